Source: an optimization exercise on an open RTL-to-GDS flow (aim: small area, a short achievable clock period and few clock cycles per item). Production flows keep margins and buffers that such runs may drop.
The RTL was checked by simulation tests, not by an equivalence proof against the original design.
The runs stand in the order in which they began. Some may have run side by side, so a run need not build on the results above it, and the first need not be the original design.
Some runs may be left out. An edit can pass the tests and still lose a function that they never use.
Power and IR drop assume default switching activity.

<file path="constraint.sdc">
create_clock -name core_clock -period 11.0 [get_ports {clk}]
set_input_delay 2.2000 -clock core_clock [delete_from_list [all_inputs] [get_ports {clk}]]
set_output_delay 2.2000 -clock core_clock [all_outputs]
set_load 0.01 [all_outputs]
</file>
<file path="design.v">
`timescale 1ns / 1ps
package ran_pkg;
  localparam int WIDTH_DEF = 32;
  localparam int FIELD_W = 32;
  localparam int OP_W = 3;
  localparam int ST_W = 2;
  typedef enum logic [OP_W-1:0] {
    OP_ADD = 3'd0, OP_SUB = 3'd1, OP_MUL = 3'd2, OP_DIV = 3'd3,
    OP_NEG = 3'd4, OP_INC = 3'd5, OP_DEC = 3'd6, OP_NORM = 3'd7
  } op_t;
  typedef enum logic [ST_W-1:0] {
    ST_OK = 2'd0, ST_ZERO_DEN = 2'd1, ST_OVERFLOW = 2'd2
  } status_t;
endpackage
`timescale 1ns / 1ps
module ran_divu #(
  parameter int DW = 2 * ran_pkg::WIDTH_DEF + 1
) (
  input  logic          clk,
  input  logic          rst_n,
  input  logic          start,
  input  logic [DW-1:0] dividend,
  input  logic [DW-1:0] divisor,
  output logic          done,
  output logic [DW-1:0] quotient,
  output logic [DW-1:0] remainder
);
  localparam int CW = $clog2(DW + 1);
  logic [DW-1:0] q_r, q_nxt, rem_r, rem_nxt, dvs_r;
  logic [CW-1:0] cnt_r, cnt_nxt;
  logic busy_r, busy_nxt, done_r, done_nxt;
  logic [DW:0] trial;
  always_comb begin
    trial = {rem_r, q_r[DW-1]} - {1'b0, dvs_r};
    q_nxt = q_r;
    rem_nxt = rem_r;
    cnt_nxt = cnt_r;
    busy_nxt = busy_r;
    done_nxt = 1'b0;
    if (busy_r) begin
      if (!trial[DW]) begin
        rem_nxt = trial[DW-1:0];
        q_nxt = {q_r[DW-2:0], 1'b1};
      end else begin
        rem_nxt = {rem_r[DW-2:0], q_r[DW-1]};
        q_nxt = {q_r[DW-2:0], 1'b0};
      end
      cnt_nxt = cnt_r - 1'b1;
      if (cnt_r == CW'(1)) begin
        busy_nxt = 1'b0;
        done_nxt = 1'b1;
      end
    end
  end
  always_ff @(posedge clk) begin
    if (!rst_n) begin
      busy_r <= 1'b0;
      done_r <= 1'b0;
      cnt_r <= '0;
    end else if (start) begin
      busy_r <= 1'b1;
      done_r <= 1'b0;
      cnt_r <= CW'(DW);
    end else begin
      busy_r <= busy_nxt;
      done_r <= done_nxt;
      cnt_r <= cnt_nxt;
    end
  end
  always_ff @(posedge clk) begin
    if (start) begin
      q_r <= dividend;
      rem_r <= '0;
      dvs_r <= divisor;
    end else begin
      q_r <= q_nxt;
      rem_r <= rem_nxt;
    end
  end
  assign done = done_r;
  assign quotient = q_r;
  assign remainder = rem_r;
endmodule
`timescale 1ns / 1ps
import ran_pkg::*;
module rational_arith_normalize_core #(
  parameter int WIDTH = ran_pkg::WIDTH_DEF
) (
  input  logic clk,
  input  logic rst_n,
  input  logic in_valid,
  output logic in_ready,
  input  logic [ran_pkg::OP_W-1:0] in_operation,
  input  logic signed [ran_pkg::FIELD_W-1:0] in_left_num,
  input  logic signed [ran_pkg::FIELD_W-1:0] in_left_den,
  input  logic signed [ran_pkg::FIELD_W-1:0] in_right_num,
  input  logic signed [ran_pkg::FIELD_W-1:0] in_right_den,
  output logic out_valid,
  input  logic out_ready,
  output logic signed [ran_pkg::FIELD_W-1:0] out_result_num,
  output logic signed [ran_pkg::FIELD_W-1:0] out_result_den,
  output logic [ran_pkg::ST_W-1:0] out_status
);
  localparam int MW = 2 * WIDTH;      
  localparam int DW = MW + 1;         
  typedef enum logic [3:0] {
    S_IDLE, S_M0, S_M1, S_M2, S_SUM, S_CHECK, S_GCD_GO, S_GCD_WT,
    S_DN_GO, S_DN_WT, S_DD_GO, S_DD_WT, S_FIN, S_OUT
  } state_t;
  state_t state_r;
  logic [OP_W-1:0] op_r;
  logic [WIDTH-1:0] lnm_r, ldm_r, rnm_r, rdm_r;
  logic lns_r, lds_r, rns_r, rds_r;
  logic [MW-1:0] p0_r, p1_r, pd_r;    
  logic [DW-1:0] nm_r, dm_r, ga_r, gb_r, qn_r;
  logic nneg_r, dneg_r;
  logic signed [FIELD_W-1:0] onum_r, oden_r;
  logic [ST_W-1:0] ost_r;
  logic ovalid_r;
  logic [WIDTH-1:0] ma, mb;
  logic [MW-1:0] mp;
  assign mp = MW'(ma) * MW'(mb);
  function automatic logic [WIDTH:0] take(input logic [FIELD_W-1:0] raw);
    logic [WIDTH-1:0] x;
    x = raw[WIDTH-1:0];
    take = {x[WIDTH-1], x[WIDTH-1] ? (~x + 1'b1) : x};
  endfunction
  logic [WIDTH:0] tln, tld, trn, trd;
  assign tln = take(in_left_num);
  assign tld = take(in_left_den);
  assign trn = take(in_right_num);
  assign trd = take(in_right_den);
  logic s0, s1;
  assign s0 = lns_r ^ ((op_r == OP_MUL) ? rns_r : rds_r);
  assign s1 = rns_r ^ lds_r ^ (op_r == OP_SUB);
  logic dv_start, dv_done;
  logic [DW-1:0] dv_a, dv_b, dv_q, dv_rem;
  ran_divu #(.DW(DW)) u_div (
    .clk(clk), .rst_n(rst_n), .start(dv_start), .dividend(dv_a),
    .divisor(dv_b), .done(dv_done), .quotient(dv_q), .remainder(dv_rem)
  );
  always_comb begin
    ma = lnm_r;
    mb = rdm_r;
    case (state_r)
      S_M0: begin ma = lnm_r; mb = (op_r == OP_MUL) ? rnm_r : rdm_r; end
      S_M1: begin ma = rnm_r; mb = ldm_r; end
      S_M2: begin ma = ldm_r; mb = (op_r == OP_DIV) ? rnm_r : rdm_r; end
      default: begin ma = lnm_r; mb = rdm_r; end
    endcase
    dv_start = (state_r == S_GCD_GO) || (state_r == S_DN_GO) || (state_r == S_DD_GO);
    case (state_r)
      S_DN_GO: begin dv_a = nm_r; dv_b = ga_r; end
      S_DD_GO: begin dv_a = dm_r; dv_b = ga_r; end
      default: begin dv_a = ga_r; dv_b = gb_r; end
    endcase
  end
  function automatic logic [DW:0] sadd(input logic as, input logic [DW-1:0] am,
                                       input logic bs, input logic [DW-1:0] bm);
    logic [DW-1:0] m;
    logic s;
    if (as == bs) begin m = am + bm; s = as; end
    else if (am >= bm) begin m = am - bm; s = as; end
    else begin m = bm - am; s = bs; end
    sadd = {s && (m != '0), m};
  endfunction
  logic [DW:0] sum;
  logic [DW-1:0] lim;
  logic neg_res;
  assign lim = DW'(1) << (WIDTH - 1);
  assign neg_res = nneg_r ^ dneg_r;
  always_comb begin
    sum = '0;
    case (op_r)
      OP_ADD, OP_SUB: sum = sadd(s0, DW'(p0_r), s1, DW'(p1_r));
      OP_INC: sum = sadd(lns_r, DW'(lnm_r), lds_r, DW'(ldm_r));
      OP_DEC: sum = sadd(lns_r, DW'(lnm_r), !lds_r, DW'(ldm_r));
      OP_NEG: sum = {!lns_r && (lnm_r != '0), DW'(lnm_r)};
      OP_MUL, OP_DIV: sum = {s0 && (p0_r != '0), DW'(p0_r)};
      default: sum = {lns_r, DW'(lnm_r)};
    endcase
  end
  always_ff @(posedge clk) begin
    if (!rst_n) begin
      state_r <= S_IDLE;
      ovalid_r <= 1'b0;
    end else begin
      case (state_r)
        S_IDLE: if (in_valid) begin
          op_r <= in_operation;
          {lns_r, lnm_r} <= tln;
          {lds_r, ldm_r} <= tld;
          {rns_r, rnm_r} <= trn;
          {rds_r, rdm_r} <= trd;
          state_r <= S_M0;
        end
        S_M0: begin p0_r <= mp; state_r <= S_M1; end
        S_M1: begin p1_r <= mp; state_r <= S_M2; end
        S_M2: begin pd_r <= mp; state_r <= S_SUM; end
        S_SUM: begin
          {nneg_r, nm_r} <= sum;
          if (op_r == OP_ADD || op_r == OP_SUB || op_r == OP_MUL || op_r == OP_DIV) begin
            dm_r <= DW'(pd_r);
            dneg_r <= (pd_r != '0) && (lds_r ^ ((op_r == OP_DIV) ? rns_r : rds_r));
          end else begin
            dm_r <= DW'(ldm_r);
            dneg_r <= lds_r;
          end
          state_r <= S_CHECK;
        end
        S_CHECK: begin
          ga_r <= nm_r;
          gb_r <= dm_r;
          if (dm_r == '0) begin
            onum_r <= '0; oden_r <= '0; ost_r <= ST_ZERO_DEN;
            state_r <= S_OUT;
          end else if (nm_r == '0) begin
            onum_r <= '0;
            oden_r <= dneg_r ? {FIELD_W{1'b1}} : FIELD_W'(1);
            ost_r <= ST_OK;
            state_r <= S_OUT;
          end else begin
            state_r <= S_GCD_GO;
          end
        end
        S_GCD_GO: state_r <= S_GCD_WT;
        S_GCD_WT: if (dv_done) begin
          ga_r <= gb_r;
          gb_r <= dv_rem;
          state_r <= (dv_rem == '0) ? S_DN_GO : S_GCD_GO;
        end
        S_DN_GO: state_r <= S_DN_WT;
        S_DN_WT: if (dv_done) begin qn_r <= dv_q; state_r <= S_DD_GO; end
        S_DD_GO: state_r <= S_DD_WT;
        S_DD_WT: if (dv_done) begin gb_r <= dv_q; state_r <= S_FIN; end
        S_FIN: begin
          if (gb_r > lim - 1'b1 || qn_r > (neg_res ? lim : lim - 1'b1)) begin
            onum_r <= '0; oden_r <= '0; ost_r <= ST_OVERFLOW;
          end else begin
            onum_r <= FIELD_W'($signed(neg_res ? (~qn_r[WIDTH-1:0] + 1'b1)
                                               : qn_r[WIDTH-1:0]));
            oden_r <= FIELD_W'(gb_r[WIDTH-1:0]);
            ost_r <= ST_OK;
          end
          state_r <= S_OUT;
        end
        S_OUT: begin
          if (!ovalid_r) begin
            ovalid_r <= 1'b1;
          end else if (out_ready) begin
            ovalid_r <= 1'b0;
            state_r <= S_IDLE;
          end
        end
        default: state_r <= S_IDLE;
      endcase
    end
  end
  assign in_ready = (state_r == S_IDLE);
  assign out_valid = ovalid_r;
  assign out_result_num = onum_r;
  assign out_result_den = oden_r;
  assign out_status = ost_r;
endmodule
</file>
<file path="run.sh">
#!/bin/bash
# synth_recipe.tcl (not shown) runs the flow's synth.tcl, then flattens the netlist and writes it again
# the make line also repeats each setting of config.mk as NAME=value (left out here)
make -C /OpenROAD-flow-scripts/flow DESIGN_CONFIG=/design/flow/config.mk WORK_HOME=/design/flow/orfs CLKGATE_MAP_FILE= SYNTH_SCRIPT=/design/flow/synth_recipe.tcl finish
</file>
<file path="config.mk">
export PLATFORM = sky130hd
export DESIGN_NAME = rational_arith_normalize_core
export DESIGN_NICKNAME = rational_arith_normalize_core
export VERILOG_FILES = /design/flow/design.v
export SDC_FILE = /design/flow/constraint.sdc
export NUM_CORES = 4
export LEC_CHECK = 0
export CAP_MARGIN = 20
export CORE_MARGIN = 2
export CORE_UTILIZATION = 40
export SLEW_MARGIN = 20
</file>
==> results of run 1 <==
## per-stage QoR
step / hold slack [ns] / worst slack [ns]
2_1_floorplan: 0.451 / 0.819
6_report: 0.470 / 0.520
3_3_place_gp: 0.468 / 0.335
4_1_cts: 0.472 / 0.343
3_5_place_dp: 0.468 / 0.387
5_1_grt: 0.482 / 0.00636
## logic make-up after synthesis
| family | after synthesis | share of synthesized area |
|---|---|---|
| compound gates | 2243 | 0.151 |
| xor+xnor | 392 | 0.0358 |
| fa+ha+maj | 1558 | 0.274 |
| buf+inv | 1846 | 0.0733 |
| flops | 928 | 0.283 |
| mux | 206 | 0.0235 |
| simple gates | 3434 | 0.159 |
## registers in the layout, indices dropped and copies added (netlist names), 65 cells and up
register and flops:
ga_r 65, u_div.dvs_r 65, u_div.q_r 65, qn_r 65, gb_r 65, u_div.rem_r 65, nm_r 65
## layout make-up
class                      count  area (um2)  share of cell area
inverter                    1280        4810              0.0457
tap                         3167        3960              0.0377
sequential                   928       27100               0.257
clock buffer                 140        2790              0.0265
timing repair buffer         465        4070              0.0387
clock inverter                52         546             0.00518
antenna                       17        42.5            0.000404
multi-input combinational   7833       61900               0.589
## path summary, 6_finish.rpt
kind                                start                  to  slack (ns)  cells after the start
setup / recovery  state_r[0]$_SDFFE_PN0P_  p0_r[63]$_DFFE_PP_        0.52                     35
hold / removal    u_div.q_r[44]$_DFFE_PP_  qn_r[44]$_DFFE_PP_        0.47                      0
setup reg to reg  state_r[0]$_SDFFE_PN0P_  p0_r[63]$_DFFE_PP_        0.52                     35
hold reg to reg   u_div.q_r[44]$_DFFE_PP_  qn_r[44]$_DFFE_PP_        0.47                      0
## cell usage after synthesis (179+ instances only)
cell type,number,share of area
nand3_1,179,0.0094
xnor2_1,310,0.028
edfxtp_1,849,0.27
ha_1,655,0.086
nand2_1,1234,0.048
fa_1,903,0.19
a21oi_1,625,0.033
inv_1,1271,0.050
clkbuf_1,480,0.019
a21o_1,195,0.015
o21ai_0,434,0.023
nor2_1,1191,0.047
## layer usage
layer	global-route usage	part of all wire
met3	0.0562	0.087
met2	0.513	0.45
met5	0	0.00030
met1	0.431	0.40
met4	0.182	0.065
## timing repair
action	in CTS	in global routing
resized for setup	0	13
setup buffers	0	1
endpoints found under the setup margin	0	27
==> flow_metrics.env, run 1 <==
export IMPL_synth_edff_count=849
export IMPL_cpMostUsedCell="fa_1"
export IMPL_area_delta_synth_final_pct=9.87
export IMPL_antenna_found_initial=40
export IMPL_slowest_stage="fa_1"
export IMPL_ctsHoldBuffers=0
export IMPL_ys_types=100
export IMPL_cp_required_ns=11.46
export IMPL_port_buffers=202
export IMPL_cp_start_kind="flip-flop"
export IMPL_num_fill_cells=23300
export IMPL_route_vias_total=83700
export IMPL_final_area_mm2=0.105
export IMPL_min_path_type="reg2reg"
export IMPL_drtAntennaViolNets=0
export IMPL_core_area_mm2=0.238
export IMPL_first_global_vias=82300
export IMPL_final_hold_viol_count=0
export IMPL_async_flop_share=0
export IMPL_cp_max_fo=27
export IMPL_max_cap_violations=0
export IMPL_grtUsageTotal=0.328
export IMPL_yosysSeqAreaShare=0.283
export IMPL_clockBufferDepth=3
export IMPL_rsz0062_at_grt="false"
export IMPL_path_class="reg2reg"
export IMPL_start_util=0.402
export IMPL_grt_overflow=0
export IMPL_die_w_um=493
export IMPL_netlist_area_mm2=0.0958
export IMPL_endpoint_kind="flip-flop"
export IMPL_synthFlopType="edfxtp_1"
export IMPL_syn_avg_cell_area_um2=9.03
export IMPL_post_route_period_util=0.953
export IMPL_fin_skew_ns=0.0632
export IMPL_finalSetupViolCount=0
export IMPL_place_inst=13700
export IMPL_hpwl_um=322000
export IMPL_drc=0
export IMPL_synthCells=10600
export IMPL_drive_gt1_frac=0.0611
export IMPL_grt_pass1_wl_um=584000
export IMPL_fp_row_count=179
export IMPL_layout_commonest_cell="inv_1"
export IMPL_finalNetCount=12300
export IMPL_clk_pin_slew_ns=0.07
export IMPL_clock_tree_root_cell="clkbuf_16"
export IMPL_crit_buf_inv=8
export IMPL_max_freq_ghz=0.0954
export IMPL_slew_headroom=0.0734
export IMPL_dieHeight_um=493
export IMPL_fin_util=0.442
export IMPL_period_minus_slack_ns=10.48
export IMPL_finalMaxSlewViolations=0
export IMPL_ios=203
export IMPL_first_iter_violations=9686
export IMPL_die_area_mm2=0.243
export IMPL_arrival_ns=10.94
export IMPL_cts_tree="done"
export IMPL_worst_slew_pin_slew_ns=1.38
export IMPL_detail_route_wl_per_cell_um=29.3
export IMPL_max_stage_delay_ns=0.55
export IMPL_grt_max_degree=111
export IMPL_status="finished clean"
export IMPL_firstDrtPassIters=8
export IMPL_routabilityCongestion=1.03
export IMPL_place_area_mm2=0.102
export IMPL_path_delay_family="adder cells"
export IMPL_vias_per_cell=6.03
export IMPL_clkLatencyLatePin_ns=0.78
export IMPL_ys_warn_count=2
export IMPL_synth_nets=12300
export IMPL_layout_common_cells="1269 x inv_1, 1232 x nand2_1, 1187 x nor2_1"
export IMPL_stdcell_count=13900
export IMPL_h_tree_depth=3
export IMPL_clock_sinks=928
export IMPL_cts_buffers=103
export IMPL_wl_um=406000
export IMPL_tns_ns=0
export IMPL_ys_seq_elements=928
Testbench counts, summed over its fixed seeds: cycles 870,224, items 960.
Power of run 1 is left out: the tool's default activity adds up to more than one toggle a clock period on the data nets, which glitch-free logic cannot reach.
==> run 2: changes to the inputs <==
==> design.v (replaced) <==
`timescale 1ns / 1ps
package ran_pkg;
  localparam int WIDTH_DEF = 32;
  localparam int FIELD_W = 32;
  localparam int OP_W = 3;
  localparam int ST_W = 2;
  typedef enum logic [OP_W-1:0] {
    OP_ADD = 3'd0, OP_SUB = 3'd1, OP_MUL = 3'd2, OP_DIV = 3'd3,
    OP_NEG = 3'd4, OP_INC = 3'd5, OP_DEC = 3'd6, OP_NORM = 3'd7
  } op_t;
  typedef enum logic [ST_W-1:0] {
    ST_OK = 2'd0, ST_ZERO_DEN = 2'd1, ST_OVERFLOW = 2'd2
  } status_t;
endpackage
`timescale 1ns / 1ps
module ran_divu (
  input  logic [31:0] x,
  input  logic [16:0] yv,
  output logic [48:0] p
);
  assign p = $signed(x) * $signed(yv);
endmodule
`timescale 1ns / 1ps
import ran_pkg::*;
module rational_arith_normalize_core #(
  parameter int WIDTH = ran_pkg::WIDTH_DEF
) (
  input  logic clk,
  input  logic rst_n,
  input  logic in_valid,
  output logic in_ready,
  input  logic [ran_pkg::OP_W-1:0] in_operation,
  input  logic signed [ran_pkg::FIELD_W-1:0] in_left_num,
  input  logic signed [ran_pkg::FIELD_W-1:0] in_left_den,
  input  logic signed [ran_pkg::FIELD_W-1:0] in_right_num,
  input  logic signed [ran_pkg::FIELD_W-1:0] in_right_den,
  output logic out_valid,
  input  logic out_ready,
  output logic signed [ran_pkg::FIELD_W-1:0] out_result_num,
  output logic signed [ran_pkg::FIELD_W-1:0] out_result_den,
  output logic [ran_pkg::ST_W-1:0] out_status
);
  typedef enum logic [2:0] { S_IDLE, S_P, S_CHK, S_G, S_R, S_Z, S_W, S_OUT } state_t;
  localparam logic [2:0] X_NSL = 3'd0, X_NSH = 3'd1, X_DSL = 3'd2, X_ONE = 3'd3,
                         X_A = 3'd4, X_B = 3'd5;
  localparam logic [2:0] Y_DSH = 3'd0, Y_DSL = 3'd1, Y_NSH = 3'd2, Y_ONE = 3'd3,
                         Y_X0 = 3'd4, Y_XR = 3'd5;
  localparam logic [1:0] B_0 = 2'd0, B_2 = 2'd1, B_A = 2'd2, B_B = 2'd3;
  localparam logic [1:0] D_NONE = 2'd0, D_A = 2'd1, D_B = 2'd2, D_XR = 2'd3;
  function automatic logic [7:0] inv8(input logic [6:0] i);
    case (i)
      7'd0: inv8 = 8'h01;
      7'd1: inv8 = 8'hab;
      7'd2: inv8 = 8'hcd;
      7'd3: inv8 = 8'hb7;
      7'd4: inv8 = 8'h39;
      7'd5: inv8 = 8'ha3;
      7'd6: inv8 = 8'hc5;
      7'd7: inv8 = 8'hef;
      7'd8: inv8 = 8'hf1;
      7'd9: inv8 = 8'h1b;
      7'd10: inv8 = 8'h3d;
      7'd11: inv8 = 8'ha7;
      7'd12: inv8 = 8'h29;
      7'd13: inv8 = 8'h13;
      7'd14: inv8 = 8'h35;
      7'd15: inv8 = 8'hdf;
      7'd16: inv8 = 8'he1;
      7'd17: inv8 = 8'h8b;
      7'd18: inv8 = 8'had;
      7'd19: inv8 = 8'h97;
      7'd20: inv8 = 8'h19;
      7'd21: inv8 = 8'h83;
      7'd22: inv8 = 8'ha5;
      7'd23: inv8 = 8'hcf;
      7'd24: inv8 = 8'hd1;
      7'd25: inv8 = 8'hfb;
      7'd26: inv8 = 8'h1d;
      7'd27: inv8 = 8'h87;
      7'd28: inv8 = 8'h09;
      7'd29: inv8 = 8'hf3;
      7'd30: inv8 = 8'h15;
      7'd31: inv8 = 8'hbf;
      7'd32: inv8 = 8'hc1;
      7'd33: inv8 = 8'h6b;
      7'd34: inv8 = 8'h8d;
      7'd35: inv8 = 8'h77;
      7'd36: inv8 = 8'hf9;
      7'd37: inv8 = 8'h63;
      7'd38: inv8 = 8'h85;
      7'd39: inv8 = 8'haf;
      7'd40: inv8 = 8'hb1;
      7'd41: inv8 = 8'hdb;
      7'd42: inv8 = 8'hfd;
      7'd43: inv8 = 8'h67;
      7'd44: inv8 = 8'he9;
      7'd45: inv8 = 8'hd3;
      7'd46: inv8 = 8'hf5;
      7'd47: inv8 = 8'h9f;
      7'd48: inv8 = 8'ha1;
      7'd49: inv8 = 8'h4b;
      7'd50: inv8 = 8'h6d;
      7'd51: inv8 = 8'h57;
      7'd52: inv8 = 8'hd9;
      7'd53: inv8 = 8'h43;
      7'd54: inv8 = 8'h65;
      7'd55: inv8 = 8'h8f;
      7'd56: inv8 = 8'h91;
      7'd57: inv8 = 8'hbb;
      7'd58: inv8 = 8'hdd;
      7'd59: inv8 = 8'h47;
      7'd60: inv8 = 8'hc9;
      7'd61: inv8 = 8'hb3;
      7'd62: inv8 = 8'hd5;
      7'd63: inv8 = 8'h7f;
      7'd64: inv8 = 8'h81;
      7'd65: inv8 = 8'h2b;
      7'd66: inv8 = 8'h4d;
      7'd67: inv8 = 8'h37;
      7'd68: inv8 = 8'hb9;
      7'd69: inv8 = 8'h23;
      7'd70: inv8 = 8'h45;
      7'd71: inv8 = 8'h6f;
      7'd72: inv8 = 8'h71;
      7'd73: inv8 = 8'h9b;
      7'd74: inv8 = 8'hbd;
      7'd75: inv8 = 8'h27;
      7'd76: inv8 = 8'ha9;
      7'd77: inv8 = 8'h93;
      7'd78: inv8 = 8'hb5;
      7'd79: inv8 = 8'h5f;
      7'd80: inv8 = 8'h61;
      7'd81: inv8 = 8'h0b;
      7'd82: inv8 = 8'h2d;
      7'd83: inv8 = 8'h17;
      7'd84: inv8 = 8'h99;
      7'd85: inv8 = 8'h03;
      7'd86: inv8 = 8'h25;
      7'd87: inv8 = 8'h4f;
      7'd88: inv8 = 8'h51;
      7'd89: inv8 = 8'h7b;
      7'd90: inv8 = 8'h9d;
      7'd91: inv8 = 8'h07;
      7'd92: inv8 = 8'h89;
      7'd93: inv8 = 8'h73;
      7'd94: inv8 = 8'h95;
      7'd95: inv8 = 8'h3f;
      7'd96: inv8 = 8'h41;
      7'd97: inv8 = 8'heb;
      7'd98: inv8 = 8'h0d;
      7'd99: inv8 = 8'hf7;
      7'd100: inv8 = 8'h79;
      7'd101: inv8 = 8'he3;
      7'd102: inv8 = 8'h05;
      7'd103: inv8 = 8'h2f;
      7'd104: inv8 = 8'h31;
      7'd105: inv8 = 8'h5b;
      7'd106: inv8 = 8'h7d;
      7'd107: inv8 = 8'he7;
      7'd108: inv8 = 8'h69;
      7'd109: inv8 = 8'h53;
      7'd110: inv8 = 8'h75;
      7'd111: inv8 = 8'h1f;
      7'd112: inv8 = 8'h21;
      7'd113: inv8 = 8'hcb;
      7'd114: inv8 = 8'hed;
      7'd115: inv8 = 8'hd7;
      7'd116: inv8 = 8'h59;
      7'd117: inv8 = 8'hc3;
      7'd118: inv8 = 8'he5;
      7'd119: inv8 = 8'h0f;
      7'd120: inv8 = 8'h11;
      7'd121: inv8 = 8'h3b;
      7'd122: inv8 = 8'h5d;
      7'd123: inv8 = 8'hc7;
      7'd124: inv8 = 8'h49;
      7'd125: inv8 = 8'h33;
      7'd126: inv8 = 8'h55;
      7'd127: inv8 = 8'hff;
      default: inv8 = 8'h01;
    endcase
  endfunction
  state_t state_r;
  logic [3:0] step_r;
  logic [2:0] op_r;
  logic [64:0] a_r;           
  logic [63:0] b_r;           
  logic [63:0] ns_r, ds_r;    
  logic [31:0] xr_r;          
  logic nneg_r, dneg_r;
  logic [ST_W-1:0] ost_r;
  logic [2:0] xsel, ysel;
  logic [1:0] bsel, dest;
  logic yhi, msub;
  logic [5:0] xs_r;           
  logic [9:0] ys_r;           
  logic [1:0] bsel1_r, dest1_r;
  logic sub1_r, hi1_r;
  logic [7:0] x0_r;
  logic [31:0] mx;
  logic [16:0] my;
  logic [48:0] mp;
  logic [48:0] p_r;
  logic [1:0] bsel_r, dest_r;
  logic hi_r, sub_r;
  logic [64:0] mbase, pe, macc;
  always_comb begin
    mx = ({32{xs_r[0]}} & ns_r[31:0]) | ({32{xs_r[1]}} & ns_r[63:32]) |
         ({32{xs_r[2]}} & ds_r[31:0]) | {31'd0, xs_r[3]} |
         ({32{xs_r[4]}} & a_r[31:0]) | ({32{xs_r[5]}} & b_r[31:0]);
    my[15:0] = ({16{ys_r[0]}} & ds_r[47:32]) | ({16{ys_r[1]}} & ds_r[63:48]) |
               ({16{ys_r[2]}} & ds_r[15:0]) | ({16{ys_r[3]}} & ds_r[31:16]) |
               ({16{ys_r[4]}} & ns_r[47:32]) | ({16{ys_r[5]}} & ns_r[63:48]) |
               {15'd0, ys_r[6]} | ({16{ys_r[7]}} & {8'd0, x0_r}) |
               ({16{ys_r[8]}} & xr_r[15:0]) | ({16{ys_r[9]}} & xr_r[31:16]);
    my[16] = (ys_r[1] & ds_r[63]) | (ys_r[3] & ds_r[31]) | (ys_r[5] & ns_r[63]) |
             (ys_r[9] & xr_r[31]);
  end
  ran_divu u_mul (.x(mx), .yv(my), .p(mp));
  always_comb begin
    case (bsel_r)
      B_2: mbase = 65'd2;
      B_A: mbase = a_r;
      B_B: mbase = {b_r[63], b_r};
      default: mbase = '0;
    endcase
    pe = hi_r ? {p_r, 16'd0} : {{16{p_r[48]}}, p_r};
    macc = mbase + (pe ^ {65{sub_r}}) + {64'd0, sub_r};
  end
  logic [64:0] dab, dba;
  logic [63:0] gsel, gsh;
  logic a_ge_b, a_zero, b_zero, g_to_a;
  assign dab = {1'b0, a_r[63:0]} - {1'b0, b_r};
  assign dba = {1'b0, (state_r == S_CHK) ? 64'd0 : b_r} - {1'b0, a_r[63:0]};
  assign a_ge_b = !dab[64];
  assign a_zero = (a_r == '0);
  assign b_zero = (b_r == '0);
  always_comb begin
    if (!a_r[0]) gsel = a_r[63:0];
    else if (!b_r[0]) gsel = b_r;
    else if (a_ge_b) gsel = dab[63:0];
    else gsel = dba[63:0];
    if (gsel[1]) gsh = {1'b0, gsel[63:1]};
    else if (gsel[2]) gsh = {2'b0, gsel[63:2]};
    else if (gsel[3]) gsh = {3'b0, gsel[63:3]};
    else gsh = {4'b0, gsel[63:4]};
  end
  assign g_to_a = !a_r[0] || (b_r[0] && a_ge_b);
  logic hsmall, ge_n, eq_n, ge_d, neg_res;
  assign hsmall = (b_r[63:33] == '0);
  assign ge_n = hsmall && (ns_r[63:31] >= b_r[32:0]);
  assign eq_n = hsmall && (ns_r[63:31] == b_r[32:0]) && (ns_r[30:0] == '0);
  assign ge_d = hsmall && (ds_r[63:31] >= b_r[32:0]);
  assign neg_res = nneg_r ^ dneg_r;
  state_t state_n;
  logic [3:0] step_n;
  logic [2:0] op_n;
  logic plast;
  always_comb begin
    case (op_r)
      3'd0, 3'd1: plast = (step_r == 4'd6);
      3'd2, 3'd3: plast = (step_r == 4'd4);
      3'd4, 3'd7: plast = (step_r == 4'd2);
      default: plast = (step_r == 4'd3);
    endcase
    state_n = state_r;
    step_n = step_r;
    case (state_r)
      S_IDLE: if (in_valid) begin state_n = S_P; step_n = '0; end
      S_P: begin
        if (plast) begin state_n = S_CHK; step_n = '0; end
        else step_n = step_r + 4'd1;
      end
      S_CHK: state_n = b_zero ? S_OUT : (a_zero ? S_Z : S_G);
      S_Z: state_n = S_W;
      S_W: state_n = S_OUT;
      S_G: if (a_zero && (ns_r[0] || ds_r[0])) begin state_n = S_R; step_n = '0; end
      S_R: begin
        if (step_r == 4'd12) begin state_n = S_OUT; step_n = '0; end
        else step_n = step_r + 4'd1;
      end
      S_OUT: if (out_ready) state_n = S_IDLE;
      default: state_n = S_IDLE;
    endcase
    op_n = (state_r == S_IDLE) ? in_operation : op_r;
  end
  logic dsign;
  always_comb begin
    case (op_r)
      3'd0, 3'd1, 3'd2: dsign = ds_r[31] ^ ds_r[63];
      3'd3: dsign = ds_r[31] ^ ns_r[63];
      default: dsign = ds_r[31];
    endcase
  end
  always_comb begin
    xsel = X_ONE; ysel = Y_ONE; yhi = 1'b0; msub = 1'b0; bsel = B_0; dest = D_NONE;
    case (state_n)
      S_P: begin
        if (op_n[2] == 1'b0 && op_n[1] == 1'b0) begin
          case (step_n)
            4'd0: begin xsel = X_NSL; ysel = Y_DSH; dest = D_A; end
            4'd1: begin xsel = X_NSL; ysel = Y_DSH; yhi = 1'b1; bsel = B_A; dest = D_A; end
            4'd2: begin xsel = X_NSH; ysel = Y_DSL; msub = op_n[0]; bsel = B_A; dest = D_A; end
            4'd3: begin xsel = X_NSH; ysel = Y_DSL; yhi = 1'b1; msub = op_n[0]; bsel = B_A; dest = D_A; end
            4'd4: begin xsel = X_DSL; ysel = Y_DSH; msub = dsign; dest = D_B; end
            4'd5: begin xsel = X_DSL; ysel = Y_DSH; yhi = 1'b1; msub = dsign; bsel = B_B; dest = D_B; end
            default: ;
          endcase
        end else if (op_n[2] == 1'b0) begin
          case (step_n)
            4'd0: begin xsel = X_NSL; ysel = op_n[0] ? Y_DSH : Y_NSH; dest = D_A; end
            4'd1: begin xsel = X_NSL; ysel = op_n[0] ? Y_DSH : Y_NSH; yhi = 1'b1; bsel = B_A; dest = D_A; end
            4'd2: begin xsel = X_DSL; ysel = op_n[0] ? Y_NSH : Y_DSH; msub = dsign; dest = D_B; end
            4'd3: begin xsel = X_DSL; ysel = op_n[0] ? Y_NSH : Y_DSH; yhi = 1'b1; msub = dsign; bsel = B_B; dest = D_B; end
            default: ;
          endcase
        end else if (op_n[1:0] == 2'd0 || op_n[1:0] == 2'd3) begin
          case (step_n)
            4'd0: begin xsel = X_NSL; msub = !op_n[0]; dest = D_A; end
            4'd1: begin xsel = X_DSL; msub = dsign; dest = D_B; end
            default: ;
          endcase
        end else begin
          case (step_n)
            4'd0: begin xsel = X_NSL; dest = D_A; end
            4'd1: begin xsel = X_DSL; msub = op_n[1]; bsel = B_A; dest = D_A; end
            4'd2: begin xsel = X_DSL; msub = dsign; dest = D_B; end
            default: ;
          endcase
        end
      end
      S_Z: begin
        xsel = X_ONE; ysel = Y_ONE; msub = dneg_r; dest = D_B;
      end
      S_R: begin
        case (step_n)
          4'd0: begin xsel = X_B; ysel = Y_X0; bsel = B_2; msub = 1'b1; dest = D_A; end
          4'd2: begin xsel = X_A; ysel = Y_X0; dest = D_XR; end
          4'd4: begin xsel = X_B; ysel = Y_XR; bsel = B_2; msub = 1'b1; dest = D_A; end
          4'd6: begin xsel = X_A; ysel = Y_XR; dest = D_XR; end
          4'd8: begin xsel = X_NSL; ysel = Y_XR; msub = neg_res; dest = D_A; end
          4'd9: begin xsel = X_NSL; ysel = Y_XR; yhi = 1'b1; msub = neg_res; bsel = B_A; dest = D_A; end
          4'd10: begin xsel = X_DSL; ysel = Y_XR; dest = D_B; end
          4'd11: begin xsel = X_DSL; ysel = Y_XR; yhi = 1'b1; bsel = B_B; dest = D_B; end
          default: ;
        endcase
      end
      default: ;
    endcase
  end
  always_ff @(posedge clk) begin
    if (!rst_n) begin
      state_r <= S_IDLE;
      step_r <= '0;
      dest1_r <= D_NONE;
      dest_r <= D_NONE;
    end else begin
      state_r <= state_n;
      step_r <= step_n;
      dest1_r <= dest;
      dest_r <= dest1_r;
    end
  end
  always_ff @(posedge clk) begin
    xs_r <= '0;
    case (xsel)
      X_NSL: xs_r[0] <= 1'b1;
      X_NSH: xs_r[1] <= 1'b1;
      X_DSL: xs_r[2] <= 1'b1;
      X_A: xs_r[4] <= 1'b1;
      X_B: xs_r[5] <= 1'b1;
      default: xs_r[3] <= 1'b1;
    endcase
    ys_r <= '0;
    case (ysel)
      Y_DSH: ys_r[yhi ? 1 : 0] <= 1'b1;
      Y_DSL: ys_r[yhi ? 3 : 2] <= 1'b1;
      Y_NSH: ys_r[yhi ? 5 : 4] <= 1'b1;
      Y_X0: ys_r[7] <= 1'b1;
      Y_XR: ys_r[yhi ? 9 : 8] <= 1'b1;
      default: ys_r[6] <= 1'b1;
    endcase
    bsel1_r <= bsel;
    hi1_r <= yhi;
    sub1_r <= msub;
    x0_r <= inv8(b_r[7:1]);
    p_r <= mp;
    bsel_r <= bsel1_r;
    hi_r <= hi1_r;
    sub_r <= sub1_r;
    case (dest_r)
      D_A: a_r <= macc;
      D_B: b_r <= macc[63:0];
      D_XR: xr_r <= macc[31:0];
      default: ;
    endcase
    if (state_r == S_IDLE) begin
      ns_r <= {in_right_num, in_left_num};
      ds_r <= {in_right_den, in_left_den};
      op_r <= in_operation;
    end
    if (state_r == S_P && step_r == 4'd0) dneg_r <= dsign;
    if (state_r == S_CHK) begin
      nneg_r <= a_r[64];
      if (a_r[64]) a_r <= {1'b0, dba[63:0]};
      ns_r <= a_r[64] ? dba[63:0] : a_r[63:0];
      ds_r <= b_r;
      ost_r <= b_zero ? ST_ZERO_DEN : ST_OK;
    end
    if (state_r == S_G) begin
      if (!ns_r[0] && !ds_r[0]) begin
        ns_r <= {1'b0, ns_r[63:1]};
        ds_r <= {1'b0, ds_r[63:1]};
      end
      if (!a_zero) begin
        if (g_to_a) a_r <= {1'b0, gsh};
        else b_r <= gsh;
      end
    end
    if (state_r == S_R && step_r == 4'd0) begin
      ost_r <= ((neg_res ? (ge_n && !eq_n) : ge_n) || ge_d) ? ST_OVERFLOW : ST_OK;
    end
  end
  logic ok;
  assign ok = (ost_r == ST_OK);
  assign in_ready = (state_r == S_IDLE);
  assign out_valid = (state_r == S_OUT);
  assign out_result_num = ok ? a_r[31:0] : '0;
  assign out_result_den = ok ? b_r[31:0] : '0;
  assign out_status = ost_r;
endmodule
==> run 2 against run 1 <==
Net effect:
- utilization increased by 0.084 points
- register-to-register slack improved by 0.98 ns
- worst hold slack got worse by 0.14 ns
- critical endpoint is now p_r[47]$_DFF_P_
- sequential cell count decreased by 541
==> flow_metrics.env, run 2 <==
export IMPL_netlist_area_mm2=0.0570
export IMPL_first_iter_violations=7613
export IMPL_largest_register="a_r"
export IMPL_ys_types=103
export IMPL_drtAntennaViolNets=0
export IMPL_cpMostUsedCell="fa_1"
export IMPL_tns_ns=0
export IMPL_die_area_mm2=0.146
export IMPL_die_w_um=381
export IMPL_area_delta_synth_final_pct=9.87
export IMPL_status="finished clean"
export IMPL_synth_area_top_cells="fa_1 18%, dfxtp_1 12%, ha_1 8.3%"
export IMPL_wl_um=294000
export IMPL_max_stage_delay_ns=0.77
export IMPL_period_minus_slack_ns=9.50
export IMPL_slowest_stage="a221oi_4"
export IMPL_vias_per_cell=6.32
export IMPL_ctsHoldBuffers=0
export IMPL_final_hold_viol_count=0
export IMPL_cts_tree="done"
export IMPL_synthTopCellsByCount="832 x nor2_1, 796 x nand2_1, 769 x inv_1, 582 x a21oi_1, 524 x fa_1"
export IMPL_grt_pass1_wl_um=413000
export IMPL_multi_input_area_mm2=0.0444
export IMPL_ys_seq_elements=387
export IMPL_regArea_mm2=0.00813
export IMPL_grtUsageTotal=0.390
export IMPL_layout_common_cells="830 x nor2_1, 794 x nand2_1, 768 x inv_1"
export IMPL_synth_most_common_cell="nor2_1"
export IMPL_slew_headroom=0.120
export IMPL_grt_overflow=0
export IMPL_finalMaxSlewViolations=0
export IMPL_first_global_vias=55900
export IMPL_ios=203
export IMPL_num_fill_cells=14400
export IMPL_route_vias_total=59400
export IMPL_dieHeight_um=381
export IMPL_start_util=0.403
export IMPL_fin_skew_ns=0.0655
export IMPL_max_cap_violations=0
export IMPL_drive_gt1_frac=0.0477
export IMPL_post_cts_buffers=0
export IMPL_firstDrtPassIters=9
export IMPL_synth_edff_count=36
export IMPL_routabilityCongestion=1.10
export IMPL_yosysSeqAreaShare=0.142
export IMPL_fp_row_count=138
export IMPL_clk_pin_slew_ns=0.07
export IMPL_antenna_found_initial=14
export IMPL_yosysTopAreaCellShare=0.184
export IMPL_arrival_ns=10.04
export IMPL_clock_tree_root_cell="clkbuf_16"
export IMPL_endpoint_kind="flip-flop"
export IMPL_hpwl_um=239000
export IMPL_post_route_period_util=0.864
export IMPL_finalSetupViolCount=0
export IMPL_drc=0
export IMPL_finalNetCount=8503
export IMPL_post_cts_resized=0
export IMPL_grt_max_degree=202
export IMPL_largest_reg_flops=65
export IMPL_rsz0062_at_grt="false"
export IMPL_synth_nets=8576
export IMPL_synthCells=7541
export IMPL_detail_route_wl_per_cell_um=31.2
export IMPL_cp_start_kind="flip-flop"
export IMPL_synthFlopType="dfxtp_1"
export IMPL_cp_required_ns=11.54
export IMPL_layout_commonest_cell="nor2_1"
export IMPL_min_path_type="reg2reg"
export IMPL_path_class="reg2reg"
export IMPL_clockBufferDepth=3
export IMPL_synth_top_area_cell="fa_1"
export IMPL_port_buffers=202
export IMPL_max_freq_ghz=0.105
export IMPL_core_area_mm2=0.141
export IMPL_clkLatencyLatePin_ns=0.67
export IMPL_ys_warn_count=1
export IMPL_h_tree_depth=2
export IMPL_cp_max_fo=20
export IMPL_syn_avg_cell_area_um2=7.56
export IMPL_worst_slew_pin_slew_ns=1.32
export IMPL_clock_sinks=387
export IMPL_async_flop_share=0
export IMPL_cts_buffers=47
run 2: cell types whose count changed after synthesis, sizes merged, moves of 279 or more:
| cell | before | now |
|---|---|---|
| edfxtp | 849 | 36 |
| inv | 1275 | 771 |
| nand2 | 1234 | 801 |
| fa | 903 | 524 |
| nor2 | 1192 | 832 |
| ha | 655 | 376 |
run 2: layout make-up:
class                           count  area share
Clock inverter                     26     0.00463
Multi-Input combinational cell   5899       0.709
Inverter                          772      0.0463
Antenna cell                        2   0.0000799
Timing Repair Buffer              361      0.0519
Tap cell                         1890      0.0378
Sequential cell                   387       0.130
Clock buffer                       61      0.0208
run 2: kinds of logic (layout without fill, tap and decap cells):
kind of cell / count (synthesis) / after routing / synth area share
AOI/OAI and AO/OA: 2043 / 2043 / 0.228
DFF: 387 / 387 / 0.142
adders and majority gates: 900 / 900 / 0.267
buffers and inverters: 1255 / 1220 / 0.0835
muxes: 238 / 238 / 0.0423
and+or+nand+nor: 2431 / 2431 / 0.193
xor gates and xnor gates: 287 / 287 / 0.0441
other: 0 / 2 / 0
run 2: worst paths after layout:
path / startpoint / endpoint / slack, ns / cells after the start
worst min-delay path: bsel1_r[0]$_DFF_P_ / bsel_r[0]$_DFF_P_ / 0.33 / 0
worst min register to register: bsel1_r[0]$_DFF_P_ / bsel_r[0]$_DFF_P_ / 0.33 / 0
worst max-delay path: ys_r[2]$_DFF_P_ / p_r[47]$_DFF_P_ / 1.50 / 29
worst max register to register: ys_r[2]$_DFF_P_ / p_r[47]$_DFF_P_ / 1.50 / 29
run 2: worst max-delay path, delay by kind of cell, from the launching register on:
kind | cells | cell delay, ns
AO/OA/AOI/OAI | 11 | 3.97
adder cells (fa/ha/maj) | 7 | 3.30
AND/OR/NAND/NOR | 5 | 0.76
buffers and inverters | 5 | 0.61
flip-flops | 1 | 0.54
XOR/XNOR | 1 | 0.16
run 2: metal layers:
| metal | global-route usage | wire, um | vias up |
|---|---|---|---|
| met5 | 0 | 97 | - |
| met4 | 0.196 | 18000 | 14 |
| met3 | 0.108 | 33200 | 787 |
| met2 | 0.568 | 122000 | 3577 |
| met1 | 0.527 | 120000 | 29100 |
| li1 | - | - | 25900 |
run 2: metrics by stage:
step | setup slack, ns | utilization | cells | area (um2) | hold WS [ns]
6_report | 1.50 | 0.443 | 9398 | 62600 | 0.325
3_5_place_dp | 1.84 | 0.431 | 9309 | 61000 | 0.312
5_1_grt | 1.14 | 0.443 | 9396 | 62600 | 0.332
3_3_place_gp | 1.94 | 0.431 | 9309 | 61000 | 0.309
2_1_floorplan | 3.34 | - | 7541 | 57000 | 0.310
4_1_cts | 1.74 | 0.443 | 9396 | 62600 | 0.325
Testbench counts for the RTL of run 2, summed over its fixed seeds: cycles 40,701, items 960.
Power of run 2 is left out for the same reason.
==> run 3: too many edits to list; what changed since run 2 <==
design.v: 431 -> 1912 lines; modules unchanged: 0
  ran_divu: edited, 7 -> 1437 lines, shown in part
  rational_arith_normalize_core: edited, 407 -> 458 lines
==> module ran_divu, changes in run 3, first 59 of 1441 lines <==
@@ -1,7 +1,1437 @@
 module ran_divu (
   input  logic [31:0] x,
-  input  logic [16:0] yv,
-  output logic [48:0] p
+  input  logic [15:0] y,
+  output logic [47:0] s,
+  output logic [47:0] c
 );
-  assign p = $signed(x) * $signed(yv);
+  logic [31:0] pp0;
+  assign pp0 = x & {32{y[0]}};
+  logic [31:0] pp1;
+  assign pp1 = x & {32{y[1]}};
+  logic [31:0] pp2;
+  assign pp2 = x & {32{y[2]}};
+  logic [31:0] pp3;
+  assign pp3 = x & {32{y[3]}};
+  logic [31:0] pp4;
+  assign pp4 = x & {32{y[4]}};
+  logic [31:0] pp5;
+  assign pp5 = x & {32{y[5]}};
+  logic [31:0] pp6;
+  assign pp6 = x & {32{y[6]}};
+  logic [31:0] pp7;
+  assign pp7 = x & {32{y[7]}};
+  logic [31:0] pp8;
+  assign pp8 = x & {32{y[8]}};
+  logic [31:0] pp9;
+  assign pp9 = x & {32{y[9]}};
+  logic [31:0] pp10;
+  assign pp10 = x & {32{y[10]}};
+  logic [31:0] pp11;
+  assign pp11 = x & {32{y[11]}};
+  logic [31:0] pp12;
+  assign pp12 = x & {32{y[12]}};
+  logic [31:0] pp13;
+  assign pp13 = x & {32{y[13]}};
+  logic [31:0] pp14;
+  assign pp14 = x & {32{y[14]}};
+  logic [31:0] pp15;
+  assign pp15 = x & {32{y[15]}};
+  logic hs0, hc0;
+  assign hs0 = pp0[13] ^ pp1[12];
+  assign hc0 = pp0[13] & pp1[12];
+  logic fs1, fc1;
+  assign fs1 = pp0[14] ^ pp1[13] ^ pp2[12];
+  assign fc1 = (pp0[14] & pp1[13]) | (pp0[14] & pp2[12]) | (pp1[13] & pp2[12]);
+  logic hs2, hc2;
+  assign hs2 = pp3[11] ^ pp4[10];
+  assign hc2 = pp3[11] & pp4[10];
+  logic fs3, fc3;
+  assign fs3 = pp0[15] ^ pp1[14] ^ pp2[13];
+  assign fc3 = (pp0[15] & pp1[14]) | (pp0[15] & pp2[13]) | (pp1[14] & pp2[13]);
+  logic fs4, fc4;
+  assign fs4 = pp3[12] ^ pp4[11] ^ pp5[10];
+  assign fc4 = (pp3[12] & pp4[11]) | (pp3[12] & pp5[10]) | (pp4[11] & pp5[10]);
+  logic hs5, hc5;
+  assign hs5 = pp6[9] ^ pp7[8];
==> module rational_arith_normalize_core as of run 3 <==
module rational_arith_normalize_core #(
  parameter int WIDTH = ran_pkg::WIDTH_DEF
) (
  input  logic clk,
  input  logic rst_n,
  input  logic in_valid,
  output logic in_ready,
  input  logic [ran_pkg::OP_W-1:0] in_operation,
  input  logic signed [ran_pkg::FIELD_W-1:0] in_left_num,
  input  logic signed [ran_pkg::FIELD_W-1:0] in_left_den,
  input  logic signed [ran_pkg::FIELD_W-1:0] in_right_num,
  input  logic signed [ran_pkg::FIELD_W-1:0] in_right_den,
  output logic out_valid,
  input  logic out_ready,
  output logic signed [ran_pkg::FIELD_W-1:0] out_result_num,
  output logic signed [ran_pkg::FIELD_W-1:0] out_result_den,
  output logic [ran_pkg::ST_W-1:0] out_status
);
  typedef enum logic [2:0] { F_IDLE, F_P, F_CHK, F_G, F_DONE } fstate_t;
  typedef enum logic [2:0] { B_IDLE, B_R, B_F1, B_F2, B_OUT } bstate_t;
  localparam logic [2:0] X_NSL = 3'd0, X_NSH = 3'd1, X_DSL = 3'd2, X_HB = 3'd3,
                         X_EB = 3'd4, X_NB = 3'd5, X_DB = 3'd6;
  localparam logic [2:0] Y_DSH = 3'd0, Y_DSL = 3'd1, Y_NSH = 3'd2, Y_ONE = 3'd3,
                         Y_X0 = 3'd4, Y_XR = 3'd5;
  localparam logic [2:0] B_0 = 3'd0, B_2 = 3'd1, B_A = 3'd2, B_B = 3'd3, B_EB = 3'd4;
  localparam logic [2:0] D_NONE = 3'd0, D_A = 3'd1, D_B = 3'd2, D_EB = 3'd3,
                         D_XR = 3'd4, D_NB = 3'd5, D_DB = 3'd6;
  function automatic logic [7:0] inv8(input logic [6:0] i);
    case (i)
      7'd0: inv8 = 8'h01;
      7'd1: inv8 = 8'hab;
      7'd2: inv8 = 8'hcd;
      7'd3: inv8 = 8'hb7;
      7'd4: inv8 = 8'h39;
      7'd5: inv8 = 8'ha3;
      7'd6: inv8 = 8'hc5;
      7'd7: inv8 = 8'hef;
      7'd8: inv8 = 8'hf1;
      7'd9: inv8 = 8'h1b;
      7'd10: inv8 = 8'h3d;
      7'd11: inv8 = 8'ha7;
      7'd12: inv8 = 8'h29;
      7'd13: inv8 = 8'h13;
      7'd14: inv8 = 8'h35;
      7'd15: inv8 = 8'hdf;
      7'd16: inv8 = 8'he1;
      7'd17: inv8 = 8'h8b;
      7'd18: inv8 = 8'had;
      7'd19: inv8 = 8'h97;
      7'd20: inv8 = 8'h19;
      7'd21: inv8 = 8'h83;
      7'd22: inv8 = 8'ha5;
      7'd23: inv8 = 8'hcf;
      7'd24: inv8 = 8'hd1;
      7'd25: inv8 = 8'hfb;
      7'd26: inv8 = 8'h1d;
      7'd27: inv8 = 8'h87;
      7'd28: inv8 = 8'h09;
      7'd29: inv8 = 8'hf3;
      7'd30: inv8 = 8'h15;
      7'd31: inv8 = 8'hbf;
      7'd32: inv8 = 8'hc1;
      7'd33: inv8 = 8'h6b;
      7'd34: inv8 = 8'h8d;
      7'd35: inv8 = 8'h77;
      7'd36: inv8 = 8'hf9;
      7'd37: inv8 = 8'h63;
      7'd38: inv8 = 8'h85;
      7'd39: inv8 = 8'haf;
      7'd40: inv8 = 8'hb1;
      7'd41: inv8 = 8'hdb;
      7'd42: inv8 = 8'hfd;
      7'd43: inv8 = 8'h67;
      7'd44: inv8 = 8'he9;
      7'd45: inv8 = 8'hd3;
      7'd46: inv8 = 8'hf5;
      7'd47: inv8 = 8'h9f;
      7'd48: inv8 = 8'ha1;
      7'd49: inv8 = 8'h4b;
      7'd50: inv8 = 8'h6d;
      7'd51: inv8 = 8'h57;
      7'd52: inv8 = 8'hd9;
      7'd53: inv8 = 8'h43;
      7'd54: inv8 = 8'h65;
      7'd55: inv8 = 8'h8f;
      7'd56: inv8 = 8'h91;
      7'd57: inv8 = 8'hbb;
      7'd58: inv8 = 8'hdd;
      7'd59: inv8 = 8'h47;
      7'd60: inv8 = 8'hc9;
      7'd61: inv8 = 8'hb3;
      7'd62: inv8 = 8'hd5;
      7'd63: inv8 = 8'h7f;
      7'd64: inv8 = 8'h81;
      7'd65: inv8 = 8'h2b;
      7'd66: inv8 = 8'h4d;
      7'd67: inv8 = 8'h37;
      7'd68: inv8 = 8'hb9;
      7'd69: inv8 = 8'h23;
      7'd70: inv8 = 8'h45;
      7'd71: inv8 = 8'h6f;
      7'd72: inv8 = 8'h71;
      7'd73: inv8 = 8'h9b;
      7'd74: inv8 = 8'hbd;
      7'd75: inv8 = 8'h27;
      7'd76: inv8 = 8'ha9;
      7'd77: inv8 = 8'h93;
      7'd78: inv8 = 8'hb5;
      7'd79: inv8 = 8'h5f;
      7'd80: inv8 = 8'h61;
      7'd81: inv8 = 8'h0b;
      7'd82: inv8 = 8'h2d;
      7'd83: inv8 = 8'h17;
      7'd84: inv8 = 8'h99;
      7'd85: inv8 = 8'h03;
      7'd86: inv8 = 8'h25;
      7'd87: inv8 = 8'h4f;
      7'd88: inv8 = 8'h51;
      7'd89: inv8 = 8'h7b;
      7'd90: inv8 = 8'h9d;
      7'd91: inv8 = 8'h07;
      7'd92: inv8 = 8'h89;
      7'd93: inv8 = 8'h73;
      7'd94: inv8 = 8'h95;
      7'd95: inv8 = 8'h3f;
      7'd96: inv8 = 8'h41;
      7'd97: inv8 = 8'heb;
      7'd98: inv8 = 8'h0d;
      7'd99: inv8 = 8'hf7;
      7'd100: inv8 = 8'h79;
      7'd101: inv8 = 8'he3;
      7'd102: inv8 = 8'h05;
      7'd103: inv8 = 8'h2f;
      7'd104: inv8 = 8'h31;
      7'd105: inv8 = 8'h5b;
      7'd106: inv8 = 8'h7d;
      7'd107: inv8 = 8'he7;
      7'd108: inv8 = 8'h69;
      7'd109: inv8 = 8'h53;
      7'd110: inv8 = 8'h75;
      7'd111: inv8 = 8'h1f;
      7'd112: inv8 = 8'h21;
      7'd113: inv8 = 8'hcb;
      7'd114: inv8 = 8'hed;
      7'd115: inv8 = 8'hd7;
      7'd116: inv8 = 8'h59;
      7'd117: inv8 = 8'hc3;
      7'd118: inv8 = 8'he5;
      7'd119: inv8 = 8'h0f;
      7'd120: inv8 = 8'h11;
      7'd121: inv8 = 8'h3b;
      7'd122: inv8 = 8'h5d;
      7'd123: inv8 = 8'hc7;
      7'd124: inv8 = 8'h49;
      7'd125: inv8 = 8'h33;
      7'd126: inv8 = 8'h55;
      7'd127: inv8 = 8'hff;
      default: inv8 = 8'h01;
    endcase
  endfunction
  function automatic logic [31:0] mag(input logic [31:0] v);
    mag = v[31] ? (~v + 32'd1) : v;
  endfunction
  fstate_t fs_r;
  logic [3:0] step_r;
  logic [2:0] op_r;
  logic [3:0] sg_r;           
  logic [64:0] a_r;           
  logic [63:0] b_r;           
  logic [63:0] ns_r, ds_r;    
  logic nneg_r, dneg_r;
  logic zden_r, znum_r;       
  bstate_t bs_r;
  logic [3:0] bstep_r;
  logic bjust_r;              
  logic [31:0] hb_r, eb_r, nb_r, db_r, xr_r;
  logic [7:0] x0_r;
  logic bneg_r;
  logic [ST_W-1:0] bst_r;
  logic [2:0] xsel, ysel, bsel, dest;
  logic yhi, msub;
  logic [6:0] xs_r;           
  logic [9:0] ys_r;           
  logic [2:0] bsel1_r, dest1_r, bsel_r, dest_r;
  logic sub1_r, hi1_r, hi_r, sub_r;
  logic [31:0] mx;
  logic [15:0] my;
  logic [47:0] ms, mc, s_r, c_r;
  logic [64:0] mbase, sv, cv, ts, tc, macc;
  always_comb begin
    mx = ({32{xs_r[0]}} & ns_r[31:0]) | ({32{xs_r[1]}} & ns_r[63:32]) |
         ({32{xs_r[2]}} & ds_r[31:0]) | ({32{xs_r[3]}} & hb_r) |
         ({32{xs_r[4]}} & eb_r) | ({32{xs_r[5]}} & nb_r) | ({32{xs_r[6]}} & db_r);
    my = ({16{ys_r[0]}} & ds_r[47:32]) | ({16{ys_r[1]}} & ds_r[63:48]) |
         ({16{ys_r[2]}} & ds_r[15:0]) | ({16{ys_r[3]}} & ds_r[31:16]) |
         ({16{ys_r[4]}} & ns_r[47:32]) | ({16{ys_r[5]}} & ns_r[63:48]) |
         {15'd0, ys_r[6]} | ({16{ys_r[7]}} & {8'd0, x0_r}) |
         ({16{ys_r[8]}} & xr_r[15:0]) | ({16{ys_r[9]}} & xr_r[31:16]);
  end
  ran_divu u_mul (.x(mx), .y(my), .s(ms), .c(mc));
  always_comb begin
    case (bsel_r)
      B_2: mbase = 65'd2;
      B_A: mbase = a_r;
      B_B: mbase = {1'b0, b_r};
      B_EB: mbase = {33'd0, eb_r};
      default: mbase = '0;
    endcase
    sv = (hi_r ? {1'b0, s_r, 16'd0} : {17'd0, s_r}) ^ {65{sub_r}};
    cv = (hi_r ? {1'b0, c_r, 16'd0} : {17'd0, c_r}) ^ {65{sub_r}};
    ts = mbase ^ sv ^ cv;
    tc = (mbase & sv) | (mbase & cv) | (sv & cv);
    macc = ts + {tc[63:0], sub_r} + {64'd0, sub_r};
  end
  logic [64:0] dab, dba;
  logic [63:0] gsel, gsh;
  logic a_ge_b, a_zero, b_zero, g_to_a;
  assign dab = {1'b0, a_r[63:0]} - {1'b0, b_r};
  assign dba = {1'b0, (fs_r == F_CHK) ? 64'd0 : b_r} - {1'b0, a_r[63:0]};
  assign a_ge_b = !dab[64];
  assign a_zero = (a_r == '0);
  assign b_zero = (b_r == '0);
  always_comb begin
    if (!a_r[0]) gsel = a_r[63:0];
    else if (!b_r[0]) gsel = b_r;
    else if (a_ge_b) gsel = dab[63:0];
    else gsel = dba[63:0];
    if (gsel[1]) gsh = {1'b0, gsel[63:1]};
    else if (gsel[2]) gsh = {2'b0, gsel[63:2]};
    else if (gsel[3]) gsh = {3'b0, gsel[63:3]};
    else gsh = {4'b0, gsel[63:4]};
  end
  assign g_to_a = !a_r[0] || (b_r[0] && a_ge_b);
  logic hsmall, ge_n, eq_n, ge_d, neg_res, ovf;
  assign hsmall = (b_r[63:33] == '0);
  assign ge_n = hsmall && (ns_r[63:31] >= b_r[32:0]);
  assign eq_n = hsmall && (ns_r[63:31] == b_r[32:0]) && (ns_r[30:0] == '0);
  assign ge_d = hsmall && (ds_r[63:31] >= b_r[32:0]);
  assign neg_res = nneg_r ^ dneg_r;
  assign ovf = (neg_res ? (ge_n && !eq_n) : ge_n) || ge_d;
  logic handoff, take;
  assign handoff = (fs_r == F_DONE) && (bs_r == B_IDLE);
  assign in_ready = (fs_r == F_IDLE) || handoff;
  assign take = in_ready && in_valid;
  fstate_t fs_n;
  logic [3:0] step_n;
  logic [2:0] op_n;
  logic [3:0] sg_n;
  logic plast;
  always_comb begin
    case (op_r)
      3'd0, 3'd1: plast = (step_r == 4'd6);
      3'd2, 3'd3: plast = (step_r == 4'd4);
      3'd4, 3'd7: plast = (step_r == 4'd2);
      default: plast = (step_r == 4'd3);
    endcase
    fs_n = fs_r;
    step_n = step_r;
    case (fs_r)
      F_IDLE, F_DONE: begin
        if (take) begin fs_n = F_P; step_n = '0; end
        else if (handoff) fs_n = F_IDLE;
      end
      F_P: begin
        if (plast) begin fs_n = F_CHK; step_n = '0; end
        else step_n = step_r + 4'd1;
      end
      F_CHK: fs_n = (b_zero || a_zero) ? F_DONE : F_G;
      F_G: if (a_zero && (ns_r[0] || ds_r[0])) fs_n = F_DONE;
      default: fs_n = F_IDLE;
    endcase
    op_n = take ? in_operation : op_r;
    sg_n = take ? {in_right_den[31], in_right_num[31], in_left_den[31], in_left_num[31]} : sg_r;
  end
  logic dsign;
  always_comb begin
    case (op_r)
      3'd0, 3'd1, 3'd2: dsign = sg_r[1] ^ sg_r[3];
      3'd3: dsign = sg_r[1] ^ sg_r[2];
      default: dsign = sg_r[1];
    endcase
  end
  logic fwant, bactive, bwant, bissue;
  logic [2:0] bxsel, bysel, bbsel, bdest;
  logic byhi, bsub, bdep;
  always_comb begin
    xsel = X_NSL; ysel = Y_ONE; yhi = 1'b0; msub = 1'b0; bsel = B_0; dest = D_NONE;
    if (fs_n == F_P) begin
      if (op_n[2] == 1'b0 && op_n[1] == 1'b0) begin
        case (step_n)
          4'd0: begin xsel = X_NSL; ysel = Y_DSH; msub = sg_n[0] ^ sg_n[3]; dest = D_A; end
          4'd1: begin xsel = X_NSL; ysel = Y_DSH; yhi = 1'b1; msub = sg_n[0] ^ sg_n[3]; bsel = B_A; dest = D_A; end
          4'd2: begin xsel = X_NSH; ysel = Y_DSL; msub = sg_n[2] ^ sg_n[1] ^ op_n[0]; bsel = B_A; dest = D_A; end
          4'd3: begin xsel = X_NSH; ysel = Y_DSL; yhi = 1'b1; msub = sg_n[2] ^ sg_n[1] ^ op_n[0]; bsel = B_A; dest = D_A; end
          4'd4: begin xsel = X_DSL; ysel = Y_DSH; dest = D_B; end
          4'd5: begin xsel = X_DSL; ysel = Y_DSH; yhi = 1'b1; bsel = B_B; dest = D_B; end
          default: ;
        endcase
      end else if (op_n[2] == 1'b0) begin
        case (step_n)
          4'd0: begin xsel = X_NSL; ysel = op_n[0] ? Y_DSH : Y_NSH; msub = sg_n[0] ^ (op_n[0] ? sg_n[3] : sg_n[2]); dest = D_A; end
          4'd1: begin xsel = X_NSL; ysel = op_n[0] ? Y_DSH : Y_NSH; yhi = 1'b1; msub = sg_n[0] ^ (op_n[0] ? sg_n[3] : sg_n[2]); bsel = B_A; dest = D_A; end
          4'd2: begin xsel = X_DSL; ysel = op_n[0] ? Y_NSH : Y_DSH; dest = D_B; end
          4'd3: begin xsel = X_DSL; ysel = op_n[0] ? Y_NSH : Y_DSH; yhi = 1'b1; bsel = B_B; dest = D_B; end
          default: ;
        endcase
      end else if (op_n[1:0] == 2'd0 || op_n[1:0] == 2'd3) begin
        case (step_n)
          4'd0: begin xsel = X_NSL; msub = sg_n[0] ^ !op_n[0]; dest = D_A; end
          4'd1: begin xsel = X_DSL; dest = D_B; end
          default: ;
        endcase
      end else begin
        case (step_n)
          4'd0: begin xsel = X_NSL; msub = sg_n[0]; dest = D_A; end
          4'd1: begin xsel = X_DSL; msub = sg_n[1] ^ op_n[1]; bsel = B_A; dest = D_A; end
          4'd2: begin xsel = X_DSL; dest = D_B; end
          default: ;
        endcase
      end
    end
    fwant = (dest != D_NONE);
    bxsel = X_HB; bysel = Y_X0; byhi = 1'b0; bsub = 1'b0; bbsel = B_0; bdest = D_NONE;
    bdep = 1'b1;
    case (bstep_r)
      4'd0: begin bxsel = X_HB; bysel = Y_X0; bbsel = B_2; bsub = 1'b1; bdest = D_EB; end
      4'd1: begin bxsel = X_EB; bysel = Y_X0; bdest = D_XR; end
      4'd2: begin bxsel = X_HB; bysel = Y_XR; bbsel = B_2; bsub = 1'b1; bdest = D_EB; end
      4'd3: begin bxsel = X_EB; bysel = Y_XR; bdest = D_XR; end
      4'd4: begin bxsel = X_NB; bysel = Y_XR; bsub = bneg_r; bdest = D_EB; end
      4'd5: begin bxsel = X_NB; bysel = Y_XR; byhi = 1'b1; bsub = bneg_r; bbsel = B_EB; bdest = D_NB; bdep = 1'b0; end
      4'd6: begin bxsel = X_DB; bysel = Y_XR; bdest = D_EB; bdep = 1'b0; end
      default: begin bxsel = X_DB; bysel = Y_XR; byhi = 1'b1; bbsel = B_EB; bdest = D_DB; bdep = 1'b0; end
    endcase
    bactive = (bs_r == B_R) || (handoff && !zden_r && !znum_r);
    bwant = bactive && !(bdep && bjust_r);
    bissue = bwant && !fwant;
    if (bissue) begin
      xsel = bxsel; ysel = bysel; yhi = byhi; msub = bsub; bsel = bbsel; dest = bdest;
    end
  end
  always_ff @(posedge clk) begin
    if (!rst_n) begin
      fs_r <= F_IDLE;
      step_r <= '0;
      bs_r <= B_IDLE;
      bstep_r <= '0;
      bjust_r <= 1'b0;
      dest1_r <= D_NONE;
      dest_r <= D_NONE;
    end else begin
      fs_r <= fs_n;
      step_r <= step_n;
      dest1_r <= dest;
      dest_r <= dest1_r;
      bjust_r <= bissue;
      case (bs_r)
        B_IDLE: if (handoff) begin
          bs_r <= (zden_r || znum_r) ? B_OUT : B_R;
          bstep_r <= bissue ? 4'd1 : 4'd0;
        end
        B_R: if (bissue) begin
          bstep_r <= bstep_r + 4'd1;
          if (bstep_r == 4'd7) bs_r <= B_F1;
        end
        B_F1: bs_r <= B_F2;
        B_F2: bs_r <= B_OUT;
        B_OUT: if (out_ready) begin bs_r <= B_IDLE; bstep_r <= '0; end
        default: bs_r <= B_IDLE;
      endcase
    end
  end
  always_ff @(posedge clk) begin
    xs_r <= '0;
    case (xsel)
      X_NSL: xs_r[0] <= 1'b1;
      X_NSH: xs_r[1] <= 1'b1;
      X_DSL: xs_r[2] <= 1'b1;
      X_HB: xs_r[3] <= 1'b1;
      X_EB: xs_r[4] <= 1'b1;
      X_NB: xs_r[5] <= 1'b1;
      default: xs_r[6] <= 1'b1;
    endcase
    ys_r <= '0;
    case (ysel)
      Y_DSH: ys_r[yhi ? 1 : 0] <= 1'b1;
      Y_DSL: ys_r[yhi ? 3 : 2] <= 1'b1;
      Y_NSH: ys_r[yhi ? 5 : 4] <= 1'b1;
      Y_X0: ys_r[7] <= 1'b1;
      Y_XR: ys_r[yhi ? 9 : 8] <= 1'b1;
      default: ys_r[6] <= 1'b1;
    endcase
    bsel1_r <= bsel;
    hi1_r <= yhi;
    sub1_r <= msub;
    s_r <= ms;
    c_r <= mc;
    bsel_r <= bsel1_r;
    hi_r <= hi1_r;
    sub_r <= sub1_r;
    case (dest_r)
      D_A: a_r <= macc;
      D_B: b_r <= macc[63:0];
      D_EB: eb_r <= macc[31:0];
      D_XR: xr_r <= macc[31:0];
      D_NB: nb_r <= macc[31:0];
      D_DB: db_r <= macc[31:0];
      default: ;
    endcase
    if (take) begin
      ns_r <= {mag(in_right_num), mag(in_left_num)};
      ds_r <= {mag(in_right_den), mag(in_left_den)};
      sg_r <= {in_right_den[31], in_right_num[31], in_left_den[31], in_left_num[31]};
      op_r <= in_operation;
    end
    if (fs_r == F_P && step_r == 4'd0) dneg_r <= dsign;
    if (fs_r == F_CHK) begin
      nneg_r <= a_r[64];
      if (a_r[64]) a_r <= {1'b0, dba[63:0]};
      ns_r <= a_r[64] ? dba[63:0] : a_r[63:0];
      ds_r <= b_r;
      zden_r <= b_zero;
      znum_r <= a_zero;
    end
    if (fs_r == F_G) begin
      if (!ns_r[0] && !ds_r[0]) begin
        ns_r <= {1'b0, ns_r[63:1]};
        ds_r <= {1'b0, ds_r[63:1]};
      end
      if (!a_zero) begin
        if (g_to_a) a_r <= {1'b0, gsh};
        else b_r <= gsh;
      end
    end
    if (handoff) begin
      hb_r <= b_r[31:0];
      x0_r <= inv8(b_r[7:1]);
      bneg_r <= neg_res;
      if (zden_r) begin
        bst_r <= ST_ZERO_DEN;
      end else if (znum_r) begin
        bst_r <= ST_OK;
        nb_r <= '0;
        db_r <= dneg_r ? 32'hffff_ffff : 32'd1;
      end else begin
        bst_r <= ovf ? ST_OVERFLOW : ST_OK;
        nb_r <= ns_r[31:0];
        db_r <= ds_r[31:0];
      end
    end
  end
  logic ok;
  assign ok = (bst_r == ST_OK);
  assign out_valid = (bs_r == B_OUT);
  assign out_result_num = ok ? nb_r : '0;
  assign out_result_den = ok ? db_r : '0;
  assign out_status = bst_r;
endmodule
==> run 3 against run 2 <==
Net effect:
- non-clock buffer count increased by 83
- maximum frequency increased by 36%
- count of clock-buffer cells in the layout increased by 32
- highest routed layer unchanged
- global-route usage rose by 3.1 points
- synthesized cell count grew 9.8%
- sequential cell count up 190
- die area grew 13%
- synthesized area up 13%
- setup slack improved by 2.5 ns
- critical path type unchanged
- first-iteration DRC count increased by 47%
- critical endpoint is now b_r[18]$_DFF_P_
==> flow_metrics.env, run 3 <==
export IMPL_first_global_vias=64800
export IMPL_min_path_cells=0
export IMPL_start_util=0.402
export IMPL_cts_tree="done"
export IMPL_tns_ns=0
export IMPL_clock_tree_root_cell="clkbuf_16"
export IMPL_layout_common_cells="917 x nor2_1, 882 x nand2_1, 708 x inv_1"
export IMPL_area_delta_synth_final_pct=11.3
export IMPL_cp_required_ns=11.50
export IMPL_ys_seq_elements=577
export IMPL_cp_start_kind="flip-flop"
export IMPL_min_path_type="reg2reg"
export IMPL_syn_avg_cell_area_um2=7.77
export IMPL_ys_warn_count=1
export IMPL_die_w_um=405
export IMPL_period_minus_slack_ns=6.98
export IMPL_finalNetCount=9140
export IMPL_synth_comb_area_leader="compound AO/OA/AOI/OAI gates"
export IMPL_rsz0062_at_grt="false"
export IMPL_fp_row_count=147
export IMPL_min_from="bsel1_r[2]$_SDFF_PP0_"
export IMPL_final_hold_viol_count=0
export IMPL_firstDrtPassIters=13
export IMPL_wl_um=354000
export IMPL_max_freq_ghz=0.143
export IMPL_synth_compound_area_share=0.240
export IMPL_post_cts_buffers=0
export IMPL_drtAntennaViolNets=0
export IMPL_slew_headroom=0.0540
export IMPL_path_class="reg2reg"
export IMPL_routabilityCongestion=1.15
export IMPL_max_cap_violations=0
export IMPL_multi_input_area_mm2=0.0470
export IMPL_cp_max_fo=63
export IMPL_clockBufferDepth=3
export IMPL_status="finished clean"
export IMPL_grt_pass1_wl_um=490000
export IMPL_drive_gt1_frac=0.0617
export IMPL_synth_nets=9187
export IMPL_fin_skew_ns=0.0921
export IMPL_grt_overflow=0
export IMPL_vias_per_cell=6.57
export IMPL_h_tree_depth=3
export IMPL_hpwl_um=273000
export IMPL_synth_area_top_cells="fa_1 15%, dfxtp_1 15%, ha_1 5.6%"
export IMPL_r2r_start="b_r[1]$_DFF_P_"
export IMPL_synthCells=8281
export IMPL_cp_startpoint="b_r[1]$_DFF_P_"
export IMPL_synthSimpleGateAreaFrac=0.186
export IMPL_die_area_mm2=0.164
export IMPL_antenna_found_initial=37
export IMPL_port_buffers=202
export IMPL_netlist_area_mm2=0.0643
export IMPL_ios=203
export IMPL_grt_max_degree=150
export IMPL_arrival_ns=7.48
export IMPL_synth_most_common_cell="nor2_1"
export IMPL_layout_commonest_cell="nor2_1"
export IMPL_async_flop_share=0
export IMPL_synth_top_area_cell="fa_1"
export IMPL_post_route_period_util=0.634
export IMPL_synthFlopType="dfxtp_1"
export IMPL_grtUsageTotal=0.421
export IMPL_drc=0
export IMPL_first_iter_violations=11200
export IMPL_route_vias_total=68900
export IMPL_largest_register="a_r"
export IMPL_dieHeight_um=405
export IMPL_worst_slew_pin_slew_ns=1.41
export IMPL_finalSetupViolCount=0
export IMPL_finalMaxSlewViolations=0
export IMPL_ctsHoldBuffers=0
export IMPL_regArea_mm2=0.0127
export IMPL_synth_edff_count=108
export IMPL_post_cts_resized=0
export IMPL_yosysSeqAreaShare=0.196
export IMPL_synthTopCellsByCount="921 x nor2_1, 885 x nand2_1, 709 x inv_1, 559 x a21oi_1, 550 x o21ai_0"
export IMPL_ys_types=115
export IMPL_clkLatencyLatePin_ns=0.75
export IMPL_reg2reg_depth=15
export IMPL_cts_buffers=74
export IMPL_synth_xor_xnor_area_share=0.0572
export IMPL_synthAdderAreaFrac=0.206
export IMPL_core_area_mm2=0.160
export IMPL_yosysTopAreaCellShare=0.151
export IMPL_detail_route_wl_per_cell_um=33.8
export IMPL_clock_sinks=577
export IMPL_endpoint_kind="flip-flop"
export IMPL_synthMuxAreaShare=0.0382
export IMPL_num_fill_cells=16100
export IMPL_clk_pin_slew_ns=0.07
export IMPL_largest_reg_flops=65
-- run 3: cell count changes in the layout (fill, tap and decap cells not counted), sizes merged, moves of 59 or more --
cell / before / now
buf: 159 / 241
inv: 777 / 718
nand2: 801 / 886
dfxtp: 351 / 469
o21ai: 495 / 580
edfxtp: 36 / 108
xor2: 67 / 190
nor2: 832 / 923
ha: 376 / 287
-- run 3: through the flow --
stage           util  hold WS (ns)  worst slack [ns]  cells  cell area (um2)
2_1_floorplan      -         0.310              5.79   8281            64300
3_3_place_gp   0.429         0.330              4.43  10300            68800
3_5_place_dp   0.429         0.352              4.41  10300            68800
4_1_cts        0.446         0.358              4.46  10500            71500
5_1_grt        0.447         0.364              3.93  10500            71500
6_report       0.447         0.359              4.02  10500            71600
-- run 3: final cells by class --
class	count	share of cell area
multi-input cells	6426	0.656
flip-flops and latches	577	0.177
repair buffers	444	0.0539
well taps	2160	0.0377
inverters	711	0.0374
clock buffers	93	0.0292
clock inverters	44	0.00825
diodes	28	0.000978
-- run 3: worst paths after layout --
kind                        to  slack (ns)
max            b_r[18]$_DFF_P_        4.02
min          bsel_r[2]$_DFF_P_        0.36
max reg2reg    b_r[18]$_DFF_P_        4.02
min reg2reg  bsel_r[2]$_DFF_P_        0.36
-- run 3: per-layer routing --
metal,vias to the layer above,GRT usage,wire length [um]
li1,28800,-,-
met2,5503,0.591,140000
met1,33000,0.501,126000
met5,-,0,47
met4,8,0.359,39200
met3,1577,0.164,49100
-- run 3: worst max-delay path, cell delays in order, from the launching register on --
cell      delay (ns)
dfxtp_1         0.51
inv_1           0.35
fa_1            0.54
a21o_1          0.19
a21oi_2         0.23
o31ai_2         0.14
a31oi_1         0.53
o32a_1          0.61
o21a_2          0.63
buf_4           0.44
nor2_1          0.16
nor3_4          0.14
buf_4           0.68
nand2_1         0.92
o221ai_1        0.48
a21oi_1         0.07
-- run 3: kinds of logic after synthesis --
logic type,Yosys count
AND/OR/NAND/NOR,2639
adder cells (fa/ha/maj),771
buffers and inverters,1278
AO/OA/AOI/OAI,2354
multiplexers,242
XOR/XNOR,420
flip-flops,577
Testbench counts for the RTL of run 3, summed over its fixed seeds: cycles 28,600, items 960.
Power of run 3 is not shown: the default activity estimate is doubtful for this run.
==> run 4: changes to the inputs <==
--- a/design.v
+++ b/design.v
@@ -14,6 +14,132 @@
 endpackage
 `timescale 1ns / 1ps
 module ran_divu (
+  input  logic        clk,
+  input  logic        rst_n,
+  input  logic        p_first,    
+  input  logic        p_last,     
+  input  logic        p_dneg,     
+  input  logic        we_a,       
+  input  logic        we_b,       
+  input  logic [64:0] macc,
+  input  logic        release_i,  
+  output logic        idle,       
+  output logic        done,       
+  output logic [64:0] a,          
+  output logic [63:0] b,
+  output logic [63:0] h,
+  output logic [31:0] ns_lo,
+  output logic [31:0] ds_lo,
+  output logic        ovf,
+  output logic        neg_res,
+  output logic        zden,
+  output logic        znum,
+  output logic        dneg
+);
+  typedef enum logic [2:0] { P_IDLE, P_P, P_D1, P_D2, P_FULL } pstate_t;
+  typedef enum logic [1:0] { G_IDLE, G_RUN, G_DONE } gstate_t;
+  pstate_t ps_r;
+  gstate_t gs_r;
+  logic [64:0] pa_r;          
+  logic [63:0] pb_r;          
+  logic pdneg_r;
+  logic [63:0] a_r;           
+  logic [63:0] b_r;
+  logic [63:0] ns_r, ds_r;    
+  logic nneg_r, dneg_r, zden_r, znum_r;
+  logic [63:0] pabs;
+  logic pa_zero, pb_zero, load;
+  assign pabs = pa_r[64] ? (~pa_r[63:0] + 64'd1) : pa_r[63:0];
+  assign pa_zero = (pa_r == '0);
+  assign pb_zero = (pb_r == '0);
+  assign load = (ps_r == P_FULL) && ((gs_r == G_IDLE) || release_i);
+  logic [64:0] dab, dba, sab, gx;
+  logic [63:0] gsh;
+  logic a_ge_b, g_to_a, g_eq, both_odd, g_done;
+  assign dab = {1'b0, a_r} - {1'b0, b_r};
+  assign dba = {1'b0, b_r} - {1'b0, a_r};
+  assign sab = {1'b0, a_r} + {1'b0, b_r};
+  assign a_ge_b = !dab[64];
+  assign g_eq = (a_r == b_r);
+  assign both_odd = a_r[0] && b_r[0];
+  assign g_done = (gs_r == G_RUN) && both_odd && g_eq && (ns_r[0] || ds_r[0]);
+  always_comb begin
+    if (!a_r[0]) gx = {1'b0, a_r};
+    else if (!b_r[0]) gx = {1'b0, b_r};
+    else if (a_r[1] != b_r[1]) gx = sab;
+    else if (a_ge_b) gx = dab;
+    else gx = {1'b0, dba[63:0]};
+    if (gx[1]) gsh = gx[64:1];
+    else if (gx[2]) gsh = gx[64:2];
+    else if (gx[3]) gsh = {1'b0, gx[64:3]};
+    else if (gx[4]) gsh = {2'b0, gx[64:4]};
+    else if (gx[5]) gsh = {3'b0, gx[64:5]};
+    else if (gx[6]) gsh = {4'b0, gx[64:6]};
+    else if (gx[7]) gsh = {5'b0, gx[64:7]};
+    else gsh = {6'b0, gx[64:8]};
+  end
+  assign g_to_a = !a_r[0] || (b_r[0] && a_ge_b);
+  logic hsmall, ge_n, eq_n, ge_d;
+  assign hsmall = (b_r[63:33] == '0);
+  assign ge_n = hsmall && (ns_r[63:31] >= b_r[32:0]);
+  assign eq_n = hsmall && (ns_r[63:31] == b_r[32:0]) && (ns_r[30:0] == '0);
+  assign ge_d = hsmall && (ds_r[63:31] >= b_r[32:0]);
+  assign neg_res = nneg_r ^ dneg_r;
+  assign ovf = (neg_res ? (ge_n && !eq_n) : ge_n) || ge_d;
+  always_ff @(posedge clk) begin
+    if (!rst_n) begin
+      ps_r <= P_IDLE;
+      gs_r <= G_IDLE;
+    end else begin
+      case (ps_r)
+        P_IDLE: if (p_last) ps_r <= P_D1; else if (p_first) ps_r <= P_P;
+        P_P: if (p_last) ps_r <= P_D1;
+        P_D1: ps_r <= P_D2;
+        P_D2: ps_r <= P_FULL;
+        P_FULL: if (load) ps_r <= P_IDLE;
+        default: ps_r <= P_IDLE;
+      endcase
+      if (load) gs_r <= (pa_zero || pb_zero) ? G_DONE : G_RUN;
+      else if (release_i) gs_r <= G_IDLE;
+      else if (g_done) gs_r <= G_DONE;
+    end
+  end
+  always_ff @(posedge clk) begin
+    if (we_a) pa_r <= macc;
+    if (we_b) pb_r <= macc[63:0];
+    if (p_last) pdneg_r <= p_dneg;
+    if (load) begin
+      a_r <= pabs;
+      b_r <= pb_r;
+      ns_r <= pabs;
+      ds_r <= pb_r;
+      nneg_r <= pa_r[64];
+      dneg_r <= pdneg_r;
+      zden_r <= pb_zero;
+      znum_r <= pa_zero;
+    end else if (gs_r == G_RUN) begin
+      if (!ns_r[0] && !ds_r[0]) begin
+        ns_r <= {1'b0, ns_r[63:1]};
+        ds_r <= {1'b0, ds_r[63:1]};
+      end
+      if (!(both_odd && g_eq)) begin
+        if (g_to_a) a_r <= gsh;
+        else b_r <= gsh;
+      end
+    end
+  end
+  assign idle = (ps_r == P_IDLE);
+  assign done = (gs_r == G_DONE) || g_done;
+  assign a = pa_r;
+  assign b = pb_r;
+  assign h = b_r;
+  assign ns_lo = ns_r[31:0];
+  assign ds_lo = ds_r[31:0];
+  assign zden = zden_r;
+  assign znum = znum_r;
+  assign dneg = dneg_r;
+endmodule
+module ran_mul (
   input  logic [31:0] x,
   input  logic [15:0] y,
   output logic [47:0] s,
@@ -1470,15 +1596,14 @@
   output logic signed [ran_pkg::FIELD_W-1:0] out_result_den,
   output logic [ran_pkg::ST_W-1:0] out_status
 );
-  typedef enum logic [2:0] { F_IDLE, F_P, F_CHK, F_G, F_DONE } fstate_t;
-  typedef enum logic [2:0] { B_IDLE, B_R, B_F1, B_F2, B_OUT } bstate_t;
+  typedef enum logic [0:0] { B_IDLE, B_R } bstate_t;
   localparam logic [2:0] X_NSL = 3'd0, X_NSH = 3'd1, X_DSL = 3'd2, X_HB = 3'd3,
                          X_EB = 3'd4, X_NB = 3'd5, X_DB = 3'd6;
   localparam logic [2:0] Y_DSH = 3'd0, Y_DSL = 3'd1, Y_NSH = 3'd2, Y_ONE = 3'd3,
                          Y_X0 = 3'd4, Y_XR = 3'd5;
   localparam logic [2:0] B_0 = 3'd0, B_2 = 3'd1, B_A = 3'd2, B_B = 3'd3, B_EB = 3'd4;
-  localparam logic [2:0] D_NONE = 3'd0, D_A = 3'd1, D_B = 3'd2, D_EB = 3'd3,
-                         D_XR = 3'd4, D_NB = 3'd5, D_DB = 3'd6;
+  localparam logic [3:0] D_NONE = 4'd0, D_A0 = 4'd1, D_B0 = 4'd2,
+                         D_EB = 4'd5, D_XR = 4'd6, D_ON = 4'd7, D_OD = 4'd8;
   function automatic logic [7:0] inv8(input logic [6:0] i);
     case (i)
       7'd0: inv8 = 8'h01;
@@ -1615,27 +1740,34 @@
   function automatic logic [31:0] mag(input logic [31:0] v);
     mag = v[31] ? (~v + 32'd1) : v;
   endfunction
-  fstate_t fs_r;
-  logic [3:0] step_r;
+  logic full_r;               
+  logic [3:0] pstep_r;        
   logic [2:0] op_r;
   logic [3:0] sg_r;           
-  logic [64:0] a_r;           
-  logic [63:0] b_r;           
   logic [63:0] ns_r, ds_r;    
-  logic nneg_r, dneg_r;
-  logic zden_r, znum_r;       
+  logic fe_idle, fe_done;
+  logic [64:0] fe_a;
+  logic [63:0] fe_b, fe_h;
+  logic [31:0] fe_ns, fe_ds;
+  logic fe_ovf, fe_neg, fe_zden, fe_znum, fe_dneg;
+  logic fe_first, fe_last;
   bstate_t bs_r;
   logic [3:0] bstep_r;
-  logic bjust_r;              
+  logic bjust_r, bjust2_r;    
   logic [31:0] hb_r, eb_r, nb_r, db_r, xr_r;
   logic [7:0] x0_r;
   logic bneg_r;
   logic [ST_W-1:0] bst_r;
-  logic [2:0] xsel, ysel, bsel, dest;
-  logic yhi, msub;
+  logic ovalid_r;
+  logic [31:0] onum_r, oden_r;
+  logic [ST_W-1:0] ost_r;
+  logic [2:0] xsel, ysel, bsel;
+  logic [3:0] dest;
+  logic yhi, msub, bfe;
   logic [6:0] xs_r;           
   logic [9:0] ys_r;           
-  logic [2:0] bsel1_r, dest1_r, bsel_r, dest_r;
+  logic [6:0] bs1_r, bs2_r;   
+  logic [3:0] dest1_r, dest_r;
   logic sub1_r, hi1_r, hi_r, sub_r;
   logic [31:0] mx;
   logic [15:0] my;
@@ -1651,81 +1783,33 @@
          {15'd0, ys_r[6]} | ({16{ys_r[7]}} & {8'd0, x0_r}) |
          ({16{ys_r[8]}} & xr_r[15:0]) | ({16{ys_r[9]}} & xr_r[31:16]);
   end
-  ran_divu u_mul (.x(mx), .y(my), .s(ms), .c(mc));
+  ran_mul u_mul (.x(mx), .y(my), .s(ms), .c(mc));
   always_comb begin
-    case (bsel_r)
-      B_2: mbase = 65'd2;
-      B_A: mbase = a_r;
-      B_B: mbase = {1'b0, b_r};
-      B_EB: mbase = {33'd0, eb_r};
-      default: mbase = '0;
-    endcase
+    mbase = {63'd0, bs2_r[0], 1'b0} | ({65{bs2_r[1]}} & fe_a) |
+            ({65{bs2_r[2]}} & {1'b0, fe_b}) | ({65{bs2_r[5]}} & {33'd0, eb_r});
     sv = (hi_r ? {1'b0, s_r, 16'd0} : {17'd0, s_r}) ^ {65{sub_r}};
     cv = (hi_r ? {1'b0, c_r, 16'd0} : {17'd0, c_r}) ^ {65{sub_r}};
     ts = mbase ^ sv ^ cv;
     tc = (mbase & sv) | (mbase & cv) | (sv & cv);
     macc = ts + {tc[63:0], sub_r} + {64'd0, sub_r};
   end
-  logic [64:0] dab, dba;
-  logic [63:0] gsel, gsh;
-  logic a_ge_b, a_zero, b_zero, g_to_a;
-  assign dab = {1'b0, a_r[63:0]} - {1'b0, b_r};
-  assign dba = {1'b0, (fs_r == F_CHK) ? 64'd0 : b_r} - {1'b0, a_r[63:0]};
-  assign a_ge_b = !dab[64];
-  assign a_zero = (a_r == '0);
-  assign b_zero = (b_r == '0);
-  always_comb begin
-    if (!a_r[0]) gsel = a_r[63:0];
-    else if (!b_r[0]) gsel = b_r;
-    else if (a_ge_b) gsel = dab[63:0];
-    else gsel = dba[63:0];
-    if (gsel[1]) gsh = {1'b0, gsel[63:1]};
-    else if (gsel[2]) gsh = {2'b0, gsel[63:2]};
-    else if (gsel[3]) gsh = {3'b0, gsel[63:3]};
-    else gsh = {4'b0, gsel[63:4]};
-  end
-  assign g_to_a = !a_r[0] || (b_r[0] && a_ge_b);
-  logic hsmall, ge_n, eq_n, ge_d, neg_res, ovf;
-  assign hsmall = (b_r[63:33] == '0);
-  assign ge_n = hsmall && (ns_r[63:31] >= b_r[32:0]);
-  assign eq_n = hsmall && (ns_r[63:31] == b_r[32:0]) && (ns_r[30:0] == '0);
-  assign ge_d = hsmall && (ds_r[63:31] >= b_r[32:0]);
-  assign neg_res = nneg_r ^ dneg_r;
-  assign ovf = (neg_res ? (ge_n && !eq_n) : ge_n) || ge_d;
-  logic handoff, take;
-  assign handoff = (fs_r == F_DONE) && (bs_r == B_IDLE);
-  assign in_ready = (fs_r == F_IDLE) || handoff;
+  logic handoff, take, bfree;
+  assign bfree = (bs_r == B_IDLE);
+  logic hzero, ofree;
+  assign ofree = !ovalid_r;
+  assign hzero = fe_zden || fe_znum;
+  assign handoff = fe_done && bfree && (!hzero || (!bjust_r && !bjust2_r && ofree));
+  ran_divu u_fe (
+    .clk(clk), .rst_n(rst_n),
+    .p_first(fe_first), .p_last(fe_last), .p_dneg(dsign),
+    .we_a(dest_r == D_A0), .we_b(dest_r == D_B0),
+    .macc(macc), .release_i(handoff),
+    .idle(fe_idle), .done(fe_done), .a(fe_a), .b(fe_b), .h(fe_h),
+    .ns_lo(fe_ns), .ds_lo(fe_ds), .ovf(fe_ovf), .neg_res(fe_neg),
+    .zden(fe_zden), .znum(fe_znum), .dneg(fe_dneg)
+  );
+  assign in_ready = !full_r;
   assign take = in_ready && in_valid;
-  fstate_t fs_n;
-  logic [3:0] step_n;
-  logic [2:0] op_n;
-  logic [3:0] sg_n;
-  logic plast;
-  always_comb begin
-    case (op_r)
-      3'd0, 3'd1: plast = (step_r == 4'd6);
-      3'd2, 3'd3: plast = (step_r == 4'd4);
-      3'd4, 3'd7: plast = (step_r == 4'd2);
-      default: plast = (step_r == 4'd3);
-    endcase
-    fs_n = fs_r;
-    step_n = step_r;
-    case (fs_r)
-      F_IDLE, F_DONE: begin
-        if (take) begin fs_n = F_P; step_n = '0; end
-        else if (handoff) fs_n = F_IDLE;
-      end
-      F_P: begin
-        if (plast) begin fs_n = F_CHK; step_n = '0; end
-        else step_n = step_r + 4'd1;
-      end
-      F_CHK: fs_n = (b_zero || a_zero) ? F_DONE : F_G;
-      F_G: if (a_zero && (ns_r[0] || ds_r[0])) fs_n = F_DONE;
-      default: fs_n = F_IDLE;
-    endcase
-    op_n = take ? in_operation : op_r;
-    sg_n = take ? {in_right_den[31], in_right_num[31], in_left_den[31], in_left_num[31]} : sg_r;
-  end
   logic dsign;
   always_comb begin
     case (op_r)
@@ -1734,46 +1818,46 @@
       default: dsign = sg_r[1];
     endcase
   end
-  logic fwant, bactive, bwant, bissue;
-  logic [2:0] bxsel, bysel, bbsel, bdest;
-  logic byhi, bsub, bdep;
+  logic [2:0] pxsel, pysel, pbsel;
+  logic [3:0] pdest;
+  logic pyhi, psub, plast, pwant, pgrant;
   always_comb begin
-    xsel = X_NSL; ysel = Y_ONE; yhi = 1'b0; msub = 1'b0; bsel = B_0; dest = D_NONE;
-    if (fs_n == F_P) begin
-      if (op_n[2] == 1'b0 && op_n[1] == 1'b0) begin
-        case (step_n)
-          4'd0: begin xsel = X_NSL; ysel = Y_DSH; msub = sg_n[0] ^ sg_n[3]; dest = D_A; end
-          4'd1: begin xsel = X_NSL; ysel = Y_DSH; yhi = 1'b1; msub = sg_n[0] ^ sg_n[3]; bsel = B_A; dest = D_A; end
-          4'd2: begin xsel = X_NSH; ysel = Y_DSL; msub = sg_n[2] ^ sg_n[1] ^ op_n[0]; bsel = B_A; dest = D_A; end
-          4'd3: begin xsel = X_NSH; ysel = Y_DSL; yhi = 1'b1; msub = sg_n[2] ^ sg_n[1] ^ op_n[0]; bsel = B_A; dest = D_A; end
-          4'd4: begin xsel = X_DSL; ysel = Y_DSH; dest = D_B; end
-          4'd5: begin xsel = X_DSL; ysel = Y_DSH; yhi = 1'b1; bsel = B_B; dest = D_B; end
-          default: ;
-        endcase
-      end else if (op_n[2] == 1'b0) begin
-        case (step_n)
-          4'd0: begin xsel = X_NSL; ysel = op_n[0] ? Y_DSH : Y_NSH; msub = sg_n[0] ^ (op_n[0] ? sg_n[3] : sg_n[2]); dest = D_A; end
-          4'd1: begin xsel = X_NSL; ysel = op_n[0] ? Y_DSH : Y_NSH; yhi = 1'b1; msub = sg_n[0] ^ (op_n[0] ? sg_n[3] : sg_n[2]); bsel = B_A; dest = D_A; end
-          4'd2: begin xsel = X_DSL; ysel = op_n[0] ? Y_NSH : Y_DSH; dest = D_B; end
-          4'd3: begin xsel = X_DSL; ysel = op_n[0] ? Y_NSH : Y_DSH; yhi = 1'b1; bsel = B_B; dest = D_B; end
-          default: ;
-        endcase
-      end else if (op_n[1:0] == 2'd0 || op_n[1:0] == 2'd3) begin
-        case (step_n)
-          4'd0: begin xsel = X_NSL; msub = sg_n[0] ^ !op_n[0]; dest = D_A; end
-          4'd1: begin xsel = X_DSL; dest = D_B; end
-          default: ;
-        endcase
-      end else begin
-        case (step_n)
-          4'd0: begin xsel = X_NSL; msub = sg_n[0]; dest = D_A; end
-          4'd1: begin xsel = X_DSL; msub = sg_n[1] ^ op_n[1]; bsel = B_A; dest = D_A; end
-          4'd2: begin xsel = X_DSL; dest = D_B; end
-          default: ;
-        endcase
-      end
+    pxsel = X_NSL; pysel = Y_ONE; pyhi = 1'b0; psub = 1'b0; pbsel = B_0; pdest = D_NONE;
+    plast = 1'b0;
+    if (op_r[2] == 1'b0 && op_r[1] == 1'b0) begin
+      case (pstep_r)
+        4'd0: begin pxsel = X_NSL; pysel = Y_DSH; psub = sg_r[0] ^ sg_r[3]; pdest = D_A0; end
+        4'd1: begin pxsel = X_NSL; pysel = Y_DSH; pyhi = 1'b1; psub = sg_r[0] ^ sg_r[3]; pbsel = B_A; pdest = D_A0; end
+        4'd2: begin pxsel = X_NSH; pysel = Y_DSL; psub = sg_r[2] ^ sg_r[1] ^ op_r[0]; pbsel = B_A; pdest = D_A0; end
+        4'd3: begin pxsel = X_NSH; pysel = Y_DSL; pyhi = 1'b1; psub = sg_r[2] ^ sg_r[1] ^ op_r[0]; pbsel = B_A; pdest = D_A0; end
+        4'd4: begin pxsel = X_DSL; pysel = Y_DSH; pdest = D_B0; end
+        default: begin pxsel = X_DSL; pysel = Y_DSH; pyhi = 1'b1; pbsel = B_B; pdest = D_B0; plast = 1'b1; end
+      endcase
+    end else if (op_r[2] == 1'b0) begin
+      case (pstep_r)
+        4'd0: begin pxsel = X_NSL; pysel = op_r[0] ? Y_DSH : Y_NSH; psub = sg_r[0] ^ (op_r[0] ? sg_r[3] : sg_r[2]); pdest = D_A0; end
+        4'd1: begin pxsel = X_NSL; pysel = op_r[0] ? Y_DSH : Y_NSH; pyhi = 1'b1; psub = sg_r[0] ^ (op_r[0] ? sg_r[3] : sg_r[2]); pbsel = B_A; pdest = D_A0; end
+        4'd2: begin pxsel = X_DSL; pysel = op_r[0] ? Y_NSH : Y_DSH; pdest = D_B0; end
+        default: begin pxsel = X_DSL; pysel = op_r[0] ? Y_NSH : Y_DSH; pyhi = 1'b1; pbsel = B_B; pdest = D_B0; plast = 1'b1; end
+      endcase
+    end else if (op_r[1:0] == 2'd0 || op_r[1:0] == 2'd3) begin
+      case (pstep_r)
+        4'd0: begin pxsel = X_NSL; psub = sg_r[0] ^ !op_r[0]; pdest = D_A0; end
+        default: begin pxsel = X_DSL; pdest = D_B0; plast = 1'b1; end
+      endcase
+    end else begin
+      case (pstep_r)
+        4'd0: begin pxsel = X_NSL; psub = sg_r[0]; pdest = D_A0; end
+        4'd1: begin pxsel = X_DSL; psub = sg_r[1] ^ op_r[1]; pbsel = B_A; pdest = D_A0; end
+        default: begin pxsel = X_DSL; pdest = D_B0; plast = 1'b1; end
+      endcase
     end
-    fwant = (dest != D_NONE);
+    pwant = full_r && (pstep_r != 4'd0 || fe_idle);
+  end
+  logic [2:0] bxsel, bysel, bbsel;
+  logic [3:0] bdest;
+  logic byhi, bsub, bdep, bactive, bwant, bissue;
+  always_comb begin
     bxsel = X_HB; bysel = Y_X0; byhi = 1'b0; bsub = 1'b0; bbsel = B_0; bdest = D_NONE;
     bdep = 1'b1;
     case (bstep_r)
@@ -1782,46 +1866,62 @@
       4'd2: begin bxsel = X_HB; bysel = Y_XR; bbsel = B_2; bsub = 1'b1; bdest = D_EB; end
       4'd3: begin bxsel = X_EB; bysel = Y_XR; bdest = D_XR; end
       4'd4: begin bxsel = X_NB; bysel = Y_XR; bsub = bneg_r; bdest = D_EB; end
-      4'd5: begin bxsel = X_NB; bysel = Y_XR; byhi = 1'b1; bsub = bneg_r; bbsel = B_EB; bdest = D_NB; bdep = 1'b0; end
+      4'd5: begin bxsel = X_NB; bysel = Y_XR; byhi = 1'b1; bsub = bneg_r; bbsel = B_EB; bdest = D_ON; bdep = !ofree; end
       4'd6: begin bxsel = X_DB; bysel = Y_XR; bdest = D_EB; bdep = 1'b0; end
-      default: begin bxsel = X_DB; bysel = Y_XR; byhi = 1'b1; bbsel = B_EB; bdest = D_DB; bdep = 1'b0; end
+      default: begin bxsel = X_DB; bysel = Y_XR; byhi = 1'b1; bbsel = B_EB; bdest = D_OD; bdep = 1'b0; end
     endcase
-    bactive = (bs_r == B_R) || (handoff && !zden_r && !znum_r);
-    bwant = bactive && !(bdep && bjust_r);
-    bissue = bwant && !fwant;
-    if (bissue) begin
+    bactive = (bs_r == B_R) || (handoff && !hzero);
+    bwant = bactive && !(bdep && bjust_r) && !(bstep_r == 4'd5 && !ofree);
+    pgrant = pwant;
+    bissue = bwant && !pwant;
+  end
+  always_comb begin
+    if (pgrant) begin
+      xsel = pxsel; ysel = pysel; yhi = pyhi; msub = psub; bsel = pbsel;
+      dest = pdest;
+      bfe = 1'b0;
+    end else if (bissue) begin
       xsel = bxsel; ysel = bysel; yhi = byhi; msub = bsub; bsel = bbsel; dest = bdest;
+      bfe = 1'b0;
+    end else begin
+      xsel = X_NSL; ysel = Y_ONE; yhi = 1'b0; msub = 1'b0; bsel = B_0; dest = D_NONE;
+      bfe = 1'b0;
     end
   end
+  assign fe_first = pgrant && (pstep_r == 4'd0);
+  assign fe_last = pgrant && plast;
   always_ff @(posedge clk) begin
     if (!rst_n) begin
-      fs_r <= F_IDLE;
-      step_r <= '0;
+      full_r <= 1'b0;
+      pstep_r <= '0;
       bs_r <= B_IDLE;
       bstep_r <= '0;
       bjust_r <= 1'b0;
+      bjust2_r <= 1'b0;
+      ovalid_r <= 1'b0;
       dest1_r <= D_NONE;
       dest_r <= D_NONE;
     end else begin
-      fs_r <= fs_n;
-      step_r <= step_n;
       dest1_r <= dest;
       dest_r <= dest1_r;
       bjust_r <= bissue;
-      case (bs_r)
-        B_IDLE: if (handoff) begin
-          bs_r <= (zden_r || znum_r) ? B_OUT : B_R;
-          bstep_r <= bissue ? 4'd1 : 4'd0;
-        end
-        B_R: if (bissue) begin
-          bstep_r <= bstep_r + 4'd1;
-          if (bstep_r == 4'd7) bs_r <= B_F1;
-        end
-        B_F1: bs_r <= B_F2;
-        B_F2: bs_r <= B_OUT;
-        B_OUT: if (out_ready) begin bs_r <= B_IDLE; bstep_r <= '0; end
-        default: bs_r <= B_IDLE;
-      endcase
+      bjust2_r <= bjust_r;
+      if ((dest_r == D_OD) || (handoff && hzero)) ovalid_r <= 1'b1;
+      else if (out_ready) ovalid_r <= 1'b0;
+      if (take) begin
+        full_r <= 1'b1;
+        pstep_r <= '0;
+      end else if (pgrant) begin
+        if (plast) full_r <= 1'b0;
+        pstep_r <= pstep_r + 4'd1;
+      end
+      if (handoff && !hzero) begin
+        bs_r <= B_R;
+        bstep_r <= bissue ? 4'd1 : 4'd0;
+      end else if (bs_r == B_R && bissue) begin
+        bstep_r <= bstep_r + 4'd1;
+        if (bstep_r == 4'd7) begin bs_r <= B_IDLE; bstep_r <= '0; end
+      end
     end
   end
   always_ff @(posedge clk) begin
@@ -1844,21 +1944,26 @@
       Y_XR: ys_r[yhi ? 9 : 8] <= 1'b1;
       default: ys_r[6] <= 1'b1;
     endcase
-    bsel1_r <= bsel;
+    bs1_r <= '0;
+    case (bsel)
+      B_2: bs1_r[0] <= 1'b1;
+      B_A: bs1_r[bfe ? 3 : 1] <= 1'b1;
+      B_B: bs1_r[bfe ? 4 : 2] <= 1'b1;
+      B_EB: bs1_r[5] <= 1'b1;
+      default: ;
+    endcase
     hi1_r <= yhi;
     sub1_r <= msub;
     s_r <= ms;
     c_r <= mc;
-    bsel_r <= bsel1_r;
+    bs2_r <= bs1_r;
     hi_r <= hi1_r;
     sub_r <= sub1_r;
     case (dest_r)
-      D_A: a_r <= macc;
-      D_B: b_r <= macc[63:0];
       D_EB: eb_r <= macc[31:0];
       D_XR: xr_r <= macc[31:0];
-      D_NB: nb_r <= macc[31:0];
-      D_DB: db_r <= macc[31:0];
+      D_ON: begin onum_r <= macc[31:0]; ost_r <= bst_r; end
+      D_OD: oden_r <= macc[31:0];
       default: ;
     endcase
     if (take) begin
@@ -1867,46 +1972,24 @@
       sg_r <= {in_right_den[31], in_right_num[31], in_left_den[31], in_left_num[31]};
       op_r <= in_operation;
     end
-    if (fs_r == F_P && step_r == 4'd0) dneg_r <= dsign;
-    if (fs_r == F_CHK) begin
-      nneg_r <= a_r[64];
-      if (a_r[64]) a_r <= {1'b0, dba[63:0]};
-      ns_r <= a_r[64] ? dba[63:0] : a_r[63:0];
-      ds_r <= b_r;
-      zden_r <= b_zero;
-      znum_r <= a_zero;
-    end
-    if (fs_r == F_G) begin
-      if (!ns_r[0] && !ds_r[0]) begin
-        ns_r <= {1'b0, ns_r[63:1]};
-        ds_r <= {1'b0, ds_r[63:1]};
-      end
-      if (!a_zero) begin
-        if (g_to_a) a_r <= {1'b0, gsh};
-        else b_r <= gsh;
-      end
-    end
     if (handoff) begin
-      hb_r <= b_r[31:0];
-      x0_r <= inv8(b_r[7:1]);
-      bneg_r <= neg_res;
-      if (zden_r) begin
-        bst_r <= ST_ZERO_DEN;
-      end else if (znum_r) begin
-        bst_r <= ST_OK;
-        nb_r <= '0;
-        db_r <= dneg_r ? 32'hffff_ffff : 32'd1;
-      end else begin
-        bst_r <= ovf ? ST_OVERFLOW : ST_OK;
-        nb_r <= ns_r[31:0];
-        db_r <= ds_r[31:0];
+      hb_r <= fe_h[31:0];
+      x0_r <= inv8(fe_h[7:1]);
+      bneg_r <= fe_neg;
+      bst_r <= fe_ovf ? ST_OVERFLOW : ST_OK;
+      nb_r <= fe_ns;
+      db_r <= fe_ds;
+      if (hzero) begin
+        onum_r <= '0;
+        oden_r <= fe_znum ? (fe_dneg ? 32'hffff_ffff : 32'd1) : 32'd0;
+        ost_r <= fe_zden ? ST_ZERO_DEN : ST_OK;
       end
     end
   end
   logic ok;
-  assign ok = (bst_r == ST_OK);
-  assign out_valid = (bs_r == B_OUT);
-  assign out_result_num = ok ? nb_r : '0;
-  assign out_result_den = ok ? db_r : '0;
-  assign out_status = bst_r;
+  assign ok = (ost_r == ST_OK);
+  assign out_valid = ovalid_r;
+  assign out_result_num = ok ? onum_r : '0;
+  assign out_result_den = ok ? oden_r : '0;
+  assign out_status = ost_r;
 endmodule
==> run 4 against run 3 <==
Net effect:
- still clean
- worst hold slack worse by 0.030 ns
- first-iteration DRC count down 17%
- setup slack worse by 0.21 ns
- count of clock-buffer cells in the layout up 23
- clock skew down 0.0043 ns
- cell area up 18%
- final cell count up 5.9%
==> flow_metrics.env, run 4 <==
export IMPL_status="finished clean"
export IMPL_wl_met2_um=161000
export IMPL_met1_length_um=138000
export IMPL_rsz0062_at_grt="false"
export IMPL_layout_commonest_cell="nand2_1"
export IMPL_path_cells="inv_1 -> ha_1 -> a21o_1 -> a221o_1 -> a211oi_2 -> o211a_1 -> a2111o_1 -> a21oi_1 -> or4_4 -> a32oi_2 -> nand2_2 -> buf_4 -> nand2_1 -> o211ai_1 -> a221oi_2 -> o21ai_0"
export IMPL_h_tree_depth=3
export IMPL_ios=203
export IMPL_largest_register="u_fe.pa_r"
export IMPL_max_stage_delay_ns=0.69
export IMPL_die_area_mm2=0.196
export IMPL_ys_warn_count=2
export IMPL_worst_slew_pin_slew_ns=1.33
export IMPL_fin_skew_ns=0.0878
export IMPL_clock_tree_root_cell="clkbuf_16"
export IMPL_cp_required_ns=11.45
export IMPL_area_delta_synth_final_pct=10.2
export IMPL_met3_length_um=34300
export IMPL_grt_overflow=0
export IMPL_cp_start_kind="flip-flop"
export IMPL_slowest_stage="edfxtp_1"
export IMPL_synthTopCellsByCount="939 x nand2_1, 817 x inv_1, 714 x nor2_1, 692 x edfxtp_1"
export IMPL_post_cts_buffers=0
export IMPL_peakVddDrop_mv=0.204
export IMPL_yosysTopAreaCellShare=0.270
export IMPL_hpwl_um=282000
export IMPL_num_fill_cells=18500
export IMPL_max_cap_violations=0
export IMPL_finalNetCount=9477
export IMPL_antenna_found_initial=18
export IMPL_die_w_um=443
export IMPL_drc=0
export IMPL_async_flop_share=0
export IMPL_netlist_area_mm2=0.0769
export IMPL_first_global_vias=68800
export IMPL_drive_gt1_frac=0.0550
export IMPL_post_cts_resized=0
export IMPL_stdcell_count=11100
export IMPL_syn_avg_cell_area_um2=9.01
export IMPL_clock_sinks=906
export IMPL_arrival_ns=7.64
export IMPL_clk_pin_slew_ns=0.06
export IMPL_yosysSeqAreaShare=0.326
export IMPL_route_vias_total=70900
export IMPL_finalMaxSlewViolations=0
export IMPL_clkLatencyLatePin_ns=0.78
export IMPL_routabilityCongestion=1.01
export IMPL_ctsHoldBuffers=0
export IMPL_grt_pass1_wl_um=506000
export IMPL_synthCells=8541
export IMPL_period_minus_slack_ns=7.19
export IMPL_largest_reg_flops=65
export IMPL_drtAntennaViolNets=0
export IMPL_min_path_type="reg2reg"
export IMPL_firstDrtPassIters=10
export IMPL_core_area_mm2=0.191
export IMPL_start_util=0.404
export IMPL_layout_common_cells="939 x nand2_1, 816 x inv_1, 701 x nor2_1"
export IMPL_tns_ns=0
export IMPL_detail_route_wl_per_cell_um=32.4
export IMPL_ys_seq_elements=906
export IMPL_synth_area_top_cells="edfxtp_1 27%, fa_1 13%, ha_1 5.8%"
export IMPL_dieHeight_um=443
export IMPL_p_per_area_mw_per_mm2=137
export IMPL_maxUsedRoutingLayer="met5"
export IMPL_ys_types=105
export IMPL_crit_buf_inv=2
export IMPL_grt_max_degree=129
export IMPL_finalSetupViolCount=0
export IMPL_first_iter_violations=9297
export IMPL_synthFlopType="edfxtp_1"
export IMPL_cts_tree="done"
export IMPL_path_delay_family="compound AO/OA/AOI/OAI gates"
export IMPL_wl_um=360000
export IMPL_vias_per_cell=6.39
export IMPL_final_hold_viol_count=0
export IMPL_cts_buffers=94
export IMPL_path_class="reg2reg"
export IMPL_grtUsageTotal=0.356
export IMPL_synth_top_area_cell="edfxtp_1"
export IMPL_port_buffers=202
export IMPL_slew_headroom=0.112
export IMPL_clockBufferDepth=3
export IMPL_place_inst=10900
export IMPL_synth_edff_count=692
export IMPL_synth_nets=9519
export IMPL_synth_most_common_cell="nand2_1"
export IMPL_p_leak_uw=0.0320
export IMPL_fp_row_count=160
export IMPL_cp_max_fo=21
export IMPL_endpoint_kind="flip-flop"
export IMPL_max_freq_ghz=0.139
export IMPL_post_route_period_util=0.654
==> run 4: cell count changes after synthesis, moves of 39 or more <==
cell      delta
ha_1        +72
nor2_1     -207
o31ai_1     +40
mux2i_1    -102
a21oi_1     -75
inv_1      +108
clkbuf_1    -51
dfxtp_1    -255
edfxtp_1   +584
nand3_1     +81
nor2b_1     +39
o21ai_0     -96
nand2_1     +54
a211oi_1   -117
==> run 4: per-layer routing <==
| layer | up-vias | global-route usage |
|---|---|---|
| met3 | 909 | 0.0658 |
| li1 | 30300 | - |
| met5 | - | 0 |
| met1 | 35300 | 0.452 |
| met4 | 12 | 0.221 |
| met2 | 4301 | 0.562 |
==> run 4: cell type report <==
class,count,area [um2],area share
inverter,820,3090,0.0364
clock buffer,116,2450,0.0288
sequential,906,25100,0.296
clock inverter,61,626,0.00738
tap,2511,3140,0.0371
antenna,7,17.5,0.000207
timing repair buffer,360,3240,0.0382
multi-input combinational,6317,47200,0.556
==> run 4: power breakdown <==
group | total (uW) | switching, uW | internal (uW)
combinational | 3980 | 2780 | 1200
sequential | 4370 | 220 | 4150
clock | 3240 | 1510 | 1740
total | 11600 | 4510 | 7080
==> run 4: final timing paths <==
| kind | to | startpoint | slack [ns] | cells after the start |
|---|---|---|---|---|
| max reg2reg | u_fe.b_r[45]$_DFFE_PP_ | u_fe.b_r[4]$_DFFE_PP_ | 3.81 | 16 |
| min reg2reg | bs2_r[2]$_DFF_P_ | bs1_r[2]$_DFF_P_ | 0.33 | 0 |
| max | u_fe.b_r[45]$_DFFE_PP_ | u_fe.b_r[4]$_DFFE_PP_ | 3.81 | 16 |
| min | bs2_r[2]$_DFF_P_ | bs1_r[2]$_DFF_P_ | 0.33 | 0 |
==> run 4: cell families (layout without fill, tap and decap cells) <==
| family | count (synthesis) | after routing | synth area share |
|---|---|---|---|
| compound gates | 2192 | 2192 | 0.192 |
| xor+xnor | 408 | 408 | 0.0464 |
| fa+ha+maj | 844 | 844 | 0.184 |
| buf+inv | 1318 | 1357 | 0.0657 |
| flops | 906 | 906 | 0.326 |
| mux | 136 | 136 | 0.0181 |
| other cells | 0 | 7 | 0 |
| simple gates | 2737 | 2737 | 0.167 |
==> run 4: per-stage QoR <==
| step | power, uW | setup WS (ns) | util | hold slack [ns] | instance area [um2] |
|---|---|---|---|---|---|
| floorplan | 6350 | 1.38 | - | 0.310 | 76900 |
| global placement | 8250 | 4.07 | 0.428 | 0.314 | 81600 |
| detailed placement | 8300 | 4.03 | 0.429 | 0.316 | 81700 |
| CTS | 11500 | 3.95 | 0.445 | 0.329 | 84800 |
| global route | 12000 | 3.60 | 0.445 | 0.330 | 84800 |
| finish | 11600 | 3.81 | 0.445 | 0.329 | 84800 |
Testbench counts for the RTL of run 4, summed over its fixed seeds: cycles 18,961, items 960.
==> run 5: changes to the inputs <==
--- a/design.v
+++ b/design.v
@@ -53,30 +53,33 @@
   assign pa_zero = (pa_r == '0);
   assign pb_zero = (pb_r == '0);
   assign load = (ps_r == P_FULL) && ((gs_r == G_IDLE) || release_i);
-  logic [64:0] dab, dba, sab, gx;
+  logic [64:0] dab, sab, gx, tzv;
   logic [63:0] gsh;
-  logic a_ge_b, g_to_a, g_eq, both_odd, g_done;
+  logic a_ge_b, g_to_a, g_eq, both_odd, g_done, g_neg;
   assign dab = {1'b0, a_r} - {1'b0, b_r};
-  assign dba = {1'b0, b_r} - {1'b0, a_r};
   assign sab = {1'b0, a_r} + {1'b0, b_r};
   assign a_ge_b = !dab[64];
   assign g_eq = (a_r == b_r);
   assign both_odd = a_r[0] && b_r[0];
-  assign g_done = (gs_r == G_RUN) && both_odd && g_eq && (ns_r[0] || ds_r[0]);
+  assign g_done = (gs_r == G_RUN) && ((both_odd && g_eq) || (a_r == '0)) && (ns_r[0] || ds_r[0]);
   always_comb begin
+    g_neg = 1'b0;
     if (!a_r[0]) gx = {1'b0, a_r};
     else if (!b_r[0]) gx = {1'b0, b_r};
     else if (a_r[1] != b_r[1]) gx = sab;
     else if (a_ge_b) gx = dab;
-    else gx = {1'b0, dba[63:0]};
-    if (gx[1]) gsh = gx[64:1];
-    else if (gx[2]) gsh = gx[64:2];
-    else if (gx[3]) gsh = {1'b0, gx[64:3]};
-    else if (gx[4]) gsh = {2'b0, gx[64:4]};
-    else if (gx[5]) gsh = {3'b0, gx[64:5]};
-    else if (gx[6]) gsh = {4'b0, gx[64:6]};
-    else if (gx[7]) gsh = {5'b0, gx[64:7]};
+    else if (dab[8:2] != '0) begin gx = ~dab; g_neg = 1'b1; end
+    else gx = sab;
+    tzv = g_neg ? dab : gx;
+    if (tzv[1]) gsh = gx[64:1];
+    else if (tzv[2]) gsh = gx[64:2];
+    else if (tzv[3]) gsh = {1'b0, gx[64:3]};
+    else if (tzv[4]) gsh = {2'b0, gx[64:4]};
+    else if (tzv[5]) gsh = {3'b0, gx[64:5]};
+    else if (tzv[6]) gsh = {4'b0, gx[64:6]};
+    else if (tzv[7]) gsh = {5'b0, gx[64:7]};
     else gsh = {6'b0, gx[64:8]};
+    if (g_neg) gsh[0] = 1'b1;
   end
   assign g_to_a = !a_r[0] || (b_r[0] && a_ge_b);
   logic hsmall, ge_n, eq_n, ge_d;
@@ -122,10 +125,8 @@
         ns_r <= {1'b0, ns_r[63:1]};
         ds_r <= {1'b0, ds_r[63:1]};
       end
-      if (!(both_odd && g_eq)) begin
-        if (g_to_a) a_r <= gsh;
-        else b_r <= gsh;
-      end
+      if (g_to_a) a_r <= gsh;
+      else b_r <= gsh;
     end
   end
   assign idle = (ps_r == P_IDLE);
@@ -1872,8 +1873,8 @@
     endcase
     bactive = (bs_r == B_R) || (handoff && !hzero);
     bwant = bactive && !(bdep && bjust_r) && !(bstep_r == 4'd5 && !ofree);
-    pgrant = pwant;
-    bissue = bwant && !pwant;
+    bissue = bwant;
+    pgrant = pwant && !bwant;
   end
   always_comb begin
     if (pgrant) begin
--- a/config.mk
+++ b/config.mk
@@ -7,5 +7,6 @@
 export LEC_CHECK = 0
 export CAP_MARGIN = 20
 export CORE_MARGIN = 2
-export CORE_UTILIZATION = 40
+export CORE_UTILIZATION = 35
+export SETUP_SLACK_MARGIN = 5
 export SLEW_MARGIN = 20
==> run 5 against run 4 <==
Net effect:
- critical endpoint is now u_fe.a_r[55]$_DFFE_PP_
- sequential power increased by 3%
- clock power increased by 9.6%
- sequential share of layout area decreased by 0.15 points
- utilization decreased by 4.3 points
- cell area increased by 0.53%
- still clean
- total power increased by 8.5%
- count of clock-buffer cells in the layout unchanged
- wire length about the same
- final cell count increased by 1.2%
==> flow_metrics.env, run 5 <==
export IMPL_finalMaxSlewViolations=0
export IMPL_wl_met2_um=157000
export IMPL_ios=203
export IMPL_met1_length_um=137000
export IMPL_grt_pass1_wl_um=505000
export IMPL_largest_register="u_fe.pa_r"
export IMPL_clkLatencyLatePin_ns=0.76
export IMPL_rsz0062_at_grt="true"
export IMPL_die_w_um=466
export IMPL_clock_tree_root_cell="clkbuf_16"
export IMPL_cp_max_fo=48
export IMPL_max_stage_delay_ns=0.66
export IMPL_fin_skew_ns=0.0670
export IMPL_netlist_area_mm2=0.0748
export IMPL_endpoint_kind="flip-flop"
export IMPL_num_fill_cells=21100
export IMPL_die_area_mm2=0.217
export IMPL_path_cells="inv_1 -> ha_1 -> nand4_1 -> nor2_1 -> nand4_1 -> nor2_2 -> o21ai_1 -> or3_1 -> a21o_4 -> clkinv_8 -> nor3_2 -> buf_4 -> a221oi_1 -> o211ai_1 -> o21ai_1 -> o21ai_0"
export IMPL_post_route_period_util=0.546
export IMPL_grtUsageTotal=0.323
export IMPL_worst_slew_pin_slew_ns=1.27
export IMPL_yosysSeqAreaShare=0.335
export IMPL_synthCells=8250
export IMPL_p_sw_uw=5080
export IMPL_firstDrtPassIters=12
export IMPL_yosysTopAreaCellShare=0.278
export IMPL_seq_power_share=0.357
export IMPL_ctsHoldBuffers=0
export IMPL_h_tree_depth=3
export IMPL_grt_overflow=0
export IMPL_finalSetupViolCount=0
export IMPL_syn_avg_cell_area_um2=9.07
export IMPL_dp_slack_ns=3.00
export IMPL_cp_start_kind="flip-flop"
export IMPL_peakVddDrop_mv=0.186
export IMPL_fp_row_count=169
export IMPL_antenna_found_initial=24
export IMPL_clkPwrFrac=0.282
export IMPL_max_freq_ghz=0.166
export IMPL_min_path_type="reg2reg"
export IMPL_comb_power_share=0.361
export IMPL_fin_ws_ns=4.99
export IMPL_clockBufferDepth=3
export IMPL_synth_compound_area_share=0.179
export IMPL_synth_area_top_cells="edfxtp_1 28%, fa_1 13%, dfxtp_1 5.7%"
export IMPL_p_leak_uw=0.0322
export IMPL_tns_ns=0
export IMPL_regArea_mm2=0.0251
export IMPL_slowest_stage="ha_1"
export IMPL_wl_um=360000
export IMPL_maxUsedRoutingLayer="met5"
export IMPL_route_vias_total=69100
export IMPL_status="finished clean"
export IMPL_multi_input_area_mm2=0.0465
export IMPL_ys_types=96
export IMPL_dieHeight_um=466
export IMPL_cts_buffers=98
export IMPL_detail_route_wl_per_cell_um=32.1
export IMPL_synth_xor_xnor_area_share=0.0508
export IMPL_layout_commonest_cell="nand2_1"
export IMPL_core_area_mm2=0.212
export IMPL_final_hold_viol_count=0
export IMPL_arrival_ns=6.44
export IMPL_hpwl_um=281000
export IMPL_ys_warn_count=2
export IMPL_stdcell_count=11200
export IMPL_drc=0
export IMPL_crit_buf_inv=3
export IMPL_vias_per_cell=6.15
export IMPL_cts_tree="done"
export IMPL_ys_seq_elements=906
export IMPL_port_buffers=202
export IMPL_slew_headroom=0.152
export IMPL_layout_common_cells="1036 x nand2_1, 729 x inv_1, 692 x edfxtp_1"
export IMPL_met3_length_um=37500
export IMPL_largest_reg_flops=65
export IMPL_period_minus_slack_ns=6.01
export IMPL_synth_comb_area_leader="adder cells"
export IMPL_first_global_vias=67200
export IMPL_finalNetCount=9231
export IMPL_synth_nets=9165
export IMPL_clock_sinks=906
export IMPL_place_inst=11000
export IMPL_area_delta_synth_final_pct=14.0
export IMPL_synth_most_common_cell="nand2_1"
export IMPL_synthAdderAreaFrac=0.179
export IMPL_drive_gt1_frac=0.0817
export IMPL_first_iter_violations=9651
export IMPL_p_int_uw=7500
export IMPL_max_cap_violations=0
export IMPL_path_class="reg2reg"
export IMPL_grt_max_degree=111
export IMPL_clk_pin_slew_ns=0.06
export IMPL_synthTopCellsByCount="1045 x nand2_1, 745 x inv_1, 692 x edfxtp_1, 662 x nor2_1, 484 x fa_1"
export IMPL_path_delay_family="simple AND/OR/NAND/NOR gates"
export IMPL_synthFlopType="edfxtp_1"
export IMPL_synthMuxAreaShare=0.0216
export IMPL_synth_edff_count=692
export IMPL_start_util=0.352
export IMPL_synthSimpleGateAreaFrac=0.173
export IMPL_netSwitchingFraction=0.404
export IMPL_synth_top_area_cell="edfxtp_1"
export IMPL_p_per_area_mw_per_mm2=148
export IMPL_routabilityCongestion=1.04
export IMPL_async_flop_share=0
export IMPL_drtAntennaViolNets=0
export IMPL_cp_required_ns=11.43
-- run 5: cell count changes in the layout (fill, tap and decap cells not counted), moves of 51 or more --
cell and change:
a21oi_1 -55, buf_4 +51, ha_1 -104, inv_1 -87, nand2_1 +97, nor2_1 -56, o21ai_0 -138
-- run 5: power by group through the flow --
stage,Sequential (uW),Combinational (uW),Clock [uW]
final,4490,4550,3550
after floorplan,4330,2180,0
after global routing,4480,4780,3670
after detailed placement,4540,4370,0
after CTS,4470,4420,3570
after global placement,4550,4330,0
-- run 5: layout make-up --
type | instances | area share
clock buffer | 116 | 0.0299
antenna | 11 | 0.000323
sequential | 906 | 0.294
timing repair buffer | 432 | 0.0460
clock inverter | 67 | 0.00917
inverter | 752 | 0.0340
multi-input combinational | 6126 | 0.545
tap | 2821 | 0.0414
-- run 5: what timing repair did --
item                                    CTS  global route
setup buffers                            24            12
gates resized for setup                 111           107
endpoints found under the setup margin  566           318
cloned                                    1             0
pin swaps                                 7             5
-- run 5: through the flow --
stage               hold slack, ns   util  cell area (um2)  power (uW)
floorplan                    0.310      -            74800        6510
global placement             0.314  0.379            80400        8870
detailed placement           0.312  0.379            80500        8910
CTS                          0.320  0.398            84600       12500
global route                 0.344  0.401            85200       12900
finish                       0.326  0.402            85200       12600
-- run 5: final timing paths --
| kind | to | slack [ns] | cells past startpoint | start |
|---|---|---|---|---|
| setup / recovery | u_fe.a_r[55]$_DFFE_PP_ | 4.99 | 16 | u_fe.b_r[24]$_DFFE_PP_ |
| hold / removal | bs2_r[0]$_DFF_P_ | 0.33 | 0 | bs1_r[0]$_DFF_P_ |
| setup reg to reg | u_fe.a_r[55]$_DFFE_PP_ | 4.99 | 16 | u_fe.b_r[24]$_DFFE_PP_ |
| hold reg to reg | bs2_r[0]$_DFF_P_ | 0.33 | 0 | bs1_r[0]$_DFF_P_ |
-- run 5: metal layers --
layer / vias to the layer above / global-route usage
li1: 29400 / -
met1: 34300 / 0.408
met2: 4468 / 0.493
met3: 918 / 0.0726
met4: 8 / 0.216
met5: - / 0
-- run 5: cell families after synthesis --
family | after synthesis
xor+xnor | 434
simple gates | 2780
mux | 155
fa+ha+maj | 780
buf+inv | 1219
compound gates | 1976
flops | 906
Testbench counts for the RTL of run 5, summed over its fixed seeds: cycles 18,149, items 960.
==> run 6: changes to the inputs <==
--- a/design.v
+++ b/design.v
@@ -56,9 +56,11 @@
   logic [64:0] dab, sab, gx, tzv;
   logic [63:0] gsh;
   logic a_ge_b, g_to_a, g_eq, both_odd, g_done, g_neg;
-  assign dab = {1'b0, a_r} - {1'b0, b_r};
-  assign sab = {1'b0, a_r} + {1'b0, b_r};
-  assign a_ge_b = !dab[64];
+  logic [64:0] dabc;
+  ran_add64 u_dab (.a(a_r), .b(~b_r), .ci(1'b1), .y(dabc));
+  ran_add64 u_sab (.a(a_r), .b(b_r), .ci(1'b0), .y(sab));
+  assign dab = {!dabc[64], dabc[63:0]};
+  assign a_ge_b = dabc[64];
   assign g_eq = (a_r == b_r);
   assign both_odd = a_r[0] && b_r[0];
   assign g_done = (gs_r == G_RUN) && ((both_odd && g_eq) || (a_r == '0)) && (ns_r[0] || ds_r[0]);
@@ -1577,6 +1579,884 @@
   assign s[47] = 1'b0;
   assign c[47] = 1'b0;
 endmodule
+module ran_add64 (
+  input  logic [63:0] a,
+  input  logic [63:0] b,
+  input  logic ci,
+  output logic [64:0] y
+);
+  logic [63:0] p0, g0;
+  assign p0 = a ^ b;
+  assign g0 = (a & b) | {{63{1'b0}}, ci & (a[0] ^ b[0])};
+  logic gn0, pn0;
+  assign gn0 = g0[1] | (p0[1] & g0[0]);
+  assign pn0 = p0[1] & p0[0];
+  logic gn1, pn1;
+  assign gn1 = g0[3] | (p0[3] & g0[2]);
+  assign pn1 = p0[3] & p0[2];
+  logic gn2, pn2;
+  assign gn2 = g0[5] | (p0[5] & g0[4]);
+  assign pn2 = p0[5] & p0[4];
+  logic gn3, pn3;
+  assign gn3 = g0[7] | (p0[7] & g0[6]);
+  assign pn3 = p0[7] & p0[6];
+  logic gn4, pn4;
+  assign gn4 = g0[9] | (p0[9] & g0[8]);
+  assign pn4 = p0[9] & p0[8];
+  logic gn5, pn5;
+  assign gn5 = g0[11] | (p0[11] & g0[10]);
+  assign pn5 = p0[11] & p0[10];
+  logic gn6, pn6;
+  assign gn6 = g0[13] | (p0[13] & g0[12]);
+  assign pn6 = p0[13] & p0[12];
+  logic gn7, pn7;
+  assign gn7 = g0[15] | (p0[15] & g0[14]);
+  assign pn7 = p0[15] & p0[14];
+  logic gn8, pn8;
+  assign gn8 = g0[17] | (p0[17] & g0[16]);
+  assign pn8 = p0[17] & p0[16];
+  logic gn9, pn9;
+  assign gn9 = g0[19] | (p0[19] & g0[18]);
+  assign pn9 = p0[19] & p0[18];
+  logic gn10, pn10;
+  assign gn10 = g0[21] | (p0[21] & g0[20]);
+  assign pn10 = p0[21] & p0[20];
+  logic gn11, pn11;
+  assign gn11 = g0[23] | (p0[23] & g0[22]);
+  assign pn11 = p0[23] & p0[22];
+  logic gn12, pn12;
+  assign gn12 = g0[25] | (p0[25] & g0[24]);
+  assign pn12 = p0[25] & p0[24];
+  logic gn13, pn13;
+  assign gn13 = g0[27] | (p0[27] & g0[26]);
+  assign pn13 = p0[27] & p0[26];
+  logic gn14, pn14;
+  assign gn14 = g0[29] | (p0[29] & g0[28]);
+  assign pn14 = p0[29] & p0[28];
+  logic gn15, pn15;
+  assign gn15 = g0[31] | (p0[31] & g0[30]);
+  assign pn15 = p0[31] & p0[30];
+  logic gn16, pn16;
+  assign gn16 = g0[33] | (p0[33] & g0[32]);
+  assign pn16 = p0[33] & p0[32];
+  logic gn17, pn17;
+  assign gn17 = g0[35] | (p0[35] & g0[34]);
+  assign pn17 = p0[35] & p0[34];
+  logic gn18, pn18;
+  assign gn18 = g0[37] | (p0[37] & g0[36]);
+  assign pn18 = p0[37] & p0[36];
+  logic gn19, pn19;
+  assign gn19 = g0[39] | (p0[39] & g0[38]);
+  assign pn19 = p0[39] & p0[38];
+  logic gn20, pn20;
+  assign gn20 = g0[41] | (p0[41] & g0[40]);
+  assign pn20 = p0[41] & p0[40];
+  logic gn21, pn21;
+  assign gn21 = g0[43] | (p0[43] & g0[42]);
+  assign pn21 = p0[43] & p0[42];
+  logic gn22, pn22;
+  assign gn22 = g0[45] | (p0[45] & g0[44]);
+  assign pn22 = p0[45] & p0[44];
+  logic gn23, pn23;
+  assign gn23 = g0[47] | (p0[47] & g0[46]);
+  assign pn23 = p0[47] & p0[46];
+  logic gn24, pn24;
+  assign gn24 = g0[49] | (p0[49] & g0[48]);
+  assign pn24 = p0[49] & p0[48];
+  logic gn25, pn25;
+  assign gn25 = g0[51] | (p0[51] & g0[50]);
+  assign pn25 = p0[51] & p0[50];
+  logic gn26, pn26;
+  assign gn26 = g0[53] | (p0[53] & g0[52]);
+  assign pn26 = p0[53] & p0[52];
+  logic gn27, pn27;
+  assign gn27 = g0[55] | (p0[55] & g0[54]);
+  assign pn27 = p0[55] & p0[54];
+  logic gn28, pn28;
+  assign gn28 = g0[57] | (p0[57] & g0[56]);
+  assign pn28 = p0[57] & p0[56];
+  logic gn29, pn29;
+  assign gn29 = g0[59] | (p0[59] & g0[58]);
+  assign pn29 = p0[59] & p0[58];
+  logic gn30, pn30;
+  assign gn30 = g0[61] | (p0[61] & g0[60]);
+  assign pn30 = p0[61] & p0[60];
+  logic gn31, pn31;
+  assign gn31 = g0[63] | (p0[63] & g0[62]);
+  assign pn31 = p0[63] & p0[62];
+  logic gn32, pn32;
+  assign gn32 = gn1 | (pn1 & gn0);
+  assign pn32 = pn1 & pn0;
+  logic gn33, pn33;
+  assign gn33 = gn3 | (pn3 & gn2);
+  assign pn33 = pn3 & pn2;
+  logic gn34, pn34;
+  assign gn34 = gn5 | (pn5 & gn4);
+  assign pn34 = pn5 & pn4;
+  logic gn35, pn35;
+  assign gn35 = gn7 | (pn7 & gn6);
+  assign pn35 = pn7 & pn6;
+  logic gn36, pn36;
+  assign gn36 = gn9 | (pn9 & gn8);
+  assign pn36 = pn9 & pn8;
+  logic gn37, pn37;
+  assign gn37 = gn11 | (pn11 & gn10);
+  assign pn37 = pn11 & pn10;
+  logic gn38, pn38;
+  assign gn38 = gn13 | (pn13 & gn12);
+  assign pn38 = pn13 & pn12;
+  logic gn39, pn39;
+  assign gn39 = gn15 | (pn15 & gn14);
+  assign pn39 = pn15 & pn14;
+  logic gn40, pn40;
+  assign gn40 = gn17 | (pn17 & gn16);
+  assign pn40 = pn17 & pn16;
+  logic gn41, pn41;
+  assign gn41 = gn19 | (pn19 & gn18);
+  assign pn41 = pn19 & pn18;
+  logic gn42, pn42;
+  assign gn42 = gn21 | (pn21 & gn20);
+  assign pn42 = pn21 & pn20;
+  logic gn43, pn43;
+  assign gn43 = gn23 | (pn23 & gn22);
+  assign pn43 = pn23 & pn22;
+  logic gn44, pn44;
+  assign gn44 = gn25 | (pn25 & gn24);
+  assign pn44 = pn25 & pn24;
+  logic gn45, pn45;
+  assign gn45 = gn27 | (pn27 & gn26);
+  assign pn45 = pn27 & pn26;
+  logic gn46, pn46;
+  assign gn46 = gn29 | (pn29 & gn28);
+  assign pn46 = pn29 & pn28;
+  logic gn47, pn47;
+  assign gn47 = gn31 | (pn31 & gn30);
+  assign pn47 = pn31 & pn30;
+  logic gn48, pn48;
+  assign gn48 = gn33 | (pn33 & gn32);
+  assign pn48 = pn33 & pn32;
+  logic gn49, pn49;
+  assign gn49 = gn35 | (pn35 & gn34);
+  assign pn49 = pn35 & pn34;
+  logic gn50, pn50;
+  assign gn50 = gn37 | (pn37 & gn36);
+  assign pn50 = pn37 & pn36;
+  logic gn51, pn51;
+  assign gn51 = gn39 | (pn39 & gn38);
+  assign pn51 = pn39 & pn38;
+  logic gn52, pn52;
+  assign gn52 = gn41 | (pn41 & gn40);
+  assign pn52 = pn41 & pn40;
+  logic gn53, pn53;
+  assign gn53 = gn43 | (pn43 & gn42);
+  assign pn53 = pn43 & pn42;
+  logic gn54, pn54;
+  assign gn54 = gn45 | (pn45 & gn44);
+  assign pn54 = pn45 & pn44;
+  logic gn55, pn55;
+  assign gn55 = gn47 | (pn47 & gn46);
+  assign pn55 = pn47 & pn46;
+  logic gn56, pn56;
+  assign gn56 = gn49 | (pn49 & gn48);
+  assign pn56 = pn49 & pn48;
+  logic gn57, pn57;
+  assign gn57 = gn51 | (pn51 & gn50);
+  assign pn57 = pn51 & pn50;
+  logic gn58, pn58;
+  assign gn58 = gn53 | (pn53 & gn52);
+  assign pn58 = pn53 & pn52;
+  logic gn59, pn59;
+  assign gn59 = gn55 | (pn55 & gn54);
+  assign pn59 = pn55 & pn54;
+  logic gn60, pn60;
+  assign gn60 = gn57 | (pn57 & gn56);
+  assign pn60 = pn57 & pn56;
+  logic gn61, pn61;
+  assign gn61 = gn59 | (pn59 & gn58);
+  assign pn61 = pn59 & pn58;
+  logic gn62, pn62;
+  assign gn62 = gn61 | (pn61 & gn60);
+  assign pn62 = pn61 & pn60;
+  logic gn63, pn63;
+  assign gn63 = gn58 | (pn58 & gn60);
+  assign pn63 = pn58 & pn60;
+  logic gn64, pn64;
+  assign gn64 = gn50 | (pn50 & gn56);
+  assign pn64 = pn50 & pn56;
+  logic gn65, pn65;
+  assign gn65 = gn52 | (pn52 & gn60);
+  assign pn65 = pn52 & pn60;
+  logic gn66, pn66;
+  assign gn66 = gn54 | (pn54 & gn63);
+  assign pn66 = pn54 & pn63;
+  logic gn67, pn67;
+  assign gn67 = gn34 | (pn34 & gn48);
+  assign pn67 = pn34 & pn48;
+  logic gn68, pn68;
+  assign gn68 = gn36 | (pn36 & gn56);
+  assign pn68 = pn36 & pn56;
+  logic gn69, pn69;
+  assign gn69 = gn38 | (pn38 & gn64);
+  assign pn69 = pn38 & pn64;
+  logic gn70, pn70;
+  assign gn70 = gn40 | (pn40 & gn60);
+  assign pn70 = pn40 & pn60;
+  logic gn71, pn71;
+  assign gn71 = gn42 | (pn42 & gn65);
+  assign pn71 = pn42 & pn65;
+  logic gn72, pn72;
+  assign gn72 = gn44 | (pn44 & gn63);
+  assign pn72 = pn44 & pn63;
+  logic gn73, pn73;
+  assign gn73 = gn46 | (pn46 & gn66);
+  assign pn73 = pn46 & pn66;
+  logic gn74, pn74;
+  assign gn74 = gn2 | (pn2 & gn32);
+  assign pn74 = pn2 & pn32;
+  logic gn75, pn75;
+  assign gn75 = gn4 | (pn4 & gn48);
+  assign pn75 = pn4 & pn48;
+  logic gn76, pn76;
+  assign gn76 = gn6 | (pn6 & gn67);
+  assign pn76 = pn6 & pn67;
+  logic gn77, pn77;
+  assign gn77 = gn8 | (pn8 & gn56);
+  assign pn77 = pn8 & pn56;
+  logic gn78, pn78;
+  assign gn78 = gn10 | (pn10 & gn68);
+  assign pn78 = pn10 & pn68;
+  logic gn79, pn79;
+  assign gn79 = gn12 | (pn12 & gn64);
+  assign pn79 = pn12 & pn64;
+  logic gn80, pn80;
+  assign gn80 = gn14 | (pn14 & gn69);
+  assign pn80 = pn14 & pn69;
+  logic gn81, pn81;
+  assign gn81 = gn16 | (pn16 & gn60);
+  assign pn81 = pn16 & pn60;
+  logic gn82, pn82;
+  assign gn82 = gn18 | (pn18 & gn70);
+  assign pn82 = pn18 & pn70;
+  logic gn83, pn83;
+  assign gn83 = gn20 | (pn20 & gn65);
+  assign pn83 = pn20 & pn65;
+  logic gn84, pn84;
+  assign gn84 = gn22 | (pn22 & gn71);
+  assign pn84 = pn22 & pn71;
+  logic gn85, pn85;
+  assign gn85 = gn24 | (pn24 & gn63);
+  assign pn85 = pn24 & pn63;
+  logic gn86, pn86;
+  assign gn86 = gn26 | (pn26 & gn72);
+  assign pn86 = pn26 & pn72;
+  logic gn87, pn87;
+  assign gn87 = gn28 | (pn28 & gn66);
+  assign pn87 = pn28 & pn66;
+  logic gn88, pn88;
+  assign gn88 = gn30 | (pn30 & gn73);
+  assign pn88 = pn30 & pn73;
+  logic gn89, pn89;
+  assign gn89 = g0[2] | (p0[2] & gn0);
+  assign pn89 = p0[2] & pn0;
+  logic gn90, pn90;
+  assign gn90 = g0[4] | (p0[4] & gn32);
+  assign pn90 = p0[4] & pn32;
+  logic gn91, pn91;
+  assign gn91 = g0[6] | (p0[6] & gn74);
+  assign pn91 = p0[6] & pn74;
+  logic gn92, pn92;
+  assign gn92 = g0[8] | (p0[8] & gn48);
+  assign pn92 = p0[8] & pn48;
+  logic gn93, pn93;
+  assign gn93 = g0[10] | (p0[10] & gn75);
+  assign pn93 = p0[10] & pn75;
+  logic gn94, pn94;
+  assign gn94 = g0[12] | (p0[12] & gn67);
+  assign pn94 = p0[12] & pn67;
+  logic gn95, pn95;
+  assign gn95 = g0[14] | (p0[14] & gn76);
+  assign pn95 = p0[14] & pn76;
+  logic gn96, pn96;
+  assign gn96 = g0[16] | (p0[16] & gn56);
+  assign pn96 = p0[16] & pn56;
+  logic gn97, pn97;
+  assign gn97 = g0[18] | (p0[18] & gn77);
+  assign pn97 = p0[18] & pn77;
+  logic gn98, pn98;
+  assign gn98 = g0[20] | (p0[20] & gn68);
+  assign pn98 = p0[20] & pn68;
+  logic gn99, pn99;
+  assign gn99 = g0[22] | (p0[22] & gn78);
+  assign pn99 = p0[22] & pn78;
+  logic gn100, pn100;
+  assign gn100 = g0[24] | (p0[24] & gn64);
+  assign pn100 = p0[24] & pn64;
+  logic gn101, pn101;
+  assign gn101 = g0[26] | (p0[26] & gn79);
+  assign pn101 = p0[26] & pn79;
+  logic gn102, pn102;
+  assign gn102 = g0[28] | (p0[28] & gn69);
+  assign pn102 = p0[28] & pn69;
+  logic gn103, pn103;
+  assign gn103 = g0[30] | (p0[30] & gn80);
+  assign pn103 = p0[30] & pn80;
+  logic gn104, pn104;
+  assign gn104 = g0[32] | (p0[32] & gn60);
+  assign pn104 = p0[32] & pn60;
+  logic gn105, pn105;
+  assign gn105 = g0[34] | (p0[34] & gn81);
+  assign pn105 = p0[34] & pn81;
+  logic gn106, pn106;
+  assign gn106 = g0[36] | (p0[36] & gn70);
+  assign pn106 = p0[36] & pn70;
+  logic gn107, pn107;
+  assign gn107 = g0[38] | (p0[38] & gn82);
+  assign pn107 = p0[38] & pn82;
+  logic gn108, pn108;
+  assign gn108 = g0[40] | (p0[40] & gn65);
+  assign pn108 = p0[40] & pn65;
+  logic gn109, pn109;
+  assign gn109 = g0[42] | (p0[42] & gn83);
+  assign pn109 = p0[42] & pn83;
+  logic gn110, pn110;
+  assign gn110 = g0[44] | (p0[44] & gn71);
+  assign pn110 = p0[44] & pn71;
+  logic gn111, pn111;
+  assign gn111 = g0[46] | (p0[46] & gn84);
+  assign pn111 = p0[46] & pn84;
+  logic gn112, pn112;
+  assign gn112 = g0[48] | (p0[48] & gn63);
+  assign pn112 = p0[48] & pn63;
+  logic gn113, pn113;
+  assign gn113 = g0[50] | (p0[50] & gn85);
+  assign pn113 = p0[50] & pn85;
+  logic gn114, pn114;
+  assign gn114 = g0[52] | (p0[52] & gn72);
+  assign pn114 = p0[52] & pn72;
+  logic gn115, pn115;
+  assign gn115 = g0[54] | (p0[54] & gn86);
+  assign pn115 = p0[54] & pn86;
+  logic gn116, pn116;
+  assign gn116 = g0[56] | (p0[56] & gn66);
+  assign pn116 = p0[56] & pn66;
+  logic gn117, pn117;
+  assign gn117 = g0[58] | (p0[58] & gn87);
+  assign pn117 = p0[58] & pn87;
+  logic gn118, pn118;
+  assign gn118 = g0[60] | (p0[60] & gn73);
+  assign pn118 = p0[60] & pn73;
+  logic gn119, pn119;
+  assign gn119 = g0[62] | (p0[62] & gn88);
+  assign pn119 = p0[62] & pn88;
+  logic [64:0] c;
+  assign c[0] = ci;
+  assign c[1] = g0[0];
+  assign c[2] = gn0;
+  assign c[3] = gn89;
+  assign c[4] = gn32;
+  assign c[5] = gn90;
+  assign c[6] = gn74;
+  assign c[7] = gn91;
+  assign c[8] = gn48;
+  assign c[9] = gn92;
+  assign c[10] = gn75;
+  assign c[11] = gn93;
+  assign c[12] = gn67;
+  assign c[13] = gn94;
+  assign c[14] = gn76;
+  assign c[15] = gn95;
+  assign c[16] = gn56;
+  assign c[17] = gn96;
+  assign c[18] = gn77;
+  assign c[19] = gn97;
+  assign c[20] = gn68;
+  assign c[21] = gn98;
+  assign c[22] = gn78;
+  assign c[23] = gn99;
+  assign c[24] = gn64;
+  assign c[25] = gn100;
+  assign c[26] = gn79;
+  assign c[27] = gn101;
+  assign c[28] = gn69;
+  assign c[29] = gn102;
+  assign c[30] = gn80;
+  assign c[31] = gn103;
+  assign c[32] = gn60;
+  assign c[33] = gn104;
+  assign c[34] = gn81;
+  assign c[35] = gn105;
+  assign c[36] = gn70;
+  assign c[37] = gn106;
+  assign c[38] = gn82;
+  assign c[39] = gn107;
+  assign c[40] = gn65;
+  assign c[41] = gn108;
+  assign c[42] = gn83;
+  assign c[43] = gn109;
+  assign c[44] = gn71;
+  assign c[45] = gn110;
+  assign c[46] = gn84;
+  assign c[47] = gn111;
+  assign c[48] = gn63;
+  assign c[49] = gn112;
+  assign c[50] = gn85;
+  assign c[51] = gn113;
+  assign c[52] = gn72;
+  assign c[53] = gn114;
+  assign c[54] = gn86;
+  assign c[55] = gn115;
+  assign c[56] = gn66;
+  assign c[57] = gn116;
+  assign c[58] = gn87;
+  assign c[59] = gn117;
+  assign c[60] = gn73;
+  assign c[61] = gn118;
+  assign c[62] = gn88;
+  assign c[63] = gn119;
+  assign c[64] = gn62;
+  assign y = {c[64], p0 ^ c[63:0]};
+endmodule
+module ran_add65 (
+  input  logic [64:0] a,
+  input  logic [64:0] b,
+  input  logic ci,
+  output logic [65:0] y
+);
+  logic [64:0] p0, g0;
+  assign p0 = a ^ b;
+  assign g0 = (a & b) | {{64{1'b0}}, ci & (a[0] ^ b[0])};
+  logic gn0, pn0;
+  assign gn0 = g0[1] | (p0[1] & g0[0]);
+  assign pn0 = p0[1] & p0[0];
+  logic gn1, pn1;
+  assign gn1 = g0[3] | (p0[3] & g0[2]);
+  assign pn1 = p0[3] & p0[2];
+  logic gn2, pn2;
+  assign gn2 = g0[5] | (p0[5] & g0[4]);
+  assign pn2 = p0[5] & p0[4];
+  logic gn3, pn3;
+  assign gn3 = g0[7] | (p0[7] & g0[6]);
+  assign pn3 = p0[7] & p0[6];
+  logic gn4, pn4;
+  assign gn4 = g0[9] | (p0[9] & g0[8]);
+  assign pn4 = p0[9] & p0[8];
+  logic gn5, pn5;
+  assign gn5 = g0[11] | (p0[11] & g0[10]);
+  assign pn5 = p0[11] & p0[10];
+  logic gn6, pn6;
+  assign gn6 = g0[13] | (p0[13] & g0[12]);
+  assign pn6 = p0[13] & p0[12];
+  logic gn7, pn7;
+  assign gn7 = g0[15] | (p0[15] & g0[14]);
+  assign pn7 = p0[15] & p0[14];
+  logic gn8, pn8;
+  assign gn8 = g0[17] | (p0[17] & g0[16]);
+  assign pn8 = p0[17] & p0[16];
+  logic gn9, pn9;
+  assign gn9 = g0[19] | (p0[19] & g0[18]);
+  assign pn9 = p0[19] & p0[18];
+  logic gn10, pn10;
+  assign gn10 = g0[21] | (p0[21] & g0[20]);
+  assign pn10 = p0[21] & p0[20];
+  logic gn11, pn11;
+  assign gn11 = g0[23] | (p0[23] & g0[22]);
+  assign pn11 = p0[23] & p0[22];
+  logic gn12, pn12;
+  assign gn12 = g0[25] | (p0[25] & g0[24]);
+  assign pn12 = p0[25] & p0[24];
+  logic gn13, pn13;
+  assign gn13 = g0[27] | (p0[27] & g0[26]);
+  assign pn13 = p0[27] & p0[26];
+  logic gn14, pn14;
+  assign gn14 = g0[29] | (p0[29] & g0[28]);
+  assign pn14 = p0[29] & p0[28];
+  logic gn15, pn15;
+  assign gn15 = g0[31] | (p0[31] & g0[30]);
+  assign pn15 = p0[31] & p0[30];
+  logic gn16, pn16;
+  assign gn16 = g0[33] | (p0[33] & g0[32]);
+  assign pn16 = p0[33] & p0[32];
+  logic gn17, pn17;
+  assign gn17 = g0[35] | (p0[35] & g0[34]);
+  assign pn17 = p0[35] & p0[34];
+  logic gn18, pn18;
+  assign gn18 = g0[37] | (p0[37] & g0[36]);
+  assign pn18 = p0[37] & p0[36];
+  logic gn19, pn19;
+  assign gn19 = g0[39] | (p0[39] & g0[38]);
+  assign pn19 = p0[39] & p0[38];
+  logic gn20, pn20;
+  assign gn20 = g0[41] | (p0[41] & g0[40]);
+  assign pn20 = p0[41] & p0[40];
+  logic gn21, pn21;
+  assign gn21 = g0[43] | (p0[43] & g0[42]);
+  assign pn21 = p0[43] & p0[42];
+  logic gn22, pn22;
+  assign gn22 = g0[45] | (p0[45] & g0[44]);
+  assign pn22 = p0[45] & p0[44];
+  logic gn23, pn23;
+  assign gn23 = g0[47] | (p0[47] & g0[46]);
+  assign pn23 = p0[47] & p0[46];
+  logic gn24, pn24;
+  assign gn24 = g0[49] | (p0[49] & g0[48]);
+  assign pn24 = p0[49] & p0[48];
+  logic gn25, pn25;
+  assign gn25 = g0[51] | (p0[51] & g0[50]);
+  assign pn25 = p0[51] & p0[50];
+  logic gn26, pn26;
+  assign gn26 = g0[53] | (p0[53] & g0[52]);
+  assign pn26 = p0[53] & p0[52];
+  logic gn27, pn27;
+  assign gn27 = g0[55] | (p0[55] & g0[54]);
+  assign pn27 = p0[55] & p0[54];
+  logic gn28, pn28;
+  assign gn28 = g0[57] | (p0[57] & g0[56]);
+  assign pn28 = p0[57] & p0[56];
+  logic gn29, pn29;
+  assign gn29 = g0[59] | (p0[59] & g0[58]);
+  assign pn29 = p0[59] & p0[58];
+  logic gn30, pn30;
+  assign gn30 = g0[61] | (p0[61] & g0[60]);
+  assign pn30 = p0[61] & p0[60];
+  logic gn31, pn31;
+  assign gn31 = g0[63] | (p0[63] & g0[62]);
+  assign pn31 = p0[63] & p0[62];
+  logic gn32, pn32;
+  assign gn32 = gn1 | (pn1 & gn0);
+  assign pn32 = pn1 & pn0;
+  logic gn33, pn33;
+  assign gn33 = gn3 | (pn3 & gn2);
+  assign pn33 = pn3 & pn2;
+  logic gn34, pn34;
+  assign gn34 = gn5 | (pn5 & gn4);
+  assign pn34 = pn5 & pn4;
+  logic gn35, pn35;
+  assign gn35 = gn7 | (pn7 & gn6);
+  assign pn35 = pn7 & pn6;
+  logic gn36, pn36;
+  assign gn36 = gn9 | (pn9 & gn8);
+  assign pn36 = pn9 & pn8;
+  logic gn37, pn37;
+  assign gn37 = gn11 | (pn11 & gn10);
+  assign pn37 = pn11 & pn10;
+  logic gn38, pn38;
+  assign gn38 = gn13 | (pn13 & gn12);
+  assign pn38 = pn13 & pn12;
+  logic gn39, pn39;
+  assign gn39 = gn15 | (pn15 & gn14);
+  assign pn39 = pn15 & pn14;
+  logic gn40, pn40;
+  assign gn40 = gn17 | (pn17 & gn16);
+  assign pn40 = pn17 & pn16;
+  logic gn41, pn41;
+  assign gn41 = gn19 | (pn19 & gn18);
+  assign pn41 = pn19 & pn18;
+  logic gn42, pn42;
+  assign gn42 = gn21 | (pn21 & gn20);
+  assign pn42 = pn21 & pn20;
+  logic gn43, pn43;
+  assign gn43 = gn23 | (pn23 & gn22);
+  assign pn43 = pn23 & pn22;
+  logic gn44, pn44;
+  assign gn44 = gn25 | (pn25 & gn24);
+  assign pn44 = pn25 & pn24;
+  logic gn45, pn45;
+  assign gn45 = gn27 | (pn27 & gn26);
+  assign pn45 = pn27 & pn26;
+  logic gn46, pn46;
+  assign gn46 = gn29 | (pn29 & gn28);
+  assign pn46 = pn29 & pn28;
+  logic gn47, pn47;
+  assign gn47 = gn31 | (pn31 & gn30);
+  assign pn47 = pn31 & pn30;
+  logic gn48, pn48;
+  assign gn48 = gn33 | (pn33 & gn32);
+  assign pn48 = pn33 & pn32;
+  logic gn49, pn49;
+  assign gn49 = gn35 | (pn35 & gn34);
+  assign pn49 = pn35 & pn34;
+  logic gn50, pn50;
+  assign gn50 = gn37 | (pn37 & gn36);
+  assign pn50 = pn37 & pn36;
+  logic gn51, pn51;
+  assign gn51 = gn39 | (pn39 & gn38);
+  assign pn51 = pn39 & pn38;
+  logic gn52, pn52;
+  assign gn52 = gn41 | (pn41 & gn40);
+  assign pn52 = pn41 & pn40;
+  logic gn53, pn53;
+  assign gn53 = gn43 | (pn43 & gn42);
+  assign pn53 = pn43 & pn42;
+  logic gn54, pn54;
+  assign gn54 = gn45 | (pn45 & gn44);
+  assign pn54 = pn45 & pn44;
+  logic gn55, pn55;
+  assign gn55 = gn47 | (pn47 & gn46);
+  assign pn55 = pn47 & pn46;
+  logic gn56, pn56;
+  assign gn56 = gn49 | (pn49 & gn48);
+  assign pn56 = pn49 & pn48;
+  logic gn57, pn57;
+  assign gn57 = gn51 | (pn51 & gn50);
+  assign pn57 = pn51 & pn50;
+  logic gn58, pn58;
+  assign gn58 = gn53 | (pn53 & gn52);
+  assign pn58 = pn53 & pn52;
+  logic gn59, pn59;
+  assign gn59 = gn55 | (pn55 & gn54);
+  assign pn59 = pn55 & pn54;
+  logic gn60, pn60;
+  assign gn60 = gn57 | (pn57 & gn56);
+  assign pn60 = pn57 & pn56;
+  logic gn61, pn61;
+  assign gn61 = gn59 | (pn59 & gn58);
+  assign pn61 = pn59 & pn58;
+  logic gn62, pn62;
+  assign gn62 = gn61 | (pn61 & gn60);
+  assign pn62 = pn61 & pn60;
+  logic gn63, pn63;
+  assign gn63 = gn58 | (pn58 & gn60);
+  assign pn63 = pn58 & pn60;
+  logic gn64, pn64;
+  assign gn64 = gn50 | (pn50 & gn56);
+  assign pn64 = pn50 & pn56;
+  logic gn65, pn65;
+  assign gn65 = gn52 | (pn52 & gn60);
+  assign pn65 = pn52 & pn60;
+  logic gn66, pn66;
+  assign gn66 = gn54 | (pn54 & gn63);
+  assign pn66 = pn54 & pn63;
+  logic gn67, pn67;
+  assign gn67 = gn34 | (pn34 & gn48);
+  assign pn67 = pn34 & pn48;
+  logic gn68, pn68;
+  assign gn68 = gn36 | (pn36 & gn56);
+  assign pn68 = pn36 & pn56;
+  logic gn69, pn69;
+  assign gn69 = gn38 | (pn38 & gn64);
+  assign pn69 = pn38 & pn64;
+  logic gn70, pn70;
+  assign gn70 = gn40 | (pn40 & gn60);
+  assign pn70 = pn40 & pn60;
+  logic gn71, pn71;
+  assign gn71 = gn42 | (pn42 & gn65);
+  assign pn71 = pn42 & pn65;
+  logic gn72, pn72;
+  assign gn72 = gn44 | (pn44 & gn63);
+  assign pn72 = pn44 & pn63;
+  logic gn73, pn73;
+  assign gn73 = gn46 | (pn46 & gn66);
+  assign pn73 = pn46 & pn66;
+  logic gn74, pn74;
+  assign gn74 = gn2 | (pn2 & gn32);
+  assign pn74 = pn2 & pn32;
+  logic gn75, pn75;
+  assign gn75 = gn4 | (pn4 & gn48);
+  assign pn75 = pn4 & pn48;
+  logic gn76, pn76;
+  assign gn76 = gn6 | (pn6 & gn67);
+  assign pn76 = pn6 & pn67;
+  logic gn77, pn77;
+  assign gn77 = gn8 | (pn8 & gn56);
+  assign pn77 = pn8 & pn56;
+  logic gn78, pn78;
+  assign gn78 = gn10 | (pn10 & gn68);
+  assign pn78 = pn10 & pn68;
+  logic gn79, pn79;
+  assign gn79 = gn12 | (pn12 & gn64);
+  assign pn79 = pn12 & pn64;
+  logic gn80, pn80;
+  assign gn80 = gn14 | (pn14 & gn69);
+  assign pn80 = pn14 & pn69;
+  logic gn81, pn81;
+  assign gn81 = gn16 | (pn16 & gn60);
+  assign pn81 = pn16 & pn60;
+  logic gn82, pn82;
+  assign gn82 = gn18 | (pn18 & gn70);
+  assign pn82 = pn18 & pn70;
+  logic gn83, pn83;
+  assign gn83 = gn20 | (pn20 & gn65);
+  assign pn83 = pn20 & pn65;
+  logic gn84, pn84;
+  assign gn84 = gn22 | (pn22 & gn71);
+  assign pn84 = pn22 & pn71;
+  logic gn85, pn85;
+  assign gn85 = gn24 | (pn24 & gn63);
+  assign pn85 = pn24 & pn63;
+  logic gn86, pn86;
+  assign gn86 = gn26 | (pn26 & gn72);
+  assign pn86 = pn26 & pn72;
+  logic gn87, pn87;
+  assign gn87 = gn28 | (pn28 & gn66);
+  assign pn87 = pn28 & pn66;
+  logic gn88, pn88;
+  assign gn88 = gn30 | (pn30 & gn73);
+  assign pn88 = pn30 & pn73;
+  logic gn89, pn89;
+  assign gn89 = g0[2] | (p0[2] & gn0);
+  assign pn89 = p0[2] & pn0;
+  logic gn90, pn90;
+  assign gn90 = g0[4] | (p0[4] & gn32);
+  assign pn90 = p0[4] & pn32;
+  logic gn91, pn91;
+  assign gn91 = g0[6] | (p0[6] & gn74);
+  assign pn91 = p0[6] & pn74;
+  logic gn92, pn92;
+  assign gn92 = g0[8] | (p0[8] & gn48);
+  assign pn92 = p0[8] & pn48;
+  logic gn93, pn93;
+  assign gn93 = g0[10] | (p0[10] & gn75);
+  assign pn93 = p0[10] & pn75;
+  logic gn94, pn94;
+  assign gn94 = g0[12] | (p0[12] & gn67);
+  assign pn94 = p0[12] & pn67;
+  logic gn95, pn95;
+  assign gn95 = g0[14] | (p0[14] & gn76);
+  assign pn95 = p0[14] & pn76;
+  logic gn96, pn96;
+  assign gn96 = g0[16] | (p0[16] & gn56);
+  assign pn96 = p0[16] & pn56;
+  logic gn97, pn97;
+  assign gn97 = g0[18] | (p0[18] & gn77);
+  assign pn97 = p0[18] & pn77;
+  logic gn98, pn98;
+  assign gn98 = g0[20] | (p0[20] & gn68);
+  assign pn98 = p0[20] & pn68;
+  logic gn99, pn99;
+  assign gn99 = g0[22] | (p0[22] & gn78);
+  assign pn99 = p0[22] & pn78;
+  logic gn100, pn100;
+  assign gn100 = g0[24] | (p0[24] & gn64);
+  assign pn100 = p0[24] & pn64;
+  logic gn101, pn101;
+  assign gn101 = g0[26] | (p0[26] & gn79);
+  assign pn101 = p0[26] & pn79;
+  logic gn102, pn102;
+  assign gn102 = g0[28] | (p0[28] & gn69);
+  assign pn102 = p0[28] & pn69;
+  logic gn103, pn103;
+  assign gn103 = g0[30] | (p0[30] & gn80);
+  assign pn103 = p0[30] & pn80;
+  logic gn104, pn104;
+  assign gn104 = g0[32] | (p0[32] & gn60);
+  assign pn104 = p0[32] & pn60;
+  logic gn105, pn105;
+  assign gn105 = g0[34] | (p0[34] & gn81);
+  assign pn105 = p0[34] & pn81;
+  logic gn106, pn106;
+  assign gn106 = g0[36] | (p0[36] & gn70);
+  assign pn106 = p0[36] & pn70;
+  logic gn107, pn107;
+  assign gn107 = g0[38] | (p0[38] & gn82);
+  assign pn107 = p0[38] & pn82;
+  logic gn108, pn108;
+  assign gn108 = g0[40] | (p0[40] & gn65);
+  assign pn108 = p0[40] & pn65;
+  logic gn109, pn109;
+  assign gn109 = g0[42] | (p0[42] & gn83);
+  assign pn109 = p0[42] & pn83;
+  logic gn110, pn110;
+  assign gn110 = g0[44] | (p0[44] & gn71);
+  assign pn110 = p0[44] & pn71;
+  logic gn111, pn111;
+  assign gn111 = g0[46] | (p0[46] & gn84);
+  assign pn111 = p0[46] & pn84;
+  logic gn112, pn112;
+  assign gn112 = g0[48] | (p0[48] & gn63);
+  assign pn112 = p0[48] & pn63;
+  logic gn113, pn113;
+  assign gn113 = g0[50] | (p0[50] & gn85);
+  assign pn113 = p0[50] & pn85;
+  logic gn114, pn114;
+  assign gn114 = g0[52] | (p0[52] & gn72);
+  assign pn114 = p0[52] & pn72;
+  logic gn115, pn115;
+  assign gn115 = g0[54] | (p0[54] & gn86);
+  assign pn115 = p0[54] & pn86;
+  logic gn116, pn116;
+  assign gn116 = g0[56] | (p0[56] & gn66);
+  assign pn116 = p0[56] & pn66;
+  logic gn117, pn117;
+  assign gn117 = g0[58] | (p0[58] & gn87);
+  assign pn117 = p0[58] & pn87;
+  logic gn118, pn118;
+  assign gn118 = g0[60] | (p0[60] & gn73);
+  assign pn118 = p0[60] & pn73;
+  logic gn119, pn119;
+  assign gn119 = g0[62] | (p0[62] & gn88);
+  assign pn119 = p0[62] & pn88;
+  logic gn120, pn120;
+  assign gn120 = g0[64] | (p0[64] & gn62);
+  assign pn120 = p0[64] & pn62;
+  logic [65:0] c;
+  assign c[0] = ci;
+  assign c[1] = g0[0];
+  assign c[2] = gn0;
+  assign c[3] = gn89;
+  assign c[4] = gn32;
+  assign c[5] = gn90;
+  assign c[6] = gn74;
+  assign c[7] = gn91;
+  assign c[8] = gn48;
+  assign c[9] = gn92;
+  assign c[10] = gn75;
+  assign c[11] = gn93;
+  assign c[12] = gn67;
+  assign c[13] = gn94;
+  assign c[14] = gn76;
+  assign c[15] = gn95;
+  assign c[16] = gn56;
+  assign c[17] = gn96;
+  assign c[18] = gn77;
+  assign c[19] = gn97;
+  assign c[20] = gn68;
+  assign c[21] = gn98;
+  assign c[22] = gn78;
+  assign c[23] = gn99;
+  assign c[24] = gn64;
+  assign c[25] = gn100;
+  assign c[26] = gn79;
+  assign c[27] = gn101;
+  assign c[28] = gn69;
+  assign c[29] = gn102;
+  assign c[30] = gn80;
+  assign c[31] = gn103;
+  assign c[32] = gn60;
+  assign c[33] = gn104;
+  assign c[34] = gn81;
+  assign c[35] = gn105;
+  assign c[36] = gn70;
+  assign c[37] = gn106;
+  assign c[38] = gn82;
+  assign c[39] = gn107;
+  assign c[40] = gn65;
+  assign c[41] = gn108;
+  assign c[42] = gn83;
+  assign c[43] = gn109;
+  assign c[44] = gn71;
+  assign c[45] = gn110;
+  assign c[46] = gn84;
+  assign c[47] = gn111;
+  assign c[48] = gn63;
+  assign c[49] = gn112;
+  assign c[50] = gn85;
+  assign c[51] = gn113;
+  assign c[52] = gn72;
+  assign c[53] = gn114;
+  assign c[54] = gn86;
+  assign c[55] = gn115;
+  assign c[56] = gn66;
+  assign c[57] = gn116;
+  assign c[58] = gn87;
+  assign c[59] = gn117;
+  assign c[60] = gn73;
+  assign c[61] = gn118;
+  assign c[62] = gn88;
+  assign c[63] = gn119;
+  assign c[64] = gn62;
+  assign c[65] = gn120;
+  assign y = {c[65], p0 ^ c[64:0]};
+endmodule
 `timescale 1ns / 1ps
 import ran_pkg::*;
 module rational_arith_normalize_core #(
@@ -1792,8 +2672,10 @@
     cv = (hi_r ? {1'b0, c_r, 16'd0} : {17'd0, c_r}) ^ {65{sub_r}};
     ts = mbase ^ sv ^ cv;
     tc = (mbase & sv) | (mbase & cv) | (sv & cv);
-    macc = ts + {tc[63:0], sub_r} + {64'd0, sub_r};
   end
+  logic [65:0] macc_c;
+  ran_add65 u_acc (.a(ts), .b({tc[63:0], sub_r}), .ci(sub_r), .y(macc_c));
+  assign macc = macc_c[64:0];
   logic handoff, take, bfree;
   assign bfree = (bs_r == B_IDLE);
   logic hzero, ofree;
--- a/config.mk
+++ b/config.mk
@@ -7,6 +7,6 @@
 export LEC_CHECK = 0
 export CAP_MARGIN = 20
 export CORE_MARGIN = 2
-export CORE_UTILIZATION = 35
+export CORE_UTILIZATION = 40
 export SETUP_SLACK_MARGIN = 5
 export SLEW_MARGIN = 20
==> run 6 against run 5 <==
Net effect:
- now fails the layout checks on capacitance limit, slew limit
- synthesized cell count down 9.8%
- sequential share of layout area is 1.4 points higher
- via count shrank 11%
- sequential cell count did not move
- die area fell by 16%
- wire length fell by 14%
- utilization grew 5.9 points
- sequential power decreased by 3%
- count of clock-buffer cells in the layout grew 18
- total power shrank 9.0%
- cell area down 4.5%
- combinational power is 21% lower
- largest cell class unchanged
==> flow_metrics.env, run 6 <==
export IMPL_synth_area_top_cells="edfxtp_1 29%, fa_1 16%, dfxtp_1 6.0%"
export IMPL_max_cap_violations=1
export IMPL_synth_most_common_cell="inv_1"
export IMPL_synth_edff_count=692
export IMPL_cp_max_fo=146
export IMPL_yosysSeqAreaShare=0.351
export IMPL_max_stage_delay_ns=0.57
export IMPL_path_cells="inv_2 -> ha_2 -> nand4_1 -> nor3_1 -> nand2_1 -> nor4_4 -> o21ai_0 -> a21oi_2 -> o21a_4 -> o21ai_4 -> buf_4 -> buf_12 -> nand4_1 -> buf_4 -> nor2_1 -> a32oi_1 -> o211ai_1"
export IMPL_drtAntennaViolNets=0
export IMPL_regArea_mm2=0.0251
export IMPL_fin_skew_ns=0.0857
export IMPL_status="complete, but fails checks"
export IMPL_finalSetupViolCount=0
export IMPL_cts_tree="done"
export IMPL_cp_startpoint="u_fe.b_r[7]$_DFFE_PP_"
export IMPL_worst_slew_pin_slew_ns=1.56
export IMPL_post_route_period_util=0.545
export IMPL_slew_headroom=-0.0504
export IMPL_synth_top_area_cell="edfxtp_1"
export IMPL_largest_reg_flops=65
export IMPL_rr_endpoint="u_fe.a_r[33]$_DFFE_PP_"
export IMPL_antenna_found_initial=8
export IMPL_routabilityCongestion=1.02
export IMPL_core_area_mm2=0.177
export IMPL_h_tree_depth=3
export IMPL_drc=0
export IMPL_clockBufferDepth=3
export IMPL_route_vias_total=61500
export IMPL_ys_types=99
export IMPL_synthCells=7444
export IMPL_fin_util=0.461
export IMPL_place_area_mm2=0.0761
export IMPL_firstDrtPassIters=11
export IMPL_cp_required_ns=11.47
export IMPL_violations="capacitance limit, slew limit"
export IMPL_ys_seq_elements=906
export IMPL_clock_tree_root_cell="clkbuf_16"
export IMPL_max_freq_ghz=0.167
export IMPL_dp_slack_ns=3.60
export IMPL_ys_warn_count=2
export IMPL_fp_row_count=154
export IMPL_layout_common_cells="793 x inv_1, 738 x nand2_1, 721 x nor2_1"
export IMPL_vias_per_cell=6.17
export IMPL_reg2reg_depth=17
export IMPL_endpoint_kind="flip-flop"
export IMPL_die_w_um=426
export IMPL_yosysTopAreaCellShare=0.291
export IMPL_p_leak_uw=0.0323
export IMPL_syn_avg_cell_area_um2=9.58
export IMPL_crit_buf_inv=4
export IMPL_grtUsageTotal=0.330
export IMPL_grt_max_degree=147
export IMPL_port_buffers=202
export IMPL_start_util=0.404
export IMPL_num_fill_cells=16600
export IMPL_synthFlopType="edfxtp_1"
export IMPL_first_iter_violations=8401
export IMPL_r2r_start="u_fe.b_r[7]$_DFFE_PP_"
export IMPL_finalNetCount=8554
export IMPL_detail_route_wl_per_cell_um=31.0
export IMPL_grt_pass1_wl_um=431000
export IMPL_async_flop_share=0
export IMPL_die_area_mm2=0.182
export IMPL_wl_um=309000
export IMPL_cts_buffers=99
export IMPL_min_path_type="reg2reg"
export IMPL_largest_register="u_fe.pa_r"
export IMPL_area_delta_synth_final_pct=14.1
export IMPL_cp_start_kind="flip-flop"
export IMPL_clkLatencyLatePin_ns=0.78
export IMPL_ios=203
export IMPL_drive_gt1_frac=0.0867
export IMPL_r2r_slack_ns=5.01
export IMPL_p_per_area_mw_per_mm2=141
export IMPL_ctsHoldBuffers=0
export IMPL_path_class="reg2reg"
export IMPL_final_area_mm2=0.0814
export IMPL_tns_ns=0
export IMPL_hpwl_um=232000
export IMPL_netlist_area_mm2=0.0713
export IMPL_slowest_stage="edfxtp_1"
export IMPL_cp_depth=17
export IMPL_period_minus_slack_ns=5.99
export IMPL_synth_nets=8448
export IMPL_path_delay_family="simple AND/OR/NAND/NOR gates"
export IMPL_dieHeight_um=426
export IMPL_fin_ws_ns=5.01
export IMPL_final_hold_viol_count=0
export IMPL_peakVddDrop_mv=0.176
export IMPL_clk_pin_slew_ns=0.07
export IMPL_rsz0062_at_grt="true"
export IMPL_finalMaxSlewViolations=6
export IMPL_grt_overflow=0
export IMPL_first_global_vias=59300
export IMPL_clock_sinks=906
export IMPL_endpoint="u_fe.a_r[33]$_DFFE_PP_"
export IMPL_multi_input_area_mm2=0.0427
export IMPL_arrival_ns=6.46
export IMPL_layout_commonest_cell="inv_1"
export IMPL_synthTopCellsByCount="806 x inv_1, 745 x nand2_1, 732 x nor2_1, 692 x edfxtp_1, 577 x fa_1"
[run 6: cell types whose count changed after synthesis, sizes merged, moves of 50 or more]
cell,change
nand3,-69
nor2,+70
o211ai,-50
inv,+59
fa,+93
a21oi,-143
nand2,-300
xnor2,-70
nor3,-54
[run 6: worst min path at each step]
stage	from	end	slack (ns)	cells after the start
3_3_place_gp	bs1_r[0]$_DFF_P_	bs2_r[0]$_DFF_P_	0.32	0
5_1_grt	bs1_r[0]$_DFF_P_	bs2_r[0]$_DFF_P_	0.34	0
6_report	bs1_r[2]$_DFF_P_	bs2_r[2]$_DFF_P_	0.33	0
3_5_place_dp	hi1_r$_DFF_P_	hi_r$_DFF_P_	0.32	0
2_1_floorplan	bs1_r[0]$_DFF_P_	bs2_r[0]$_DFF_P_	0.31	0
4_1_cts	hi1_r$_DFF_P_	hi_r$_DFF_P_	0.33	0
[run 6: logic make-up after synthesis]
logic type / count (synthesis) / synth area share
and+or+nand+nor: 2284 / 0.148
AOI/OAI and AO/OA: 1661 / 0.160
buffers and inverters: 1251 / 0.0663
DFF: 906 / 0.351
adders and majority gates: 869 / 0.213
xor gates and xnor gates: 359 / 0.0441
muxes: 114 / 0.0166
[run 6: layer usage]
metal	global-route usage	up-vias	part of all wire
met2	0.483	4000	0.42
met5	0	-	0.00011
met3	0.0782	839	0.12
met4	0.229	6	0.085
li1	-	26200	-
met1	0.430	30500	0.38
[run 6: area by class of cell]
type                       instances  area share
antenna                            2   0.0000615
clock buffer                     134      0.0337
clock inverter                    52     0.00790
inverter                         808      0.0378
multi-input combinational       5290       0.525
sequential                       906       0.308
tap                             2340      0.0360
timing repair buffer             445      0.0518
[run 6: where the power goes]
part	total [uW]	internal (uW)	switching, uW
sequential	4360	4140	222
combinational	3580	1110	2470
clock	3510	1960	1550
[run 6: through the flow]
| step | cells | total power [uW] | hold WS, ns |
|---|---|---|---|
| 2_1_floorplan | 7444 | 6150 | 0.310 |
| 3_3_place_gp | 9689 | 7800 | 0.323 |
| 3_5_place_dp | 9690 | 7860 | 0.322 |
| 4_1_cts | 9908 | 11300 | 0.331 |
| 5_1_grt | 9975 | 11800 | 0.337 |
| 6_report | 9977 | 11400 | 0.330 |
[run 6: what timing repair did]
action	4_1_cts	5_1_grt
gates resized for setup	126	103
setup buffers	30	58
pin swaps	7	33
cloned	2	8
setup endpoints to repair	619	256
Testbench counts for the RTL of run 6, summed over its fixed seeds: cycles 18,149, items 960.
==> run 7: changes to the inputs <==
--- a/config.mk
+++ b/config.mk
@@ -7,6 +7,6 @@
 export LEC_CHECK = 0
 export CAP_MARGIN = 20
 export CORE_MARGIN = 2
-export CORE_UTILIZATION = 40
+export CORE_UTILIZATION = 50
 export SETUP_SLACK_MARGIN = 5
 export SLEW_MARGIN = 20
==> run 7 against run 6 <==
Net effect:
- the run now finishes clean
- maximum frequency is 0.71% lower
- via count grew 0.15%
- count of clock-buffer cells in the layout fell by 19
- global-route usage rose by 7.3 points
- clock skew shrank 0.020 ns
- synthesized area unchanged
- final cell count fell by 4.4%
- first-iteration DRC count rose by 7.4%
- die area fell by 20%
- wire length shrank 2.9%
- register-to-register slack got worse by 0.04 ns
- total power is 0.11% higher
==> flow_metrics.env, run 7 <==
export IMPL_grt_pass1_wl_um=423000
export IMPL_drtAntennaViolNets=0
export IMPL_min_path_type="reg2reg"
export IMPL_slew_headroom=0.104
export IMPL_path_delay_family="compound AO/OA/AOI/OAI gates"
export IMPL_clockBufferDepth=3
export IMPL_area_delta_synth_final_pct=13.5
export IMPL_finalSetupViolCount=0
export IMPL_period_minus_slack_ns=6.04
export IMPL_clock_sinks=906
export IMPL_dieHeight_um=382
export IMPL_slowest_stage="a21oi_2"
export IMPL_layout_commonest_cell="inv_1"
export IMPL_route_vias_total=61600
export IMPL_core_area_mm2=0.142
export IMPL_status="finished clean"
export IMPL_p_per_area_mw_per_mm2=141
export IMPL_cts_buffers=96
export IMPL_max_cap_violations=0
export IMPL_synth_nets=8448
export IMPL_yosysSeqAreaShare=0.351
export IMPL_largest_register="u_fe.pa_r"
export IMPL_final_hold_viol_count=0
export IMPL_largest_reg_flops=65
export IMPL_endpoint_kind="flip-flop"
export IMPL_die_area_mm2=0.146
export IMPL_cts_tree="done"
export IMPL_worst_slew_pin_slew_ns=1.33
export IMPL_peakVddDrop_mv=0.169
export IMPL_start_util=0.504
export IMPL_regArea_mm2=0.0251
export IMPL_synthFlopType="edfxtp_1"
export IMPL_fin_ws_ns=4.96
export IMPL_finalNetCount=8569
export IMPL_routabilityCongestion=1.04
export IMPL_grt_max_degree=137
export IMPL_grt_overflow=0
export IMPL_clock_tree_root_cell="clkbuf_16"
export IMPL_synth_area_top_cells="edfxtp_1 29%, fa_1 16%, dfxtp_1 6.0%"
export IMPL_grtUsageTotal=0.402
export IMPL_yosysTopAreaCellShare=0.291
export IMPL_arrival_ns=6.52
export IMPL_max_stage_delay_ns=0.71
export IMPL_first_iter_violations=9025
export IMPL_layout_common_cells="788 x inv_1, 738 x nand2_1, 720 x nor2_1"
export IMPL_ys_warn_count=2
export IMPL_synth_top_area_cell="edfxtp_1"
export IMPL_h_tree_depth=3
export IMPL_synthTopCellsByCount="806 x inv_1, 745 x nand2_1, 732 x nor2_1, 692 x edfxtp_1, 577 x fa_1"
export IMPL_hpwl_um=225000
export IMPL_max_freq_ghz=0.166
export IMPL_antenna_found_initial=12
export IMPL_wl_um=300000
export IMPL_ctsHoldBuffers=0
export IMPL_clk_pin_slew_ns=0.07
export IMPL_synth_edff_count=692
export IMPL_cp_max_fo=15
export IMPL_syn_avg_cell_area_um2=9.58
export IMPL_path_cells="ha_1 -> inv_1 -> nor3_1 -> nand2_1 -> o21ai_0 -> nor2_2 -> buf_4 -> a21oi_2 -> buf_4 -> a22oi_1 -> or2_2 -> o2111ai_1 -> nor2_1 -> a221oi_1 -> o22ai_1"
export IMPL_synth_most_common_cell="inv_1"
export IMPL_port_buffers=202
export IMPL_clkLatencyLatePin_ns=0.76
export IMPL_p_leak_uw=0.0323
export IMPL_netlist_area_mm2=0.0713
export IMPL_drive_gt1_frac=0.0898
export IMPL_ys_seq_elements=906
export IMPL_synthCells=7444
export IMPL_path_class="reg2reg"
export IMPL_detail_route_wl_per_cell_um=31.5
export IMPL_cpMostUsedCell="buf_4"
export IMPL_fin_skew_ns=0.0656
export IMPL_fp_row_count=138
export IMPL_vias_per_cell=6.46
export IMPL_crit_buf_inv=3
export IMPL_cp_required_ns=11.48
export IMPL_first_global_vias=59000
export IMPL_finalMaxSlewViolations=0
export IMPL_post_route_period_util=0.549
export IMPL_ys_types=99
export IMPL_rsz0062_at_grt="false"
export IMPL_drc=0
export IMPL_dp_slack_ns=3.77
export IMPL_tns_ns=0
export IMPL_ios=203
export IMPL_multi_input_area_mm2=0.0427
export IMPL_num_fill_cells=12500
export IMPL_die_w_um=382
export IMPL_async_flop_share=0
export IMPL_cp_start_kind="flip-flop"
export IMPL_firstDrtPassIters=21
-- run 7: cell type report --
cell class,instances,share of cell area
Sequential cell,906,0.310
Antenna cell,3,0.0000927
Clock buffer,115,0.0311
Multi-Input combinational cell,5290,0.528
Inverter,808,0.0385
Clock inverter,66,0.00944
Timing Repair Buffer,463,0.0544
Tap cell,1890,0.0292
-- run 7: cells by family after synthesis --
| family | synth area share |
|---|---|
| mux | 0.0166 |
| xor+xnor | 0.0441 |
| buf+inv | 0.0663 |
| compound gates | 0.160 |
| simple gates | 0.148 |
| flops | 0.351 |
| fa+ha+maj | 0.213 |
-- run 7: report_power, final --
group | internal, uW | switching (uW)
sequential | 4140 | 211
combinational | 1120 | 2550
clock | 1930 | 1510
-- run 7: per-layer routing --
metal / track usage / routed length [um] / up-vias
li1: - / - / 26300
met1: 0.517 / 110000 / 30400
met2: 0.607 / 129000 / 4014
met3: 0.0884 / 33000 / 928
met4: 0.277 / 27700 / 8
met5: 0 / 60 / -
-- run 7: what timing repair did --
action | 4_1_cts | 5_1_grt
resized for setup | 118 | 132
endpoints found under the setup margin | 586 | 389
pin swaps | 11 | 40
setup buffers | 26 | 77
gates cloned | 4 | 7
-- run 7: worst paths after layout --
check                                             from                     end  slack [ns]  cells past startpoint
worst max register to register  u_fe.a_r[61]$_DFFE_PP_  u_fe.b_r[19]$_DFFE_PP_        4.96                     15
worst min-delay path                  bs1_r[5]$_DFF_P_        bs2_r[5]$_DFF_P_        0.33                      0
worst max-delay path            u_fe.a_r[61]$_DFFE_PP_  u_fe.b_r[19]$_DFFE_PP_        4.96                     15
worst min register to register        bs1_r[5]$_DFF_P_        bs2_r[5]$_DFF_P_        0.33                      0
-- run 7: per-stage QoR --
step | utilization | power (uW) | cell area [um2] | hold WS [ns] | instances
2_1_floorplan | - | 6150 | 71400 | 0.310 | 7444
3_3_place_gp | 0.533 | 7890 | 75500 | 0.317 | 9236
3_5_place_dp | 0.533 | 7940 | 75500 | 0.319 | 9239
4_1_cts | 0.562 | 11300 | 79600 | 0.333 | 9450
5_1_grt | 0.572 | 11800 | 81000 | 0.347 | 9539
6_report | 0.572 | 11500 | 81000 | 0.332 | 9541
==> run 8: changes to the inputs <==
--- a/config.mk
+++ b/config.mk
@@ -5,8 +5,8 @@
 export SDC_FILE = /design/flow/constraint.sdc
 export NUM_CORES = 4
 export LEC_CHECK = 0
-export CAP_MARGIN = 20
+export CAP_MARGIN = 30
 export CORE_MARGIN = 2
-export CORE_UTILIZATION = 50
+export CORE_UTILIZATION = 40
 export SETUP_SLACK_MARGIN = 5
-export SLEW_MARGIN = 20
+export SLEW_MARGIN = 30
==> run 8 against run 7 <==
Net effect:
- still clean
- register-to-register slack lost 0.03 ns
- wire length grew 2.6%
- sequential cell count is the same
- synthesized cell count is the same
- via count grew 0.23%
==> flow_metrics.env, run 8 <==
export IMPL_start_util=0.404
export IMPL_cts_buffers=99
export IMPL_grt_max_degree=147
export IMPL_synth_top_area_cell="edfxtp_1"
export IMPL_antenna_found_initial=10
export IMPL_netSwitchingFraction=0.373
export IMPL_wl_met2_um=131000
export IMPL_p_leak_uw=0.0323
export IMPL_p_sw_uw=4230
export IMPL_hpwl_um=232000
export IMPL_max_cap_violations=0
export IMPL_reg2reg_depth=16
export IMPL_synthSimpleGateAreaFrac=0.148
export IMPL_status="finished clean"
export IMPL_routabilityCongestion=1.02
export IMPL_stdcell_count=9983
export IMPL_first_iter_violations=8732
export IMPL_clock_sinks=906
export IMPL_die_w_um=426
export IMPL_synth_comb_area_leader="adder cells"
export IMPL_hold_end="hi_r$_DFF_P_"
export IMPL_post_route_period_util=0.551
export IMPL_synth_area_top_cells="edfxtp_1 29%, fa_1 16%, dfxtp_1 6.0%"
export IMPL_p_per_area_mw_per_mm2=139
export IMPL_ios=203
export IMPL_detail_route_wl_per_cell_um=30.9
export IMPL_netlist_area_mm2=0.0713
export IMPL_grtUsageTotal=0.331
export IMPL_yosysTopAreaCellShare=0.291
export IMPL_fin_ws_ns=4.93
export IMPL_drtAntennaViolNets=0
export IMPL_largest_register="u_fe.pa_r"
export IMPL_worst_slew_pin_slew_ns=1.13
export IMPL_clock_tree_root_cell="clkbuf_16"
export IMPL_clk_pin_slew_ns=0.06
export IMPL_synth_nets=8448
export IMPL_r2r_start="u_fe.a_r[61]$_DFFE_PP_"
export IMPL_async_flop_share=0
export IMPL_rsz0062_at_grt="true"
export IMPL_layout_common_cells="793 x inv_1, 738 x nand2_1, 722 x nor2_1"
export IMPL_holdWs_ns=0.329
export IMPL_clockBufferDepth=3
export IMPL_grt_pass1_wl_um=432000
export IMPL_rr_endpoint="u_fe.a_r[28]$_DFFE_PP_"
export IMPL_synth_most_common_cell="inv_1"
export IMPL_port_buffers=202
export IMPL_ys_types=99
export IMPL_wl_um=308000
export IMPL_place_inst=9692
export IMPL_syn_avg_cell_area_um2=9.58
export IMPL_synth_compound_area_share=0.160
export IMPL_ys_seq_elements=906
export IMPL_firstDrtPassIters=8
export IMPL_synthAdderAreaFrac=0.213
export IMPL_comb_power_share=0.315
export IMPL_die_area_mm2=0.182
export IMPL_met1_length_um=116000
export IMPL_synthMuxAreaShare=0.0166
export IMPL_ys_warn_count=2
export IMPL_min_path_type="reg2reg"
export IMPL_largest_reg_flops=65
export IMPL_cp_start_kind="flip-flop"
export IMPL_yosysSeqAreaShare=0.351
export IMPL_min_path_cells=0
export IMPL_dieHeight_um=426
export IMPL_finalSetupViolCount=0
export IMPL_first_global_vias=59500
export IMPL_cp_max_fo=23
export IMPL_arrival_ns=6.68
export IMPL_min_from="hi1_r$_DFF_P_"
export IMPL_layout_commonest_cell="inv_1"
export IMPL_endpoint_kind="flip-flop"
export IMPL_synthTopCellsByCount="806 x inv_1, 745 x nand2_1, 732 x nor2_1, 692 x edfxtp_1, 577 x fa_1"
export IMPL_synth_edff_count=692
export IMPL_max_freq_ghz=0.165
export IMPL_cts_tree="done"
export IMPL_period_minus_slack_ns=6.07
export IMPL_finalNetCount=8555
export IMPL_peakVddDrop_mv=0.173
export IMPL_finalMaxSlewViolations=0
export IMPL_met3_length_um=36300
export IMPL_maxUsedRoutingLayer="met5"
export IMPL_p_int_uw=7110
export IMPL_route_vias_total=61800
export IMPL_synthFlopType="edfxtp_1"
export IMPL_drc=0
export IMPL_seq_power_share=0.384
export IMPL_vias_per_cell=6.19
export IMPL_slew_headroom=0.248
export IMPL_dp_slack_ns=3.61
export IMPL_grt_overflow=0
export IMPL_core_area_mm2=0.177
export IMPL_synth_xor_xnor_area_share=0.0441
export IMPL_h_tree_depth=3
export IMPL_path_class="reg2reg"
export IMPL_r2r_slack_ns=4.93
export IMPL_drive_gt1_frac=0.0872
export IMPL_fin_skew_ns=0.0933
export IMPL_clkLatencyLatePin_ns=0.78
export IMPL_clkPwrFrac=0.301
export IMPL_final_hold_viol_count=0
export IMPL_fp_row_count=154
export IMPL_synthCells=7444
export IMPL_area_delta_synth_final_pct=14.1
export IMPL_cp_required_ns=11.61
export IMPL_tns_ns=0
[run 8: cell types whose count changed in the layout (fill, tap and decap cells not counted), moves of 6 or more]
cell | previous run | this run
buf_4 | 211 | 203
clkbuf_1 | 14 | 26
bufinv_16 | 12 | 4
nor4_2 | 3 | 9
clkinvlp_4 | 22 | 11
clkinv_1 | 15 | 9
[run 8: per-stage QoR]
stage / util / cell area (um2) / power [uW]
2_1_floorplan: - / 71400 / 6150
3_3_place_gp: 0.431 / 76100 / 7800
3_5_place_dp: 0.431 / 76200 / 7860
4_1_cts: 0.455 / 80300 / 11300
5_1_grt: 0.460 / 81300 / 11700
6_report: 0.460 / 81400 / 11300
[run 8: critical path, stage by stage (launching register included)]
cell and delay, ns:
edfxtp_1 0.60, ha_1 0.52, inv_1 0.12, nor3_1 0.36
nand2_1 0.45, o21ai_1 0.66, nor2_1 0.27, buf_4 0.28
a2111oi_0 0.76, a221oi_4 0.11, buf_4 0.20, a21oi_4 0.19
buf_4 0.39, o221ai_1 0.23, a21oi_1 0.29, o221ai_1 0.31
nand2_1 0.16
[run 8: kinds of logic after synthesis]
| kind of cell | after synthesis |
|---|---|
| and+or+nand+nor | 2284 |
| AOI/OAI and AO/OA | 1661 |
| buffers and inverters | 1251 |
| DFF | 906 |
| adders and majority gates | 869 |
| xor gates and xnor gates | 359 |
| muxes | 114 |
[run 8: layer usage]
| layer | track usage | vias up |
|---|---|---|
| li1 | - | 26200 |
| met1 | 0.429 | 30700 |
| met2 | 0.491 | 4079 |
| met3 | 0.0790 | 807 |
| met4 | 0.219 | 6 |
| met5 | 0 | - |
[run 8: timing repair]
action / CTS / global route
endpoints found under the setup margin: 626 / 354
hold buffers: 0 / 0
gates cloned: 5 / 4
hold endpoints to repair: 0 / 0
resized for setup: 129 / 81
pin swaps: 6 / 28
setup buffers: 26 / 61
[run 8: worst max-delay path by stage]
stage,start,endpoint,slack [ns]
finish,u_fe.a_r[61]$_DFFE_PP_,u_fe.a_r[28]$_DFFE_PP_,4.93
global route,u_fe.b_r[22]$_DFFE_PP_,u_fe.b_r[60]$_DFFE_PP_,4.90
CTS,u_fe.b_r[0]$_DFFE_PP_,u_fe.a_r[41]$_DFFE_PP_,4.96
detailed placement,u_fe.b_r[3]$_DFFE_PP_,u_fe.b_r[17]$_DFFE_PP_,3.61
global placement,u_fe.b_r[0]$_DFFE_PP_,u_fe.b_r[9]$_DFFE_PP_,3.63
floorplan,u_fe.a_r[0]$_DFFE_PP_,u_fe.a_r[44]$_DFFE_PP_,5.02
[run 8: layout make-up]
class	count	area (um2)
clock buffer	137	2750
timing repair buffer	446	4270
clock inverter	51	536
antenna	5	12.5
multi-input combinational	5290	42700
inverter	808	3080
tap	2340	2930
sequential	906	25100
fill	16600	95300
[run 8: power by group through the flow]
stage               registers (uW)  logic [uW]  clock network, uW
finish                        4350        3570               3420
CTS                           4340        3490               3430
global route                  4350        3760               3550
detailed placement            4420        3440                  0
floorplan                     4270        1870                  0
global placement              4420        3380                  0
==> run 9: changes to the inputs <==
--- a/design.v
+++ b/design.v
@@ -66,7 +66,8 @@
   assign g_done = (gs_r == G_RUN) && ((both_odd && g_eq) || (a_r == '0)) && (ns_r[0] || ds_r[0]);
   always_comb begin
     g_neg = 1'b0;
-    if (!a_r[0]) gx = {1'b0, a_r};
+    if (load) gx = pabs[0] ? {1'b0, pb_r} : {1'b0, pabs};
+    else if (!a_r[0]) gx = {1'b0, a_r};
     else if (!b_r[0]) gx = {1'b0, b_r};
     else if (a_r[1] != b_r[1]) gx = sab;
     else if (a_ge_b) gx = dab;
@@ -114,8 +115,8 @@
     if (we_b) pb_r <= macc[63:0];
     if (p_last) pdneg_r <= p_dneg;
     if (load) begin
-      a_r <= pabs;
-      b_r <= pb_r;
+      a_r <= pabs[0] ? pabs : gsh;
+      b_r <= (pabs[0] && !pb_r[0]) ? gsh : pb_r;
       ns_r <= pabs;
       ds_r <= pb_r;
       nneg_r <= pa_r[64];
--- a/config.mk
+++ b/config.mk
@@ -5,8 +5,8 @@
 export SDC_FILE = /design/flow/constraint.sdc
 export NUM_CORES = 4
 export LEC_CHECK = 0
-export CAP_MARGIN = 30
+export CAP_MARGIN = 20
 export CORE_MARGIN = 2
-export CORE_UTILIZATION = 40
+export CORE_UTILIZATION = 50
 export SETUP_SLACK_MARGIN = 5
-export SLEW_MARGIN = 30
+export SLEW_MARGIN = 20
==> run 9 against run 8 <==
Net effect:
- global-route usage rose by 13 points
- sequential share of layout area fell by 2.0 points
- die area shrank 16%
- largest cell class unchanged
- largest power group unchanged
- highest routed layer unchanged
==> flow_metrics.env, run 9 <==
export IMPL_syn_avg_cell_area_um2=9.25
export IMPL_synthTopCellsByCount="859 x nor2_1, 811 x inv_1, 798 x nand2_1, 692 x edfxtp_1, 577 x fa_1"
export IMPL_ios=203
export IMPL_cp_start_kind="flip-flop"
export IMPL_crit_buf_inv=6
export IMPL_synth_nets=9080
export IMPL_min_path_type="reg2reg"
export IMPL_period_minus_slack_ns=6.28
export IMPL_p_leak_uw=0.0347
export IMPL_synth_top_area_cell="edfxtp_1"
export IMPL_layout_common_cells="832 x nor2_1, 789 x inv_1, 778 x nand2_1"
export IMPL_ys_seq_elements=906
export IMPL_clock_sinks=906
export IMPL_vias_per_cell=6.70
export IMPL_grt_max_degree=90
export IMPL_fin_skew_ns=0.0747
export IMPL_max_stage_delay_ns=0.53
export IMPL_holdWs_ns=0.324
export IMPL_endpoint_kind="flip-flop"
export IMPL_port_buffers=202
export IMPL_min_path_cells=0
export IMPL_detail_route_wl_per_cell_um=34.3
export IMPL_firstDrtPassIters=12
export IMPL_ctsHoldBuffers=0
export IMPL_clockBufferDepth=3
export IMPL_cpMostUsedCell="buf_6"
export IMPL_netlist_area_mm2=0.0747
export IMPL_worst_slew_pin_slew_ns=1.28
export IMPL_synthFlopType="edfxtp_1"
export IMPL_cts_tree="done"
export IMPL_drive_gt1_frac=0.125
export IMPL_finalMaxSlewViolations=0
export IMPL_cp_required_ns=11.47
export IMPL_async_flop_share=0
export IMPL_clkLatencyLatePin_ns=0.80
export IMPL_drtAntennaViolNets=0
export IMPL_finalSetupViolCount=0
export IMPL_dieHeight_um=391
export IMPL_seq_power_share=0.373
export IMPL_drc=0
export IMPL_hpwl_um=260000
export IMPL_largest_reg_flops=65
export IMPL_die_w_um=391
export IMPL_p_int_uw=7360
export IMPL_cts_buffers=101
export IMPL_first_global_vias=65900
export IMPL_yosysSeqAreaShare=0.335
export IMPL_start_util=0.505
export IMPL_first_iter_violations=10600
export IMPL_final_hold_viol_count=0
export IMPL_post_route_period_util=0.571
export IMPL_max_cap_violations=0
export IMPL_tns_ns=0
export IMPL_p_per_area_mw_per_mm2=135
export IMPL_p_sw_uw=4390
export IMPL_num_fill_cells=12900
export IMPL_grt_pass1_wl_um=494000
export IMPL_routabilityCongestion=1.05
export IMPL_wl_um=354000
export IMPL_cp_max_fo=4
export IMPL_largest_register="u_fe.pa_r"
export IMPL_status="finished clean"
export IMPL_die_area_mm2=0.153
export IMPL_route_vias_total=69300
export IMPL_path_class="reg2reg"
export IMPL_clock_tree_root_cell="clkbuf_16"
export IMPL_clk_pin_slew_ns=0.08
export IMPL_peakVddDrop_mv=0.261
export IMPL_grt_overflow=0
export IMPL_rsz0062_at_grt="true"
export IMPL_area_delta_synth_final_pct=16.3
export IMPL_max_freq_ghz=0.159
export IMPL_fp_row_count=141
export IMPL_reg2reg_depth=29
export IMPL_synth_most_common_cell="nor2_1"
export IMPL_synth_area_top_cells="edfxtp_1 28%, fa_1 15%, dfxtp_1 5.7%"
export IMPL_comb_power_share=0.314
export IMPL_finalNetCount=9314
export IMPL_slowest_stage="or4_4"
export IMPL_antenna_found_initial=24
export IMPL_arrival_ns=6.75
export IMPL_layout_commonest_cell="nor2_1"
export IMPL_synth_edff_count=692
export IMPL_synthCells=8076
export IMPL_path_delay_family="compound AO/OA/AOI/OAI gates"
export IMPL_ys_types=100
export IMPL_h_tree_depth=3
export IMPL_clkPwrFrac=0.313
export IMPL_cp_depth=29
export IMPL_netSwitchingFraction=0.374
export IMPL_slew_headroom=0.142
export IMPL_grtUsageTotal=0.457
export IMPL_ys_warn_count=2
export IMPL_yosysTopAreaCellShare=0.278
export IMPL_core_area_mm2=0.148
-- run 9: worst paths after layout --
path,startpoint,endpoint,slack (ns)
setup / recovery,u_fe.b_r[0]$_DFFE_PP_,u_fe.a_r[49]$_DFFE_PP_,4.72
hold / removal,hi1_r$_DFF_P_,hi_r$_DFF_P_,0.32
setup reg to reg,u_fe.b_r[0]$_DFFE_PP_,u_fe.a_r[49]$_DFFE_PP_,4.72
hold reg to reg,hi1_r$_DFF_P_,hi_r$_DFF_P_,0.32
-- run 9: what timing repair did --
item,CTS,global route
setup endpoints to repair,207,164
gates cloned,10,2
resized for setup,250,215
setup buffers,135,60
pin swaps,75,69
-- run 9: worst register-to-register path, delay by kind of cell (launching register included) --
family	cells	cell delay [ns]
buffers and inverters	6	0.83
adders and majority gates	3	0.91
DFF	1	0.44
AOI/OAI and AO/OA	14	2.43
and+or+nand+nor	6	1.34
-- run 9: cell families (layout without fill, tap and decap cells) --
| group | count (synthesis) | count (layout) | share of synthesized area |
|---|---|---|---|
| xor gates and xnor gates | 372 | 372 | 0.0436 |
| buffers and inverters | 1329 | 1649 | 0.0682 |
| DFF | 906 | 906 | 0.335 |
| and+or+nand+nor | 2475 | 2477 | 0.151 |
| adders and majority gates | 869 | 869 | 0.203 |
| other | 0 | 11 | 0 |
| AOI/OAI and AO/OA | 1955 | 1955 | 0.174 |
| muxes | 170 | 170 | 0.0242 |
-- run 9: routing by layer --
metal | track usage | share of wire | vias up
met4 | 0.364 | 0.10 | 18
met3 | 0.123 | 0.12 | 1482
met2 | 0.678 | 0.42 | 5319
met1 | 0.560 | 0.35 | 33800
met5 | 0 | 0.00045 | -
li1 | - | - | 28700
-- run 9: power groups by stage --
| stage | clock network [uW] | logic (uW) | registers [uW] |
|---|---|---|---|
| 6_report | 3680 | 3690 | 4380 |
| 5_1_grt | 3800 | 3900 | 4370 |
| 4_1_cts | 3680 | 3600 | 4370 |
| 3_5_place_dp | 0 | 3530 | 4450 |
| 3_3_place_gp | 0 | 3460 | 4440 |
| 2_1_floorplan | 0 | 1910 | 4280 |
-- run 9: layout make-up --
class                           count  area (um2)  area share
Sequential cell                   906       25100       0.289
Clock inverter                     60         698     0.00803
Timing Repair inverter              1        8.76    0.000101
Clock buffer                      131        2880      0.0331
Tap cell                         1930        2410      0.0278
Inverter                          815        3150      0.0362
Multi-Input combinational cell   5843       46700       0.537
Timing Repair Buffer              642        5950      0.0685
Antenna cell                       11        27.5    0.000317
-- run 9: through the flow --
stage | total power [uW] | setup slack, ns | std cells | utilization | area, um2
global route | 12100 | 4.66 | 10300 | 0.587 | 86900
floorplan | 6200 | 5.00 | 8076 | - | 74800
detailed placement | 7980 | 3.31 | 9925 | 0.536 | 79400
finish | 11700 | 4.72 | 10300 | 0.587 | 86900
global placement | 7910 | 2.13 | 9924 | 0.536 | 79400
CTS | 11600 | 4.94 | 10300 | 0.577 | 85300
Testbench counts for the RTL of run 9, summed over its fixed seeds: cycles 17,653, items 960.
==> run 10: changes to the inputs <==
--- a/config.mk
+++ b/config.mk
@@ -5,8 +5,8 @@
 export SDC_FILE = /design/flow/constraint.sdc
 export NUM_CORES = 4
 export LEC_CHECK = 0
-export CAP_MARGIN = 20
+export CAP_MARGIN = 30
 export CORE_MARGIN = 2
-export CORE_UTILIZATION = 50
+export CORE_UTILIZATION = 40
 export SETUP_SLACK_MARGIN = 5
-export SLEW_MARGIN = 20
+export SLEW_MARGIN = 30
==> run 10 against run 9 <==
Net effect:
- register-to-register slack worse by 0.09 ns
- synthesized cell count unchanged
- combinational power up 2%
- utilization down 11 points
- global-route usage down 9.9 points
- die area up 25%
==> flow_metrics.env, run 10 <==
export IMPL_layout_common_cells="830 x nor2_1, 796 x inv_1, 780 x nand2_1"
export IMPL_syn_avg_cell_area_um2=9.25
export IMPL_slew_headroom=0.275
export IMPL_die_w_um=436
export IMPL_largest_register="u_fe.pa_r"
export IMPL_firstDrtPassIters=10
export IMPL_synth_top_area_cell="edfxtp_1"
export IMPL_synth_nets=9080
export IMPL_clock_tree_root_cell="clkbuf_16"
export IMPL_layout_commonest_cell="nor2_1"
export IMPL_ys_seq_elements=906
export IMPL_status="finished clean"
export IMPL_grtUsageTotal=0.357
export IMPL_cp_max_fo=3
export IMPL_yosysTopAreaCellShare=0.278
export IMPL_p_per_area_mw_per_mm2=135
export IMPL_synth_most_common_cell="nor2_1"
export IMPL_drc=0
export IMPL_rsz0062_at_grt="true"
export IMPL_vias_per_cell=6.33
export IMPL_detail_route_wl_per_cell_um=32.2
export IMPL_clock_sinks=906
export IMPL_synth_edff_count=692
export IMPL_ys_types=100
export IMPL_cp_required_ns=11.46
export IMPL_clk_pin_slew_ns=0.06
export IMPL_max_cap_violations=0
export IMPL_routabilityCongestion=1.05
export IMPL_reg2reg_depth=29
export IMPL_path_class="reg2reg"
export IMPL_first_iter_violations=10500
export IMPL_min_path_type="reg2reg"
export IMPL_cts_tree="done"
export IMPL_fin_skew_ns=0.117
export IMPL_holdWs_ns=0.324
export IMPL_fp_row_count=158
export IMPL_finalNetCount=9356
export IMPL_grt_pass1_wl_um=492000
export IMPL_port_buffers=202
export IMPL_netlist_area_mm2=0.0747
export IMPL_synthFlopType="edfxtp_1"
export IMPL_post_route_period_util=0.579
export IMPL_max_freq_ghz=0.157
export IMPL_peakVddDrop_mv=0.159
export IMPL_slowest_stage="edfxtp_1"
export IMPL_period_minus_slack_ns=6.37
export IMPL_synthCells=8076
export IMPL_dieHeight_um=436
export IMPL_start_util=0.403
export IMPL_hpwl_um=259000
export IMPL_crit_buf_inv=5
export IMPL_tns_ns=0
export IMPL_async_flop_share=0
export IMPL_worst_slew_pin_slew_ns=1.09
export IMPL_cp_depth=29
export IMPL_yosysSeqAreaShare=0.335
export IMPL_min_path_cells=0
export IMPL_max_stage_delay_ns=0.48
export IMPL_synthTopCellsByCount="859 x nor2_1, 811 x inv_1, 798 x nand2_1, 692 x edfxtp_1, 577 x fa_1"
export IMPL_cts_buffers=104
export IMPL_die_area_mm2=0.190
export IMPL_core_area_mm2=0.185
export IMPL_route_vias_total=69200
export IMPL_ys_warn_count=2
export IMPL_antenna_found_initial=15
export IMPL_grt_overflow=0
export IMPL_largest_reg_flops=65
export IMPL_first_global_vias=66000
export IMPL_ios=203
export IMPL_drive_gt1_frac=0.139
export IMPL_grt_max_degree=129
export IMPL_endpoint_kind="flip-flop"
export IMPL_cpMostUsedCell="buf_4"
export IMPL_path_delay_family="compound AO/OA/AOI/OAI gates"
export IMPL_clockBufferDepth=3
export IMPL_finalSetupViolCount=0
export IMPL_cp_start_kind="flip-flop"
export IMPL_area_delta_synth_final_pct=18.5
export IMPL_finalMaxSlewViolations=0
export IMPL_final_hold_viol_count=0
export IMPL_wl_um=352000
export IMPL_arrival_ns=6.83
export IMPL_synth_area_top_cells="edfxtp_1 28%, fa_1 15%, dfxtp_1 5.7%"
export IMPL_p_leak_uw=0.0351
export IMPL_clkLatencyLatePin_ns=0.82
export IMPL_drtAntennaViolNets=0
export IMPL_h_tree_depth=3
[run 10: cell count changes in the layout (fill, tap and decap cells not counted), moves of 9 or more]
| cell | delta |
|---|---|
| bufinv_16 | +9 |
| o21ai_1 | +16 |
| clkinv_1 | +12 |
| a21oi_2 | +30 |
| buf_4 | +23 |
| o21ai_0 | -30 |
| xnor2_1 | -10 |
| a21oi_1 | -32 |
| clkinvlp_4 | -15 |
| o21ai_2 | +16 |
| buf_6 | +20 |
[run 10: worst paths after layout]
check / start / end / slack, ns
hold / removal: sub1_r$_DFF_P_ / sub_r$_DFF_P_ / 0.32
setup reg to reg: u_fe.b_r[0]$_DFFE_PP_ / u_fe.b_r[57]$_DFFE_PP_ / 4.63
hold reg to reg: sub1_r$_DFF_P_ / sub_r$_DFF_P_ / 0.32
setup / recovery: u_fe.b_r[0]$_DFFE_PP_ / u_fe.b_r[57]$_DFFE_PP_ / 4.63
[run 10: cell type report]
cell class	instances	area, um2
tap	2480	3100
antenna	6	15.0
fill	17500	96900
clock inverter	71	957
sequential	906	25100
timing repair buffer	678	6160
inverter	815	3100
clock buffer	127	2730
multi-input combinational	5846	47400
timing repair inverter	1	8.76
[run 10: logic make-up (layout without fill, tap and decap cells)]
kind of cell | count (synthesis) | in the layout | share of synthesized area
compound gates | 1955 | 1956 | 0.174
buf+inv | 1329 | 1692 | 0.0682
xor+xnor | 372 | 372 | 0.0436
simple gates | 2475 | 2479 | 0.151
mux | 170 | 170 | 0.0242
other cells | 0 | 6 | 0
fa+ha+maj | 869 | 869 | 0.203
flops | 906 | 906 | 0.335
[run 10: report_power, final]
group          internal (uW)  leakage (uW)  switching, uW
sequential              4140       0.00806            254
combinational           1180        0.0253           2580
clock                   2170       0.00178           1620
total                   7490        0.0351           4450
[run 10: routing by layer]
layer / wire [um] / track usage / vias to the layer above
met4: 34300 / 0.264 / 12
met2: 150000 / 0.536 / 5075
met5: 212 / 0.00529 / -
met3: 42300 / 0.0967 / 1366
met1: 126000 / 0.441 / 34000
li1: - / - / 28800
[run 10: repair_timing]
item | CTS | global route
setup endpoints to repair | 268 | 170
hold buffers | 0 | 0
gates resized for setup | 272 | 329
setup buffers | 113 | 91
pin swaps | 87 | 137
gates cloned | 3 | 7
[run 10: worst register-to-register path: cells and delay by family, from the launching register on]
kind | cells | cell delay [ns]
fa+ha+maj | 3 | 1.10
compound gates | 14 | 2.20
buf+inv | 5 | 0.79
simple gates | 7 | 1.43
flops | 1 | 0.48
[run 10: metrics by stage]
| stage | total power [uW] | area, um2 | util | worst slack [ns] | std cells |
|---|---|---|---|---|---|
| floorplan | 6200 | 74800 | - | 5.00 | 8076 |
| global placement | 7980 | 80300 | 0.433 | 2.85 | 10500 |
| detailed placement | 8080 | 80500 | 0.434 | 3.01 | 10500 |
| CTS | 11900 | 86300 | 0.466 | 4.88 | 10800 |
| global route | 12300 | 88500 | 0.477 | 4.54 | 10900 |
| finish | 11900 | 88500 | 0.477 | 4.63 | 10900 |

-- re-timing with driven ports --
In the flow no input, the clock included, has a driving cell. The finished layouts below were timed again as built, in two steps. Step 1: set_driving_cell puts a clkbuf_16 on clk and a buf_2 on each other input, an assumption about the parent block. Step 2, shift: input delay + t, output delay - t, t = (earliest + latest rising clock arrival at the registers) / 2. This alone moves slack from input paths to output paths. a / b / c = ideal ports / drivers / drivers and shift; a / b = the first two.
run	t, ns	setup WS [ns]	slew at the worst register clock pin (ns)
run 1	0.823	0.520 / 0.520 / 0.520	0.08 / 0.08
run 2	0.717	1.500 / 1.500 / 1.500	0.08 / 0.08
run 3	0.791	4.022 / 4.022 / 4.022	0.07 / 0.07
run 4	0.815	3.810 / 3.810 / 3.810	0.07 / 0.07
run 5	0.813	4.992 / 4.992 / 4.992	0.07 / 0.07
run 6	0.819	5.007 / 5.007 / 5.007	0.07 / 0.07
run 7	0.808	4.964 / 4.964 / 4.964	0.07 / 0.07
run 8	0.826	4.934 / 4.934 / 4.934	0.07 / 0.07
run 9	0.847	4.723 / 4.723 / 4.723	0.08 / 0.08
run 10	0.851	4.633 / 4.633 / 4.633	0.07 / 0.07
